Background: an optimization exercise with open tools, aiming at small area, a short achievable clock period and few clock cycles per item. Do not read the settings as production practice.
RTL that was checked went through simulation tests only; none was proved equivalent to the original.
Runs are listed by start time; runs that overlapped did not see each other's results, and the first one shown may already differ from the original design.
Not every run is shown, and edits may drop behaviour that the tests do not exercise.
The RTL of runs 6 to 10, 12 to 14 and 21 was laid out without a check of its function.
Power figures rest on the tool's default switching activity, not on a simulated workload.

`design/flow/run.sh`:
```
#!/bin/bash
# synth_recipe.tcl (not shown) runs the flow's synth.tcl, then flattens the netlist and writes it again
# the make line also repeats each setting of config.mk as NAME=value (left out here)
make -C /OpenROAD-flow-scripts/flow DESIGN_CONFIG=/design/flow/config.mk WORK_HOME=/design/flow/orfs CLKGATE_MAP_FILE= SYNTH_SCRIPT=/design/flow/synth_recipe.tcl finish
```
`design/flow/config.mk`:
```
export PLATFORM = sky130hd
export DESIGN_NAME = sha256_byte_stream_hasher_top
export DESIGN_NICKNAME = sha256_byte_stream_hasher_top
export VERILOG_FILES = /design/flow/design.v
export SDC_FILE = /design/flow/constraint.sdc
export NUM_CORES = 4
export LEC_CHECK = 0
export CAP_MARGIN = 20
export CORE_MARGIN = 2
export CORE_UTILIZATION = 40
export SLEW_MARGIN = 20
```
`design/flow/constraint.sdc`:
```
create_clock -name core_clock -period 12.0 [get_ports {clk_i}]
set_input_delay 2.4000 -clock core_clock [delete_from_list [all_inputs] [get_ports {clk_i}]]
set_output_delay 2.4000 -clock core_clock [all_outputs]
set_load 0.01 [all_outputs]
```
`design/flow/design.v`:
```
`timescale 1ns / 1ps
package sha256_pkg;
  typedef enum logic {
    OP_ABSORB = 1'b0,
    OP_FINISH = 1'b1
  } op_e;
  typedef struct packed {
    op_e        op;
    logic [7:0] data;
  } item_t;
  typedef struct packed {
    logic        word_vld;
    logic [31:0] word;
    logic        start;
    logic        chain_init;
  } core_cmd_t;
  typedef struct packed {
    logic busy;
    logic done;
  } core_stat_t;
  localparam logic [255:0] SHA_IV = {
    32'h5be0cd19, 32'h1f83d9ab, 32'h9b05688c, 32'h510e527f,
    32'ha54ff53a, 32'h3c6ef372, 32'hbb67ae85, 32'h6a09e667
  };
  localparam logic [63:0] BLOCK_BITS = 64'd512;
  localparam logic [5:0]  LEN_POS    = 6'd56;
  localparam logic [7:0]  PAD_BYTE   = 8'h80;
endpackage
`timescale 1ns / 1ps
module sha256_front (
  input  logic       clk_i,
  input  logic       rst_ni,
  input  logic       s_axis_tvalid,
  output logic       s_axis_tready,
  input  logic [7:0] s_axis_tdata,    
  input  logic       s_axis_tuser,    
  output logic       q_valid_o,
  output sha256_pkg::item_t      q_item_o,
  input  logic       q_ready_i
);
  logic [8:0]  entry_q [2];
  logic        wr_ptr_q, wr_ptr_d;
  logic        rd_ptr_q, rd_ptr_d;
  logic [1:0]  cnt_q, cnt_d;
  logic        push, pop;
  sha256_pkg::item_t       item_in;
  always_comb begin
    item_in.op   = s_axis_tuser ? sha256_pkg::OP_FINISH : sha256_pkg::OP_ABSORB;
    item_in.data = s_axis_tdata;
  end
  assign s_axis_tready = (cnt_q != 2'd2);
  assign push          = s_axis_tvalid && s_axis_tready;
  assign q_valid_o     = (cnt_q != 2'd0);
  assign pop           = q_valid_o && q_ready_i;
  assign q_item_o      = entry_q[rd_ptr_q];
  always_comb begin
    wr_ptr_d = push ? ~wr_ptr_q : wr_ptr_q;
    rd_ptr_d = pop ? ~rd_ptr_q : rd_ptr_q;
    cnt_d    = cnt_q + {1'b0, push} - {1'b0, pop};
  end
  always_ff @(posedge clk_i or negedge rst_ni) begin
    if (!rst_ni) begin
      wr_ptr_q <= 1'b0;
      rd_ptr_q <= 1'b0;
      cnt_q    <= 2'd0;
    end else begin
      wr_ptr_q <= wr_ptr_d;
      rd_ptr_q <= rd_ptr_d;
      cnt_q    <= cnt_d;
    end
  end
  always_ff @(posedge clk_i) begin
    if (push) begin
      entry_q[wr_ptr_q] <= item_in;
    end
  end
endmodule
`timescale 1ns / 1ps
module sha256_core (
  input  logic              clk_i,
  input  logic              rst_ni,
  input  sha256_pkg::core_cmd_t         cmd_i,
  output sha256_pkg::core_stat_t        stat_o,
  output logic [7:0][31:0]  chain_o
);
  function automatic logic [31:0] big0(input logic [31:0] x);
    big0 = {x[1:0], x[31:2]} ^ {x[12:0], x[31:13]} ^ {x[21:0], x[31:22]};
  endfunction
  function automatic logic [31:0] big1(input logic [31:0] x);
    big1 = {x[5:0], x[31:6]} ^ {x[10:0], x[31:11]} ^ {x[24:0], x[31:25]};
  endfunction
  function automatic logic [31:0] small0(input logic [31:0] x);
    small0 = {x[6:0], x[31:7]} ^ {x[17:0], x[31:18]} ^ {3'b000, x[31:3]};
  endfunction
  function automatic logic [31:0] small1(input logic [31:0] x);
    small1 = {x[16:0], x[31:17]} ^ {x[18:0], x[31:19]} ^ {10'b0, x[31:10]};
  endfunction
  function automatic logic [31:0] choose(input logic [31:0] e, input logic [31:0] f,
                                         input logic [31:0] g);
    choose = (e & f) ^ (~e & g);
  endfunction
  function automatic logic [31:0] major(input logic [31:0] a, input logic [31:0] b,
                                        input logic [31:0] c);
    major = (a & b) ^ (a & c) ^ (b & c);
  endfunction
  function automatic logic [31:0] round_k(input logic [5:0] t);
    unique case (t)
      6'd0:  round_k = 32'h428a2f98;
      6'd1:  round_k = 32'h71374491;
      6'd2:  round_k = 32'hb5c0fbcf;
      6'd3:  round_k = 32'he9b5dba5;
      6'd4:  round_k = 32'h3956c25b;
      6'd5:  round_k = 32'h59f111f1;
      6'd6:  round_k = 32'h923f82a4;
      6'd7:  round_k = 32'hab1c5ed5;
      6'd8:  round_k = 32'hd807aa98;
      6'd9:  round_k = 32'h12835b01;
      6'd10: round_k = 32'h243185be;
      6'd11: round_k = 32'h550c7dc3;
      6'd12: round_k = 32'h72be5d74;
      6'd13: round_k = 32'h80deb1fe;
      6'd14: round_k = 32'h9bdc06a7;
      6'd15: round_k = 32'hc19bf174;
      6'd16: round_k = 32'he49b69c1;
      6'd17: round_k = 32'hefbe4786;
      6'd18: round_k = 32'h0fc19dc6;
      6'd19: round_k = 32'h240ca1cc;
      6'd20: round_k = 32'h2de92c6f;
      6'd21: round_k = 32'h4a7484aa;
      6'd22: round_k = 32'h5cb0a9dc;
      6'd23: round_k = 32'h76f988da;
      6'd24: round_k = 32'h983e5152;
      6'd25: round_k = 32'ha831c66d;
      6'd26: round_k = 32'hb00327c8;
      6'd27: round_k = 32'hbf597fc7;
      6'd28: round_k = 32'hc6e00bf3;
      6'd29: round_k = 32'hd5a79147;
      6'd30: round_k = 32'h06ca6351;
      6'd31: round_k = 32'h14292967;
      6'd32: round_k = 32'h27b70a85;
      6'd33: round_k = 32'h2e1b2138;
      6'd34: round_k = 32'h4d2c6dfc;
      6'd35: round_k = 32'h53380d13;
      6'd36: round_k = 32'h650a7354;
      6'd37: round_k = 32'h766a0abb;
      6'd38: round_k = 32'h81c2c92e;
      6'd39: round_k = 32'h92722c85;
      6'd40: round_k = 32'ha2bfe8a1;
      6'd41: round_k = 32'ha81a664b;
      6'd42: round_k = 32'hc24b8b70;
      6'd43: round_k = 32'hc76c51a3;
      6'd44: round_k = 32'hd192e819;
      6'd45: round_k = 32'hd6990624;
      6'd46: round_k = 32'hf40e3585;
      6'd47: round_k = 32'h106aa070;
      6'd48: round_k = 32'h19a4c116;
      6'd49: round_k = 32'h1e376c08;
      6'd50: round_k = 32'h2748774c;
      6'd51: round_k = 32'h34b0bcb5;
      6'd52: round_k = 32'h391c0cb3;
      6'd53: round_k = 32'h4ed8aa4a;
      6'd54: round_k = 32'h5b9cca4f;
      6'd55: round_k = 32'h682e6ff3;
      6'd56: round_k = 32'h748f82ee;
      6'd57: round_k = 32'h78a5636f;
      6'd58: round_k = 32'h84c87814;
      6'd59: round_k = 32'h8cc70208;
      6'd60: round_k = 32'h90befffa;
      6'd61: round_k = 32'ha4506ceb;
      6'd62: round_k = 32'hbef9a3f7;
      6'd63: round_k = 32'hc67178f2;
    endcase
  endfunction
  logic [7:0][31:0]  chain_q;
  logic [7:0][31:0]  v_q;
  logic [15:0][31:0] w_q;
  logic [5:0]        round_q;
  logic              busy_q;
  logic              add_q;
  logic [31:0] t1, t2, sched_new;
  always_comb begin
    t1 = v_q[7] + big1(v_q[4]) + choose(v_q[4], v_q[5], v_q[6]) + round_k(round_q) + w_q[0];
    t2 = big0(v_q[0]) + major(v_q[0], v_q[1], v_q[2]);
    sched_new = small1(w_q[14]) + w_q[9] + small0(w_q[1]) + w_q[0];
  end
  always_ff @(posedge clk_i or negedge rst_ni) begin
    if (!rst_ni) begin
      busy_q  <= 1'b0;
      add_q   <= 1'b0;
      round_q <= 6'd0;
      chain_q <= sha256_pkg::SHA_IV;
    end else begin
      add_q <= busy_q && (round_q == 6'd63);
      if (cmd_i.start) begin
        busy_q  <= 1'b1;
        round_q <= 6'd0;
      end else if (busy_q) begin
        round_q <= round_q + 6'd1;
        if (round_q == 6'd63) begin
          busy_q <= 1'b0;
        end
      end
      if (cmd_i.chain_init) begin
        chain_q <= sha256_pkg::SHA_IV;
      end else if (add_q) begin
        for (int i = 0; i < 8; i++) begin
          chain_q[i] <= chain_q[i] + v_q[i];
        end
      end
    end
  end
  always_ff @(posedge clk_i) begin
    if (cmd_i.start) begin
      v_q <= chain_q;
    end else if (busy_q) begin
      v_q[7] <= v_q[6];
      v_q[6] <= v_q[5];
      v_q[5] <= v_q[4];
      v_q[4] <= v_q[3] + t1;
      v_q[3] <= v_q[2];
      v_q[2] <= v_q[1];
      v_q[1] <= v_q[0];
      v_q[0] <= t1 + t2;
    end
    if (cmd_i.word_vld || busy_q) begin
      for (int i = 0; i < 15; i++) begin
        w_q[i] <= w_q[i+1];
      end
      w_q[15] <= busy_q ? sched_new : cmd_i.word;
    end
  end
  assign stat_o.busy = busy_q;
  assign stat_o.done = add_q;
  assign chain_o     = chain_q;
endmodule
`timescale 1ns / 1ps
module sha256_back (
  input  logic              clk_i,
  input  logic              rst_ni,
  input  logic              q_valid_i,
  input  sha256_pkg::item_t             q_item_i,
  output logic              q_ready_o,
  output sha256_pkg::core_cmd_t         cmd_o,
  input  sha256_pkg::core_stat_t        stat_i,
  input  logic [7:0][31:0]  chain_i,
  output logic              m_axis_tvalid,
  input  logic              m_axis_tready,
  output logic [31:0]       m_axis_tdata,    
  output logic [2:0]        m_axis_tuser,    
  output logic              m_axis_tlast     
);
  localparam logic [1:0] ST_RUN  = 2'd0;
  localparam logic [1:0] ST_PAD  = 2'd1;
  localparam logic [1:0] ST_WAIT = 2'd2;
  localparam logic [1:0] ST_OUT  = 2'd3;
  logic [1:0]  state_q, state_d;
  logic [5:0]  fill_q, fill_d;
  logic [23:0] acc_q, acc_d;
  logic [63:0] bitlen_q, bitlen_d;
  logic [63:0] total_q, total_d;
  logic        pad_q, pad_d;
  logic        sent80_q, sent80_d;
  logic        lenblk_q, lenblk_d;
  logic        final_q, final_d;
  logic [2:0]  idx_q, idx_d;
  logic        m_valid_q, m_valid_d;
  logic [31:0] m_data_q, m_data_d;
  logic [2:0]  m_user_q, m_user_d;
  logic        m_last_q, m_last_d;
  logic        byte_vld;
  logic [7:0]  byte_val;
  logic [63:0] len_shift;
  assign len_shift = total_q >> {~fill_q[2:0], 3'b000};
  always_comb begin
    state_d   = state_q;
    fill_d    = fill_q;
    acc_d     = acc_q;
    bitlen_d  = bitlen_q;
    total_d   = total_q;
    pad_d     = pad_q;
    sent80_d  = sent80_q;
    lenblk_d  = lenblk_q;
    final_d   = final_q;
    idx_d     = idx_q;
    m_valid_d = m_valid_q;
    m_data_d  = m_data_q;
    m_user_d  = m_user_q;
    m_last_d  = m_last_q;
    byte_vld  = 1'b0;
    byte_val  = 8'h00;
    q_ready_o = 1'b0;
    cmd_o     = '0;
    if (m_axis_tready) begin
      m_valid_d = 1'b0;
    end
    unique case (state_q)
      ST_RUN: begin
        q_ready_o = 1'b1;
        if (q_valid_i) begin
          if (q_item_i.op == sha256_pkg::OP_ABSORB) begin
            byte_vld = 1'b1;
            byte_val = q_item_i.data;
          end else begin
            total_d  = bitlen_q + {55'b0, fill_q, 3'b000};
            pad_d    = 1'b1;
            sent80_d = 1'b0;
            lenblk_d = 1'b0;
            final_d  = 1'b0;
            state_d  = ST_PAD;
          end
        end
      end
      ST_PAD: begin
        byte_vld = 1'b1;
        if (!sent80_q) begin
          byte_val = sha256_pkg::PAD_BYTE;
          sent80_d = 1'b1;
          lenblk_d = (fill_q < sha256_pkg::LEN_POS);
        end else if (lenblk_q && (fill_q >= sha256_pkg::LEN_POS)) begin
          byte_val = len_shift[7:0];
        end
      end
      ST_WAIT: begin
        if (stat_i.done) begin
          if (final_q) begin
            idx_d   = 3'd0;
            state_d = ST_OUT;
          end else if (pad_q) begin
            state_d = ST_PAD;
          end else begin
            state_d = ST_RUN;
          end
        end
      end
      ST_OUT: begin
        if (!m_valid_q || m_axis_tready) begin
          m_valid_d = 1'b1;
          m_data_d  = chain_i[idx_q];
          m_user_d  = idx_q;
          m_last_d  = (idx_q == 3'd7);
          idx_d     = idx_q + 3'd1;
          if (idx_q == 3'd7) begin
            cmd_o.chain_init = 1'b1;
            bitlen_d = 64'd0;
            pad_d    = 1'b0;
            final_d  = 1'b0;
            state_d  = ST_RUN;
          end
        end
      end
    endcase
    if (byte_vld) begin
      fill_d = fill_q + 6'd1;
      if (fill_q[1:0] == 2'b11) begin
        cmd_o.word_vld = 1'b1;
        cmd_o.word     = {acc_q, byte_val};
      end else begin
        acc_d = {acc_q[15:0], byte_val};
      end
      if (fill_q == 6'd63) begin
        cmd_o.start = 1'b1;
        state_d     = ST_WAIT;
        if (pad_q) begin
          final_d  = lenblk_q;
          lenblk_d = 1'b1;
        end else begin
          bitlen_d = bitlen_q + sha256_pkg::BLOCK_BITS;
        end
      end
    end
  end
  always_ff @(posedge clk_i or negedge rst_ni) begin
    if (!rst_ni) begin
      state_q   <= ST_RUN;
      fill_q    <= 6'd0;
      bitlen_q  <= 64'd0;
      pad_q     <= 1'b0;
      sent80_q  <= 1'b0;
      lenblk_q  <= 1'b0;
      final_q   <= 1'b0;
      idx_q     <= 3'd0;
      m_valid_q <= 1'b0;
    end else begin
      state_q   <= state_d;
      fill_q    <= fill_d;
      bitlen_q  <= bitlen_d;
      pad_q     <= pad_d;
      sent80_q  <= sent80_d;
      lenblk_q  <= lenblk_d;
      final_q   <= final_d;
      idx_q     <= idx_d;
      m_valid_q <= m_valid_d;
    end
  end
  always_ff @(posedge clk_i) begin
    acc_q    <= acc_d;
    total_q  <= total_d;
    m_data_q <= m_data_d;
    m_user_q <= m_user_d;
    m_last_q <= m_last_d;
  end
  assign m_axis_tvalid = m_valid_q;
  assign m_axis_tdata  = m_data_q;
  assign m_axis_tuser  = m_user_q;
  assign m_axis_tlast  = m_last_q;
endmodule
`timescale 1ns / 1ps
module sha256_byte_stream_hasher_top (
  input  logic        clk_i,
  input  logic        rst_ni,
  input  logic        s_axis_tvalid,
  output logic        s_axis_tready,
  input  logic [7:0]  s_axis_tdata,    
  input  logic        s_axis_tuser,    
  output logic        m_axis_tvalid,
  input  logic        m_axis_tready,
  output logic [31:0] m_axis_tdata,    
  output logic [2:0]  m_axis_tuser,    
  output logic        m_axis_tlast     
);
  logic             q_valid;
  logic             q_ready;
  sha256_pkg::item_t            q_item;
  sha256_pkg::core_cmd_t        core_cmd;
  sha256_pkg::core_stat_t       core_stat;
  logic [7:0][31:0] chain;
  sha256_front u_front (
    .clk_i         (clk_i),
    .rst_ni        (rst_ni),
    .s_axis_tvalid (s_axis_tvalid),
    .s_axis_tready (s_axis_tready),
    .s_axis_tdata  (s_axis_tdata),
    .s_axis_tuser  (s_axis_tuser),
    .q_valid_o     (q_valid),
    .q_item_o      (q_item),
    .q_ready_i     (q_ready)
  );
  sha256_back u_back (
    .clk_i         (clk_i),
    .rst_ni        (rst_ni),
    .q_valid_i     (q_valid),
    .q_item_i      (q_item),
    .q_ready_o     (q_ready),
    .cmd_o         (core_cmd),
    .stat_i        (core_stat),
    .chain_i       (chain),
    .m_axis_tvalid (m_axis_tvalid),
    .m_axis_tready (m_axis_tready),
    .m_axis_tdata  (m_axis_tdata),
    .m_axis_tuser  (m_axis_tuser),
    .m_axis_tlast  (m_axis_tlast)
  );
  sha256_core u_core (
    .clk_i   (clk_i),
    .rst_ni  (rst_ni),
    .cmd_i   (core_cmd),
    .stat_o  (core_stat),
    .chain_o (chain)
  );
endmodule
```
==> results of run 1 <==
[worst max-delay path, delay by kind of cell (launching register included)]
kind / cells / cell delay [ns]
buffers and inverters: 4 / 0.89
muxes: 1 / 0.56
xor gates and xnor gates: 3 / 0.65
and+or+nand+nor: 10 / 1.67
adders and majority gates: 8 / 3.57
DFF: 1 / 0.71
AOI/OAI and AO/OA: 10 / 2.32
[kinds of logic after synthesis]
kind of cell | share of synthesized area, %
AND/OR/NAND/NOR | 12.1
multiplexers | 4.83
flip-flops | 47.4
buffers and inverters | 3.13
AO/OA/AOI/OAI | 13.2
XOR/XNOR | 7.12
adder cells (fa/ha/maj) | 12.2
[stage by stage]
stage,hold slack [ns],utilization [%],setup slack (ns),cells
floorplan,0.400,-,3.22,7121
global placement,0.400,41.9,1.58,9435
detailed placement,0.405,41.9,1.54,9435
CTS,0.401,44.4,1.45,9702
global route,0.408,44.4,0.752,9703
finish,0.404,44.4,1.31,9703
[final cells by class]
cell class | count | area, sq um
antenna | 1 | 2.50
sequential | 1258 | 36200
timing repair buffer | 128 | 1140
clock inverter | 75 | 882
tap | 2511 | 3140
multi-input combinational | 5229 | 37900
fill | 17700 | 106000
inverter | 309 | 1160
clock buffer | 192 | 3890
[placed cells by master, fill, tap and decap left out, types with 40 or more instances in the layout]
cell             Yosys  routed
nand2_1           1039    1037
edfxtp_1           910     910
o21ai_0            475     475
nor2_1             474     473
a21oi_1            452     452
xnor2_1            433     433
ha_1               412     412
inv_1              307     305
dfrtp_1            212     205
fa_1               196     196
xor2_1             185     185
a21o_1             167     167
clkbuf_16            0     143
dfstp_2            136     136
nand3_1            134     132
mux2i_1            129     129
mux4_2              86      86
nor3_1              80      80
buf_4                0      73
nand2b_1            68      68
o21a_1              67      67
nand4_1             60      60
nor2b_1             54      53
and3_1              54      52
a211oi_1            53      52
o31ai_1             51      51
clkdlybuf4s50_1      0      49
a31oi_1             45      45
mux2_2              41      41
o21bai_1            40      40
[metal layers]
| metal | track usage [%] | up-vias |
|---|---|---|
| li1 | - | 25400 |
| met1 | 34.0 | 27600 |
| met2 | 37.2 | 1923 |
| met3 | 4.38 | 328 |
| met4 | 6.84 | 2 |
| met5 | 0 | - |
[registers in the layout, indices dropped and copies added (netlist names), 18 cells and up]
name / flops
u_core.chain_q: 256
u_back.bitlen_q: 64
u_front.entry_q: 18
u_back.total_q: 64
u_core.v_q: 256
u_core.w_q: 512
u_back.acc_q: 24
u_back.m_data_q: 32
[path summary, 6_finish.rpt]
kind,startpoint,to,slack (ns)
hold / removal,u_core.w_q[194],u_core.w_q[162],0.40
min in group asynchronous,rst_ni,u_back.bitlen_q[63],1.52
setup / recovery,u_core.round_q[1],u_core.v_q[31],1.31
setup reg to reg,u_core.round_q[1],u_core.v_q[31],1.31
max in group asynchronous,rst_ni,u_core.round_q[3],8.09
hold reg to reg,u_core.w_q[194],u_core.w_q[162],0.40
==> flow_metrics.tcl, run 1 <==
set metrics [dict create \
    cts-resized-gates 0 \
    routed_via_density 5.69 \
    tns_ns 0 \
    status "timing/DRC/antenna clean" \
    drc 0 \
    tightestPinTransition_ns 1.08 \
    placedInstanceArea_sq_um 79500 \
    worst_path_max_delay_cell "ha_1" \
    synth_edf_count 910 \
    cts_tree "built" \
    cp.arrival_ns 11.21 \
    ys_seq_elements 1258 \
    htree_levels 4 \
    final-setup-viol-count 0 \
    die_x_um 441 \
    fin_nets 7690 \
    drive_gt1_share_pct 8.57 \
    grt_overflow_total 0 \
    yosysMostFrequentCell "nand2_1" \
    wirelength_um 234000 \
    grt_use_total_pct 23.9 \
    seq_area_frac_synth_pct 47.4 \
    crit_path_start_kind "register" \
    cp.required_ns 12.51 \
    dr.max_layer_used "met5" \
    port_buffers 50 \
    holdPathStages 0 \
    synth_area_leaders "edfxtp_1 36%, dfrtp_1 6.9%, ha_1 6.7%" \
    syn_nets 7742 \
    design_area_sq_um 84300 \
    synth_warnings 3 \
    maxCapViolations 0 \
    cts_made_buffers 143 \
    grt_pass1_vias 52600 \
    dpl.hpwl_um 171000 \
    clock_latency_ns 0.84 \
    max_freq_mhz 93.5 \
    routed-via-count 55300 \
    gp_congestion 0.935 \
    cts_sinks 1258 \
    root_buffer "clkbuf_16" \
    slew_headroom_pct 27.1 \
    met2_length_um 107000 \
    area_growth_pct 10.4 \
    wl_met1_um 105000 \
    synth_top_area_cell "edfxtp_1" \
    die_h_um 441 \
    synth_common_cells "1039 x nand2_1, 910 x edfxtp_1, 475 x o21ai_0, 474 x nor2_1, 452 x a21oi_1" \
    grt_max_degree 161 \
    dr.pass1.iters 8 \
    avgSynthCellArea_sq_um 10.7 \
    end_kind "register" \
    ys.flop_type "edfxtp_1" \
    postCtsHoldBufs 0 \
    initialDrtViolationCount 5695 \
    design.core.area_sq_um 190000 \
    antenna_found_initial 4 \
    clockBufferDepth 3 \
    ant_nets 0 \
    syn_area_sq_um 76400 \
    worstSetupPathType "reg2reg" \
    wl_per_cell_um 24.1 \
    synthCells 7121 \
    drv_slew 0 \
    routed-wl-met3_um 15800 \
    hold_violations 0 \
    start_util_pct 40.2 \
    grt_pass1_wl_um 349000 \
    path_clk_slew_ns 0.07 \
    row_count 160 \
    yosysTopAreaCellShare_pct 35.8 \
    synth.distinct_cells 97 \
    dieArea_sq_um 194000 \
    ys_async_sr_fraction_pct 27.7 \
    hold_class "reg2reg" \
    cp_max_fo 17 \
    fin_crit_ns 10.69 \
    postCtsSetupBuffers 0 \
    fin_worst_skew_ns 0.0467 \
    fin_crit_sh_pct 89.1 \
    rsz0062_at_grt "no" \
    worst-r2r-cell-count 36 \
    cpPeakStageDelay_ns 0.79 \
    io_pins 51 \
]
Testbench counts, summed over its fixed seeds: cycles 144,160, bytes 62,794.
Power of run 1 is left out: the tool's default activity adds up to more than one toggle a clock period on the data nets, which glitch-free logic cannot reach.
==> inputs of run 2 (changes only) <==
==> design/flow/design.v (replaced) <==
`timescale 1ns / 1ps
package sha256_pkg;
  typedef enum logic {
    OP_ABSORB = 1'b0,
    OP_FINISH = 1'b1
  } op_e;
  typedef struct packed {
    op_e        op;
    logic [7:0] data;
  } item_t;
  localparam logic [255:0] SHA_IV = {
    32'h5be0cd19, 32'h1f83d9ab, 32'h9b05688c, 32'h510e527f,
    32'ha54ff53a, 32'h3c6ef372, 32'hbb67ae85, 32'h6a09e667
  };
  localparam logic [7:0]  PAD_BYTE   = 8'h80;
endpackage
`timescale 1ns / 1ps
module sha256_front (
  input  logic       clk_i,
  input  logic       rst_ni,
  input  logic       s_axis_tvalid,
  output logic       s_axis_tready,
  input  logic [7:0] s_axis_tdata,    
  input  logic       s_axis_tuser,    
  output logic       q_valid_o,
  output sha256_pkg::item_t      q_item_o,
  input  logic       q_ready_i
);
  logic [8:0]  entry0_q, entry1_q;
  logic        wr_ptr_q, rd_ptr_q;
  logic [1:0]  cnt_q, cnt_d;
  logic        full_q;
  logic        push, pop;
  assign s_axis_tready = ~full_q;
  assign push          = s_axis_tvalid & ~full_q;
  assign q_valid_o     = (cnt_q != 2'd0);
  assign pop           = q_valid_o & q_ready_i;
  assign q_item_o      = rd_ptr_q ? entry1_q : entry0_q;
  assign cnt_d         = cnt_q + {1'b0, push} - {1'b0, pop};
  always_ff @(posedge clk_i or negedge rst_ni) begin
    if (!rst_ni) begin
      wr_ptr_q <= 1'b0;
      rd_ptr_q <= 1'b0;
      cnt_q    <= 2'd0;
      full_q   <= 1'b0;
    end else begin
      if (push) wr_ptr_q <= ~wr_ptr_q;
      if (pop)  rd_ptr_q <= ~rd_ptr_q;
      cnt_q  <= cnt_d;
      full_q <= (cnt_d == 2'd2);
    end
  end
  always_ff @(posedge clk_i) begin
    if (push && !wr_ptr_q) entry0_q <= {s_axis_tuser, s_axis_tdata};
    if (push &&  wr_ptr_q) entry1_q <= {s_axis_tuser, s_axis_tdata};
  end
endmodule
`timescale 1ns / 1ps
module sha256_core (
  input  logic              clk_i,
  input  logic              rst_ni,
  input  logic              blk_rdy_i,
  input  logic              blk_first_i,
  input  logic              blk_last_i,
  input  logic [15:0][31:0] blk_i,
  output logic              take_o,
  output logic              m_axis_tvalid,
  input  logic              m_axis_tready,
  output logic [31:0]       m_axis_tdata,
  output logic [2:0]        m_axis_tuser,
  output logic              m_axis_tlast
);
  function automatic logic [31:0] big0(input logic [31:0] x);
    big0 = {x[1:0], x[31:2]} ^ {x[12:0], x[31:13]} ^ {x[21:0], x[31:22]};
  endfunction
  function automatic logic [31:0] big1(input logic [31:0] x);
    big1 = {x[5:0], x[31:6]} ^ {x[10:0], x[31:11]} ^ {x[24:0], x[31:25]};
  endfunction
  function automatic logic [31:0] small0(input logic [31:0] x);
    small0 = {x[6:0], x[31:7]} ^ {x[17:0], x[31:18]} ^ {3'b000, x[31:3]};
  endfunction
  function automatic logic [31:0] small1(input logic [31:0] x);
    small1 = {x[16:0], x[31:17]} ^ {x[18:0], x[31:19]} ^ {10'b0, x[31:10]};
  endfunction
  function automatic logic [31:0] choose(input logic [31:0] e, input logic [31:0] f,
                                         input logic [31:0] g);
    choose = (e & f) ^ (~e & g);
  endfunction
  function automatic logic [31:0] major(input logic [31:0] a, input logic [31:0] b,
                                        input logic [31:0] c);
    major = (a & b) ^ (a & c) ^ (b & c);
  endfunction
  function automatic logic [31:0] round_k(input logic [5:0] t);
    unique case (t)
      6'd0: round_k = 32'h428a2f98;
      6'd1: round_k = 32'h71374491;
      6'd2: round_k = 32'hb5c0fbcf;
      6'd3: round_k = 32'he9b5dba5;
      6'd4: round_k = 32'h3956c25b;
      6'd5: round_k = 32'h59f111f1;
      6'd6: round_k = 32'h923f82a4;
      6'd7: round_k = 32'hab1c5ed5;
      6'd8: round_k = 32'hd807aa98;
      6'd9: round_k = 32'h12835b01;
      6'd10: round_k = 32'h243185be;
      6'd11: round_k = 32'h550c7dc3;
      6'd12: round_k = 32'h72be5d74;
      6'd13: round_k = 32'h80deb1fe;
      6'd14: round_k = 32'h9bdc06a7;
      6'd15: round_k = 32'hc19bf174;
      6'd16: round_k = 32'he49b69c1;
      6'd17: round_k = 32'hefbe4786;
      6'd18: round_k = 32'h0fc19dc6;
      6'd19: round_k = 32'h240ca1cc;
      6'd20: round_k = 32'h2de92c6f;
      6'd21: round_k = 32'h4a7484aa;
      6'd22: round_k = 32'h5cb0a9dc;
      6'd23: round_k = 32'h76f988da;
      6'd24: round_k = 32'h983e5152;
      6'd25: round_k = 32'ha831c66d;
      6'd26: round_k = 32'hb00327c8;
      6'd27: round_k = 32'hbf597fc7;
      6'd28: round_k = 32'hc6e00bf3;
      6'd29: round_k = 32'hd5a79147;
      6'd30: round_k = 32'h06ca6351;
      6'd31: round_k = 32'h14292967;
      6'd32: round_k = 32'h27b70a85;
      6'd33: round_k = 32'h2e1b2138;
      6'd34: round_k = 32'h4d2c6dfc;
      6'd35: round_k = 32'h53380d13;
      6'd36: round_k = 32'h650a7354;
      6'd37: round_k = 32'h766a0abb;
      6'd38: round_k = 32'h81c2c92e;
      6'd39: round_k = 32'h92722c85;
      6'd40: round_k = 32'ha2bfe8a1;
      6'd41: round_k = 32'ha81a664b;
      6'd42: round_k = 32'hc24b8b70;
      6'd43: round_k = 32'hc76c51a3;
      6'd44: round_k = 32'hd192e819;
      6'd45: round_k = 32'hd6990624;
      6'd46: round_k = 32'hf40e3585;
      6'd47: round_k = 32'h106aa070;
      6'd48: round_k = 32'h19a4c116;
      6'd49: round_k = 32'h1e376c08;
      6'd50: round_k = 32'h2748774c;
      6'd51: round_k = 32'h34b0bcb5;
      6'd52: round_k = 32'h391c0cb3;
      6'd53: round_k = 32'h4ed8aa4a;
      6'd54: round_k = 32'h5b9cca4f;
      6'd55: round_k = 32'h682e6ff3;
      6'd56: round_k = 32'h748f82ee;
      6'd57: round_k = 32'h78a5636f;
      6'd58: round_k = 32'h84c87814;
      6'd59: round_k = 32'h8cc70208;
      6'd60: round_k = 32'h90befffa;
      6'd61: round_k = 32'ha4506ceb;
      6'd62: round_k = 32'hbef9a3f7;
      6'd63: round_k = 32'hc67178f2;
    endcase
  endfunction
  function automatic logic [31:0] iv(input int i);
    iv = sha256_pkg::SHA_IV[32*i +: 32];
  endfunction
  logic [31:0] a1_q, a2_q, a3_q;
  logic [31:0] e0_q, e1_q, e2_q, e3_q;
  logic [31:0] t1_q, hkw_q, dhkw_q, kw_q;
  logic [15:0][31:0] w_q;
  logic [7:0][31:0]  chain_q;
  logic [5:0]  rnd_q, kidx_q, kidx_d;
  logic        run_q, fin_q, pre_q, pre_d;
  logic        hfirst_q, hlast_q;
  logic        obusy_q, ovalid_q, took_q, olast_q;
  logic [2:0]  oidx_q;
  logic        stall, take, ld_iv, last_rnd;
  logic [31:0] h0, h1, h2, h3, h4, h5, h6, h7;
  logic [31:0] s1, ch, esum, tsum, asum, sched;
  logic [31:0] sum1, sum2, sum3;
  logic [31:0] wsel, xh, hh, xd1, xd2;
  always_comb begin
    h0 = hfirst_q ? iv(0) : chain_q[0];
    h1 = hfirst_q ? iv(1) : chain_q[1];
    h2 = hfirst_q ? iv(2) : chain_q[2];
    h3 = hfirst_q ? iv(3) : chain_q[3];
    h4 = hfirst_q ? iv(4) : chain_q[4];
    h5 = hfirst_q ? iv(5) : chain_q[5];
    h6 = hfirst_q ? iv(6) : chain_q[6];
    h7 = hfirst_q ? iv(7) : chain_q[7];
  end
  assign stall    = fin_q & obusy_q;
  assign take     = blk_rdy_i & pre_q & ((fin_q & ~obusy_q) | (~run_q & ~fin_q));
  assign ld_iv    = take & blk_first_i;
  assign last_rnd = run_q & (rnd_q == 6'd63);
  assign take_o   = take;
  assign s1    = big1(e0_q);
  assign ch    = choose(e0_q, e1_q, e2_q);
  assign esum  = dhkw_q + s1 + ch;
  assign tsum  = hkw_q + s1 + ch;
  assign asum  = t1_q + big0(a1_q) + major(a1_q, a2_q, a3_q);
  assign sched = small1(w_q[14]) + w_q[9] + small0(w_q[1]) + w_q[0];
  assign sum1  = a1_q + h1;
  assign sum2  = a2_q + h2;
  assign sum3  = a3_q + h3;
  always_comb begin
    wsel = (run_q && rnd_q != 6'd63) ? w_q[2] : (kidx_q[0] ? blk_i[1] : blk_i[0]);
    if (run_q) begin
      xh  = e2_q;
      hh  = (rnd_q == 6'd62) ? h0 : 32'h0;
      xd1 = a2_q;
      xd2 = (rnd_q == 6'd62) ? h4 : 32'h0;
    end else begin
      xh  = blk_first_i ? iv(7) : e3_q;
      hh  = 32'h0;
      xd1 = blk_first_i ? iv(3) : a3_q;
      xd2 = (fin_q && !blk_first_i) ? h3 : 32'h0;
    end
  end
  always_comb begin
    pre_d = pre_q;
    if (last_rnd) pre_d = blk_rdy_i;
    else if (!run_q && !fin_q && blk_rdy_i) pre_d = 1'b1;
    if (take) pre_d = 1'b0;
    if (take) kidx_d = 6'd2;
    else if (run_q) begin
      if (rnd_q == 6'd63) kidx_d = 6'd1;
      else if (rnd_q == 6'd62) kidx_d = 6'd0;
      else kidx_d = kidx_q + 6'd1;
    end else if (fin_q) kidx_d = stall ? 6'd1 : 6'd0;
    else kidx_d = pre_d ? 6'd1 : 6'd0;
  end
  always_ff @(posedge clk_i or negedge rst_ni) begin
    if (!rst_ni) begin
      run_q    <= 1'b0;
      fin_q    <= 1'b0;
      pre_q    <= 1'b0;
      kidx_q   <= 6'd0;
      obusy_q  <= 1'b0;
      ovalid_q <= 1'b0;
      took_q   <= 1'b0;
    end else begin
      pre_q  <= pre_d;
      kidx_q <= kidx_d;
      if (take) begin
        run_q <= 1'b1;
      end else if (last_rnd) begin
        run_q <= 1'b0;
      end
      if (last_rnd) fin_q <= 1'b1;
      else if (fin_q && !stall) fin_q <= 1'b0;
      if (fin_q && !stall && hlast_q) begin
        obusy_q  <= 1'b1;
        ovalid_q <= 1'b1;
      end else begin
        if (ovalid_q && m_axis_tready) begin
          ovalid_q <= 1'b0;
          took_q   <= 1'b1;
        end
        if (took_q) begin
          took_q <= 1'b0;
          if (oidx_q == 3'd7) obusy_q <= 1'b0;
          else ovalid_q <= 1'b1;
        end
      end
    end
  end
  always_ff @(posedge clk_i) begin
    if (take) begin
      rnd_q    <= 6'd0;
      hfirst_q <= blk_first_i;
      hlast_q  <= blk_last_i;
    end else if (run_q) begin
      rnd_q <= rnd_q + 6'd1;
    end
    if (fin_q && !stall && hlast_q) begin
      oidx_q  <= 3'd0;
      olast_q <= 1'b0;
    end else if (took_q) begin
      oidx_q  <= oidx_q + 3'd1;
      olast_q <= (oidx_q == 3'd6);
    end
    if (!stall) kw_q <= round_k(kidx_q) + wsel;
    hkw_q  <= xh + kw_q + hh;
    dhkw_q <= xd1 + xd2 + xh + kw_q;
    for (int i = 0; i < 15; i++) w_q[i] <= take ? blk_i[i] : w_q[i+1];
    w_q[15] <= take ? blk_i[15] : sched;
    if (run_q) begin
      t1_q <= tsum;
      e0_q <= esum;
      if (rnd_q == 6'd63) begin
        e1_q <= e0_q + h5;
        e2_q <= e1_q + h6;
        e3_q <= e2_q + h7;
      end else begin
        e1_q <= e0_q;
        e2_q <= e1_q;
        e3_q <= e2_q;
      end
      a1_q <= (rnd_q == 6'd0) ? h0 : asum;
      a2_q <= a1_q;
      a3_q <= a2_q;
    end else if (ld_iv) begin
      a1_q <= iv(1);
      a2_q <= iv(2);
      a3_q <= iv(3);
      e0_q <= iv(4);
      e1_q <= iv(5);
      e2_q <= iv(6);
      e3_q <= iv(7);
    end else if (fin_q && !stall) begin
      a1_q <= sum1;
      a2_q <= sum2;
      a3_q <= sum3;
    end
    if (fin_q && !stall) begin
      chain_q[0] <= asum;
      chain_q[1] <= sum1;
      chain_q[2] <= sum2;
      chain_q[3] <= sum3;
      chain_q[4] <= e0_q;
      chain_q[5] <= e1_q;
      chain_q[6] <= e2_q;
      chain_q[7] <= e3_q;
    end else if (took_q) begin
      for (int i = 0; i < 7; i++) chain_q[i] <= chain_q[i+1];
    end
  end
  assign m_axis_tvalid = ovalid_q;
  assign m_axis_tdata  = chain_q[0];
  assign m_axis_tuser  = oidx_q;
  assign m_axis_tlast  = olast_q;
endmodule
`timescale 1ns / 1ps
module sha256_back (
  input  logic              clk_i,
  input  logic              rst_ni,
  input  logic              q_valid_i,
  input  sha256_pkg::item_t q_item_i,
  output logic              q_ready_o,
  input  logic              take_i,
  output logic              blk_rdy_o,
  output logic              blk_first_o,
  output logic              blk_last_o,
  output logic [15:0][31:0] blk_o
);
  logic [15:0][31:0] m_q;
  logic [23:0] acc_q;
  logic [1:0]  bcnt_q;
  logic [3:0]  wcnt_q;
  logic        mfull_q;
  logic        pad_q, p80_q, lenok_q;
  logic [5:0]  ffill_q;
  logic [54:0] blkcnt_q;
  logic        msgfirst_q, bfirst_q, blast_q;
  logic        is_fin, pop, push, blk_done, fin_blk;
  logic [31:0] pword, padword;
  logic [63:0] len;
  assign is_fin = (q_item_i.op == sha256_pkg::OP_FINISH);
  assign len    = {blkcnt_q, ffill_q, 3'b000};
  always_comb begin
    unique case (bcnt_q)
      2'd0: padword = {sha256_pkg::PAD_BYTE, 24'h0};
      2'd1: padword = {acc_q[7:0], sha256_pkg::PAD_BYTE, 16'h0};
      2'd2: padword = {acc_q[15:0], sha256_pkg::PAD_BYTE, 8'h0};
      default: padword = {acc_q[23:0], sha256_pkg::PAD_BYTE};
    endcase
  end
  always_comb begin
    q_ready_o = ~pad_q & (is_fin | ~((bcnt_q == 2'd3) & mfull_q));
    pop       = q_valid_i & q_ready_o;
    push      = 1'b0;
    pword     = {acc_q, q_item_i.data};
    if (pop && !is_fin && bcnt_q == 2'd3) push = 1'b1;
    if (pad_q && !mfull_q) begin
      push = 1'b1;
      if (!p80_q)                          pword = padword;
      else if (lenok_q && wcnt_q == 4'd14) pword = len[63:32];
      else if (lenok_q && wcnt_q == 4'd15) pword = len[31:0];
      else                                 pword = 32'h0;
    end
    blk_done = push & (wcnt_q == 4'd15);
    fin_blk  = pad_q & p80_q & lenok_q;
  end
  always_ff @(posedge clk_i or negedge rst_ni) begin
    if (!rst_ni) begin
      bcnt_q     <= 2'd0;
      wcnt_q     <= 4'd0;
      mfull_q    <= 1'b0;
      pad_q      <= 1'b0;
      p80_q      <= 1'b0;
      lenok_q    <= 1'b0;
      blkcnt_q   <= 55'd0;
      msgfirst_q <= 1'b1;
    end else begin
      if (push) wcnt_q <= wcnt_q + 4'd1;
      if (take_i) mfull_q <= 1'b0;
      if (blk_done) begin
        mfull_q    <= 1'b1;
        msgfirst_q <= fin_blk;
      end
      if (pop) begin
        if (is_fin) begin
          pad_q   <= 1'b1;
          p80_q   <= 1'b0;
          lenok_q <= 1'b0;
        end else begin
          bcnt_q <= bcnt_q + 2'd1;
          if (bcnt_q == 2'd3 && wcnt_q == 4'd15) blkcnt_q <= blkcnt_q + 55'd1;
        end
      end
      if (pad_q && push) begin
        if (!p80_q) begin
          p80_q  <= 1'b1;
          bcnt_q <= 2'd0;
          if (wcnt_q <= 4'd13) lenok_q <= 1'b1;
        end
        if (blk_done) begin
          if (fin_blk) begin
            pad_q    <= 1'b0;
            lenok_q  <= 1'b0;
            blkcnt_q <= 55'd0;
          end else begin
            lenok_q <= 1'b1;
          end
        end
      end
    end
  end
  always_ff @(posedge clk_i) begin
    if (push) begin
      for (int i = 0; i < 15; i++) m_q[i] <= m_q[i+1];
      m_q[15] <= pword;
    end
    if (pop && !is_fin) acc_q <= {acc_q[15:0], q_item_i.data};
    if (pop && is_fin) ffill_q <= {wcnt_q, bcnt_q};
    if (blk_done) begin
      bfirst_q <= msgfirst_q;
      blast_q  <= fin_blk;
    end
  end
  assign blk_rdy_o   = mfull_q;
  assign blk_first_o = bfirst_q;
  assign blk_last_o  = blast_q;
  assign blk_o       = m_q;
endmodule
`timescale 1ns / 1ps
module sha256_byte_stream_hasher_top (
  input  logic        clk_i,
  input  logic        rst_ni,
  input  logic        s_axis_tvalid,
  output logic        s_axis_tready,
  input  logic [7:0]  s_axis_tdata,    
  input  logic        s_axis_tuser,    
  output logic        m_axis_tvalid,
  input  logic        m_axis_tready,
  output logic [31:0] m_axis_tdata,    
  output logic [2:0]  m_axis_tuser,    
  output logic        m_axis_tlast     
);
  logic              q_valid;
  logic              q_ready;
  sha256_pkg::item_t q_item;
  logic              take;
  logic              blk_rdy, blk_first, blk_last;
  logic [15:0][31:0] blk;
  sha256_front u_front (
    .clk_i         (clk_i),
    .rst_ni        (rst_ni),
    .s_axis_tvalid (s_axis_tvalid),
    .s_axis_tready (s_axis_tready),
    .s_axis_tdata  (s_axis_tdata),
    .s_axis_tuser  (s_axis_tuser),
    .q_valid_o     (q_valid),
    .q_item_o      (q_item),
    .q_ready_i     (q_ready)
  );
  sha256_back u_back (
    .clk_i       (clk_i),
    .rst_ni      (rst_ni),
    .q_valid_i   (q_valid),
    .q_item_i    (q_item),
    .q_ready_o   (q_ready),
    .take_i      (take),
    .blk_rdy_o   (blk_rdy),
    .blk_first_o (blk_first),
    .blk_last_o  (blk_last),
    .blk_o       (blk)
  );
  sha256_core u_core (
    .clk_i         (clk_i),
    .rst_ni        (rst_ni),
    .blk_rdy_i     (blk_rdy),
    .blk_first_i   (blk_first),
    .blk_last_i    (blk_last),
    .blk_i         (blk),
    .take_o        (take),
    .m_axis_tvalid (m_axis_tvalid),
    .m_axis_tready (m_axis_tready),
    .m_axis_tdata  (m_axis_tdata),
    .m_axis_tuser  (m_axis_tuser),
    .m_axis_tlast  (m_axis_tlast)
  );
endmodule
--- a/design/flow/config.mk
+++ b/design/flow/config.mk
@@ -7,5 +7,7 @@
 export LEC_CHECK = 0
+export ABC_CLOCK_PERIOD_IN_PS = 4000
 export CAP_MARGIN = 20
 export CORE_MARGIN = 2
-export CORE_UTILIZATION = 40
+export CORE_UTILIZATION = 50
+export SETUP_SLACK_MARGIN = 5
 export SLEW_MARGIN = 20
==> run 2 against run 1 <==
Fmax is 63% higher. First-iteration DRC count is 9.6% higher. Final cell count is 26% higher. Sequential share of layout area is 1.8 points higher. Final area is 25% higher. Critical path type unchanged. Critical endpoint is now u_core.dhkw_q[30]. Highest routed layer unchanged.
==> flow_metrics.tcl, run 2 <==
set metrics [dict create \
    status "timing/DRC/antenna clean" \
    drc 0 \
    grt_overflow_total 0 \
    grt_pass1_vias 68700 \
    post-place-cells 11900 \
    max_freq_mhz 152 \
    routed_via_density 5.76 \
    fin_crit_sh_pct 54.7 \
    worst-path-buf-inv 4 \
    postCtsHoldBufs 0 \
    design_area_sq_um 105000 \
    ys_seq_elements 1777 \
    area_growth_pct 9.54 \
    syn_nets 10400 \
    stdcell_count 12200 \
    cp_top_family "compound AO/OA/AOI/OAI gates" \
    drv_slew 0 \
    grt_pass1_wl_um 457000 \
    path_cells "buf_12 > or2_2 > nor2_2 > buf_4 > a22oi_1 > nor2_1 > fa_1 > inv_1 > fa_1 > inv_1 > ha_1 > and4_1 > nand3_1 > o32ai_1 > a2111oi_0 > or3_1 > o21ai_0 > a221oi_1 > xnor2_1" \
    ant_nets 0 \
    met2_length_um 155000 \
    clockBufferDepth 3 \
    avgSynthCellArea_sq_um 9.90 \
    cts_sinks 1777 \
    antenna_found_initial 7 \
    clock_latency_ns 0.88 \
    cts_made_buffers 189 \
    routed-wl-met3_um 16400 \
    wl_met1_um 124000 \
    tns_ns 0 \
    synth_edf_count 1108 \
    htree_levels 4 \
    largest_registers "u_back.m_q (512), u_core.w_q (512), u_core.chain_q (256)" \
    dr.pass1.iters 6 \
    cp.arrival_ns 7.30 \
    syn_area_sq_um 96100 \
    port_buffers 50 \
    cp_max_fo 94 \
    routed-via-count 70500 \
    synth_area_leaders "edfxtp_1 35%, dfxtp_1 12%, nand2_1 9.0%" \
    start_util_pct 50.4 \
    die_x_um 442 \
    drive_gt1_share_pct 6.38 \
    ys.flop_type "edfxtp_1" \
    fin_nets 10300 \
    seq_area_frac_synth_pct 49.0 \
    die_h_um 442 \
    hold_class "reg2reg" \
    path_clk_slew_ns 0.06 \
    synth_warnings 3 \
    worst_path_max_delay_cell "dfrtp_4" \
    layout_common_cells "2295 x nand2_1, 1108 x edfxtp_1, 586 x dfxtp_1" \
    wl_per_cell_um 25.6 \
    root_buffer "clkbuf_16" \
    slew_headroom_pct 14.9 \
    dr.max_layer_used "met5" \
    final-setup-viol-count 0 \
    row_count 160 \
    final_common_cell "nand2_1" \
    fin_worst_skew_ns 0.0659 \
    end_kind "register" \
    rsz0062_at_grt "no" \
    worstSetupPathType "reg2reg" \
    synthCells 9715 \
    cpPeakStageDelay_ns 0.80 \
    wirelength_um 313000 \
    dieArea_sq_um 196000 \
    placedInstanceArea_sq_um 98700 \
    fin_crit_ns 6.56 \
    maxCapViolations 0 \
    yosysMostFrequentCell "nand2_1" \
    gp_congestion 0.979 \
    synth_common_cells "2300 x nand2_1, 1108 x edfxtp_1, 586 x dfxtp_1, 557 x o21ai_0, 494 x inv_1" \
    dpl.hpwl_um 230000 \
    tightestPinTransition_ns 1.28 \
    grt_max_degree 213 \
    hold_violations 0 \
    crit_path_start_kind "register" \
    grt_use_total_pct 31.4 \
    yosysTopAreaCellShare_pct 34.6 \
    cts_tree "built" \
    initialDrtViolationCount 6239 \
    ys_async_sr_fraction_pct 4.67 \
    synth.distinct_cells 100 \
    io_pins 51 \
    design.core.area_sq_um 191000 \
    cp.required_ns 12.74 \
    synth_top_area_cell "edfxtp_1" \
]
-- run 2: worst min-delay path, cell delays in order (launching register included) --
cell,delay (ns)
dfxtp_1,0.30
nand2_1,0.04
nand2_1,0.05
-- run 2: cell type report --
type | instances | area [sq um]
clock buffers | 273 | 5540
well taps | 2511 | 3140
inverters | 499 | 1890
repair buffers | 141 | 1240
fillers | 16900 | 85300
multi-input cells | 6948 | 45300
clock inverters | 84 | 1050
diodes | 3 | 7.51
flip-flops and latches | 1777 | 47100
-- run 2: metrics by stage --
step | setup slack, ns | hold slack [ns] | util [%]
after global routing | 5.15 | 0.425 | 55.3
after global placement | 5.11 | 0.400 | 51.8
after CTS | 5.10 | 0.414 | 55.2
after detailed placement | 5.10 | 0.403 | 51.8
final | 5.44 | 0.410 | 55.3
after floorplan | 5.52 | 0.399 | -
-- run 2: final timing paths --
check | slack [ns] | startpoint | to | depth (start not counted)
hold / removal | 0.41 | u_core.w_q[212] | u_core.w_q[180] | 2
min in group asynchronous | 1.51 | rst_ni | u_front.cnt_q[1] | 1
max in group asynchronous | 9.30 | rst_ni | u_back.blkcnt_q[53] | 2
hold reg to reg | 0.41 | u_core.w_q[212] | u_core.w_q[180] | 2
setup / recovery | 5.44 | u_core.run_q | u_core.dhkw_q[30] | 19
setup reg to reg | 5.44 | u_core.run_q | u_core.dhkw_q[30] | 19
-- run 2: cell families (layout without fill, tap and decap cells) --
family          after synthesis  count (layout)  synth area share (%)
buf+inv                     990             997                  3.99
mux                         110             110                  1.36
other cells                   0               3                     0
simple gates               3547            3547                  15.7
fa+ha+maj                   713             713                  11.3
xor+xnor                    648             648                  5.90
compound gates             1930            1930                  12.7
flops                      1777            1777                  49.0
-- run 2: what timing repair did --
item	4_1_cts	5_1_grt
gates resized for setup	0	2
setup buffers	0	1
endpoints found under the setup margin	0	5
-- run 2: metal layers --
layer	track usage, %	up-vias
met5	0	-
met1	38.6	34400
met2	54.4	2310
met3	4.04	628
li1	-	33100
met4	15.4	4
Testbench counts for the RTL of run 2, summed over its fixed seeds: cycles 72,300, bytes 62,794.
Power of run 2 is left out for the same reason.
==> inputs of run 3 (changes only) <==
==> design/flow/flow/run.sh (new file) <==
#!/bin/bash
set -euo pipefail
MARGIN=$(cat flow/margin.txt)
sed "s/SETUP_SLACK_MARGIN=[0-9.]*/SETUP_SLACK_MARGIN=${MARGIN}/" standard.sh > standard_margin.sh
bash standard_margin.sh > standard.log 2>&1
==> design/flow/flow/margin.txt (new file) <==
8
==> design/flow/standard.sh (new file) <==
#!/bin/bash
# synth_recipe.tcl (not shown) runs the flow's synth.tcl, then flattens the netlist and writes it again
# the make line also repeats each setting of config.mk as NAME=value (left out here)
make -C /OpenROAD-flow-scripts/flow DESIGN_CONFIG=/design/flow/config.mk WORK_HOME=/design/flow/orfs CLKGATE_MAP_FILE= SYNTH_SCRIPT=/design/flow/synth_recipe.tcl "${@:-finish}"
removed: design/flow/run.sh
==> run 3 against run 2 <==
Still clean on timing, DRC and antenna. Die area is the same. Register-to-register slack better by 1.7 ns. Clock-buffer cell count down 24. Synthesized cell count stayed put. Fmax increased by 35%. Setup slack better by 1.7 ns. Sequential share of layout area shrank 4.5 points. Critical endpoint is now u_core.dhkw_q[28]. Highest routed layer unchanged.
==> flow_metrics.tcl, run 3 <==
set metrics [dict create \
    gr-usage-met3_pct 6.22 \
    grt_overflow_total 0 \
    worstSetupPathType "reg2reg" \
    avgSynthCellArea_sq_um 9.90 \
    antenna_found_initial 9 \
    met2_usage_pct 53.0 \
    cpPeakStageDelay_ns 0.54 \
    routed-via-count 75800 \
    status "timing/DRC/antenna clean" \
    ys.flop_type "edfxtp_1" \
    synth_comb_area_leader "simple AND/OR/NAND/NOR gates" \
    yosys.area_share.simple_pct 15.7 \
    grt_use_total_pct 33.7 \
    drc 0 \
    synth-compound-area-share_pct 12.7 \
    worst_path_max_delay_cell "dfrtp_4" \
    ys_async_sr_fraction_pct 4.67 \
    postCtsHoldBufs 0 \
    dr.pass1.iters 6 \
    maxCapViolations 0 \
    synthCells 9715 \
    start_util_pct 50.4 \
    cts_tree "built" \
    synth_fa_ha_area_share_pct 11.3 \
    design.core.area_sq_um 191000 \
    dpl.hpwl_um 226000 \
    die_h_um 442 \
    area_growth_pct 22.0 \
    final_common_cell "nand2_1" \
    path_clk_slew_ns 0.06 \
    synth.distinct_cells 100 \
    clock_latency_ns 0.87 \
    synth_mux_area_share_pct 1.36 \
    htree_levels 4 \
    dieArea_sq_um 196000 \
    end_kind "register" \
    syn_area_sq_um 96100 \
    wl_per_cell_um 26.6 \
    io_pins 51 \
    port_buffers 50 \
    synth_edf_count 1108 \
    synth_warnings 3 \
    layout_common_cells "2263 x nand2_1, 1108 x edfxtp_1, 533 x dfxtp_1" \
    die_x_um 442 \
    hold_class "reg2reg" \
    seq_area_frac_synth_pct 49.0 \
    busiest_layer "met2" \
    grt_max_degree 193 \
    cts_sinks 1777 \
    rsz0062_at_grt "yes" \
    row_count 160 \
    yosys.area_share.xor_xnor_pct 5.90 \
    synth_area_leaders "edfxtp_1 35%, dfxtp_1 12%, nand2_1 9.0%" \
    clockBufferDepth 3 \
    fin_worst_skew_ns 0.0523 \
    tightestPinTransition_ns 1.19 \
    tns_ns 0 \
    fin_crit_sh_pct 40.6 \
    grt_pass1_vias 72000 \
    yosysTopAreaCellShare_pct 34.6 \
    syn_nets 10400 \
    fin_crit_ns 4.87 \
    path_cells "buf_12 > nor2_4 > buf_12 > buf_4 > a22o_1 > fa_1 > inv_1 > fa_1 > inv_1 > ha_4 > and4_4 > nand2_2 > o211ai_1 > a21oi_2 > o32ai_4 > a2111oi_4 > or3_4 > o21ai_4 > or4_1 > nand3_1" \
    synth_common_cells "2300 x nand2_1, 1108 x edfxtp_1, 586 x dfxtp_1, 557 x o21ai_0, 494 x inv_1" \
    grt_pass1_wl_um 488000 \
    crit_path_start_kind "register" \
    final-setup-viol-count 0 \
    largest_registers "u_back.m_q (512), u_core.w_q (512), u_core.chain_q (256)" \
    gp_congestion 0.992 \
    synth_top_area_cell "edfxtp_1" \
    fin_nets 10800 \
    drive_gt1_share_pct 19.5 \
    use_met1_pct 45.1 \
    cp_max_fo 5 \
    cts_made_buffers 191 \
    drv_slew 0 \
    max_freq_mhz 205 \
    hold_violations 0 \
    routed_via_density 5.92 \
    ant_nets 0 \
    cp.required_ns 12.78 \
    wirelength_um 341000 \
    slew_headroom_pct 19.7 \
    ys_seq_elements 1777 \
    cp.arrival_ns 5.65 \
    yosysMostFrequentCell "nand2_1" \
    root_buffer "clkbuf_16" \
    initialDrtViolationCount 7749 \
]
run 3: cell counts after synthesis:
Identical to the previous run, type by type.
run 3: critical path: cells and delay by family, from the launching register on:
| family | cells | cell delay, ns |
|---|---|---|
| buf+inv | 5 | 0.72 |
| compound gates | 6 | 1.38 |
| simple gates | 6 | 1.04 |
| flops | 1 | 0.54 |
| fa+ha+maj | 3 | 1.12 |
run 3: cell families after synthesis:
logic type | after synthesis
buf+inv | 990
xor+xnor | 648
simple gates | 3547
fa+ha+maj | 713
compound gates | 1930
flops | 1777
mux | 110
run 3: metal layers:
layer  vias to the layer above  wire length, um
li1                      34300                -
met1                     37400           137000
met2                      3332           156000
met3                       782            29100
met4                         4            18600
met5                         -               28
run 3: what timing repair did:
action | 4_1_cts | 5_1_grt
setup buffers | 376 | 173
gates cloned | 32 | 3
resized for setup | 1029 | 479
pin swaps | 360 | 384
hold endpoints to repair | 0 | 0
endpoints found under the setup margin | 1111 | 556
run 3: worst paths after layout:
path | startpoint | to | slack (ns) | depth (start not counted)
max | u_core.run_q | u_core.dhkw_q[28] | 7.13 | 20
min | u_core.w_q[257] | u_core.w_q[225] | 0.40 | 2
max reg2reg | u_core.run_q | u_core.dhkw_q[28] | 7.13 | 20
min reg2reg | u_core.w_q[257] | u_core.w_q[225] | 0.40 | 2
max in group asynchronous | rst_ni | u_front.rd_ptr_q | 9.25 | 2
min in group asynchronous | rst_ni | u_back.blkcnt_q[41] | 1.51 | 1
run 3: layout make-up:
cell class | count | area, sq um
Fill cell | 15700 | 73300
Multi-Input combinational cell | 6952 | 51000
Sequential cell | 1777 | 47200
Timing Repair Buffer | 706 | 7400
Clock buffer | 249 | 5260
Tap cell | 2511 | 3140
Inverter | 499 | 2000
Clock inverter | 112 | 1260
Antenna cell | 3 | 7.51
run 3: through the flow:
stage / area (sq um) / cells / setup WS (ns) / hold WS (ns) / util, %
finish: 117000 / 12800 / 7.13 / 0.404 / 61.5
global route: 117000 / 12800 / 6.98 / 0.422 / 61.5
CTS: 114000 / 12600 / 7.10 / 0.409 / 59.6
detailed placement: 99000 / 11900 / 5.94 / 0.403 / 51.9
global placement: 99000 / 11900 / 5.95 / 0.402 / 51.9
floorplan: 96700 / 9715 / 7.21 / 0.399 / -
Power of run 3 is left out for the same reason.
==> inputs of run 4 (changes only) <==
--- a/design/flow/design.v
+++ b/design/flow/design.v
@@ -31,6 +31,6 @@
   logic [1:0]  cnt_q, cnt_d;
-  logic        full_q;
+  logic        rdy_q;
   logic        push, pop;
-  assign s_axis_tready = ~full_q;
-  assign push          = s_axis_tvalid & ~full_q;
+  assign s_axis_tready = rdy_q;
+  assign push          = s_axis_tvalid & rdy_q;
   assign q_valid_o     = (cnt_q != 2'd0);
@@ -44,3 +44,3 @@
       cnt_q    <= 2'd0;
-      full_q   <= 1'b0;
+      rdy_q    <= 1'b1;
     end else begin
@@ -49,3 +49,3 @@
       cnt_q  <= cnt_d;
-      full_q <= (cnt_d == 2'd2);
+      rdy_q  <= (cnt_d != 2'd2);
     end
@@ -165,3 +165,3 @@
   logic [31:0] e0_q, e1_q, e2_q, e3_q;
-  logic [31:0] t1_q, hkw_q, dhkw_q, kw_q;
+  logic [31:0] t1_q, hkw_q, dhkw_q, kwa_q, kwd_q, k_q;
   logic [15:0][31:0] w_q;
@@ -177,3 +177,3 @@
   logic [31:0] sum1, sum2, sum3;
-  logic [31:0] wsel, xh, hh, xd1, xd2;
+  logic [31:0] wsel, xh, xd, ha, hd;
   always_comb begin
@@ -204,12 +204,16 @@
     wsel = (run_q && rnd_q != 6'd63) ? w_q[2] : (kidx_q[0] ? blk_i[1] : blk_i[0]);
+    ha   = 32'h0;
+    hd   = 32'h0;
+    if (run_q && rnd_q == 6'd61) begin
+      ha = h0;
+      hd = h4;
+    end else if (!kidx_q[0] && (last_rnd || !run_q)) begin
+      hd = blk_first_i ? iv(3) : (last_rnd ? h3 : 32'h0);
+    end
     if (run_q) begin
-      xh  = e2_q;
-      hh  = (rnd_q == 6'd62) ? h0 : 32'h0;
-      xd1 = a2_q;
-      xd2 = (rnd_q == 6'd62) ? h4 : 32'h0;
+      xh = e2_q;
+      xd = a2_q;
     end else begin
-      xh  = blk_first_i ? iv(7) : e3_q;
-      hh  = 32'h0;
-      xd1 = blk_first_i ? iv(3) : a3_q;
-      xd2 = (fin_q && !blk_first_i) ? h3 : 32'h0;
+      xh = blk_first_i ? iv(7) : e3_q;
+      xd = blk_first_i ? 32'h0 : a3_q;
     end
@@ -279,5 +283,9 @@
     end
-    if (!stall) kw_q <= round_k(kidx_q) + wsel;
-    hkw_q  <= xh + kw_q + hh;
-    dhkw_q <= xd1 + xd2 + xh + kw_q;
+    k_q <= round_k(kidx_d);
+    if (!stall) begin
+      kwa_q <= k_q + wsel + ha;
+      kwd_q <= k_q + wsel + hd;
+    end
+    hkw_q  <= xh + kwa_q;
+    dhkw_q <= xd + xh + kwd_q;
     for (int i = 0; i < 15; i++) w_q[i] <= take ? blk_i[i] : w_q[i+1];
==> design/flow/run.sh (new file) <==
#!/bin/bash
# synth_recipe.tcl (not shown) runs the flow's synth.tcl, then flattens the netlist and writes it again
# the make line also repeats each setting of config.mk as NAME=value (left out here)
make -C /OpenROAD-flow-scripts/flow DESIGN_CONFIG=/design/flow/config.mk WORK_HOME=/design/flow/orfs CLKGATE_MAP_FILE= SYNTH_SCRIPT=/design/flow/synth_recipe.tcl finish
removed: design/flow/flow/run.sh
removed: design/flow/flow/margin.txt
removed: design/flow/standard.sh
==> run 4 against run 3 <==
Sequential share of layout area is 4.8 points higher. Final area is 7.9% lower. Fmax is 27% lower. Die area is 2.0% higher. Hold slack better by 0.0060 ns. Via count is 3.9% lower. Critical endpoint is now u_core.kwa_q[28]. Critical path depth is 8 higher.
==> flow_metrics.tcl, run 4 <==
set metrics [dict create \
    cp.arrival_ns 7.26 \
    dpl.hpwl_um 240000 \
    final-setup-viol-count 0 \
    cts_made_buffers 200 \
    max_freq_mhz 150 \
    final_common_cell "nand2_1" \
    layout_common_cells "2368 x nand2_1, 1140 x edfxtp_1, 618 x dfxtp_1" \
    hold_violations 0 \
    drc 0 \
    fin_crit_sh_pct 55.7 \
    cp_max_fo 35 \
    root_buffer "clkbuf_16" \
    die_h_um 447 \
    synth_warnings 3 \
    die_x_um 447 \
    drv_slew 0 \
    htree_levels 4 \
    dr.pass1.iters 8 \
    worstSetupPathType "reg2reg" \
    path_clk_slew_ns 0.06 \
    cp.required_ns 12.58 \
    seq_area_frac_synth_pct 49.6 \
    maxCapViolations 0 \
    synth_area_leaders "edfxtp_1 35%, dfxtp_1 13%, nand2_1 9.1%" \
    ys.flop_type "edfxtp_1" \
    synth_edf_count 1140 \
    largest_registers "u_back.m_q (512), u_core.w_q (512), u_core.chain_q (256)" \
    tns_ns 0 \
    ys_seq_elements 1841 \
    crit_top_cell "ha_1" \
    synth_top_area_cell "edfxtp_1" \
    area_growth_pct 10.1 \
    fin_crit_ns 6.68 \
    cts_sinks 1841 \
    clock_latency_ns 0.86 \
    dieArea_sq_um 200000 \
    start_util_pct 50.3 \
    grt_max_degree 159 \
    cpPeakStageDelay_ns 0.42 \
    wirelength_um 325000 \
    status "timing/DRC/antenna clean" \
    io_pins 51 \
    design.core.area_sq_um 195000 \
    end_kind "register" \
    synth.distinct_cells 105 \
    fin_nets 10400 \
    tightestPinTransition_ns 1.20 \
    routed_via_density 5.82 \
    worst_path_max_delay_cell "fa_1" \
    avgSynthCellArea_sq_um 9.97 \
    grt_use_total_pct 32.2 \
    grt_overflow_total 0 \
    grt_pass1_wl_um 474000 \
    hold_class "reg2reg" \
    gp_congestion 0.988 \
    post-place-cells 12100 \
    ant_nets 0 \
    yosysMostFrequentCell "nand2_1" \
    grt_pass1_vias 69600 \
    ys_async_sr_fraction_pct 4.51 \
    fin_worst_skew_ns 0.0445 \
    slew_headroom_pct 19.6 \
    cts_tree "built" \
    clockBufferDepth 3 \
    syn_area_sq_um 98100 \
    yosysTopAreaCellShare_pct 34.9 \
    drive_gt1_share_pct 6.88 \
    row_count 162 \
    synth_common_cells "2374 x nand2_1, 1140 x edfxtp_1, 618 x dfxtp_1, 592 x a21oi_1, 521 x xnor2_1" \
    crit_path_start_kind "register" \
    fillCellCount 17300 \
    port_buffers 50 \
    initialDrtViolationCount 7325 \
    synthCells 9844 \
    wl_per_cell_um 26.0 \
    rsz0062_at_grt "yes" \
    stdcell_count 12500 \
    syn_nets 10600 \
    routed-via-count 72800 \
    antenna_found_initial 13 \
]
run 4: logic make-up after synthesis:
kind of cell	Yosys count	share of synthesized area, %
AOI/OAI and AO/OA	2023	13.0
xor gates and xnor gates	753	6.78
adders and majority gates	728	10.7
buffers and inverters	803	3.23
DFF	1841	49.6
muxes	86	0.928
and+or+nand+nor	3610	15.7
run 4: worst paths after layout:
path,to,startpoint,cells after the start,slack (ns)
setup / recovery,u_core.kwa_q[28],u_core.rnd_q[0],28,5.32
hold / removal,u_core.w_q[232],u_core.w_q[264],2,0.41
setup reg to reg,u_core.kwa_q[28],u_core.rnd_q[0],28,5.32
hold reg to reg,u_core.w_q[232],u_core.w_q[264],2,0.41
max in group asynchronous,u_front.cnt_q[0],rst_ni,2,9.22
min in group asynchronous,u_back.bcnt_q[0],rst_ni,1,1.51
run 4: cell type report:
type	instances	area (sq um)	area share, %
repair buffers	165	1500	1.39
multi-input cells	7200	46500	43.0
well taps	2624	3280	3.04
inverters	306	1170	1.08
diodes	6	15.0	0.0139
clock inverters	102	1260	1.16
flip-flops and latches	1841	48700	45.1
clock buffers	279	5620	5.20
run 4: worst max-delay path: cells and delay by family (launching register included):
| family | cells | cell delay [ns] |
|---|---|---|
| AND/OR/NAND/NOR | 8 | 1.48 |
| adder cells (fa/ha/maj) | 4 | 1.33 |
| buffers and inverters | 3 | 0.50 |
| XOR/XNOR | 1 | 0.11 |
| multiplexers | 1 | 0.21 |
| AO/OA/AOI/OAI | 11 | 2.34 |
| flip-flops | 1 | 0.36 |
run 4: stage by stage:
| stage | worst slack, ns | hold slack, ns | utilization, % | area [sq um] |
|---|---|---|---|---|
| after floorplan | 5.08 | 0.399 | - | 98100 |
| after global placement | 3.99 | 0.402 | 51.7 | 101000 |
| after detailed placement | 3.93 | 0.403 | 51.7 | 101000 |
| after CTS | 5.06 | 0.413 | 55.3 | 108000 |
| after global routing | 4.91 | 0.425 | 55.4 | 108000 |
| final | 5.32 | 0.410 | 55.4 | 108000 |
run 4: layer usage:
metal	wire, um	vias to the layer above	GRT usage [%]
met2	149000	2621	50.9
met1	138000	35700	43.5
met4	17400	6	15.2
met5	36	-	0
met3	21100	571	5.06
li1	-	33900	-
run 4: what timing repair did:
item | in CTS | in global routing
setup buffers | 4 | 3
gates resized for setup | 13 | 20
cloned | 0 | 1
hold buffers | 0 | 0
setup endpoints to repair | 26 | 12
pin swaps | 0 | 5
Testbench counts for the RTL of run 4, summed over its fixed seeds: cycles 72,300, bytes 62,794.
Power of run 4 is left out for the same reason.
==> inputs of run 5 (changes only) <==
--- a/design/flow/design.v
+++ b/design/flow/design.v
@@ -169,3 +169,3 @@
   logic [5:0]  rnd_q, kidx_q, kidx_d;
-  logic        run_q, fin_q, pre_q, pre_d;
+  logic        run_q, fin_q, pre_q, pre_d, mq, mg;
   logic        hfirst_q, hlast_q;
@@ -177,3 +177,4 @@
   logic [31:0] sum1, sum2, sum3;
-  logic [31:0] wsel, xh, xd, ha, hd;
+  logic [31:0] wsel, xh, xd, ha, hd, hd2;
+  logic        wr_chain, mrg0;
   always_comb begin
@@ -189,5 +190,9 @@
   assign stall    = fin_q & obusy_q;
-  assign take     = blk_rdy_i & pre_q & ((fin_q & ~obusy_q) | (~run_q & ~fin_q));
-  assign ld_iv    = take & blk_first_i;
   assign last_rnd = run_q & (rnd_q == 6'd63);
+  assign mg       = run_q & (rnd_q == 6'd62) & blk_rdy_i & ~hlast_q & ~obusy_q;
+  assign mrg0     = run_q & (rnd_q == 6'd0) & mq;
+  assign take     = (blk_rdy_i & pre_q & ((fin_q & ~obusy_q) | (~run_q & ~fin_q))) |
+                    (last_rnd & mq);
+  assign wr_chain = (fin_q & ~obusy_q) | mrg0;
+  assign ld_iv    = take & blk_first_i;
   assign take_o   = take;
@@ -203,5 +208,6 @@
   always_comb begin
-    wsel = (run_q && rnd_q != 6'd63) ? w_q[2] : (kidx_q[0] ? blk_i[1] : blk_i[0]);
+    wsel = (run_q && rnd_q < 6'd62) ? w_q[2] : (kidx_q[0] ? blk_i[1] : blk_i[0]);
     ha   = 32'h0;
     hd   = 32'h0;
+    hd2  = 32'h0;
     if (run_q && rnd_q == 6'd61) begin
@@ -209,2 +215,8 @@
       hd = h4;
+    end else if (mg) begin
+      ha  = h7;
+      hd  = h3;
+      hd2 = h7;
+    end else if (last_rnd && mq) begin
+      hd = h2;
     end else if (!kidx_q[0] && (last_rnd || !run_q)) begin
@@ -222,3 +234,3 @@
     pre_d = pre_q;
-    if (last_rnd) pre_d = blk_rdy_i;
+    if (last_rnd) pre_d = blk_rdy_i & ~mq;
     else if (!run_q && !fin_q && blk_rdy_i) pre_d = 1'b1;
@@ -228,3 +240,3 @@
       if (rnd_q == 6'd63) kidx_d = 6'd1;
-      else if (rnd_q == 6'd62) kidx_d = 6'd0;
+      else if (rnd_q == 6'd62) kidx_d = mg ? 6'd1 : 6'd0;
       else kidx_d = kidx_q + 6'd1;
@@ -239,2 +251,3 @@
       kidx_q   <= 6'd0;
+      mq       <= 1'b0;
       obusy_q  <= 1'b0;
@@ -245,2 +258,4 @@
       kidx_q <= kidx_d;
+      if (mg) mq <= 1'b1;
+      else if (mrg0) mq <= 1'b0;
       if (take) begin
@@ -250,3 +265,3 @@
       end
-      if (last_rnd) fin_q <= 1'b1;
+      if (last_rnd && !mq) fin_q <= 1'b1;
       else if (fin_q && !stall) fin_q <= 1'b0;
@@ -271,4 +286,4 @@
       rnd_q    <= 6'd0;
-      hfirst_q <= blk_first_i;
       hlast_q  <= blk_last_i;
+      if (!mq) hfirst_q <= blk_first_i;
     end else if (run_q) begin
@@ -276,2 +291,3 @@
     end
+    if (mrg0) hfirst_q <= 1'b0;
     if (fin_q && !stall && hlast_q) begin
@@ -286,3 +302,3 @@
       kwa_q <= k_q + wsel + ha;
-      kwd_q <= k_q + wsel + hd;
+      kwd_q <= k_q + wsel + hd + hd2;
     end
@@ -304,5 +320,5 @@
       end
-      a1_q <= (rnd_q == 6'd0) ? h0 : asum;
-      a2_q <= a1_q;
-      a3_q <= a2_q;
+      a1_q <= (rnd_q == 6'd0 && !mq) ? h0 : asum;
+      a2_q <= mrg0 ? sum1 : a1_q;
+      a3_q <= mrg0 ? sum2 : a2_q;
     end else if (ld_iv) begin
@@ -320,3 +336,3 @@
     end
-    if (fin_q && !stall) begin
+    if (wr_chain) begin
       chain_q[0] <= asum;
==> design/flow/flow/run.sh (new file) <==
#!/bin/bash
set -euo pipefail
MARGIN=$(cat flow/margin.txt)
sed "s/SETUP_SLACK_MARGIN=[0-9.]*/SETUP_SLACK_MARGIN=${MARGIN}/" standard.sh > standard_margin.sh
bash standard_margin.sh > standard.log 2>&1
==> design/flow/flow/margin.txt (new file) <==
8.5
==> design/flow/standard.sh (new file) <==
#!/bin/bash
# synth_recipe.tcl (not shown) runs the flow's synth.tcl, then flattens the netlist and writes it again
# the make line also repeats each setting of config.mk as NAME=value (left out here)
make -C /OpenROAD-flow-scripts/flow DESIGN_CONFIG=/design/flow/config.mk WORK_HOME=/design/flow/orfs CLKGATE_MAP_FILE= SYNTH_SCRIPT=/design/flow/synth_recipe.tcl "${@:-finish}"
--- a/design/flow/config.mk
+++ b/design/flow/config.mk
@@ -7,3 +7,2 @@
 export LEC_CHECK = 0
-export ABC_CLOCK_PERIOD_IN_PS = 4000
 export CAP_MARGIN = 20
removed: design/flow/run.sh
==> run 5 against run 4 <==
Still clean. Via count increased by 18%. Setup slack better by 0.25 ns. Hold slack lost 0.020 ns. Non-clock buffer count increased by 1180. Synthesized area increased by 1.3%. Clock skew grew 0.017 ns. Clock-buffer cell count up 6. Die area increased by 1.3%. Critical path depth grew 9. Core utilization is 12 points higher. First-iteration DRC count is 46% higher. Global-route usage up 5.3 points. Critical path type unchanged. Highest routed layer unchanged.
==> flow_metrics.tcl, run 5 <==
set metrics [dict create \
    status "timing/DRC/antenna clean" \
    final-setup-viol-count 0 \
    gp_congestion 0.994 \
    fin_nets 11900 \
    worstSetupPathType "reg2reg" \
    multi_input_area_sq_um 57100 \
    fin_crit_sh_pct 53.6 \
    clock_latency_ns 0.89 \
    initialDrtViolationCount 10700 \
    avgSynthCellArea_sq_um 9.88 \
    worst_path_max_delay_cell "dfrtp_4" \
    fin_crit_ns 6.43 \
    cp_max_fo 23 \
    crit_path_start_kind "register" \
    tns_ns 0 \
    postCtsHoldBufs 0 \
    synth_common_cells "2402 x nand2_1, 1139 x edfxtp_1, 619 x dfxtp_1, 562 x a21oi_1, 535 x o21ai_0" \
    ys_async_sr_fraction_pct 4.56 \
    slew_headroom_pct 18.5 \
    crit_top_cell "buf_4" \
    synthCells 10100 \
    grt_pass1_wl_um 557000 \
    drv_slew 0 \
    synth_area_leaders "edfxtp_1 34%, dfxtp_1 12%, nand2_1 9.1%" \
    io_pins 51 \
    tightestPinTransition_ns 1.22 \
    grt_pass1_vias 79200 \
    synth_warnings 3 \
    design.core.area_sq_um 197000 \
    path_clk_slew_ns 0.06 \
    largest_registers "u_back.m_q (512), u_core.w_q (512), u_core.chain_q (256)" \
    synth_edf_count 1139 \
    dr.pass1.iters 6 \
    cts_sinks 1842 \
    routed-via-count 85700 \
    grt_max_degree 170 \
    grt_overflow_total 0 \
    maxCapViolations 0 \
    synth_top_area_cell "edfxtp_1" \
    root_buffer "clkbuf_16" \
    area_growth_pct 34.7 \
    final_common_cell "nand2_1" \
    layout_common_cells "2187 x nand2_1, 1139 x edfxtp_1, 684 x buf_4" \
    htree_levels 4 \
    grt_use_total_pct 37.5 \
    seq_area_frac_synth_pct 49.0 \
    wl_per_cell_um 29.5 \
    drc 0 \
    cp.arrival_ns 7.01 \
    end_kind "register" \
    hold_class "reg2reg" \
    die_h_um 450 \
    die_x_um 450 \
    routed_via_density 6.15 \
    cts_tree "built" \
    antenna_found_initial 19 \
    dpl.hpwl_um 247000 \
    rsz0062_at_grt "yes" \
    fin_worst_skew_ns 0.0616 \
    syn_nets 10800 \
    wirelength_um 412000 \
    cts_made_buffers 201 \
    synth.distinct_cells 100 \
    dieArea_sq_um 202000 \
    ys_seq_elements 1842 \
    cpPeakStageDelay_ns 0.53 \
    syn_area_sq_um 99400 \
    regArea_sq_um 48800 \
    drive_gt1_share_pct 29.1 \
    hold_violations 0 \
    ys.flop_type "edfxtp_1" \
    cp.required_ns 12.57 \
    max_freq_mhz 155 \
    port_buffers 50 \
    start_util_pct 50.3 \
    clockBufferDepth 3 \
    row_count 163 \
    yosysTopAreaCellShare_pct 34.4 \
    fillCellCount 14800 \
    yosysMostFrequentCell "nand2_1" \
    ant_nets 0 \
]
run 5: metal layers:
layer / share of wire [%] / GRT usage, % / vias to the layer above
met3: 12 / 9.81 / 848
met2: 43 / 54.5 / 4858
met4: 4.6 / 13.3 / 10
met1: 41 / 53.9 / 42700
li1: - / - / 37300
met5: 0.053 / 0.450 / -
run 5: metrics by stage:
stage,worst slack [ns],instance area [sq um],utilization [%],instances,hold slack (ns)
floorplan,2.56,99400,-,10100,0.392
global placement,3.38,102000,51.9,12400,0.393
detailed placement,3.83,102000,51.9,12400,0.397
CTS,5.76,125000,63.5,13500,0.390
global route,5.38,134000,67.8,13900,0.421
finish,5.57,134000,67.8,13900,0.390
run 5: critical path: cells and delay by family (launching register included):
family	cells	cell delay (ns)
buffers and inverters	21	2.71
AOI/OAI and AO/OA	7	1.38
adders and majority gates	2	0.67
DFF	1	0.53
and+or+nand+nor	5	0.50
xor gates and xnor gates	2	0.34
run 5: kinds of logic after synthesis:
| logic type | Yosys count | synth area share [%] |
|---|---|---|
| xor gates and xnor gates | 717 | 6.32 |
| DFF | 1842 | 49.0 |
| and+or+nand+nor | 3840 | 16.5 |
| adders and majority gates | 752 | 11.1 |
| AOI/OAI and AO/OA | 2027 | 12.9 |
| buffers and inverters | 788 | 3.12 |
| muxes | 96 | 1.02 |
run 5: final cells by class:
type                            count  share of cell area, %
Clock inverter                     91                  0.808
Clock buffer                      285                   4.22
Sequential cell                  1842                   36.4
Timing Repair Buffer             1345                   12.2
Multi-Input combinational cell   7434                   42.7
Tap cell                         2640                   2.47
Inverter                          277                  0.851
Antenna cell                       10                 0.0187
Timing Repair inverter             18                  0.302
run 5: final timing paths:
kind,startpoint,to,slack [ns],cells past startpoint
setup / recovery,u_core.run_q,u_core.kwa_q[17],5.57,37
hold / removal,u_core.w_q[397],u_core.w_q[365],0.39,2
setup reg to reg,u_core.run_q,u_core.kwa_q[17],5.57,37
hold reg to reg,u_core.w_q[397],u_core.w_q[365],0.39,2
max in group asynchronous,rst_ni,u_back.mfull_q,9.08,2
min in group asynchronous,rst_ni,u_back.blkcnt_q[50],1.45,1
run 5: what timing repair did:
item                       in CTS  in global routing
pin swaps                     800                642
cloned                         91                 97
setup endpoints to repair    1802               1317
setup buffers                 692                307
resized for setup            2138                940
Testbench counts for the RTL of run 5, summed over its fixed seeds: cycles 71,389, bytes 62,794.
Power of run 5 is left out for the same reason.
==> inputs of run 6 (changes only) <==
--- a/design/flow/design.v
+++ b/design/flow/design.v
@@ -169,3 +169,5 @@
   logic [5:0]  rnd_q, kidx_q, kidx_d;
-  logic        run_q, fin_q, pre_q, pre_d, mq, mg;
+  logic        run_q, fin_q, pre_q, pre_d, mq;
+  logic        ph0_q, ph61_q, ph62_q, ph63_q;
+  logic        wsw_q, sxh_q, sxd_q, sdp_q, asel_q;
   logic        hfirst_q, hlast_q;
@@ -173,3 +175,3 @@
   logic [2:0]  oidx_q;
-  logic        stall, take, ld_iv, last_rnd;
+  logic        stall, take, ld_iv, mrg0, wr_chain, idle;
   logic [31:0] h0, h1, h2, h3, h4, h5, h6, h7;
@@ -177,4 +179,3 @@
   logic [31:0] sum1, sum2, sum3;
-  logic [31:0] wsel, xh, xd, ha, hd, hd2;
-  logic        wr_chain, mrg0;
+  logic [31:0] wsel, xh, xd, ha, hd, a1alt;
   always_comb begin
@@ -189,8 +190,6 @@
   end
+  assign idle     = ~run_q & ~fin_q;
   assign stall    = fin_q & obusy_q;
-  assign last_rnd = run_q & (rnd_q == 6'd63);
-  assign mg       = run_q & (rnd_q == 6'd62) & blk_rdy_i & ~hlast_q & ~obusy_q;
-  assign mrg0     = run_q & (rnd_q == 6'd0) & mq;
-  assign take     = (blk_rdy_i & pre_q & ((fin_q & ~obusy_q) | (~run_q & ~fin_q))) |
-                    (last_rnd & mq);
+  assign mrg0     = ph0_q & mq;
+  assign take     = (blk_rdy_i & pre_q & ((fin_q & ~obusy_q) | idle)) | (ph63_q & mq);
   assign wr_chain = (fin_q & ~obusy_q) | mrg0;
@@ -204,29 +203,15 @@
   assign sched = small1(w_q[14]) + w_q[9] + small0(w_q[1]) + w_q[0];
-  assign sum1  = a1_q + h1;
-  assign sum2  = a2_q + h2;
-  assign sum3  = a3_q + h3;
+  assign sum1  = (ph63_q ? e0_q : a1_q) + (ph63_q ? h5 : h1);
+  assign sum2  = (ph63_q ? e1_q : a2_q) + (ph63_q ? h6 : h2);
+  assign sum3  = (ph62_q ? e1_q : a3_q) + (ph62_q ? h7 : h3);
   always_comb begin
-    wsel = (run_q && rnd_q < 6'd62) ? w_q[2] : (kidx_q[0] ? blk_i[1] : blk_i[0]);
-    ha   = 32'h0;
+    wsel = wsw_q ? w_q[2] : (kidx_q[0] ? blk_i[1] : blk_i[0]);
+    ha   = ph61_q ? h0 : 32'h0;
     hd   = 32'h0;
-    hd2  = 32'h0;
-    if (run_q && rnd_q == 6'd61) begin
-      ha = h0;
-      hd = h4;
-    end else if (mg) begin
-      ha  = h7;
-      hd  = h3;
-      hd2 = h7;
-    end else if (last_rnd && mq) begin
-      hd = h2;
-    end else if (!kidx_q[0] && (last_rnd || !run_q)) begin
-      hd = blk_first_i ? iv(3) : (last_rnd ? h3 : 32'h0);
-    end
-    if (run_q) begin
-      xh = e2_q;
-      xd = a2_q;
-    end else begin
-      xh = blk_first_i ? iv(7) : e3_q;
-      xd = blk_first_i ? 32'h0 : a3_q;
-    end
+    if (ph61_q) hd = h4;
+    else if (ph62_q && mq) hd = h3;
+    else if (ph63_q && mq) hd = h2;
+    else if (sdp_q) hd = blk_first_i ? iv(3) : (ph63_q ? h3 : 32'h0);
+    xh = sxh_q ? (blk_first_i ? iv(7) : e3_q) : e2_q;
+    xd = sxd_q ? (blk_first_i ? 32'h0 : a3_q) : a2_q;
   end
@@ -234,4 +219,4 @@
     pre_d = pre_q;
-    if (last_rnd) pre_d = blk_rdy_i & ~mq;
-    else if (!run_q && !fin_q && blk_rdy_i) pre_d = 1'b1;
+    if (ph63_q) pre_d = blk_rdy_i & ~mq;
+    else if (idle && blk_rdy_i) pre_d = 1'b1;
     if (take) pre_d = 1'b0;
@@ -239,4 +224,4 @@
     else if (run_q) begin
-      if (rnd_q == 6'd63) kidx_d = 6'd1;
-      else if (rnd_q == 6'd62) kidx_d = mg ? 6'd1 : 6'd0;
+      if (ph63_q) kidx_d = 6'd1;
+      else if (ph62_q) kidx_d = mq ? 6'd1 : 6'd0;
       else kidx_d = kidx_q + 6'd1;
@@ -252,2 +237,11 @@
       mq       <= 1'b0;
+      ph0_q    <= 1'b0;
+      ph61_q   <= 1'b0;
+      ph62_q   <= 1'b0;
+      ph63_q   <= 1'b0;
+      wsw_q    <= 1'b0;
+      sxh_q    <= 1'b1;
+      sxd_q    <= 1'b1;
+      sdp_q    <= 1'b0;
+      asel_q   <= 1'b0;
       obusy_q  <= 1'b0;
@@ -258,11 +252,17 @@
       kidx_q <= kidx_d;
-      if (mg) mq <= 1'b1;
-      else if (mrg0) mq <= 1'b0;
-      if (take) begin
-        run_q <= 1'b1;
-      end else if (last_rnd) begin
-        run_q <= 1'b0;
-      end
-      if (last_rnd && !mq) fin_q <= 1'b1;
+      if (take) run_q <= 1'b1;
+      else if (ph63_q) run_q <= 1'b0;
+      if (ph63_q && !mq) fin_q <= 1'b1;
       else if (fin_q && !stall) fin_q <= 1'b0;
+      ph0_q  <= take;
+      ph61_q <= run_q & (rnd_q == 6'd60);
+      ph62_q <= ph61_q;
+      ph63_q <= ph62_q;
+      if (ph61_q) mq <= blk_rdy_i & ~hlast_q & ~obusy_q;
+      else if (mrg0) mq <= 1'b0;
+      wsw_q  <= take | (run_q & (rnd_q < 6'd61));
+      sxh_q  <= run_q ? ((ph62_q & mq) | (ph63_q & ~mq)) : ~take;
+      sxd_q  <= run_q ? (ph63_q & ~mq) : ~take;
+      sdp_q  <= (ph62_q & ~mq) | (idle & ~pre_d & ~take) | (fin_q & ~stall & ~take);
+      asel_q <= (run_q & ~ph63_q) | (ph63_q & mq);
       if (fin_q && !stall && hlast_q) begin
@@ -283,6 +283,7 @@
   end
+  assign a1alt = (run_q && !mq) ? h0 : (ld_iv ? iv(1) : sum1);
   always_ff @(posedge clk_i) begin
     if (take) begin
-      rnd_q    <= 6'd0;
-      hlast_q  <= blk_last_i;
+      rnd_q   <= 6'd0;
+      hlast_q <= blk_last_i;
       if (!mq) hfirst_q <= blk_first_i;
@@ -302,3 +303,3 @@
       kwa_q <= k_q + wsel + ha;
-      kwd_q <= k_q + wsel + hd + hd2;
+      kwd_q <= k_q + wsel + hd;
     end
@@ -311,6 +312,5 @@
       e0_q <= esum;
-      if (rnd_q == 6'd63) begin
-        e1_q <= e0_q + h5;
-        e2_q <= e1_q + h6;
-        e3_q <= e2_q + h7;
+      if (ph63_q) begin
+        e1_q <= sum1;
+        e2_q <= sum2;
       end else begin
@@ -318,11 +318,6 @@
         e2_q <= e1_q;
-        e3_q <= e2_q;
       end
-      a1_q <= (rnd_q == 6'd0 && !mq) ? h0 : asum;
-      a2_q <= mrg0 ? sum1 : a1_q;
-      a3_q <= mrg0 ? sum2 : a2_q;
+      if (ph62_q) e3_q <= sum3;
+      else if (!ph63_q) e3_q <= e2_q;
     end else if (ld_iv) begin
-      a1_q <= iv(1);
-      a2_q <= iv(2);
-      a3_q <= iv(3);
       e0_q <= iv(4);
@@ -331,4 +326,12 @@
       e3_q <= iv(7);
+    end
+    if (asel_q) a1_q <= asum;
+    else if (run_q || ld_iv || (fin_q && !stall)) a1_q <= a1alt;
+    if (run_q) begin
+      a2_q <= mrg0 ? sum1 : a1_q;
+      a3_q <= mrg0 ? sum2 : a2_q;
+    end else if (ld_iv) begin
+      a2_q <= iv(2);
+      a3_q <= iv(3);
     end else if (fin_q && !stall) begin
-      a1_q <= sum1;
       a2_q <= sum2;
==> run 6 against run 5 <==
Still clean. Clock-buffer cell count is 20 lower. Routed wire length is 8.1% lower. Global-route usage is 0.80 points lower. Critical path depth is 15 lower. Core utilization is 3.7 points lower. Sequential share of layout area is 2.9 points higher. Largest cell class unchanged.
==> flow_metrics.tcl, run 6 <==
set metrics [dict create \
    routed_via_density 6.03 \
    avgSynthCellArea_sq_um 9.85 \
    routed-via-count 80500 \
    synth_common_cells "2569 x nand2_1, 1139 x edfxtp_1, 625 x o21ai_0, 619 x dfxtp_1, 539 x nor2_1" \
    cts_sinks 1851 \
    tns_ns 0 \
    grt_pass1_vias 75900 \
    syn_nets 10500 \
    dr.pass1.iters 7 \
    fin_nets 11200 \
    rsz0062_at_grt "yes" \
    synth_edf_count 1139 \
    holdPathStages 2 \
    ys_seq_elements 1851 \
    design.core.area_sq_um 194000 \
    synth_area_leaders "edfxtp_1 35%, dfxtp_1 13%, nand2_1 9.9%" \
    yosysTopAreaCellShare_pct 35.0 \
    cp_max_fo 9 \
    maxCapViolations 0 \
    clockBufferDepth 3 \
    io_pins 51 \
    dpl.hpwl_um 248000 \
    cp.required_ns 12.60 \
    tightestPinTransition_ns 1.16 \
    final-setup-viol-count 0 \
    antenna_found_initial 15 \
    cts_tree "built" \
    r2r_start "u_core.kidx_q[0]" \
    cp.arrival_ns 5.95 \
    max_freq_mhz 187 \
    largest_registers "u_back.m_q (512), u_core.w_q (512), u_core.chain_q (256)" \
    die_h_um 446 \
    row_count 162 \
    drc 0 \
    syn_area_sq_um 97600 \
    hold_violations 0 \
    ys.flop_type "edfxtp_1" \
    layout_common_cells "2494 x nand2_1, 1139 x edfxtp_1, 577 x dfxtp_1" \
    grt_use_total_pct 36.7 \
    drv_slew 0 \
    clock_latency_ns 0.89 \
    gp_congestion 1.01 \
    fin_ws_ns 6.64 \
    wl_per_cell_um 28.4 \
    grt_overflow_total 0 \
    postCtsHoldBufs 0 \
    worstSetupPathType "reg2reg" \
    htree_levels 4 \
    reg2reg_slack_ns 6.64 \
    ant_nets 0 \
    status "timing/DRC/antenna clean" \
    fin_crit_ns 5.36 \
    synth.distinct_cells 122 \
    slew_headroom_pct 22.5 \
    synthCells 9910 \
    grt_max_degree 153 \
    port_buffers 50 \
    hold_class "reg2reg" \
    wirelength_um 378000 \
    seq_area_frac_synth_pct 50.1 \
    regToRegEndpoint "u_core.kwd_q[31]" \
    worst-r2r-cell-count 22 \
    endpoint "u_core.kwd_q[31]" \
    initialDrtViolationCount 9823 \
    fin_worst_skew_ns 0.0558 \
    yosysMostFrequentCell "nand2_1" \
    post-place-ws_ns 5.31 \
    crit_path_start "u_core.kidx_q[0]" \
    start_util_pct 50.2 \
    crit_path_start_kind "register" \
    final_common_cell "nand2_1" \
    die_x_um 446 \
    end_kind "register" \
    synth_top_area_cell "edfxtp_1" \
    area_growth_pct 27.7 \
    cts_made_buffers 195 \
    drive_gt1_share_pct 25.0 \
    root_buffer "clkbuf_16" \
    path_clk_slew_ns 0.06 \
    fin_crit_sh_pct 44.6 \
    dieArea_sq_um 199000 \
    grt_pass1_wl_um 530000 \
    synth_warnings 3 \
    ys_async_sr_fraction_pct 5.02 \
    min_from "u_core.w_q[270]" \
]
run 6: changes by cell type in the layout (fill, tap and decap cells not counted), moves of 72 or more:
cell / previous run / this run
buf_16: 90 / 15
buf_4: 684 / 574
ha_1: 386 / 310
inv_1: 241 / 324
mux2i_1: 53 / 127
nand2_1: 2187 / 2494
nand2_2: 160 / 45
nor2b_1: 138 / 66
or2_2: 86 / 12
run 6: through the flow:
stage / utilization [%] / hold slack, ns / instances / area, sq um
after floorplan: - / 0.392 / 9910 / 98300
after global placement: 51.7 / 0.394 / 12100 / 100000
after detailed placement: 51.7 / 0.398 / 12100 / 100000
after CTS: 61.2 / 0.396 / 13100 / 119000
after global routing: 64.1 / 0.405 / 13300 / 125000
final: 64.1 / 0.396 / 13300 / 125000
run 6: critical path, stage by stage (launching register included):
cell	delay, ns
dfrtp_2	0.42
buf_12	0.15
mux2i_1	0.15
o21ai_1	0.09
ha_2	0.22
fa_2	0.39
a211oi_4	0.29
o211ai_2	0.15
a31oi_4	0.32
buf_6	0.18
nand3b_1	0.16
and2_1	0.15
ha_1	0.23
a21oi_2	0.24
inv_1	0.13
a31o_2	0.25
o22ai_4	0.13
a2111oi_4	0.07
o21a_2	0.25
or4_4	0.44
and2_4	0.16
a311oi_2	0.27
xor3_1	0.24
run 6: final cells by class:
class | count | area [sq um]
Sequential cell | 1851 | 49000
Clock buffer | 265 | 5390
Timing Repair Buffer | 1033 | 10700
Antenna cell | 12 | 30.0
Tap cell | 2542 | 3180
Inverter | 355 | 1390
Clock inverter | 105 | 1330
Fill cell | 15400 | 69700
Multi-Input combinational cell | 7172 | 53500
Timing Repair inverter | 1 | 8.76
run 6: what timing repair did:
item,in CTS,in global routing
gates cloned,25,8
setup buffers,588,254
hold endpoints to repair,0,0
setup endpoints to repair,1924,766
pin swaps,568,515
resized for setup,1658,809
run 6: worst min-delay path by stage:
| stage | endpoint |
|---|---|
| after floorplan | u_core.w_q[100] |
| after global placement | u_core.w_q[191] |
| after detailed placement | u_core.w_q[228] |
| after CTS | u_core.w_q[238] |
| after global routing | u_core.w_q[238] |
| final | u_core.w_q[238] |
run 6: cell families after synthesis:
logic type	share of synthesized area, %
flip-flops	50.1
adder cells (fa/ha/maj)	9.52
AO/OA/AOI/OAI	12.5
XOR/XNOR	6.31
AND/OR/NAND/NOR	15.4
multiplexers	2.56
buffers and inverters	3.61
run 6: layer usage:
layer / routed length, um / track usage (%)
met5: 42 / 0
met3: 42700 / 10.6
met2: 155000 / 51.3
met4: 22900 / 18.3
met1: 157000 / 51.8
Power of run 6 is left out for the same reason.
==> inputs of run 7 (changes only) <==
--- a/design/flow/design.v
+++ b/design/flow/design.v
@@ -92,2 +92,19 @@
   endfunction
+  function automatic logic [63:0] csa(input logic [31:0] a, input logic [31:0] b,
+                                      input logic [31:0] c);
+    csa = {((a & b) | (a & c) | (b & c)) << 1, a ^ b ^ c};
+  endfunction
+  function automatic logic [31:0] add3(input logic [31:0] a, input logic [31:0] b,
+                                       input logic [31:0] c);
+    logic [63:0] t;
+    t    = csa(a, b, c);
+    add3 = t[63:32] + t[31:0];
+  endfunction
+  function automatic logic [31:0] add4(input logic [31:0] a, input logic [31:0] b,
+                                       input logic [31:0] c, input logic [31:0] d);
+    logic [63:0] t, u;
+    t    = csa(a, b, c);
+    u    = csa(t[63:32], t[31:0], d);
+    add4 = u[63:32] + u[31:0];
+  endfunction
   function automatic logic [31:0] round_k(input logic [5:0] t);
@@ -199,6 +216,6 @@
   assign ch    = choose(e0_q, e1_q, e2_q);
-  assign esum  = dhkw_q + s1 + ch;
-  assign tsum  = hkw_q + s1 + ch;
-  assign asum  = t1_q + big0(a1_q) + major(a1_q, a2_q, a3_q);
-  assign sched = small1(w_q[14]) + w_q[9] + small0(w_q[1]) + w_q[0];
+  assign esum  = add3(dhkw_q, s1, ch);
+  assign tsum  = add3(hkw_q, s1, ch);
+  assign asum  = add3(t1_q, big0(a1_q), major(a1_q, a2_q, a3_q));
+  assign sched = add4(small1(w_q[14]), w_q[9], small0(w_q[1]), w_q[0]);
   assign sum1  = (ph63_q ? e0_q : a1_q) + (ph63_q ? h5 : h1);
@@ -302,7 +319,7 @@
     if (!stall) begin
-      kwa_q <= k_q + wsel + ha;
-      kwd_q <= k_q + wsel + hd;
+      kwa_q <= add3(k_q, wsel, ha);
+      kwd_q <= add3(k_q, wsel, hd);
     end
     hkw_q  <= xh + kwa_q;
-    dhkw_q <= xd + xh + kwd_q;
+    dhkw_q <= add3(xd, xh, kwd_q);
     for (int i = 0; i < 15; i++) w_q[i] <= take ? blk_i[i] : w_q[i+1];
--- a/design/flow/config.mk
+++ b/design/flow/config.mk
@@ -12 +12,2 @@
 export SLEW_MARGIN = 20
+export TNS_END_PERCENT = 0
==> run 7 against run 6 <==
Register-to-register slack gained 0.43 ns. Clock-buffer cell count grew 29. Fmax up 8.8%. Critical endpoint is now u_core.chain_q[31]. First-iteration DRC count is 7.4% lower. Hold slack better by 0.010 ns. Synthesized area is 0.69% higher. Synthesized cell count is 1.3% higher. Routed wire length fell by 5.7%. Largest cell class is now flip-flops and latches. Final cell count decreased by 3.8%.
==> flow_metrics.tcl, run 7 <==
set metrics [dict create \
    status "timing/DRC/antenna clean" \
    ys_seq_elements 1851 \
    ys.flop_type "edfxtp_1" \
    ant_nets 0 \
    htree_levels 4 \
    synth_edf_count 1139 \
    layout_common_cells "2555 x nand2_1, 1139 x edfxtp_1, 609 x dfxtp_1" \
    crit_path_start_kind "register" \
    max_freq_mhz 203 \
    row_count 162 \
    clock_latency_ns 0.87 \
    avgSynthCellArea_sq_um 9.79 \
    root_buffer "clkbuf_16" \
    initialDrtViolationCount 9095 \
    cts_tree "built" \
    path_clk_slew_ns 0.07 \
    dieArea_sq_um 200000 \
    cts_sinks 1851 \
    gp_congestion 1.04 \
    design.core.area_sq_um 195000 \
    slew_headroom_pct 14.6 \
    fin_crit_ns 4.92 \
    dpl.hpwl_um 261000 \
    clockBufferDepth 3 \
    cp_max_fo 6 \
    drive_gt1_share_pct 9.43 \
    wirelength_um 357000 \
    yosysMostFrequentCell "nand2_1" \
    grt_overflow_total 0 \
    hold_violations 0 \
    final-setup-viol-count 0 \
    port_buffers 50 \
    seq_area_frac_synth_pct 49.8 \
    yosysTopAreaCellShare_pct 34.8 \
    fin_nets 10700 \
    grt_use_total_pct 35.1 \
    cp.required_ns 12.56 \
    cp.arrival_ns 5.48 \
    fin_worst_skew_ns 0.0573 \
    tns_ns 0 \
    worst-r2r-cell-count 14 \
    routed-via-count 76400 \
    start_util_pct 50.4 \
    syn_nets 10700 \
    ys_async_sr_fraction_pct 5.02 \
    synth_warnings 3 \
    drc 0 \
    grt_pass1_wl_um 507000 \
    antenna_found_initial 21 \
    maxCapViolations 0 \
    holdPathStages 2 \
    die_x_um 447 \
    grt_max_degree 186 \
    dr.pass1.iters 6 \
    end_kind "register" \
    io_pins 51 \
    synth_area_leaders "edfxtp_1 35%, dfxtp_1 13%, nand2_1 9.8%" \
    post-place-ws_ns 5.52 \
    worstSetupPathType "reg2reg" \
    largest_registers "u_back.m_q (512), u_core.w_q (512), u_core.chain_q (256)" \
    routed_via_density 5.96 \
    synth_top_area_cell "edfxtp_1" \
    synth.distinct_cells 98 \
    grt_pass1_vias 72000 \
    fillCellCount 17200 \
    final_common_cell "nand2_1" \
    syn_area_sq_um 98300 \
    rsz0062_at_grt "yes" \
    fin_crit_sh_pct 41.0 \
    tightestPinTransition_ns 1.27 \
    synth_common_cells "2565 x nand2_1, 1139 x edfxtp_1, 619 x dfxtp_1, 581 x o21ai_0, 572 x inv_1" \
    cts_made_buffers 199 \
    hold_class "reg2reg" \
    drv_slew 0 \
    synthCells 10000 \
    wl_per_cell_um 27.8 \
    area_growth_pct 12.7 \
    fin_ws_ns 7.08 \
    die_h_um 447 \
]
## run 7: changes by cell type after synthesis, sizes merged, moves of 23 or more
| cell | before | now |
|---|---|---|
| inv | 352 | 575 |
| fa | 197 | 258 |
| a21o | 189 | 141 |
| nor2 | 541 | 494 |
| o21ai | 630 | 583 |
| o21a | 46 | 89 |
| xnor2 | 486 | 447 |
| xor2 | 195 | 159 |
| ha | 403 | 370 |
| a21oi | 510 | 541 |
| a31oi | 45 | 69 |
| mux2i | 130 | 153 |
## run 7: worst max-delay path, stage by stage (launching register included)
cell       delay (ns)
edfxtp_1         0.59
xnor2_1          0.23
xnor2_1          0.68
fa_1             0.55
ha_1             0.37
o21a_1           0.21
o211a_1          0.24
o41ai_4          0.08
a21boi_2         0.20
a41o_1           0.37
a211oi_2         0.37
o2111ai_1        0.19
a21oi_1          0.21
xnor2_1          0.18
o21ai_0          0.13
## run 7: kinds of logic after synthesis
| family | after synthesis | share of synthesized area [%] |
|---|---|---|
| mux | 262 | 2.82 |
| buf+inv | 1107 | 4.37 |
| simple gates | 3622 | 15.2 |
| compound gates | 1932 | 12.2 |
| fa+ha+maj | 658 | 10.3 |
| xor+xnor | 606 | 5.40 |
| flops | 1851 | 49.8 |
## run 7: path summary, 6_finish.rpt
kind / start / endpoint / slack, ns
setup reg to reg: u_core.a1_q[19] / u_core.chain_q[31] / 7.08
hold / removal: u_core.w_q[353] / u_core.w_q[321] / 0.41
min in group asynchronous: rst_ni / u_core.kidx_q[0] / 1.70
setup / recovery: u_core.a1_q[19] / u_core.chain_q[31] / 7.08
hold reg to reg: u_core.w_q[353] / u_core.w_q[321] / 0.41
max in group asynchronous: rst_ni / u_back.blkcnt_q[33] / 9.06
## run 7: cell type report
| class | instances | area, sq um | share of cell area (%) |
|---|---|---|---|
| Multi-Input combinational cell | 7080 | 46400 | 41.9 |
| Clock inverter | 83 | 1080 | 0.973 |
| Antenna cell | 10 | 25.0 | 0.0226 |
| Timing Repair Buffer | 310 | 2970 | 2.68 |
| Inverter | 577 | 2190 | 1.98 |
| Tap cell | 2624 | 3280 | 2.96 |
| Sequential cell | 1851 | 49000 | 44.2 |
| Clock buffer | 294 | 5860 | 5.29 |
## run 7: stage by stage
step                      hold WS (ns)  instances  cell area, sq um  utilization, %
after CTS                        0.404      12800            110000            56.2
after global placement           0.394      12300            101000            51.9
after floorplan                  0.352      10000             98600               -
after detailed placement         0.398      12300            101000            51.9
after global routing             0.419      12800            111000            56.8
final                            0.406      12800            111000            56.8
## run 7: timing repair
action	4_1_cts	5_1_grt
pin swaps	32	44
endpoints found under the setup margin	1772	1603
setup buffers	76	50
gates resized for setup	145	116
hold buffers	0	0
gates cloned	2	5
## run 7: layer usage
| layer | share of wire, % | GRT usage [%] |
|---|---|---|
| met1 | 42 | 49.3 |
| met2 | 41 | 49.9 |
| met3 | 11 | 9.41 |
| met4 | 6.0 | 17.3 |
| met5 | 0.024 | 0 |
Power of run 7 is left out for the same reason.
==> inputs of run 8 (changes only) <==
--- a/design/flow/design.v
+++ b/design/flow/design.v
@@ -187,3 +187,4 @@
   logic        run_q, fin_q, pre_q, pre_d, mq;
-  logic        ph0_q, ph61_q, ph62_q, ph63_q;
+  logic        ph0_q, ph61_q, ph62_q, ph63_q, mrg0_q, sa63_q, sa62_q;
+  logic [31:0] e0h_q, a1h_q;
   logic        wsw_q, sxh_q, sxd_q, sdp_q, asel_q;
@@ -209,3 +210,3 @@
   assign stall    = fin_q & obusy_q;
-  assign mrg0     = ph0_q & mq;
+  assign mrg0     = mrg0_q;
   assign take     = (blk_rdy_i & pre_q & ((fin_q & ~obusy_q) | idle)) | (ph63_q & mq);
@@ -220,5 +221,5 @@
   assign sched = add4(small1(w_q[14]), w_q[9], small0(w_q[1]), w_q[0]);
-  assign sum1  = (ph63_q ? e0_q : a1_q) + (ph63_q ? h5 : h1);
-  assign sum2  = (ph63_q ? e1_q : a2_q) + (ph63_q ? h6 : h2);
-  assign sum3  = (ph62_q ? e1_q : a3_q) + (ph62_q ? h7 : h3);
+  assign sum1  = (sa63_q ? e0_q : a1_q) + (sa63_q ? h5 : h1);
+  assign sum2  = (sa63_q ? e1_q : a2_q) + (sa63_q ? h6 : h2);
+  assign sum3  = (sa62_q ? e1_q : a3_q) + (sa62_q ? h7 : h3);
   always_comb begin
@@ -255,2 +256,5 @@
       ph0_q    <= 1'b0;
+      mrg0_q   <= 1'b0;
+      sa62_q   <= 1'b0;
+      sa63_q   <= 1'b0;
       ph61_q   <= 1'b0;
@@ -277,2 +281,5 @@
       ph63_q <= ph62_q;
+      sa62_q <= ph61_q & run_q;
+      sa63_q <= ph62_q & run_q;
+      mrg0_q <= ph63_q & mq;
       if (ph61_q) mq <= blk_rdy_i & ~hlast_q & ~obusy_q;
@@ -326,5 +333,6 @@
     w_q[15] <= take ? blk_i[15] : sched;
+    e0_q <= run_q ? esum : (ld_iv ? iv(4) : e0h_q);
+    if (ph63_q) e0h_q <= esum;
     if (run_q) begin
       t1_q <= tsum;
-      e0_q <= esum;
       if (ph63_q) begin
@@ -339,3 +347,2 @@
     end else if (ld_iv) begin
-      e0_q <= iv(4);
       e1_q <= iv(5);
@@ -344,4 +351,5 @@
     end
-    if (asel_q) a1_q <= asum;
-    else if (run_q || ld_iv || (fin_q && !stall)) a1_q <= a1alt;
+    a1_q <= asel_q ? asum : ((run_q || ld_iv || (fin_q && !stall)) ? a1alt : a1h_q);
+    if (ph63_q) a1h_q <= asum;
+    else if (fin_q && !stall) a1h_q <= sum1;
     if (run_q) begin
==> run 8 against run 7 <==
Sequential share of layout area up 0.82 points. First-iteration DRC count down 1.6%. Clock-buffer cell count down 5. Register-to-register slack worse by 0.27 ns. Non-clock buffer count down 57. Critical path depth unchanged. Setup slack worse by 0.27 ns. Hold slack worse by 0.019 ns. Routed wire length up 2.8%. Core utilization down 0.70 points. Final area up 0.92%. Synthesized area up 1.9%. Critical endpoint is now u_core.k_q[19].
==> flow_metrics.tcl, run 8 <==
set metrics [dict create \
    layout_common_cells "2531 x nand2_1, 1139 x edfxtp_1, 654 x dfxtp_1" \
    fin_worst_skew_ns 0.0660 \
    placedInstanceArea_sq_um 103000 \
    wl_per_cell_um 28.3 \
    synth_top_area_cell "edfxtp_1" \
    cp_max_fo 85 \
    final-setup-viol-count 0 \
    syn_nets 10800 \
    rsz0062_at_grt "yes" \
    synth_warnings 3 \
    fin_crit_sh_pct 43.3 \
    fin_crit_ns 5.19 \
    io_pins 51 \
    ys.flop_type "edfxtp_1" \
    maxCapViolations 0 \
    path_clk_slew_ns 0.06 \
    port_buffers 50 \
    row_count 164 \
    fin_nets 10800 \
    grt_pass1_wl_um 522000 \
    worst_path_max_delay_cell "o2111ai_2" \
    dr.pass1.iters 6 \
    synth_common_cells "2537 x nand2_1, 1139 x edfxtp_1, 683 x dfxtp_1, 609 x o21ai_0, 597 x inv_1" \
    reg2reg_slack_ns 6.81 \
    synth_area_leaders "edfxtp_1 34%, dfxtp_1 14%, nand2_1 9.5%" \
    dpl.hpwl_um 267000 \
    syn_area_sq_um 100000 \
    yosysTopAreaCellShare_pct 34.1 \
    drive_gt1_share_pct 8.29 \
    area_growth_pct 11.6 \
    slew_headroom_pct 19.2 \
    synthCells 10200 \
    gp_congestion 1.03 \
    grt_max_degree 188 \
    worstSetupPathType "reg2reg" \
    ys_seq_elements 1917 \
    cp.arrival_ns 5.87 \
    clockBufferDepth 3 \
    routed_via_density 5.92 \
    postCtsHoldBufs 0 \
    seq_area_frac_synth_pct 50.2 \
    largest_registers "u_back.m_q (512), u_core.w_q (512), u_core.chain_q (256)" \
    ant_nets 0 \
    final_core_util_pct 56.1 \
    grt_overflow_total 0 \
    die_h_um 452 \
    hold_violations 0 \
    design.core.area_sq_um 199000 \
    cts_tree "built" \
    end_kind "register" \
    avgSynthCellArea_sq_um 9.82 \
    dieArea_sq_um 204000 \
    crit_path_start_kind "register" \
    synth_edf_count 1139 \
    synth.distinct_cells 85 \
    final_common_cell "nand2_1" \
    root_buffer "clkbuf_16" \
    hold_class "reg2reg" \
    antenna_found_initial 27 \
    status "timing/DRC/antenna clean" \
    htree_levels 4 \
    start_util_pct 50.2 \
    cts_sinks 1917 \
    routed-via-count 76700 \
    grt_use_total_pct 35.4 \
    die_x_um 452 \
    clock_latency_ns 0.91 \
    wirelength_um 367000 \
    fillCellCount 17700 \
    ys_async_sr_fraction_pct 4.96 \
    tns_ns 0 \
    yosysMostFrequentCell "nand2_1" \
    max_freq_mhz 193 \
    drc 0 \
    drv_slew 0 \
    tightestPinTransition_ns 1.21 \
    cts_made_buffers 206 \
    design_area_sq_um 112000 \
    cpPeakStageDelay_ns 0.68 \
    path_cells "clkinv_2 > buf_6 > o2111ai_2 > and2_4 > inv_12 > or3_1 > buf_4 > ha_4 > nor2_1 > o21bai_1 > a21oi_1 > a21oi_1 > o21ai_0 > o21ai_0" \
    grt_pass1_vias 73000 \
    initialDrtViolationCount 8953 \
    cp.required_ns 12.68 \
]
==> run 8: cell count changes in the layout (fill, tap and decap cells not counted), moves of 24 or more <==
cell / previous run / this run
nor2_1: 474 / 525
xor2_1: 149 / 185
buf_4: 211 / 160
mux2i_1: 151 / 182
a211oi_1: 40 / 64
inv_1: 564 / 591
dfxtp_1: 609 / 654
o21ai_0: 562 / 589
nand2_1: 2555 / 2531
a21oi_1: 529 / 505
a31oi_1: 60 / 31
==> run 8: final cells by class <==
cell class	count	area, sq um	share of cell area [%]
clock buffer	289	5790	5.18
inverter	605	2320	2.08
antenna	6	15.0	0.0134
multi-input combinational	7138	46400	41.5
clock inverter	103	1140	1.02
sequential	1917	50300	45.0
tap	2656	3320	2.97
timing repair buffer	253	2470	2.21
==> run 8: worst max-delay path: cells and delay by family (launching register included) <==
family                   cells  cell delay, ns
flip-flops                   1            0.42
AND/OR/NAND/NOR              3            1.24
AO/OA/AOI/OAI                6            1.81
adder cells (fa/ha/maj)      1            0.58
buffers and inverters        4            0.76
==> run 8: path summary, 6_finish.rpt <==
path	from	endpoint	depth (start not counted)
worst max-delay path	u_core.run_q	u_core.k_q[19]	14
worst min-delay path	u_core.w_q[424]	u_core.w_q[392]	2
worst max register to register	u_core.run_q	u_core.k_q[19]	14
worst min register to register	u_core.w_q[424]	u_core.w_q[392]	2
max in group asynchronous	rst_ni	u_core.run_q	2
min in group asynchronous	rst_ni	u_core.kidx_q[5]	1
==> run 8: stage by stage <==
step | std cells | hold WS, ns | setup WS (ns)
2_1_floorplan | 10200 | 0.352 | 2.73
3_3_place_gp | 12500 | 0.394 | 4.20
3_5_place_dp | 12500 | 0.397 | 4.91
4_1_cts | 12900 | 0.379 | 6.92
5_1_grt | 13000 | 0.389 | 6.77
6_report | 13000 | 0.387 | 6.81
==> run 8: cell families (layout without fill, tap and decap cells) <==
logic type                 after synthesis  count (layout)  synth area share, %
and+or+nand+nor                       3607            3609                 14.7
AOI/OAI and AO/OA                     1952            1952                 12.1
DFF                                   1917            1917                 50.2
buffers and inverters                 1152            1250                 4.46
adders and majority gates              657             657                 10.1
xor gates and xnor gates               630             630                 5.51
muxes                                  290             290                 3.03
other                                    0               6                    0
==> run 8: timing repair <==
item                                    4_1_cts  5_1_grt
hold endpoints to repair                      0        0
setup buffers                                41       22
endpoints found under the setup margin     1835     1734
gates cloned                                  6        2
resized for setup                           148      104
pin swaps                                    26       23
==> run 8: per-layer routing <==
metal,global-route usage [%],vias up,wire [um]
met2,51.7,3421,155000
met5,0,-,117
li1,-,34600,-
met3,7.67,838,32400
met1,48.7,37900,154000
met4,20.5,16,26100
Power of run 8 is left out for the same reason.
==> inputs of run 9 (changes only) <==
--- a/design/flow/design.v
+++ b/design/flow/design.v
@@ -185,6 +185,7 @@
   logic [7:0][31:0]  chain_q;
-  logic [5:0]  rnd_q, kidx_q, kidx_d;
+  logic [5:0]  rnd_q, kidx_q, kidx_d, kidx_nt;
+  logic        run_d, fin_d, obusy_d, tk_q, mtk_q;
   logic        run_q, fin_q, pre_q, pre_d, mq;
   logic        ph0_q, ph61_q, ph62_q, ph63_q, mrg0_q, sa63_q, sa62_q;
-  logic [31:0] e0h_q, a1h_q;
+  logic [31:0] e0h_q, a1h_q, tdata_q, sp_q;
   logic        wsw_q, sxh_q, sxd_q, sdp_q, asel_q;
@@ -211,3 +212,3 @@
   assign mrg0     = mrg0_q;
-  assign take     = (blk_rdy_i & pre_q & ((fin_q & ~obusy_q) | idle)) | (ph63_q & mq);
+  assign take     = (blk_rdy_i & tk_q) | mtk_q;
   assign wr_chain = (fin_q & ~obusy_q) | mrg0;
@@ -220,3 +221,3 @@
   assign asum  = add3(t1_q, big0(a1_q), major(a1_q, a2_q, a3_q));
-  assign sched = add4(small1(w_q[14]), w_q[9], small0(w_q[1]), w_q[0]);
+  assign sched = small1(w_q[14]) + sp_q;
   assign sum1  = (sa63_q ? e0_q : a1_q) + (sa63_q ? h5 : h1);
@@ -240,9 +241,14 @@
     if (take) pre_d = 1'b0;
-    if (take) kidx_d = 6'd2;
-    else if (run_q) begin
-      if (ph63_q) kidx_d = 6'd1;
-      else if (ph62_q) kidx_d = mq ? 6'd1 : 6'd0;
-      else kidx_d = kidx_q + 6'd1;
-    end else if (fin_q) kidx_d = stall ? 6'd1 : 6'd0;
-    else kidx_d = pre_d ? 6'd1 : 6'd0;
+    if (run_q) begin
+      if (ph63_q) kidx_nt = 6'd1;
+      else if (ph62_q) kidx_nt = mq ? 6'd1 : 6'd0;
+      else kidx_nt = kidx_q + 6'd1;
+    end else if (fin_q) kidx_nt = stall ? 6'd1 : 6'd0;
+    else kidx_nt = (pre_q | blk_rdy_i) ? 6'd1 : 6'd0;
+    kidx_d = take ? 6'd2 : kidx_nt;
+    run_d  = take | (run_q & ~ph63_q);
+    fin_d  = (ph63_q & ~mq) | (fin_q & stall);
+    obusy_d = obusy_q;
+    if (fin_q && !stall && hlast_q) obusy_d = 1'b1;
+    else if (took_q && oidx_q == 3'd7) obusy_d = 1'b0;
   end
@@ -268,2 +274,4 @@
       obusy_q  <= 1'b0;
+      tk_q     <= 1'b0;
+      mtk_q    <= 1'b0;
       ovalid_q <= 1'b0;
@@ -273,6 +281,7 @@
       kidx_q <= kidx_d;
-      if (take) run_q <= 1'b1;
-      else if (ph63_q) run_q <= 1'b0;
-      if (ph63_q && !mq) fin_q <= 1'b1;
-      else if (fin_q && !stall) fin_q <= 1'b0;
+      run_q  <= run_d;
+      fin_q  <= fin_d;
+      obusy_q <= obusy_d;
+      tk_q   <= pre_d & ((fin_d & ~obusy_d) | (~run_d & ~fin_d));
+      mtk_q  <= ph62_q & mq;
       ph0_q  <= take;
@@ -292,3 +301,2 @@
       if (fin_q && !stall && hlast_q) begin
-        obusy_q  <= 1'b1;
         ovalid_q <= 1'b1;
@@ -301,4 +309,3 @@
           took_q <= 1'b0;
-          if (oidx_q == 3'd7) obusy_q <= 1'b0;
-          else ovalid_q <= 1'b1;
+          if (oidx_q != 3'd7) ovalid_q <= 1'b1;
         end
@@ -324,3 +331,3 @@
     end
-    k_q <= round_k(kidx_d);
+    k_q <= take ? round_k(6'd2) : round_k(kidx_nt);
     if (!stall) begin
@@ -331,2 +338,4 @@
     dhkw_q <= add3(xd, xh, kwd_q);
+    sp_q <= add3(take ? blk_i[9] : w_q[10], small0(take ? blk_i[1] : w_q[2]),
+                 take ? blk_i[0] : w_q[1]);
     for (int i = 0; i < 15; i++) w_q[i] <= take ? blk_i[i] : w_q[i+1];
@@ -364,2 +373,3 @@
     end
+    tdata_q <= wr_chain ? asum : (took_q ? chain_q[1] : chain_q[0]);
     if (wr_chain) begin
@@ -378,3 +388,3 @@
   assign m_axis_tvalid = ovalid_q;
-  assign m_axis_tdata  = chain_q[0];
+  assign m_axis_tdata  = tdata_q;
   assign m_axis_tuser  = oidx_q;
==> run 9 against run 8 <==
Final area is 3.0% higher. Still clean. Clock-buffer cell count shrank 3. Critical path depth grew 1. Core utilization up 1.6 points. Synthesized area is 0.39% higher. Setup slack better by 0.31 ns. Routed wire length shrank 0.56%.
==> flow_metrics.tcl, run 9 <==
set metrics [dict create \
    dieArea_sq_um 205000 \
    gp_congestion 1.05 \
    yosys.area_share.xor_xnor_pct 5.73 \
    multi_input_area_sq_um 47900 \
    layout_common_cells "2317 x nand2_1, 1139 x edfxtp_1, 649 x dfxtp_1" \
    regArea_sq_um 50400 \
    drive_gt1_share_pct 10.7 \
    tightestPinTransition_ns 1.27 \
    synth_area_leaders "edfxtp_1 34%, dfxtp_1 14%, nand2_1 8.7%" \
    fin_crit_ns 4.88 \
    yosysTopAreaCellShare_pct 34.0 \
    design.core.area_sq_um 200000 \
    worst-path-buf-inv 1 \
    synth_comb_area_leader "simple AND/OR/NAND/NOR gates" \
    yosys.area_share.simple_pct 14.1 \
    dpl.hpwl_um 257000 \
    cp_max_fo 7 \
    htree_levels 4 \
    start_util_pct 50.3 \
    synth_warnings 3 \
    largest_reg_flops 512 \
    path_cells "xnor2_2 > buf_4 > fa_1 > ha_1 > a21o_1 > a21oi_2 > o21a_1 > nor2_1 > a311o_1 > and2_1 > or4_1 > a31oi_1 > o21ai_1 > xor2_1 > a22o_1" \
    synthCells 10200 \
    cts_sinks 1919 \
    synth_common_cells "2328 x nand2_1, 1139 x edfxtp_1, 683 x dfxtp_1, 605 x inv_1, 594 x o21ai_0" \
    synth.distinct_cells 92 \
    grt_pass1_vias 74400 \
    final-setup-viol-count 0 \
    ys_async_sr_fraction_pct 5.05 \
    ant_nets 0 \
    postCtsHoldBufs 0 \
    worstSetupPathType "reg2reg" \
    path_clk_slew_ns 0.06 \
    slew_headroom_pct 14.9 \
    tns_ns 0 \
    cts_made_buffers 205 \
    seq_area_frac_synth_pct 50.0 \
    end_kind "register" \
    clockBufferDepth 3 \
    final_common_cell "nand2_1" \
    ys_seq_elements 1919 \
    drv_slew 0 \
    cts_tree "built" \
    hold_class "reg2reg" \
    fin_crit_sh_pct 40.7 \
    cp_top_family "compound AO/OA/AOI/OAI gates" \
    root_buffer "clkbuf_16" \
    antenna_found_initial 18 \
    synth_fa_ha_area_share_pct 9.83 \
    routed_via_density 5.99 \
    worst_path_max_delay_cell "dfxtp_1" \
    area_growth_pct 14.5 \
    max_freq_mhz 205 \
    top_register "u_back.m_q" \
    dr.pass1.iters 7 \
    synth-compound-area-share_pct 12.4 \
    clock_latency_ns 0.87 \
    die_x_um 453 \
    avgSynthCellArea_sq_um 9.90 \
    cpPeakStageDelay_ns 0.78 \
    status "timing/DRC/antenna clean" \
    yosysMostFrequentCell "nand2_1" \
    maxCapViolations 0 \
    fillCellCount 17200 \
    grt_overflow_total 0 \
    die_h_um 453 \
    port_buffers 50 \
    row_count 164 \
    initialDrtViolationCount 9834 \
    wl_per_cell_um 28.0 \
    hold_violations 0 \
    drc 0 \
    syn_area_sq_um 101000 \
    grt_use_total_pct 34.9 \
    crit_path_start_kind "register" \
    grt_max_degree 168 \
    synth_edf_count 1139 \
    routed-via-count 78200 \
    grt_pass1_wl_um 521000 \
    wirelength_um 365000 \
    cp.arrival_ns 5.62 \
    synth_top_area_cell "edfxtp_1" \
    largest_registers "u_back.m_q (512), u_core.w_q (480), u_core.chain_q (225)" \
    syn_nets 10800 \
    synth_mux_area_share_pct 3.56 \
    cp.required_ns 12.74 \
    ys.flop_type "edfxtp_1" \
    rsz0062_at_grt "yes" \
    fin_nets 10800 \
    fin_worst_skew_ns 0.0392 \
    io_pins 51 \
]
-- run 9: changes by cell type after synthesis, sizes merged, moves of 29 or more --
| cell | previous run | this run |
|---|---|---|
| and2 | 41 | 70 |
| fa | 258 | 229 |
| ha | 369 | 400 |
| mux2i | 184 | 248 |
| nand2 | 2537 | 2328 |
| nand3 | 94 | 129 |
| xnor2 | 438 | 472 |
-- run 9: per-stage QoR --
step | utilization (%) | setup slack, ns | instance area, sq um | instances | hold slack, ns
2_1_floorplan | - | 7.38 | 101000 | 10200 | 0.352
3_3_place_gp | 51.9 | 5.10 | 104000 | 12500 | 0.395
3_5_place_dp | 51.9 | 5.07 | 104000 | 12500 | 0.398
4_1_cts | 56.8 | 7.07 | 114000 | 13000 | 0.403
5_1_grt | 57.6 | 7.05 | 115000 | 13000 | 0.411
6_report | 57.6 | 7.12 | 115000 | 13000 | 0.401
-- run 9: cell type report --
class	instances	share of cell area (%)
timing repair buffer	371	3.53
sequential	1919	43.8
timing repair inverter	4	0.0304
antenna	7	0.0152
tap	2656	2.89
clock inverter	101	1.03
multi-input combinational	7091	41.6
inverter	611	2.04
clock buffer	286	5.07
-- run 9: what timing repair did --
item,CTS,global route
pin swaps,66,95
setup buffers,94,75
cloned,21,5
gates resized for setup,301,203
endpoints found under the setup margin,1092,1275
-- run 9: logic make-up after synthesis --
family | after synthesis
xor+xnor | 658
mux | 344
fa+ha+maj | 659
compound gates | 1992
flops | 1919
buf+inv | 1149
simple gates | 3438
-- run 9: worst paths after layout --
kind | to | startpoint | cells after the start | slack (ns)
max | u_core.e0_q[20] | u_core.e0_q[8] | 15 | 7.12
min | u_core.w_q[342] | u_core.w_q[374] | 2 | 0.40
max reg2reg | u_core.e0_q[20] | u_core.e0_q[8] | 15 | 7.12
min reg2reg | u_core.w_q[342] | u_core.w_q[374] | 2 | 0.40
max in group asynchronous | u_front.rd_ptr_q | rst_ni | 2 | 9.02
min in group asynchronous | u_core.sa62_q | rst_ni | 1 | 1.58
-- run 9: worst min-delay path, delay by kind of cell (launching register included) --
| kind | cells | cell delay, ns |
|---|---|---|
| flops | 1 | 0.30 |
| simple gates | 2 | 0.08 |
-- run 9: layer usage --
| metal | track usage (%) | up-vias | wire, um |
|---|---|---|---|
| met5 | 0 | - | 111 |
| met4 | 14.6 | 16 | 17500 |
| met3 | 8.41 | 707 | 37400 |
| met2 | 49.4 | 3807 | 150000 |
| met1 | 50.8 | 38700 | 159000 |
| li1 | - | 34900 | - |
Power of run 9 is left out for the same reason.
==> inputs of run 10 (changes only) <==
--- a/design/flow/design.v
+++ b/design/flow/design.v
@@ -186,6 +186,7 @@
   logic [5:0]  rnd_q, kidx_q, kidx_d, kidx_nt;
-  logic        run_d, fin_d, obusy_d, tk_q, mtk_q;
+  logic        run_d, fin_d, obusy_d, tk_q, mtk_q, rdyp_q, rdy2;
   logic        run_q, fin_q, pre_q, pre_d, mq;
   logic        ph0_q, ph61_q, ph62_q, ph63_q, mrg0_q, sa63_q, sa62_q;
-  logic [31:0] e0h_q, a1h_q, tdata_q, sp_q;
+  logic [31:0] e0h_q, a1h_q, tdata_q, sp_q, ha_q, hd_q;
+  logic [31:0] ha_d, hd_d;
   logic        wsw_q, sxh_q, sxd_q, sdp_q, asel_q;
@@ -227,8 +228,11 @@
     wsel = wsw_q ? w_q[2] : (kidx_q[0] ? blk_i[1] : blk_i[0]);
-    ha   = ph61_q ? h0 : 32'h0;
-    hd   = 32'h0;
-    if (ph61_q) hd = h4;
-    else if (ph62_q && mq) hd = h3;
-    else if (ph63_q && mq) hd = h2;
-    else if (sdp_q) hd = blk_first_i ? iv(3) : (ph63_q ? h3 : 32'h0);
+    ha = ha_q;
+    hd = hd_q;
+    ha_d = (run_q && rnd_q == 6'd60) ? h0 : 32'h0;
+    hd_d = 32'h0;
+    if (run_q && rnd_q == 6'd60) hd_d = h4;
+    else if (ph61_q && blk_rdy_i && !hlast_q && !obusy_q) hd_d = h3;
+    else if (ph62_q && mq) hd_d = h2;
+    else if (ph62_q) hd_d = blk_first_i ? iv(3) : h3;
+    else if (!run_d && !fin_d && !pre_d) hd_d = blk_first_i ? iv(3) : 32'h0;
     xh = sxh_q ? (blk_first_i ? iv(7) : e3_q) : e2_q;
@@ -237,5 +241,6 @@
   always_comb begin
+    rdy2  = blk_rdy_i & rdyp_q;
     pre_d = pre_q;
-    if (ph63_q) pre_d = blk_rdy_i & ~mq;
-    else if (idle && blk_rdy_i) pre_d = 1'b1;
+    if (ph63_q) pre_d = rdy2 & ~mq;
+    else if (idle && rdy2) pre_d = 1'b1;
     if (take) pre_d = 1'b0;
@@ -246,3 +251,3 @@
     end else if (fin_q) kidx_nt = stall ? 6'd1 : 6'd0;
-    else kidx_nt = (pre_q | blk_rdy_i) ? 6'd1 : 6'd0;
+    else kidx_nt = (pre_q | rdy2) ? 6'd1 : 6'd0;
     kidx_d = take ? 6'd2 : kidx_nt;
@@ -275,2 +280,3 @@
       tk_q     <= 1'b0;
+      rdyp_q   <= 1'b0;
       mtk_q    <= 1'b0;
@@ -286,2 +292,3 @@
       mtk_q  <= ph62_q & mq;
+      rdyp_q <= blk_rdy_i & ~take;
       ph0_q  <= take;
@@ -332,2 +339,4 @@
     k_q <= take ? round_k(6'd2) : round_k(kidx_nt);
+    ha_q <= ha_d;
+    hd_q <= hd_d;
     if (!stall) begin
@@ -373,3 +382,3 @@
     end
-    tdata_q <= wr_chain ? asum : (took_q ? chain_q[1] : chain_q[0]);
+    tdata_q <= took_q ? chain_q[1] : ((fin_q && !stall && hlast_q) ? asum : chain_q[0]);
     if (wr_chain) begin
==> run 10 against run 9 <==
First-iteration DRC count fell by 10%. Sequential cell count rose by 96. Setup slack got worse by 0.088 ns. Final cell count up 2.6%. Core utilization is 0.49 points lower. Largest cell class unchanged. Global-route usage fell by 1.7 points. Register-to-register slack lost 0.09 ns. Die area increased by 2.8%. Fmax decreased by 1.8%. Non-clock buffer count is 68 lower.
==> flow_metrics.tcl, run 10 <==
set metrics [dict create \
    tightestPinTransition_ns 1.25 \
    ant_nets 0 \
    wl_per_cell_um 26.6 \
    synth_edf_count 1139 \
    cts_tree "built" \
    synthCells 10500 \
    syn_area_sq_um 103000 \
    grt_use_total_pct 33.1 \
    grt_overflow_total 0 \
    synth.distinct_cells 110 \
    area_growth_pct 13.3 \
    routed_via_density 5.87 \
    slew_headroom_pct 15.7 \
    cts_sinks 2015 \
    cp.arrival_ns 5.67 \
    max_freq_mhz 201 \
    end_kind "register" \
    drc 0 \
    routed-via-count 78600 \
    dr.pass1.iters 8 \
    final-setup-viol-count 0 \
    fillCellCount 17500 \
    dieArea_sq_um 210000 \
    clockBufferDepth 3 \
    gp_congestion 1.01 \
    grt_pass1_vias 76000 \
    path_cells "nand2b_1 > nor2_4 > nand2_1 > buf_4 > ha_1 > buf_4 > nor2_1 > a21oi_1 > a21oi_1 > o22ai_1 > o21ai_0 > a222oi_1" \
    row_count 166 \
    drive_gt1_share_pct 8.93 \
    grt_max_degree 160 \
    port_buffers 50 \
    crit_path_start_kind "register" \
    drv_slew 0 \
    min_from "u_core.w_q[236]" \
    cpPeakStageDelay_ns 0.71 \
    maxCapViolations 0 \
    rsz0062_at_grt "yes" \
    ys.flop_type "edfxtp_1" \
    final_common_cell "nand2_1" \
    fin_worst_skew_ns 0.0743 \
    yosysMostFrequentCell "nand2_1" \
    path_clk_slew_ns 0.07 \
    ys_async_sr_fraction_pct 4.81 \
    r2r_start "u_core.ph63_q" \
    die_x_um 459 \
    grt_pass1_wl_um 512000 \
    crit_path_start "u_core.ph63_q" \
    cp.required_ns 12.70 \
    hold_violations 0 \
    avgSynthCellArea_sq_um 9.86 \
    synth_top_area_cell "edfxtp_1" \
    wirelength_um 355000 \
    die_h_um 459 \
    io_pins 51 \
    dpl.hpwl_um 252000 \
    top_register "u_back.m_q" \
    ys_seq_elements 2015 \
    status "timing/DRC/antenna clean" \
    fin_crit_sh_pct 41.4 \
    initialDrtViolationCount 8825 \
    worst_path_max_delay_cell "a222oi_1" \
    syn_nets 11100 \
    fin_crit_ns 4.97 \
    synth_area_leaders "edfxtp_1 33%, dfxtp_1 15%, nand2_1 8.9%" \
    layout_common_cells "2443 x nand2_1, 1139 x edfxtp_1, 760 x dfxtp_1" \
    cts_made_buffers 213 \
    largest_reg_flops 512 \
    clock_latency_ns 0.92 \
    synth_common_cells "2450 x nand2_1, 1139 x edfxtp_1, 779 x dfxtp_1, 719 x o21ai_0, 609 x nor2_1" \
    cp_max_fo 30 \
    design.core.area_sq_um 205000 \
    seq_area_frac_synth_pct 50.5 \
    tns_ns 0 \
    start_util_pct 50.4 \
    fin_nets 11100 \
    synth_warnings 3 \
    worstSetupPathType "reg2reg" \
    htree_levels 4 \
    hold_class "reg2reg" \
    antenna_found_initial 11 \
    yosysTopAreaCellShare_pct 33.1 \
    largest_registers "u_back.m_q (512), u_core.w_q (480), u_core.chain_q (256)" \
    root_buffer "clkbuf_16" \
]
run 10: changes by cell type after synthesis, moves of 18 or more:
cell | before | now
xor2_1 | 186 | 215
nor2_1 | 517 | 609
maj3_1 | 30 | 4
nor2b_1 | 61 | 89
a211o_1 | 11 | 41
nand2_1 | 2328 | 2450
o21a_1 | 109 | 73
inv_1 | 605 | 572
buf_4 | 32 | 2
o21ai_0 | 594 | 719
dfxtp_1 | 683 | 779
a21oi_1 | 534 | 516
nand3_1 | 129 | 104
xnor2_1 | 472 | 431
run 10: final cells by class:
type	instances	area (sq um)	area share (%)
clock buffer	299	6170	5.27
timing repair buffer	303	3350	2.86
multi-input combinational	7372	48300	41.2
antenna	14	35.0	0.0299
clock inverter	108	1370	1.17
sequential	2015	52300	44.7
timing repair inverter	4	37.5	0.0320
tap	2688	3360	2.87
inverter	578	2210	1.89
run 10: worst max-delay path: cells and delay by family, from the launching register on:
family | cells | cell delay (ns)
AOI/OAI and AO/OA | 5 | 1.55
buffers and inverters | 2 | 0.63
DFF | 1 | 0.69
adders and majority gates | 1 | 0.66
and+or+nand+nor | 4 | 1.20
run 10: stage by stage:
step / hold WS (ns) / instances / cell area [sq um] / util [%] / setup WS [ns]
after floorplan: 0.372 / 10500 / 104000 / - / 7.33
after global placement: 0.394 / 12800 / 107000 / 52.1 / 5.09
after detailed placement: 0.397 / 12800 / 107000 / 52.1 / 5.13
after CTS: 0.389 / 13300 / 116000 / 56.8 / 7.11
after global routing: 0.411 / 13400 / 117000 / 57.1 / 7.01
final: 0.382 / 13400 / 117000 / 57.1 / 7.03
run 10: final timing paths:
path	endpoint	slack, ns	cells after the start
min in group asynchronous	u_back.blkcnt_q[49]	1.55	1
max in group asynchronous	u_back.wcnt_q[2]	9.16	2
setup / recovery	u_core.k_q[13]	7.03	12
setup reg to reg	u_core.k_q[13]	7.03	12
hold / removal	u_core.w_q[204]	0.38	2
hold reg to reg	u_core.w_q[204]	0.38	2
run 10: repair_timing:
action / 4_1_cts / 5_1_grt
resized for setup: 215 / 86
setup endpoints to repair: 1299 / 1163
cloned: 19 / 4
hold buffers: 0 / 0
setup buffers: 58 / 31
pin swaps: 35 / 29
run 10: layer usage:
metal	part of all wire (%)	GRT usage (%)	vias up
met5	0.0079	0	-
met4	7.3	20.1	4
met3	8.2	5.95	862
met2	46	53.6	3549
met1	39	41.3	38200
li1	-	-	36000
run 10: cell families after synthesis:
logic type / share of synthesized area (%)
flip-flops: 50.5
XOR/XNOR: 5.50
adder cells (fa/ha/maj): 9.29
multiplexers: 3.28
buffers and inverters: 4.01
AO/OA/AOI/OAI: 12.7
AND/OR/NAND/NOR: 14.7
Power of run 10 is left out for the same reason.
==> inputs of run 11 (changes only) <==
==> design/flow/design.v: back to that of run 2 <==
==> run 11 against run 10 <==
Sequential share of layout area decreased by 1.1 points. Final area is 7.7% lower. Global-route usage shrank 0.47 points. Critical path type unchanged. Critical path depth up 2. Clock skew fell by 0.0024 ns. Synthesized area down 7.0%. Setup slack improved by 0.022 ns. Still clean. Via count fell by 8.3%. First-iteration DRC count down 23%. Core utilization down 0.41 points. Synthesized cell count decreased by 7.3%.
==> flow_metrics.tcl, run 11 <==
set metrics [dict create \
    post-place-cells 11900 \
    final_common_cell "nand2_1" \
    die_x_um 442 \
    fin_crit_sh_pct 41.2 \
    maxCapViolations 0 \
    slew_headroom_pct 14.2 \
    synth_top_area_cell "edfxtp_1" \
    tightestPinTransition_ns 1.27 \
    design.core.area_sq_um 191000 \
    drv_slew 0 \
    avgSynthCellArea_sq_um 9.90 \
    antenna_found_initial 9 \
    ys_seq_elements 1777 \
    end_kind "register" \
    cp_max_fo 6 \
    layout_common_cells "2286 x nand2_1, 1108 x edfxtp_1, 571 x dfxtp_1" \
    yosysTopAreaCellShare_pct 34.6 \
    tns_ns 0 \
    drive_gt1_share_pct 9.50 \
    seq_area_frac_synth_pct 49.0 \
    wl_per_cell_um 26.4 \
    dieArea_sq_um 196000 \
    path_clk_slew_ns 0.06 \
    grt_use_total_pct 32.6 \
    post-place-ws_ns 5.68 \
    synth_common_cells "2300 x nand2_1, 1108 x edfxtp_1, 586 x dfxtp_1, 557 x o21ai_0, 494 x inv_1" \
    grt_pass1_vias 69000 \
    htree_levels 4 \
    routed_via_density 5.83 \
    grt_max_degree 191 \
    syn_area_sq_um 96100 \
    fin_worst_skew_ns 0.0719 \
    postCtsHoldBufs 0 \
    ys_async_sr_fraction_pct 4.67 \
    gp_congestion 0.958 \
    cp.required_ns 12.57 \
    worstSetupPathType "reg2reg" \
    design_area_sq_um 108000 \
    hold_class "reg2reg" \
    fin_nets 10400 \
    hold_violations 0 \
    status "timing/DRC/antenna clean" \
    ys.flop_type "edfxtp_1" \
    routed-via-count 72100 \
    area_growth_pct 12.5 \
    yosysMostFrequentCell "nand2_1" \
    placedInstanceArea_sq_um 98700 \
    io_pins 51 \
    cts_made_buffers 191 \
    cts_sinks 1777 \
    fin_ws_ns 7.05 \
    root_buffer "clkbuf_16" \
    row_count 160 \
    clock_latency_ns 0.88 \
    synth_area_leaders "edfxtp_1 35%, dfxtp_1 12%, nand2_1 9.0%" \
    final-setup-viol-count 0 \
    synth.distinct_cells 100 \
    crit_path_start_kind "register" \
    cp.arrival_ns 5.52 \
    synthCells 9715 \
    initialDrtViolationCount 6827 \
    max_freq_mhz 202 \
    cts_tree "built" \
    fin_crit_ns 4.95 \
    port_buffers 50 \
    ant_nets 0 \
    rsz0062_at_grt "yes" \
    grt_pass1_wl_um 473000 \
    stdcell_count 12400 \
    wirelength_um 327000 \
    syn_nets 10400 \
    dpl.hpwl_um 235000 \
    largest_registers "u_back.m_q (512), u_core.w_q (512), u_core.chain_q (256)" \
    drc 0 \
    dr.pass1.iters 7 \
    start_util_pct 50.4 \
    synth_warnings 3 \
    synth_edf_count 1108 \
    fillCellCount 16500 \
    clockBufferDepth 3 \
    die_h_um 442 \
    grt_overflow_total 0 \
]
run 11: changes by cell type after synthesis, sizes merged, moves of 106 or more:
cell | before | now
nand2 | 2450 | 2300
mux2i | 243 | 53
dfxtp | 779 | 586
or2 | 13 | 119
nor2 | 609 | 466
o21ai | 737 | 559
run 11: per-layer routing:
metal / share of wire [%] / track usage, % / up-vias
met2: 48 / 54.5 / 2546
met3: 5.9 / 4.31 / 609
met4: 5.1 / 14.6 / 2
li1: - / - / 33400
met1: 41 / 42.4 / 35600
met5: 0.0034 / 0 / -
run 11: final cells by class:
class | instances | area (sq um) | area share (%)
antenna | 8 | 20.0 | 0.0185
clock buffer | 246 | 5240 | 4.85
clock inverter | 112 | 1330 | 1.23
inverter | 499 | 1940 | 1.80
multi-input combinational | 6950 | 46400 | 43.0
sequential | 1777 | 47100 | 43.6
tap | 2511 | 3140 | 2.91
timing repair buffer | 262 | 2850 | 2.64
timing repair inverter | 1 | 11.3 | 0.0104
run 11: final timing paths:
check                                      from                  to  slack (ns)  depth (start not counted)
worst max-delay path            u_core.hfirst_q     u_core.e2_q[30]        7.05                         14
worst min-delay path            u_core.w_q[503]     u_core.w_q[471]        0.39                          2
worst max register to register  u_core.hfirst_q     u_core.e2_q[30]        7.05                         14
worst min register to register  u_core.w_q[503]     u_core.w_q[471]        0.39                          2
max in group asynchronous                rst_ni    u_core.kidx_q[4]        9.22                          2
min in group asynchronous                rst_ni  u_back.blkcnt_q[6]        1.51                          1
run 11: what timing repair did:
item | 4_1_cts | 5_1_grt
setup endpoints to repair | 1668 | 1475
resized for setup | 199 | 119
setup buffers | 70 | 37
gates cloned | 14 | 3
pin swaps | 39 | 55
run 11: cells by family after synthesis:
group,synth area share (%)
adder cells (fa/ha/maj),11.3
flip-flops,49.0
multiplexers,1.36
AO/OA/AOI/OAI,12.7
buffers and inverters,3.99
AND/OR/NAND/NOR,15.7
XOR/XNOR,5.90
run 11: per-stage QoR:
step | utilization [%] | hold WS [ns]
2_1_floorplan | - | 0.399
3_3_place_gp | 51.8 | 0.400
3_5_place_dp | 51.8 | 0.403
4_1_cts | 56.3 | 0.382
5_1_grt | 56.7 | 0.404
6_report | 56.7 | 0.388
run 11: critical path, stage by stage (launching register included):
cell       delay [ns]
edfxtp_1         0.42
buf_12           0.17
buf_4            0.16
or2_2            0.29
ha_1             0.28
nor3_1           0.76
o2111ai_1        0.64
nand3_1          0.44
o21ai_0          0.23
a31oi_1          0.40
o21ai_0          0.22
a21o_1           0.23
nand3_1          0.11
mux2i_1          0.10
a22o_1           0.21
Testbench counts for the RTL of run 11, summed over its fixed seeds: cycles 72,300, bytes 62,794.
Power of run 11 is left out for the same reason.
==> inputs of run 12 (changes only) <==
--- a/design/flow/design.v
+++ b/design/flow/design.v
@@ -31,6 +31,6 @@
   logic [1:0]  cnt_q, cnt_d;
-  logic        full_q;
+  logic        rdy_q;
   logic        push, pop;
-  assign s_axis_tready = ~full_q;
-  assign push          = s_axis_tvalid & ~full_q;
+  assign s_axis_tready = rdy_q;
+  assign push          = s_axis_tvalid & rdy_q;
   assign q_valid_o     = (cnt_q != 2'd0);
@@ -44,3 +44,3 @@
       cnt_q    <= 2'd0;
-      full_q   <= 1'b0;
+      rdy_q    <= 1'b1;
     end else begin
@@ -49,3 +49,3 @@
       cnt_q  <= cnt_d;
-      full_q <= (cnt_d == 2'd2);
+      rdy_q  <= (cnt_d != 2'd2);
     end
@@ -199,5 +199,5 @@
   assign sched = small1(w_q[14]) + w_q[9] + small0(w_q[1]) + w_q[0];
-  assign sum1  = a1_q + h1;
-  assign sum2  = a2_q + h2;
-  assign sum3  = a3_q + h3;
+  assign sum1  = (last_rnd ? e0_q : a1_q) + (last_rnd ? h5 : h1);
+  assign sum2  = (last_rnd ? e1_q : a2_q) + (last_rnd ? h6 : h2);
+  assign sum3  = (last_rnd ? e2_q : a3_q) + (last_rnd ? h7 : h3);
   always_comb begin
@@ -288,5 +288,5 @@
       if (rnd_q == 6'd63) begin
-        e1_q <= e0_q + h5;
-        e2_q <= e1_q + h6;
-        e3_q <= e2_q + h7;
+        e1_q <= sum1;
+        e2_q <= sum2;
+        e3_q <= sum3;
       end else begin
==> run 12 against run 11 <==
Clock-buffer cell count up 22. Core utilization decreased by 0.82 points. Sequential cell count unchanged. Final cell count down 2.9%. Largest cell class unchanged. Final area decreased by 5.1%. Die area decreased by 3.7%. Synthesized area fell by 3.7%.
==> flow_metrics.tcl, run 12 <==
set metrics [dict create \
    cts_sinks 1777 \
    start_util_pct 50.4 \
    hold_class "reg2reg" \
    drive_gt1_share_pct 6.49 \
    end_kind "register" \
    grt_pass1_wl_um 442000 \
    path_clk_slew_ns 0.06 \
    busiest_layer "met2" \
    worstSetupPathType "reg2reg" \
    ant_nets 0 \
    max_freq_mhz 182 \
    cp.required_ns 12.60 \
    grt_max_degree 181 \
    drv_slew 0 \
    synth_area_leaders "edfxtp_1 36%, dfxtp_1 13%, nand2_1 11%" \
    maxCapViolations 0 \
    ys_async_sr_fraction_pct 4.67 \
    synthCells 9470 \
    hold_violations 0 \
    use_met1_pct 41.8 \
    postCtsHoldBufs 0 \
    antenna_found_initial 7 \
    clock_latency_ns 0.85 \
    ys.flop_type "edfxtp_1" \
    ys_seq_elements 1777 \
    row_count 157 \
    drc 0 \
    synth_top_area_cell "edfxtp_1" \
    crit_path_start_kind "register" \
    grt_use_total_pct 31.9 \
    tns_ns 0 \
    root_buffer "clkbuf_16" \
    seq_area_frac_synth_pct 50.9 \
    fin_crit_ns 5.51 \
    gp_congestion 1.00 \
    met2_usage_pct 51.4 \
    synth.distinct_cells 105 \
    largest_registers "u_back.m_q (512), u_core.w_q (512), u_core.chain_q (256)" \
    yosysMostFrequentCell "nand2_1" \
    cts_made_buffers 189 \
    synth_common_cells "2726 x nand2_1, 1108 x edfxtp_1, 586 x dfxtp_1, 484 x o21ai_0, 467 x a21oi_1" \
    fin_worst_skew_ns 0.0492 \
    final_common_cell "nand2_1" \
    cp.arrival_ns 6.10 \
    dr.pass1.iters 6 \
    rsz0062_at_grt "yes" \
    synth_edf_count 1108 \
    grt_pass1_vias 66900 \
    reg2reg_slack_ns 6.49 \
    htree_levels 4 \
    routed-via-count 69200 \
    status "timing/DRC/antenna clean" \
    tightestPinTransition_ns 1.11 \
    fin_nets 9997 \
    avgSynthCellArea_sq_um 9.77 \
    die_h_um 434 \
    die_x_um 434 \
    dpl.hpwl_um 214000 \
    final-setup-viol-count 0 \
    synth_warnings 3 \
    cp_max_fo 46 \
    initialDrtViolationCount 7616 \
    cts_tree "built" \
    port_buffers 50 \
    grt_overflow_total 0 \
    layout_common_cells "2718 x nand2_1, 1108 x edfxtp_1, 583 x dfxtp_1" \
    area_growth_pct 10.8 \
    design.core.area_sq_um 183000 \
    syn_area_sq_um 92500 \
    yosysTopAreaCellShare_pct 36.0 \
    syn_nets 10100 \
    dieArea_sq_um 189000 \
    wl_per_cell_um 25.3 \
    wirelength_um 303000 \
    routed_via_density 5.77 \
    fin_crit_sh_pct 45.9 \
    slew_headroom_pct 25.8 \
    gr-usage-met3_pct 5.57 \
    clockBufferDepth 3 \
    fillCellCount 16300 \
    n_antenna_cell 0 \
    io_pins 51 \
]
run 12: layout make-up:
type	instances	area, sq um	share of cell area, %
well taps	2464	3080	3.01
clock inverters	89	1040	1.02
multi-input cells	6730	42200	41.1
repair inverters	2	13.8	0.0134
inverters	471	1820	1.78
clock buffers	268	5230	5.10
repair buffers	205	2100	2.05
flip-flops and latches	1777	47100	45.9
run 12: worst paths after layout:
path / cells past startpoint / start / endpoint
min in group asynchronous: 1 / rst_ni / u_back.blkcnt_q[19]
hold / removal: 2 / u_core.w_q[377] / u_core.w_q[345]
max in group asynchronous: 2 / rst_ni / u_core.kidx_q[0]
hold reg to reg: 2 / u_core.w_q[377] / u_core.w_q[345]
setup reg to reg: 19 / u_core.run_q / u_core.chain_q[94]
setup / recovery: 19 / u_core.run_q / u_core.chain_q[94]
run 12: routing by layer:
metal  part of all wire, %  vias up  wire length (um)
met1                    40    33600            121000
li1                      -    32000                 -
met3                   8.1      591             24700
met4                   5.4        4             16400
met5                0.0099        -                30
met2                    47     3020            141000
run 12: stage by stage:
step                hold WS [ns]  cell area (sq um)  utilization (%)  instances  worst slack, ns
floorplan                  0.399              92700                -       9470             7.20
global placement           0.401              95100             51.9      11600             5.86
detailed placement         0.403              95100             51.9      11600             5.81
CTS                        0.394             102000             55.6      12000             6.58
global route               0.418             103000             55.9      12000             6.54
finish                     0.401             103000             55.9      12000             6.49
run 12: what timing repair did:
action	in CTS	in global routing
setup buffers	32	22
pin swaps	15	27
resized for setup	61	64
endpoints found under the setup margin	1628	1632
gates cloned	6	3
run 12: cells by family after synthesis:
group / Yosys count / synth area share, %
adders and majority gates: 617 / 10.4
muxes: 102 / 1.29
buffers and inverters: 964 / 4.04
AOI/OAI and AO/OA: 1724 / 11.7
xor gates and xnor gates: 578 / 5.47
DFF: 1777 / 50.9
and+or+nand+nor: 3708 / 16.3
run 12: worst max-delay path: stages (launching register included):
cell     delay, ns
dfrtp_4       0.63
buf_12        0.17
nand3_1       0.28
nor2_4        0.20
buf_8         0.38
o21ai_0       0.15
nand2_1       0.11
ha_1          0.23
inv_1         0.08
fa_1          0.47
nor2b_1       0.18
o31a_1        0.18
o21ai_1       0.17
a21oi_1       0.40
a41oi_1       0.40
a21oi_2       0.41
a21oi_1       0.17
a21oi_1       0.21
xnor2_1       0.14
mux2_2        0.28
Power of run 12 is left out for the same reason.
==> inputs of run 13 (changes only) <==
--- a/design/flow/design.v
+++ b/design/flow/design.v
@@ -28,30 +28,6 @@
 );
-  logic [8:0]  entry0_q, entry1_q;
-  logic        wr_ptr_q, rd_ptr_q;
-  logic [1:0]  cnt_q, cnt_d;
-  logic        rdy_q;
-  logic        push, pop;
-  assign s_axis_tready = rdy_q;
-  assign push          = s_axis_tvalid & rdy_q;
-  assign q_valid_o     = (cnt_q != 2'd0);
-  assign pop           = q_valid_o & q_ready_i;
-  assign q_item_o      = rd_ptr_q ? entry1_q : entry0_q;
-  assign cnt_d         = cnt_q + {1'b0, push} - {1'b0, pop};
-  always_ff @(posedge clk_i or negedge rst_ni) begin
-    if (!rst_ni) begin
-      wr_ptr_q <= 1'b0;
-      rd_ptr_q <= 1'b0;
-      cnt_q    <= 2'd0;
-      rdy_q    <= 1'b1;
-    end else begin
-      if (push) wr_ptr_q <= ~wr_ptr_q;
-      if (pop)  rd_ptr_q <= ~rd_ptr_q;
-      cnt_q  <= cnt_d;
-      rdy_q  <= (cnt_d != 2'd2);
-    end
-  end
-  always_ff @(posedge clk_i) begin
-    if (push && !wr_ptr_q) entry0_q <= {s_axis_tuser, s_axis_tdata};
-    if (push &&  wr_ptr_q) entry1_q <= {s_axis_tuser, s_axis_tdata};
-  end
+  assign q_valid_o     = s_axis_tvalid;
+  assign q_item_o.op   = s_axis_tuser ? sha256_pkg::OP_FINISH : sha256_pkg::OP_ABSORB;
+  assign q_item_o.data = s_axis_tdata;
+  assign s_axis_tready = q_ready_i;
 endmodule
@@ -165,3 +141,3 @@
   logic [31:0] e0_q, e1_q, e2_q, e3_q;
-  logic [31:0] t1_q, hkw_q, dhkw_q, kw_q;
+  logic [31:0] t1_q, hkw_q, dhkw_q, kwa_q, kwd_q, k_q;
   logic [15:0][31:0] w_q;
@@ -177,3 +153,3 @@
   logic [31:0] sum1, sum2, sum3;
-  logic [31:0] wsel, xh, hh, xd1, xd2;
+  logic [31:0] wsel, xh, xd, ha, hd;
   always_comb begin
@@ -204,12 +180,16 @@
     wsel = (run_q && rnd_q != 6'd63) ? w_q[2] : (kidx_q[0] ? blk_i[1] : blk_i[0]);
+    ha   = 32'h0;
+    hd   = 32'h0;
+    if (run_q && rnd_q == 6'd61) begin
+      ha = h0;
+      hd = h4;
+    end else if (!kidx_q[0] && (last_rnd || !run_q)) begin
+      hd = blk_first_i ? iv(3) : (last_rnd ? h3 : 32'h0);
+    end
     if (run_q) begin
-      xh  = e2_q;
-      hh  = (rnd_q == 6'd62) ? h0 : 32'h0;
-      xd1 = a2_q;
-      xd2 = (rnd_q == 6'd62) ? h4 : 32'h0;
+      xh = e2_q;
+      xd = a2_q;
     end else begin
-      xh  = blk_first_i ? iv(7) : e3_q;
-      hh  = 32'h0;
-      xd1 = blk_first_i ? iv(3) : a3_q;
-      xd2 = (fin_q && !blk_first_i) ? h3 : 32'h0;
+      xh = blk_first_i ? iv(7) : e3_q;
+      xd = blk_first_i ? 32'h0 : a3_q;
     end
@@ -279,5 +259,9 @@
     end
-    if (!stall) kw_q <= round_k(kidx_q) + wsel;
-    hkw_q  <= xh + kw_q + hh;
-    dhkw_q <= xd1 + xd2 + xh + kw_q;
+    k_q <= round_k(kidx_d);
+    if (!stall) begin
+      kwa_q <= k_q + wsel + ha;
+      kwd_q <= k_q + wsel + hd;
+    end
+    hkw_q  <= xh + kwa_q;
+    dhkw_q <= xd + xh + kwd_q;
     for (int i = 0; i < 15; i++) w_q[i] <= take ? blk_i[i] : w_q[i+1];
@@ -366,3 +350,3 @@
   always_comb begin
-    q_ready_o = ~pad_q & (is_fin | ~((bcnt_q == 2'd3) & mfull_q));
+    q_ready_o = ~pad_q & ~((bcnt_q == 2'd3) & mfull_q);
     pop       = q_valid_i & q_ready_o;
==> run 13 against run 12 <==
Via count up 5.4%. Clock-buffer cell count down 5. Largest cell class unchanged. Fmax down 2.3%. Register-to-register slack worse by 0.13 ns. Hold slack better by 0.013 ns. Clock skew down 0.0025 ns. First-iteration DRC count up 5.7%. Setup slack worse by 0.13 ns. Core utilization down 0.060 points. Final area up 3.2%. Sequential cell count up 41. Synthesized area up 2.7%.
==> flow_metrics.tcl, run 13 <==
set metrics [dict create \
    maxCapViolations 0 \
    drv_slew 0 \
    rsz0062_at_grt "yes" \
    row_count 160 \
    status "timing/DRC/antenna clean" \
    initialDrtViolationCount 8051 \
    cts_sinks 1818 \
    die_h_um 440 \
    layout_common_cells "2778 x nand2_1, 1122 x edfxtp_1, 612 x dfxtp_1" \
    tightestPinTransition_ns 1.19 \
    final-setup-viol-count 0 \
    stdcell_count 12300 \
    area_growth_pct 11.4 \
    port_buffers 50 \
    grt_use_total_pct 34.0 \
    vdd.ir_drop.worst_mv 0.168 \
    wl_per_cell_um 27.0 \
    fin_crit_sh_pct 47.0 \
    routed-via-count 73000 \
    routed_via_density 5.92 \
    cts_tree "built" \
    end_kind "register" \
    fin_worst_skew_ns 0.0466 \
    largest_registers "u_back.m_q (512), u_core.w_q (512), u_core.chain_q (256)" \
    clock_latency_ns 0.86 \
    ys_async_sr_fraction_pct 4.29 \
    crit_path_start_kind "register" \
    design.core.area_sq_um 190000 \
    synth_edf_count 1122 \
    drive_gt1_share_pct 7.29 \
    power.density_nw_per_um2 151 \
    yosysMostFrequentCell "nand2_1" \
    fin_nets 10300 \
    grt_pass1_wl_um 480000 \
    cp_max_fo 50 \
    p_total_uw 15900 \
    cts_made_buffers 198 \
    grt_pass1_vias 69200 \
    final_core_util_pct 55.8 \
    drc 0 \
    synth_common_cells "2787 x nand2_1, 1122 x edfxtp_1, 618 x dfxtp_1, 527 x o21ai_0, 492 x xnor2_1" \
    synth_area_leaders "edfxtp_1 35%, dfxtp_1 13%, nand2_1 11%" \
    ant_nets 0 \
    max_freq_mhz 177 \
    synth_warnings 2 \
    fillCellCount 16700 \
    tns_ns 0 \
    grt_max_degree 174 \
    dieArea_sq_um 194000 \
    yosysTopAreaCellShare_pct 35.5 \
    dr.pass1.iters 8 \
    grt_overflow_total 0 \
    syn_area_sq_um 95000 \
    path_clk_slew_ns 0.06 \
    synth.distinct_cells 107 \
    final_common_cell "nand2_1" \
    ys.flop_type "edfxtp_1" \
    hold_class "reg2reg" \
    multi_input_area_sq_um 44700 \
    cp.required_ns 12.57 \
    synthCells 9739 \
    cp.arrival_ns 6.21 \
    leakage_uw 0.0445 \
    worstSetupPathType "reg2reg" \
    antenna_found_initial 13 \
    avgSynthCellArea_sq_um 9.76 \
    dpl.hpwl_um 236000 \
    die_x_um 440 \
    syn_nets 10400 \
    wirelength_um 333000 \
    post-place-cells 11900 \
    gp_congestion 1.02 \
    fin_crit_ns 5.64 \
    start_util_pct 50.1 \
    root_buffer "clkbuf_16" \
    regArea_sq_um 48000 \
    slew_headroom_pct 20.8 \
    clockBufferDepth 3 \
    seq_area_frac_synth_pct 50.5 \
    io_pins 51 \
    ys_seq_elements 1818 \
    hold_violations 0 \
    htree_levels 4 \
    synth_top_area_cell "edfxtp_1" \
]
-- run 13: changes by cell type in the layout (fill, tap and decap cells not counted), sizes merged, moves of 21 or more --
cell and change:
maj3 +22, fa -59, dfxtp +32, nand2 +61, a22oi +21, buf +33
inv -186, nand3 +21, xnor2 +93, ha +51
-- run 13: power by group --
part           total, uW  internal (uW)  switching (uW)
Clock               6220           3540            2680
Sequential          8710           8050             665
Combinational       1010            237             769
-- run 13: final timing paths --
path                                 startpoint            endpoint  slack [ns]  depth (start not counted)
worst max-delay path            u_core.rnd_q[0]  u_core.chain_q[92]        6.36                         20
max in group asynchronous                rst_ni    u_core.kidx_q[0]        9.19                          2
worst min-delay path            u_core.w_q[496]     u_core.w_q[464]        0.41                          2
min in group asynchronous                rst_ni      u_back.mfull_q        1.54                          1
worst max register to register  u_core.rnd_q[0]  u_core.chain_q[92]        6.36                         20
worst min register to register  u_core.w_q[496]     u_core.w_q[464]        0.41                          2
-- run 13: cell type report --
cell class,count,area share [%]
flip-flops and latches,1818,45.4
clock buffers,263,5.18
clock inverters,110,1.08
inverters,278,1.01
repair buffers,236,2.17
well taps,2511,2.97
diodes,3,0.00709
multi-input cells,7109,42.2
-- run 13: what timing repair did --
item                                     CTS  global route
hold buffers                               0             0
setup buffers                             49            23
pin swaps                                 47            47
cloned                                     9             0
endpoints found under the setup margin  1515          1576
resized for setup                        130            42
-- run 13: per-stage QoR --
| step | hold slack [ns] | worst slack (ns) | cell area (sq um) |
|---|---|---|---|
| after global routing | 0.429 | 6.21 | 106000 |
| after CTS | 0.414 | 6.44 | 105000 |
| final | 0.414 | 6.36 | 106000 |
| after global placement | 0.402 | 5.26 | 97600 |
| after detailed placement | 0.404 | 5.29 | 97600 |
| after floorplan | 0.399 | 6.58 | 95200 |
-- run 13: critical path: stages, from the launching register on --
cell and delay, ns:
dfxtp_4 0.36, ha_4 0.17, and4_4 0.37, nand3_4 0.10
buf_12 0.17, buf_16 0.20, nor2_2 0.16, buf_6 0.35
nand2_1 0.11, nand2_1 0.09, ha_1 0.31, nor2b_1 0.18
o21ai_0 0.42, o211ai_1 0.16, a21oi_1 0.35, o21ai_2 0.22
a21boi_1 0.50, o31ai_4 0.20, a311oi_1 0.35, xor2_1 0.36
o21ai_0 0.12
-- run 13: cells by family (layout without fill, tap and decap cells) --
logic type | after synthesis | in the layout | share of synthesized area [%]
adder cells (fa/ha/maj) | 631 | 631 | 9.78
XOR/XNOR | 678 | 678 | 6.32
AO/OA/AOI/OAI | 1844 | 1846 | 12.3
buffers and inverters | 815 | 887 | 3.41
flip-flops | 1818 | 1818 | 50.5
multiplexers | 87 | 87 | 0.965
other | 0 | 3 | 0
AND/OR/NAND/NOR | 3866 | 3867 | 16.7
-- run 13: routing by layer --
| layer | global-route usage, % | vias up | share of wire [%] | wire (um) |
|---|---|---|---|---|
| li1 | - | 33300 | - | - |
| met1 | 47.9 | 35700 | 43 | 143000 |
| met2 | 49.9 | 3281 | 43 | 142000 |
| met3 | 7.39 | 635 | 9.1 | 30200 |
| met4 | 15.6 | 6 | 5.3 | 17700 |
| met5 | 0 | - | 0.013 | 44 |
==> inputs of run 14 (changes only) <==
--- a/design/flow/design.v
+++ b/design/flow/design.v
@@ -141,3 +141,3 @@
   logic [31:0] e0_q, e1_q, e2_q, e3_q;
-  logic [31:0] t1_q, hkw_q, dhkw_q, kwa_q, kwd_q, k_q;
+  logic [31:0] t1_q, hkw_q, dhkw_q, kw_q;
   logic [15:0][31:0] w_q;
@@ -149,3 +149,3 @@
   logic [2:0]  oidx_q;
-  logic        stall, take, ld_iv, last_rnd;
+  logic        stall, take, ld_iv, last_rnd, sa_q, r62_q, wsw_q;
   logic [31:0] h0, h1, h2, h3, h4, h5, h6, h7;
@@ -153,3 +153,3 @@
   logic [31:0] sum1, sum2, sum3;
-  logic [31:0] wsel, xh, xd, ha, hd;
+  logic [31:0] wsel, xh, hh, xd1, xd2;
   always_comb begin
@@ -175,21 +175,17 @@
   assign sched = small1(w_q[14]) + w_q[9] + small0(w_q[1]) + w_q[0];
-  assign sum1  = (last_rnd ? e0_q : a1_q) + (last_rnd ? h5 : h1);
-  assign sum2  = (last_rnd ? e1_q : a2_q) + (last_rnd ? h6 : h2);
-  assign sum3  = (last_rnd ? e2_q : a3_q) + (last_rnd ? h7 : h3);
+  assign sum1  = (sa_q ? e0_q : a1_q) + (sa_q ? h5 : h1);
+  assign sum2  = (sa_q ? e1_q : a2_q) + (sa_q ? h6 : h2);
+  assign sum3  = (sa_q ? e2_q : a3_q) + (sa_q ? h7 : h3);
   always_comb begin
-    wsel = (run_q && rnd_q != 6'd63) ? w_q[2] : (kidx_q[0] ? blk_i[1] : blk_i[0]);
-    ha   = 32'h0;
-    hd   = 32'h0;
-    if (run_q && rnd_q == 6'd61) begin
-      ha = h0;
-      hd = h4;
-    end else if (!kidx_q[0] && (last_rnd || !run_q)) begin
-      hd = blk_first_i ? iv(3) : (last_rnd ? h3 : 32'h0);
-    end
+    wsel = wsw_q ? w_q[2] : (kidx_q[0] ? blk_i[1] : blk_i[0]);
     if (run_q) begin
-      xh = e2_q;
-      xd = a2_q;
+      xh  = e2_q;
+      hh  = r62_q ? h0 : 32'h0;
+      xd1 = a2_q;
+      xd2 = r62_q ? h4 : 32'h0;
     end else begin
-      xh = blk_first_i ? iv(7) : e3_q;
-      xd = blk_first_i ? 32'h0 : a3_q;
+      xh  = blk_first_i ? iv(7) : e3_q;
+      hh  = 32'h0;
+      xd1 = blk_first_i ? iv(3) : a3_q;
+      xd2 = (fin_q && !blk_first_i) ? h3 : 32'h0;
     end
@@ -218,2 +214,5 @@
       took_q   <= 1'b0;
+      sa_q     <= 1'b0;
+      r62_q    <= 1'b0;
+      wsw_q    <= 1'b0;
     end else begin
@@ -226,2 +225,5 @@
       end
+      sa_q <= run_q & (rnd_q == 6'd62);
+      r62_q <= run_q & (rnd_q == 6'd61);
+      wsw_q <= take | (run_q & (rnd_q < 6'd62));
       if (last_rnd) fin_q <= 1'b1;
@@ -259,9 +261,5 @@
     end
-    k_q <= round_k(kidx_d);
-    if (!stall) begin
-      kwa_q <= k_q + wsel + ha;
-      kwd_q <= k_q + wsel + hd;
-    end
-    hkw_q  <= xh + kwa_q;
-    dhkw_q <= xd + xh + kwd_q;
+    if (!stall) kw_q <= round_k(kidx_q) + wsel;
+    hkw_q  <= xh + kw_q + hh;
+    dhkw_q <= xd1 + xd2 + xh + kw_q;
     for (int i = 0; i < 15; i++) w_q[i] <= take ? blk_i[i] : w_q[i+1];
==> run 14 against run 13 <==
Critical endpoint is now u_core.a1_q[30]. Sequential power shrank 25%. Sequential cell count shrank 61. Final cell count shrank 3.7%. Global-route usage shrank 1.4 points. Setup slack gained 0.34 ns.
==> flow_metrics.tcl, run 14 <==
set metrics [dict create \
    status "timing/DRC/antenna clean" \
    port_buffers 50 \
    fin_ws_ns 6.71 \
    grt_pass1_wl_um 448000 \
    dr.pass1.iters 8 \
    yosysMostFrequentCell "nand2_1" \
    ys_async_sr_fraction_pct 4.61 \
    fin_nets 9858 \
    end_kind "register" \
    fin_crit_sh_pct 44.1 \
    slew_headroom_pct 22.3 \
    largest_registers "u_back.m_q (512), u_core.w_q (512), u_core.chain_q (256)" \
    wirelength_um 308000 \
    synth_top_area_cell "edfxtp_1" \
    htree_levels 4 \
    initialDrtViolationCount 6944 \
    synth_warnings 2 \
    wl_per_cell_um 25.9 \
    cp_max_fo 7 \
    antenna_found_initial 3 \
    max_freq_mhz 189 \
    final-setup-viol-count 0 \
    grt_overflow_total 0 \
    ant_nets 0 \
    grt_use_total_pct 32.6 \
    drive_gt1_share_pct 7.96 \
    post-place-ws_ns 4.58 \
    cts_made_buffers 190 \
    die_x_um 433 \
    syn_nets 9912 \
    seq_area_frac_synth_pct 50.4 \
    synth_area_leaders "edfxtp_1 35%, dfxtp_1 13%, nand2_1 9.6%" \
    cp.required_ns 12.62 \
    synth_common_cells "2353 x nand2_1, 1090 x edfxtp_1, 586 x dfxtp_1, 579 x o21ai_0, 574 x inv_1" \
    drc 0 \
    routed_via_density 5.77 \
    fin_crit_ns 5.29 \
    area_growth_pct 11.6 \
    dpl.hpwl_um 220000 \
    yosysTopAreaCellShare_pct 35.5 \
    design.core.area_sq_um 183000 \
    ys.flop_type "edfxtp_1" \
    synthCells 9298 \
    drv_slew 0 \
    die_h_um 433 \
    grt_pass1_vias 66600 \
    crit_path_start_kind "register" \
    fillCellCount 16100 \
    cts_sinks 1757 \
    clockBufferDepth 3 \
    io_pins 51 \
    root_buffer "clkbuf_16" \
    power.density_nw_per_um2 127 \
    synth_edf_count 1090 \
    maxCapViolations 0 \
    leakage_uw 0.0435 \
    rsz0062_at_grt "yes" \
    avgSynthCellArea_sq_um 9.92 \
    layout_common_cells "2346 x nand2_1, 1090 x edfxtp_1, 586 x dfxtp_1" \
    final_common_cell "nand2_1" \
    syn_area_sq_um 92200 \
    vdd.ir_drop.worst_mv 0.145 \
    dieArea_sq_um 188000 \
    gp_congestion 1.03 \
    final_core_util_pct 56.2 \
    hold_violations 0 \
    hold_class "reg2reg" \
    ys_seq_elements 1757 \
    worstSetupPathType "reg2reg" \
    fin_worst_skew_ns 0.0408 \
    path_clk_slew_ns 0.06 \
    row_count 157 \
    routed-via-count 68500 \
    cts_tree "built" \
    synth.distinct_cells 90 \
    start_util_pct 50.4 \
    tightestPinTransition_ns 1.17 \
    grt_max_degree 185 \
    clock_latency_ns 0.86 \
    cp.arrival_ns 5.91 \
]
run 14: changes by cell type after synthesis, sizes merged, moves of 59 or more:
| cell | delta |
|---|---|
| a21oi | -59 |
| nand2 | -433 |
| mux2 | +74 |
| inv | +298 |
| fa | +59 |
| xnor2 | -122 |
run 14: final cells by class:
type                            count  area, sq um  area share, %
Timing Repair Buffer              235         2370           2.31
Tap cell                         2464         3080           3.00
Inverter                          577         2200           2.14
Clock inverter                     95         1130           1.10
Clock buffer                      262         5260           5.11
Antenna cell                        1         2.50        0.00243
Sequential cell                  1757        46500           45.2
Multi-Input combinational cell   6483        42300           41.1
run 14: stage by stage:
| stage | std cells | TNS [ns] | total power, uW | instance area (sq um) | hold WS, ns |
|---|---|---|---|---|---|
| 2_1_floorplan | 9298 | -14.76 | 6950 | 92200 | 0.399 |
| 3_3_place_gp | 11400 | 0 | 7140 | 94900 | 0.400 |
| 3_5_place_dp | 11400 | 0 | 7140 | 94900 | 0.403 |
| 4_1_cts | 11800 | 0 | 13100 | 102000 | 0.402 |
| 5_1_grt | 11900 | 0 | 13400 | 103000 | 0.421 |
| 6_report | 11900 | 0 | 13000 | 103000 | 0.409 |
run 14: path summary, 6_finish.rpt:
kind                                    end  slack [ns]       startpoint  cells after the start
min reg2reg                  u_core.w_q[80]        0.41  u_core.w_q[112]                      2
max in group asynchronous     u_core.took_q        9.10           rst_ni                      2
min in group asynchronous  u_core.kidx_q[4]        1.60           rst_ni                      1
max                         u_core.a1_q[30]        6.71  u_core.a1_q[15]                     15
min                          u_core.w_q[80]        0.41  u_core.w_q[112]                      2
max reg2reg                 u_core.a1_q[30]        6.71  u_core.a1_q[15]                     15
run 14: kinds of logic after synthesis:
family	synth area share [%]
xor+xnor	5.40
flops	50.4
compound gates	11.8
fa+ha+maj	10.3
mux	2.76
simple gates	14.9
buf+inv	4.44
run 14: power breakdown:
part,switching [uW],total [uW],internal [uW]
sequential,83.6,6540,6450
clock,2580,6000,3420
combinational,327,503,176
run 14: metal layers:
| layer | global-route usage, % | part of all wire (%) |
|---|---|---|
| met4 | 16.3 | 5.4 |
| met5 | 0 | 0.0039 |
| met1 | 42.5 | 40 |
| met3 | 5.79 | 7.8 |
| met2 | 52.3 | 47 |
run 14: timing repair:
| item | in CTS | in global routing |
|---|---|---|
| setup buffers | 37 | 26 |
| hold buffers | 0 | 0 |
| gates cloned | 8 | 0 |
| pin swaps | 20 | 29 |
| resized for setup | 105 | 77 |
| setup endpoints to repair | 1825 | 1917 |
run 14: critical path, stage by stage, from the launching register on:
cell and delay (ns):
edfxtp_1 0.57, xor2_1 0.24, xnor2_1 0.55, fa_1 0.57, inv_1 0.08, ha_1 0.23, a211o_1 0.26, o211ai_1 0.18
a211oi_1 0.24, o21ai_0 0.69, a31oi_2 0.37, a21o_1 0.25, a21oi_1 0.17, xor2_1 0.29, o21ai_0 0.15, a22o_1 0.20
==> inputs of run 15 (changes only) <==
--- a/design/flow/design.v
+++ b/design/flow/design.v
@@ -149,3 +149,3 @@
   logic [2:0]  oidx_q;
-  logic        stall, take, ld_iv, last_rnd, sa_q, r62_q, wsw_q;
+  logic        stall, take, ld_iv, last_rnd;
   logic [31:0] h0, h1, h2, h3, h4, h5, h6, h7;
@@ -175,12 +175,12 @@
   assign sched = small1(w_q[14]) + w_q[9] + small0(w_q[1]) + w_q[0];
-  assign sum1  = (sa_q ? e0_q : a1_q) + (sa_q ? h5 : h1);
-  assign sum2  = (sa_q ? e1_q : a2_q) + (sa_q ? h6 : h2);
-  assign sum3  = (sa_q ? e2_q : a3_q) + (sa_q ? h7 : h3);
+  assign sum1  = (last_rnd ? e0_q : a1_q) + (last_rnd ? h5 : h1);
+  assign sum2  = (last_rnd ? e1_q : a2_q) + (last_rnd ? h6 : h2);
+  assign sum3  = (last_rnd ? e2_q : a3_q) + (last_rnd ? h7 : h3);
   always_comb begin
-    wsel = wsw_q ? w_q[2] : (kidx_q[0] ? blk_i[1] : blk_i[0]);
+    wsel = (run_q && rnd_q != 6'd63) ? w_q[2] : (kidx_q[0] ? blk_i[1] : blk_i[0]);
     if (run_q) begin
       xh  = e2_q;
-      hh  = r62_q ? h0 : 32'h0;
+      hh  = (rnd_q == 6'd62) ? h0 : 32'h0;
       xd1 = a2_q;
-      xd2 = r62_q ? h4 : 32'h0;
+      xd2 = (rnd_q == 6'd62) ? h4 : 32'h0;
     end else begin
@@ -214,5 +214,2 @@
       took_q   <= 1'b0;
-      sa_q     <= 1'b0;
-      r62_q    <= 1'b0;
-      wsw_q    <= 1'b0;
     end else begin
@@ -225,5 +222,2 @@
       end
-      sa_q <= run_q & (rnd_q == 6'd62);
-      r62_q <= run_q & (rnd_q == 6'd61);
-      wsw_q <= take | (run_q & (rnd_q < 6'd62));
       if (last_rnd) fin_q <= 1'b1;
--- a/design/flow/config.mk
+++ b/design/flow/config.mk
@@ -10,2 +10,3 @@
 export CORE_UTILIZATION = 50
+export CTS_BUF_LIST = sky130_fd_sc_hd__clkbuf_8
 export SETUP_SLACK_MARGIN = 5
==> run 15 against run 14 <==
Still clean on timing, DRC and antenna. Sequential cell count decreased by 3. Critical path depth grew 6. Via count increased by 4.5%. Clock-buffer cell count is 106 higher. Sequential power about the same. Die area is 0.12% higher. Synthesized cell count up 2.5%. Global-route usage increased by 1.4 points. Final cell count increased by 3.9%. Hold slack got worse by 0.019 ns. Register-to-register slack improved by 0.20 ns. Critical path type unchanged. Highest routed layer unchanged.
==> flow_metrics.tcl, run 15 <==
set metrics [dict create \
    drc 0 \
    combPwrFrac_pct 4.0 \
    cts_tree "built" \
    worstSetupPathType "reg2reg" \
    cts_made_buffers 321 \
    fin_worst_skew_ns 0.0990 \
    worst-path-buf-inv 2 \
    area_growth_pct 12.0 \
    maxCapViolations 0 \
    routed_via_density 5.80 \
    dieArea_sq_um 188000 \
    max_freq_mhz 196 \
    grt_use_total_pct 34.0 \
    worst_path_max_delay_cell "dfrtp_2" \
    gp_congestion 1.00 \
    fin_nets 10200 \
    synth_area_leaders "edfxtp_1 35%, dfxtp_1 13%, nand2_1 11%" \
    synth_common_cells "2783 x nand2_1, 1090 x edfxtp_1, 586 x dfxtp_1, 540 x o21ai_0, 471 x a21oi_1" \
    grt_pass1_vias 67300 \
    synth.distinct_cells 98 \
    routed-via-count 71600 \
    cpPeakStageDelay_ns 0.50 \
    clock_latency_ns 1.07 \
    worst-r2r-cell-count 21 \
    final-setup-viol-count 0 \
    placedInstanceArea_sq_um 94900 \
    layout_common_cells "2772 x nand2_1, 1090 x edfxtp_1, 576 x dfxtp_1" \
    min_to "u_core.w_q[250]" \
    end_kind "register" \
    die_h_um 434 \
    port_buffers 50 \
    path_clk_slew_ns 0.06 \
    clockBufferDepth 4 \
    die_x_um 434 \
    grt_pass1_wl_um 464000 \
    synth_mux_area_share_pct 1.35 \
    hold_class "reg2reg" \
    fin_crit_sh_pct 42.4 \
    dpl.hpwl_um 229000 \
    postCtsHoldBufs 0 \
    synth_fa_ha_area_share_pct 10.3 \
    power.density_nw_per_um2 120 \
    regToRegEndpoint "u_core.kw_q[24]" \
    reg2reg_slack_ns 6.91 \
    synth_top_area_cell "edfxtp_1" \
    crit_top_cell "nand2_1" \
    wirelength_um 325000 \
    swShare_pct 23.8 \
    cp.required_ns 12.85 \
    start_util_pct 50.4 \
    synthCells 9533 \
    seq_area_frac_synth_pct 50.3 \
    wl_per_cell_um 26.3 \
    rsz0062_at_grt "yes" \
    ys_async_sr_fraction_pct 4.45 \
    htree_levels 5 \
    p_seq_share_pct 52.5 \
    grt_max_degree 198 \
    ant_nets 0 \
    grt_overflow_total 0 \
    fin_crit_ns 5.09 \
    yosysTopAreaCellShare_pct 35.5 \
    power.internal_uw 9490 \
    cp_max_fo 14 \
    holdPathStages 2 \
    p_clk_share_pct 43.5 \
    syn_nets 10100 \
    slew_headroom_pct 26.9 \
    final_common_cell "nand2_1" \
    tns_ns 0 \
    r2r_start "u_core.kidx_q[0]" \
    ys_seq_elements 1754 \
    initialDrtViolationCount 7809 \
    largest_registers "u_back.m_q (512), u_core.w_q (512), u_core.chain_q (256)" \
    design_area_sq_um 103000 \
    cp.arrival_ns 5.94 \
    drv_slew 0 \
    status "timing/DRC/antenna clean" \
    syn_area_sq_um 92300 \
    io_pins 51 \
    yosys.area_share.simple_pct 16.4 \
    hold_violations 0 \
    design.core.area_sq_um 183000 \
    row_count 157 \
    synth-compound-area-share_pct 12.0 \
    synth_comb_area_leader "simple AND/OR/NAND/NOR gates" \
    ys.flop_type "edfxtp_1" \
    avgSynthCellArea_sq_um 9.69 \
    synth_edf_count 1090 \
    cts_sinks 1754 \
    dr.pass1.iters 6 \
    drive_gt1_share_pct 9.37 \
    leakage_uw 0.0446 \
    antenna_found_initial 9 \
    tightestPinTransition_ns 1.10 \
    cp_top_family "compound AO/OA/AOI/OAI gates" \
    crit_path_start_kind "register" \
    switchingPower_uw 2960 \
    min_from "u_core.w_q[282]" \
    root_buffer "clkbuf_8" \
    yosysMostFrequentCell "nand2_1" \
    yosys.area_share.xor_xnor_pct 5.51 \
    path_cells "clkinvlp_4 > ha_4 > nand2_4 > nand2_1 > nand2_1 > o311ai_0 > o21ai_0 > a21oi_2 > ha_2 > inv_1 > fa_1 > nor2b_1 > o21ai_0 > a21oi_2 > o211ai_1 > a31o_2 > a21o_1 > a31oi_4 > nand2_1 > o211ai_1 > a22o_1" \
    vdd.ir_drop.worst_mv 0.133 \
    synth_warnings 2 \
]
-- run 15: changes by cell type in the layout (fill, tap and decap cells not counted), moves of 48 or more --
cell	previous run	this run
nand2_1	2346	2772
a21oi_1	402	452
mux2i_1	105	57
clkbuf_8	19	368
mux2_2	111	34
clkbuf_1	51	0
clkbuf_16	192	3
-- run 15: final cells by class --
cell class                      count  area, sq um
Multi-Input combinational cell   6805        43200
Sequential cell                  1754        46400
Inverter                          460         1770
Timing Repair Buffer              283         2880
Clock buffer                      368         5060
Tap cell                         2464         3080
Antenna cell                        8         20.0
Fill cell                       16300        79900
Clock inverter                    192          890
-- run 15: cells by family (layout without fill, tap and decap cells) --
group,Yosys count,count (layout)
multiplexers,104,104
buffers and inverters,975,1303
AO/OA/AOI/OAI,1768,1768
adder cells (fa/ha/maj),611,611
XOR/XNOR,581,581
flip-flops,1754,1754
AND/OR/NAND/NOR,3740,3741
other,0,8
-- run 15: worst max-delay path by stage --
stage                           startpoint                end  slack, ns  cells past startpoint
after floorplan              s_axis_tvalid   u_back.wcnt_q[3]       6.69                      5
after global placement        u_core.run_q    u_core.a1_q[23]       5.44                     19
after detailed placement      u_core.run_q  u_core.dhkw_q[31]       5.40                     22
after CTS                     u_core.run_q  u_core.dhkw_q[28]       6.94                     19
after global routing       u_core.hfirst_q  u_core.dhkw_q[28]       6.76                     19
final                     u_core.kidx_q[0]    u_core.kw_q[24]       6.91                     21
-- run 15: metal layers --
layer | vias up | GRT usage (%) | wire (um)
met5 | - | 0 | 13
met4 | 2 | 18.8 | 20900
met3 | 766 | 5.61 | 26000
met2 | 3281 | 52.1 | 145000
met1 | 34900 | 46.0 | 133000
li1 | 32600 | - | -
-- run 15: power groups by stage --
stage | combinational [uW] | sequential [uW] | clock [uW]
global route | 542 | 6530 | 5740
floorplan | 319 | 6620 | 0
finish | 497 | 6540 | 5410
CTS | 485 | 6530 | 5500
global placement | 478 | 6660 | 0
detailed placement | 481 | 6660 | 0
-- run 15: worst min-delay path: cells and delay by family, from the launching register on --
family	cells	cell delay [ns]
flip-flops	1	0.30
AND/OR/NAND/NOR	2	0.09
-- run 15: per-stage QoR --
step / hold slack, ns / util, % / worst slack (ns) / total power (uW) / std cells
floorplan: 0.399 / - / 6.69 / 6940 / 9533
global placement: 0.401 / 51.8 / 5.44 / 7140 / 11600
detailed placement: 0.403 / 51.8 / 5.40 / 7140 / 11600
CTS: 0.383 / 55.9 / 6.94 / 12500 / 12300
global route: 0.387 / 56.4 / 6.76 / 12800 / 12300
finish: 0.389 / 56.4 / 6.91 / 12400 / 12300
-- run 15: what timing repair did --
| action | 4_1_cts | 5_1_grt |
|---|---|---|
| gates resized for setup | 178 | 96 |
| pin swaps | 30 | 51 |
| cloned | 7 | 4 |
| setup endpoints to repair | 1628 | 1663 |
| setup buffers | 70 | 50 |
Testbench counts for the RTL of run 15, summed over its fixed seeds: cycles 72,292, bytes 62,794.
==> inputs of run 16 (changes only) <==
--- a/design/flow/config.mk
+++ b/design/flow/config.mk
@@ -10,3 +10,2 @@
 export CORE_UTILIZATION = 50
-export CTS_BUF_LIST = sky130_fd_sc_hd__clkbuf_8
 export SETUP_SLACK_MARGIN = 5
==> run 16 against run 15 <==
Sequential cell count unchanged. Final cell count down 1.8%. Power up 3.9%. Sequential share of layout area down 0.13 points. Synthesized area unchanged. Final area up 0.30%. Largest cell class unchanged. Largest power group unchanged.
==> flow_metrics.tcl, run 16 <==
set metrics [dict create \
    status "timing/DRC/antenna clean" \
    cts_tree "built" \
    row_count 157 \
    final-setup-viol-count 0 \
    ant_nets 0 \
    synth_warnings 2 \
    largest_registers "u_back.m_q (512), u_core.w_q (512), u_core.chain_q (256)" \
    start_util_pct 50.4 \
    design.core.area_sq_um 183000 \
    ys_async_sr_fraction_pct 4.45 \
    synthCells 9533 \
    syn_nets 10100 \
    synth_edf_count 1090 \
    grt_use_total_pct 33.7 \
    end_kind "register" \
    yosys.area_share.simple_pct 16.4 \
    port_buffers 50 \
    htree_levels 4 \
    fin_nets 10100 \
    cp.required_ns 12.61 \
    synth.distinct_cells 98 \
    grt_pass1_wl_um 460000 \
    synth_common_cells "2783 x nand2_1, 1090 x edfxtp_1, 586 x dfxtp_1, 540 x o21ai_0, 471 x a21oi_1" \
    vdd.ir_drop.worst_mv 0.114 \
    area_growth_pct 12.3 \
    yosys.area_share.xor_xnor_pct 5.51 \
    clockBufferDepth 3 \
    grt_pass1_vias 66100 \
    ys.flop_type "edfxtp_1" \
    drv_slew 0 \
    tightestPinTransition_ns 1.15 \
    yosysMostFrequentCell "nand2_1" \
    die_h_um 434 \
    max_freq_mhz 196 \
    fin_crit_ns 5.10 \
    cp_max_fo 7 \
    cts_made_buffers 185 \
    antenna_found_initial 6 \
    synth_comb_area_leader "simple AND/OR/NAND/NOR gates" \
    drc 0 \
    final_common_cell "nand2_1" \
    cts_sinks 1754 \
    rsz0062_at_grt "yes" \
    post-place-cells 11600 \
    synth_area_leaders "edfxtp_1 35%, dfxtp_1 13%, nand2_1 11%" \
    postCtsHoldBufs 0 \
    initialDrtViolationCount 7946 \
    power.density_nw_per_um2 125 \
    hold_violations 0 \
    synth-compound-area-share_pct 12.0 \
    grt_overflow_total 0 \
    worstSetupPathType "reg2reg" \
    crit_path_start_kind "register" \
    avgSynthCellArea_sq_um 9.69 \
    grt_max_degree 198 \
    clock_latency_ns 0.88 \
    synth_mux_area_share_pct 1.35 \
    leakage_uw 0.0441 \
    wirelength_um 321000 \
    routed_via_density 5.85 \
    slew_headroom_pct 23.5 \
    root_buffer "clkbuf_16" \
    path_clk_slew_ns 0.06 \
    stdcell_count 12100 \
    die_x_um 434 \
    hold_class "reg2reg" \
    gp_congestion 1.00 \
    drive_gt1_share_pct 8.19 \
    fillCellCount 16100 \
    maxCapViolations 0 \
    synth_fa_ha_area_share_pct 10.3 \
    io_pins 51 \
    fin_crit_sh_pct 42.5 \
    syn_area_sq_um 92300 \
    seq_area_frac_synth_pct 50.3 \
    dpl.hpwl_um 229000 \
    dieArea_sq_um 188000 \
    routed-via-count 70800 \
    dr.pass1.iters 10 \
    yosysTopAreaCellShare_pct 35.5 \
    tns_ns 0 \
    layout_common_cells "2772 x nand2_1, 1090 x edfxtp_1, 572 x dfxtp_1" \
    ys_seq_elements 1754 \
    synth_top_area_cell "edfxtp_1" \
    cp.arrival_ns 5.71 \
    fin_worst_skew_ns 0.0822 \
    wl_per_cell_um 26.6 \
]
run 16: final cells by class:
cell class,instances,area (sq um),share of cell area [%]
Clock buffer,267,5290,5.10
Antenna cell,4,10.0,0.00965
Timing Repair Buffer,267,2810,2.71
Clock inverter,85,1000,0.967
Tap cell,2464,3080,2.97
Multi-Input combinational cell,6805,43300,41.7
Sequential cell,1754,46400,44.8
Inverter,460,1770,1.71
run 16: critical path, cell delays in order, from the launching register on:
cell      delay, ns
edfxtp_1       0.74
xor2_1         0.20
xnor2_2        0.27
fa_1           0.56
inv_1          0.05
ha_1           0.33
o21a_1         0.13
o21ai_0        0.10
o31ai_1        0.53
o21ai_1        0.26
a21oi_2        0.35
a41oi_2        0.30
o41ai_2        0.57
mux2i_1        0.13
a21oi_1        0.22
o21ai_1        0.09
run 16: power breakdown:
group / internal (uW) / leakage, uW / switching, uW
Sequential: 6440 / 0.0163 / 88.7
Combinational: 176 / 0.0247 / 322
Clock: 3340 / 0.00308 / 2560
Total: 9960 / 0.0441 / 2970
run 16: worst paths after layout:
path                                  from  cells past startpoint  slack (ns)                   to
setup / recovery            u_core.a1_q[8]                     15        6.90      u_core.a1_q[30]
hold / removal             u_core.w_q[500]                      2        0.41      u_core.w_q[468]
setup reg to reg            u_core.a1_q[8]                     15        6.90      u_core.a1_q[30]
hold reg to reg            u_core.w_q[500]                      2        0.41      u_core.w_q[468]
max in group asynchronous           rst_ni                      2        9.23     u_core.kidx_q[3]
min in group asynchronous           rst_ni                      1        1.56  u_back.blkcnt_q[29]
run 16: cell families after synthesis:
kind of cell / after synthesis
buffers and inverters: 975
adder cells (fa/ha/maj): 611
AND/OR/NAND/NOR: 3740
XOR/XNOR: 581
multiplexers: 104
flip-flops: 1754
AO/OA/AOI/OAI: 1768
run 16: per-layer routing:
layer  wire, um  vias up  share of wire, %  track usage (%)
met4      20200        2               6.3             17.9
met3      24300      704               7.6             5.23
li1           -    32300                 -                -
met5         12        -            0.0037                0
met1     133000    34600                41             45.9
met2     144000     3186                45             51.9
run 16: per-stage QoR:
step / area (sq um) / total power [uW] / hold WS (ns) / utilization (%) / worst slack (ns)
2_1_floorplan: 92400 / 6940 / 0.399 / - / 6.69
4_1_cts: 103000 / 13000 / 0.417 / 56.0 / 6.95
3_3_place_gp: 94900 / 7140 / 0.401 / 51.8 / 5.44
5_1_grt: 104000 / 13300 / 0.422 / 56.6 / 6.74
6_report: 104000 / 12900 / 0.412 / 56.6 / 6.90
3_5_place_dp: 94900 / 7140 / 0.403 / 51.8 / 5.40
run 16: what timing repair did:
| item | CTS | global route |
|---|---|---|
| gates cloned | 7 | 3 |
| gates resized for setup | 178 | 102 |
| setup buffers | 64 | 40 |
| endpoints found under the setup margin | 1630 | 1670 |
| pin swaps | 32 | 44 |
| endpoints found under the hold margin | 0 | 0 |
==> inputs of run 17 (changes only) <==
--- a/design/flow/config.mk
+++ b/design/flow/config.mk
@@ -9,3 +9,3 @@
 export CORE_MARGIN = 2
-export CORE_UTILIZATION = 50
+export CORE_UTILIZATION = 60
 export SETUP_SLACK_MARGIN = 5
==> run 17 against run 16 <==
Synthesized area unchanged. Largest power group unchanged. Non-clock buffer count decreased by 21. Sequential power about the same. Register-to-register slack got worse by 0.13 ns. Final area decreased by 1.1%. Clock skew increased by 0.0073 ns. Highest routed layer unchanged. Sequential share of layout area increased by 0.48 points. Critical path type unchanged. First-iteration DRC count increased by 10%. Setup slack got worse by 0.13 ns. Routed wire length decreased by 4.6%. Fmax decreased by 2.5%.
==> flow_metrics.tcl, run 17 <==
set metrics [dict create \
    path_clk_slew_ns 0.06 \
    design.core.area_sq_um 152000 \
    dieArea_sq_um 157000 \
    io_pins 51 \
    use_met1_pct 49.6 \
    largest_registers "u_back.m_q (512), u_core.w_q (512), u_core.chain_q (256)" \
    tns_ns 0 \
    drv_slew 0 \
    post-place-cells 11200 \
    syn_nets 10100 \
    port_buffers 50 \
    initialDrtViolationCount 8746 \
    clockBufferDepth 3 \
    fin_worst_skew_ns 0.0895 \
    cts_tree "built" \
    cp.required_ns 12.55 \
    seq_area_frac_synth_pct 50.3 \
    slew_headroom_pct 13.3 \
    root_buffer "clkbuf_16" \
    crit_path_start_kind "register" \
    power.density_nw_per_um2 124 \
    grt_pass1_vias 67600 \
    status "timing/DRC/antenna clean" \
    hold_class "reg2reg" \
    gp_congestion 1.06 \
    yosysTopAreaCellShare_pct 35.5 \
    gr-usage-met3_pct 8.58 \
    antenna_found_initial 9 \
    p_total_uw 12700 \
    avgSynthCellArea_sq_um 9.69 \
    layout_common_cells "2773 x nand2_1, 1090 x edfxtp_1, 583 x dfxtp_1" \
    drive_gt1_share_pct 7.38 \
    max_freq_mhz 191 \
    rsz0062_at_grt "yes" \
    wirelength_um 307000 \
    fin_crit_sh_pct 43.6 \
    ys.flop_type "edfxtp_1" \
    met2_usage_pct 58.5 \
    leakage_uw 0.0437 \
    row_count 143 \
    worstSetupPathType "reg2reg" \
    stdcell_count 11600 \
    dr.pass1.iters 9 \
    routed_via_density 6.17 \
    synthCells 9533 \
    drc 0 \
    final_common_cell "nand2_1" \
    routed-via-count 71800 \
    cp.arrival_ns 5.78 \
    busiest_layer "met2" \
    synth_edf_count 1090 \
    fin_crit_ns 5.23 \
    die_h_um 396 \
    cts_sinks 1754 \
    synth_area_leaders "edfxtp_1 35%, dfxtp_1 13%, nand2_1 11%" \
    grt_max_degree 216 \
    ant_nets 0 \
    clock_latency_ns 0.86 \
    grt_pass1_wl_um 443000 \
    fin_ws_ns 6.77 \
    synth.distinct_cells 98 \
    maxCapViolations 0 \
    cp_max_fo 7 \
    syn_area_sq_um 92300 \
    grt_overflow_total 0 \
    wl_per_cell_um 26.4 \
    fin_nets 10100 \
    dpl.hpwl_um 214000 \
    grt_use_total_pct 38.3 \
    area_growth_pct 11.1 \
    cts_made_buffers 179 \
    ys_seq_elements 1754 \
    synth_common_cells "2783 x nand2_1, 1090 x edfxtp_1, 586 x dfxtp_1, 540 x o21ai_0, 471 x a21oi_1" \
    start_util_pct 60.6 \
    die_x_um 396 \
    synth_warnings 2 \
    htree_levels 4 \
    final-setup-viol-count 0 \
    post-place-ws_ns 5.56 \
    reg2reg_slack_ns 6.77 \
    end_kind "register" \
    ys_async_sr_fraction_pct 4.45 \
    yosysMostFrequentCell "nand2_1" \
    tightestPinTransition_ns 1.30 \
    vdd.ir_drop.worst_mv 0.147 \
    postCtsHoldBufs 0 \
    synth_top_area_cell "edfxtp_1" \
    hold_violations 0 \
]
==> run 17: cell counts after synthesis <==
No cell type changed its count.
==> run 17: kinds of logic after synthesis <==
kind of cell | synth area share (%)
AO/OA/AOI/OAI | 12.0
XOR/XNOR | 5.51
buffers and inverters | 4.10
multiplexers | 1.35
adder cells (fa/ha/maj) | 10.3
flip-flops | 50.3
AND/OR/NAND/NOR | 16.4
==> run 17: final cells by class <==
cell class	count	area, sq um
repair inverters	2	17.5
clock buffers	256	4930
diodes	2	5.00
fillers	12000	49900
inverters	460	1780
multi-input cells	6806	43000
well taps	2030	2540
flip-flops and latches	1754	46400
repair buffers	246	2730
clock inverters	82	1070
==> run 17: metal layers <==
metal	wire (um)	vias up
li1	-	32200
met1	115000	34600
met2	135000	4039
met3	31700	1015
met4	24600	6
met5	39	-
==> run 17: final timing paths <==
check                                start                 end  depth (start not counted)
max                        u_core.e0_q[21]     u_core.t1_q[30]                         13
max reg2reg                u_core.e0_q[21]     u_core.t1_q[30]                         13
min reg2reg                u_core.w_q[129]      u_core.w_q[97]                          2
max in group asynchronous           rst_ni    u_core.kidx_q[3]                          2
min in group asynchronous           rst_ni  u_back.blkcnt_q[4]                          1
min                        u_core.w_q[129]      u_core.w_q[97]                          2
==> run 17: what timing repair did <==
action                     in CTS  in global routing
gates cloned                   13                  4
setup endpoints to repair    1717               1700
setup buffers                  82                 19
pin swaps                      41                 29
gates resized for setup       191                 46
==> run 17: report_power, final <==
group	leakage, uW	switching, uW	total [uW]	internal [uW]
registers	0.0163	84.5	6530	6440
logic	0.0246	329	503	174
clock network	0.00286	2490	5670	3180
total	0.0437	2900	12700	9800
==> run 17: worst max-delay path, cell delays in order, from the launching register on <==
cell and delay (ns):
edfxtp_1 0.82, xnor2_1 0.20, xnor2_1 0.37, fa_1 0.49, ha_1 0.36, and3_1 0.25
nand3_1 0.11, nor2_1 0.20, nand3_1 0.19, a21boi_0 0.57, a21oi_1 0.36, o211ai_1 0.33
a21oi_1 0.13, xnor2_1 0.59
==> run 17: stage by stage <==
step                      area, sq um  util [%]  hold slack [ns]
after floorplan                 92400         -            0.399
after global placement          94200      61.8            0.401
after detailed placement        94200      61.8            0.405
after CTS                      102000      66.9            0.394
after global routing           103000      67.3            0.410
final                          103000      67.3            0.398
==> inputs of run 18 (changes only) <==
--- a/design/flow/config.mk
+++ b/design/flow/config.mk
@@ -9,3 +9,4 @@
 export CORE_MARGIN = 2
-export CORE_UTILIZATION = 60
+export CORE_UTILIZATION = 50
+export PLACE_DENSITY = 0.72
 export SETUP_SLACK_MARGIN = 5
==> run 18 against run 17 <==
Hold slack got worse by 0.0042 ns. Clock power increased by 3.5%. Setup slack improved by 0.20 ns. Largest cell class unchanged. Final cell count increased by 3.9%. Sequential cell count unchanged. Non-clock buffer count increased by 16. Routed wire length increased by 0.70%. Die area increased by 20%. Synthesized cell count unchanged.
==> flow_metrics.tcl, run 18 <==
set metrics [dict create \
    layout_common_cells "2774 x nand2_1, 1090 x edfxtp_1, 580 x dfxtp_1" \
    slew_headroom_pct 27.6 \
    cts_made_buffers 181 \
    cts_tree "built" \
    worst_path_max_delay_cell "fa_1" \
    crit_path_start "u_core.hfirst_q" \
    crit_top_cell "a21oi_1" \
    syn_area_sq_um 92300 \
    ys_async_sr_fraction_pct 4.45 \
    die_x_um 434 \
    fin_worst_skew_ns 0.0844 \
    cp.required_ns 12.76 \
    seq_area_frac_synth_pct 50.3 \
    root_buffer "clkbuf_16" \
    ys_seq_elements 1754 \
    grt_use_total_pct 32.0 \
    synth_edf_count 1090 \
    gp_congestion 0.997 \
    power.density_nw_per_um2 125 \
    io_pins 51 \
    routed-via-count 71900 \
    cpPeakStageDelay_ns 0.46 \
    fin_crit_sh_pct 41.9 \
    yosysMostFrequentCell "nand2_1" \
    rsz0062_at_grt "yes" \
    min_from "u_core.w_q[214]" \
    row_count 157 \
    avgSynthCellArea_sq_um 9.69 \
    synth.distinct_cells 98 \
    crit_path_start_kind "register" \
    grt_pass1_wl_um 444000 \
    initialDrtViolationCount 9286 \
    fin_nets 10100 \
    area_growth_pct 12.1 \
    final_common_cell "nand2_1" \
    synth_area_leaders "edfxtp_1 35%, dfxtp_1 13%, nand2_1 11%" \
    port_buffers 50 \
    grt_pass1_vias 68100 \
    yosysTopAreaCellShare_pct 35.5 \
    clockBufferDepth 3 \
    path_clk_slew_ns 0.06 \
    dr.pass1.iters 7 \
    final_core_util_pct 56.5 \
    largest_registers "u_back.m_q (512), u_core.w_q (512), u_core.chain_q (256)" \
    syn_nets 10100 \
    synth_common_cells "2783 x nand2_1, 1090 x edfxtp_1, 586 x dfxtp_1, 540 x o21ai_0, 471 x a21oi_1" \
    tns_ns 0 \
    dpl.hpwl_um 213000 \
    cts_sinks 1754 \
    ys.flop_type "edfxtp_1" \
    grt_overflow_total 0 \
    wirelength_um 309000 \
    routed_via_density 5.95 \
    vdd.ir_drop.worst_mv 0.171 \
    drive_gt1_share_pct 7.62 \
    synth_warnings 2 \
    die_h_um 434 \
    htree_levels 4 \
    cp.arrival_ns 5.79 \
    design_area_sq_um 104000 \
    whs_ns 0.394 \
    path_cells "buf_4 > inv_6 > buf_8 > nand2_1 > nor2_1 > fa_1 > ha_1 > a21o_1 > a21oi_1 > o211ai_1 > a31oi_1 > a21oi_1 > nor3_2 > nor2_1 > a21o_1 > a21oi_1 > xnor2_1" \
    synthCells 9533 \
    wl_per_cell_um 25.5 \
    ant_nets 0 \
    tightestPinTransition_ns 1.09 \
    drc 0 \
    placedInstanceArea_sq_um 94800 \
    final-setup-viol-count 0 \
    hold_violations 0 \
    worstSetupPathType "reg2reg" \
    fin_crit_ns 5.03 \
    max_freq_mhz 199 \
    cp_max_fo 40 \
    postCtsHoldBufs 0 \
    end_kind "register" \
    status "timing/DRC/antenna clean" \
    r2r_start "u_core.hfirst_q" \
    synth_top_area_cell "edfxtp_1" \
    drv_slew 0 \
    grt_max_degree 212 \
    start_util_pct 50.4 \
    dieArea_sq_um 188000 \
    leakage_uw 0.0440 \
    maxCapViolations 0 \
    clock_latency_ns 0.89 \
    hold_class "reg2reg" \
    design.core.area_sq_um 183000 \
    antenna_found_initial 4 \
]
[run 18: changes by cell type in the layout (fill, tap and decap cells not counted), sizes merged]
cell	previous run	this run
clkinv	56	71
buf	185	199
nor2	452	451
clkbuf	260	252
bufinv	13	17
clkinvlp	12	5
or2	12	13
diode	2	6
[run 18: cell type report]
class                           instances  area [sq um]
Clock inverter                         95          1210
Fill cell                           15500         79700
Tap cell                             2464          3080
Sequential cell                      1754         46400
Multi-Input combinational cell       6806         43100
Timing Repair Buffer                  262          2920
Antenna cell                            6          15.0
Inverter                              460          1780
Clock buffer                          246          5030
Timing Repair inverter                  1          8.76
[run 18: final timing paths]
check | to | slack (ns) | cells past startpoint
max in group asynchronous | u_back.blkcnt_q[6] | 9.39 | 2
max reg2reg | u_core.hkw_q[29] | 6.97 | 17
min in group asynchronous | u_back.wcnt_q[2] | 1.51 | 1
min | u_core.w_q[182] | 0.39 | 2
min reg2reg | u_core.w_q[182] | 0.39 | 2
max | u_core.hkw_q[29] | 6.97 | 17
[run 18: where the power goes]
group / leakage [uW] / internal [uW] / total [uW] / switching [uW]
Sequential: 0.0163 / 6440 / 6530 / 83.5
Combinational: 0.0248 / 174 / 493 / 319
Clock: 0.00301 / 3340 / 5870 / 2530
Total: 0.0440 / 9960 / 12900 / 2930
[run 18: cell families (layout without fill, tap and decap cells)]
| group | Yosys count | after routing | synth area share [%] |
|---|---|---|---|
| other | 0 | 6 | 0 |
| muxes | 104 | 104 | 1.35 |
| adders and majority gates | 611 | 611 | 10.3 |
| xor gates and xnor gates | 581 | 581 | 5.51 |
| buffers and inverters | 975 | 1064 | 4.10 |
| AOI/OAI and AO/OA | 1768 | 1768 | 12.0 |
| DFF | 1754 | 1754 | 50.3 |
| and+or+nand+nor | 3740 | 3742 | 16.4 |
[run 18: repair_timing]
item / CTS / global route
setup buffers: 68 / 31
resized for setup: 140 / 97
endpoints found under the setup margin: 1581 / 1668
cloned: 12 / 7
pin swaps: 27 / 32
[run 18: routing by layer]
| metal | GRT usage [%] | part of all wire [%] | vias to the layer above |
|---|---|---|---|
| li1 | - | - | 32200 |
| met1 | 40.3 | 37 | 34900 |
| met2 | 49.8 | 45 | 3860 |
| met3 | 6.50 | 9.7 | 967 |
| met4 | 21.8 | 8.0 | 0 |
| met5 | 0 | 0 | - |
[run 18: through the flow]
stage	cells	setup slack (ns)	power (uW)
floorplan	9533	6.69	6940
global placement	11600	5.29	7120
detailed placement	11600	5.30	7130
CTS	12000	6.92	12900
global route	12100	6.83	13200
finish	12100	6.97	12900
[run 18: worst max-delay path, delay by kind of cell, from the launching register on]
kind,cells,cell delay (ns)
XOR/XNOR,1,0.13
adder cells (fa/ha/maj),2,0.81
AO/OA/AOI/OAI,7,1.64
flip-flops,1,0.43
AND/OR/NAND/NOR,4,0.99
buffers and inverters,3,0.86
==> inputs of run 19 (changes only) <==
--- a/design/flow/config.mk
+++ b/design/flow/config.mk
@@ -10,3 +10,4 @@
 export CORE_UTILIZATION = 50
-export PLACE_DENSITY = 0.72
+export CTS_CLUSTER_DIAMETER = 90
+export CTS_CLUSTER_SIZE = 22
 export SETUP_SLACK_MARGIN = 5
==> run 19 against run 18 <==
Still clean. Global-route usage up 1.4 points. Non-clock buffer count increased by 6. Synthesized area is the same. First-iteration DRC count shrank 17%. Combinational power up 1%. Register-to-register slack worse by 0.06 ns. Highest routed layer is now met5.
==> flow_metrics.tcl, run 19 <==
set metrics [dict create \
    status "timing/DRC/antenna clean" \
    path_clk_slew_ns 0.09 \
    cp_top_family "compound AO/OA/AOI/OAI gates" \
    synth_area_leaders "edfxtp_1 35%, dfxtp_1 13%, nand2_1 11%" \
    final-setup-viol-count 0 \
    cpPeakStageDelay_ns 0.98 \
    synth_fa_ha_area_share_pct 10.3 \
    dr.pass1.iters 11 \
    fin_worst_skew_ns 0.104 \
    area_growth_pct 9.14 \
    gp_congestion 1.00 \
    syn_nets 10100 \
    rsz0062_at_grt "yes" \
    io_pins 51 \
    row_count 157 \
    gr-usage-met3_pct 4.74 \
    tightestPinTransition_ns 1.11 \
    yosys.area_share.xor_xnor_pct 5.51 \
    cp.required_ns 12.54 \
    tns_ns 0 \
    wl_per_cell_um 26.7 \
    dpl.hpwl_um 229000 \
    holdPathStages 2 \
    root_buffer "clkbuf_16" \
    cts_tree "built" \
    worstSetupPathType "reg2reg" \
    synth_mux_area_share_pct 1.35 \
    routed_via_density 5.85 \
    synth_comb_area_leader "simple AND/OR/NAND/NOR gates" \
    grt_pass1_wl_um 456000 \
    ys.flop_type "edfxtp_1" \
    busiest_layer "met2" \
    vdd.ir_drop.worst_mv 0.121 \
    slew_headroom_pct 26.3 \
    layout_common_cells "2772 x nand2_1, 1090 x edfxtp_1, 571 x dfxtp_1" \
    yosys.area_share.simple_pct 16.4 \
    start_util_pct 50.4 \
    cts_made_buffers 106 \
    synth_common_cells "2783 x nand2_1, 1090 x edfxtp_1, 586 x dfxtp_1, 540 x o21ai_0, 471 x a21oi_1" \
    yosysMostFrequentCell "nand2_1" \
    clockBufferDepth 3 \
    largest_registers "u_back.m_q (512), u_core.w_q (512), u_core.chain_q (256)" \
    drc 0 \
    met2_usage_pct 51.4 \
    leakage_uw 0.0426 \
    seq_area_frac_synth_pct 50.3 \
    ys_seq_elements 1754 \
    regArea_sq_um 46400 \
    ys_async_sr_fraction_pct 4.45 \
    ant_nets 0 \
    die_h_um 434 \
    worst-path-buf-inv 0 \
    routed-via-count 69900 \
    worst-path-stages 13 \
    port_buffers 50 \
    grt_use_total_pct 33.4 \
    hold_class "reg2reg" \
    final_core_util_pct 55.0 \
    fin_nets 10000 \
    initialDrtViolationCount 7683 \
    fin_crit_ns 5.09 \
    drive_gt1_share_pct 6.99 \
    synth_edf_count 1090 \
    syn_area_sq_um 92300 \
    yosysTopAreaCellShare_pct 35.5 \
    synth_warnings 2 \
    cts_sinks 1754 \
    p_total_uw 11100 \
    htree_levels 3 \
    synth.distinct_cells 98 \
    design.core.area_sq_um 183000 \
    avgSynthCellArea_sq_um 9.69 \
    grt_max_degree 198 \
    wirelength_um 319000 \
    antenna_found_initial 7 \
    multi_input_area_sq_um 43200 \
    clock_latency_ns 0.84 \
    grt_overflow_total 0 \
    cp.arrival_ns 5.63 \
    worst_path_max_delay_cell "edfxtp_1" \
    final_common_cell "nand2_1" \
    cp_max_fo 7 \
    path_cells "mux2_2 > fa_1 > ha_1 > and3_1 > nand3_1 > nor2_1 > nand3_1 > a21boi_0 > a21oi_1 > o211a_1 > o21bai_1 > a21oi_1 > xnor2_1" \
    synthCells 9533 \
    maxCapViolations 0 \
    fillCellCount 16400 \
    drv_slew 0 \
    end_kind "register" \
    hold_violations 0 \
    synth-compound-area-share_pct 12.0 \
    fin_crit_sh_pct 42.4 \
    use_met1_pct 45.9 \
    power.density_nw_per_um2 110 \
    worst-r2r-cell-count 13 \
    die_x_um 434 \
    grt_pass1_vias 65000 \
    dieArea_sq_um 188000 \
    synth_top_area_cell "edfxtp_1" \
    max_freq_mhz 197 \
    crit_path_start_kind "register" \
]
[run 19: cell count changes in the layout (fill, tap and decap cells not counted), moves of 10 or more]
cell,delta
a21oi_1,-10
buf_4,+20
bufinv_16,-14
clkbuf_16,-84
clkbuf_8,-15
clkinv_1,-28
clkinv_2,-23
dfxtp_2,+10
[run 19: repair_timing]
action / in CTS / in global routing
gates resized for setup: 189 / 83
endpoints found under the setup margin: 1630 / 1671
hold buffers: 0 / 0
setup buffers: 71 / 38
pin swaps: 38 / 49
endpoints found under the hold margin: 0 / 0
gates cloned: 7 / 1
[run 19: worst min-delay path, stage by stage, from the launching register on]
cell and delay [ns]:
dfxtp_1 0.30, nand2_1 0.05, nand2_1 0.04
[run 19: where the power goes]
group | leakage (uW) | switching, uW | internal (uW) | total, uW
Clock | 0.00168 | 2280 | 1800 | 4080
Combinational | 0.0247 | 323 | 176 | 499
Sequential | 0.0163 | 87.7 | 6430 | 6520
[run 19: logic make-up (layout without fill, tap and decap cells)]
family          count (synthesis)  after routing
flops                        1754           1754
xor+xnor                      581            581
buf+inv                       975            924
mux                           104            104
simple gates                 3740           3741
other cells                     0              3
compound gates               1768           1768
fa+ha+maj                     611            611
[run 19: cell type report]
class | instances | share of cell area, %
timing repair buffer | 268 | 2.69
antenna | 3 | 0.00745
inverter | 460 | 1.76
tap | 2464 | 3.06
clock inverter | 49 | 0.723
clock buffer | 147 | 2.79
sequential | 1754 | 46.1
multi-input combinational | 6805 | 42.9
[run 19: worst paths after layout]
kind	start	endpoint	slack (ns)
max in group asynchronous	rst_ni	u_core.kidx_q[3]	9.16
setup reg to reg	u_core.e0_q[9]	u_core.t1_q[28]	6.91
hold / removal	u_core.w_q[244]	u_core.w_q[212]	0.41
setup / recovery	u_core.e0_q[9]	u_core.t1_q[28]	6.91
min in group asynchronous	rst_ni	u_back.blkcnt_q[45]	1.60
hold reg to reg	u_core.w_q[244]	u_core.w_q[212]	0.41
[run 19: through the flow]
stage / hold WS (ns) / worst slack [ns] / instance area [sq um] / instances
floorplan: 0.399 / 6.69 / 92400 / 9533
finish: 0.413 / 6.91 / 101000 / 12000
CTS: 0.409 / 6.97 / 100000 / 11900
global placement: 0.401 / 5.44 / 94900 / 11600
detailed placement: 0.403 / 5.40 / 94900 / 11600
global route: 0.423 / 6.82 / 101000 / 11900
[run 19: routing by layer]
metal / vias to the layer above / routed length (um)
li1: 32000 / -
met1: 34100 / 133000
met2: 3041 / 142000
met3: 662 / 23400
met4: 6 / 20600
met5: - / 52
==> inputs of run 20 (changes only) <==
--- a/design/flow/config.mk
+++ b/design/flow/config.mk
@@ -12,2 +12,3 @@
 export CTS_CLUSTER_SIZE = 22
+export PLACE_DENSITY = 0.72
 export SETUP_SLACK_MARGIN = 5
==> run 20 against run 19 <==
Final area down 0.59%. Largest cell class unchanged. Synthesized area unchanged. Clock skew shrank 0.038 ns. Setup slack worse by 0.014 ns. Die area did not move. Combinational power fell by 2%. Final cell count decreased by 0.26%. Sequential cell count did not move. Sequential share of layout area up 0.27 points. Critical path depth did not move.
==> flow_metrics.tcl, run 20 <==
set metrics [dict create \
    status "timing/DRC/antenna clean" \
    synth_edf_count 1090 \
    synth_common_cells "2783 x nand2_1, 1090 x edfxtp_1, 586 x dfxtp_1, 540 x o21ai_0, 471 x a21oi_1" \
    stdcell_count 11900 \
    port_buffers 50 \
    grt_pass1_wl_um 439000 \
    fin_crit_sh_pct 42.5 \
    drc 0 \
    cts_tree "built" \
    wirelength_um 304000 \
    vdd.ir_drop.worst_mv 0.115 \
    fin_nets 9980 \
    leakage_uw 0.0424 \
    regArea_sq_um 46400 \
    avgSynthCellArea_sq_um 9.69 \
    cp_max_fo 7 \
    ys_seq_elements 1754 \
    p_seq_share_pct 60.1 \
    drive_gt1_share_pct 6.10 \
    crit_path_start_kind "register" \
    combPwrFrac_pct 4.5 \
    gp_congestion 0.997 \
    io_pins 51 \
    post-place-cells 11600 \
    seq_area_frac_synth_pct 50.3 \
    fillCellCount 16000 \
    tns_ns 0 \
    p_clk_share_pct 35.3 \
    routed_via_density 5.95 \
    ant_nets 0 \
    synth.distinct_cells 98 \
    ys_async_sr_fraction_pct 4.45 \
    clockBufferDepth 3 \
    worstSetupPathType "reg2reg" \
    yosysTopAreaCellShare_pct 35.5 \
    grt_max_degree 212 \
    switchingPower_uw 2580 \
    fin_worst_skew_ns 0.0657 \
    fin_crit_ns 5.10 \
    syn_area_sq_um 92300 \
    clock_latency_ns 0.83 \
    synth_warnings 2 \
    design.core.area_sq_um 183000 \
    synthCells 9533 \
    area_growth_pct 8.49 \
    start_util_pct 50.4 \
    end_kind "register" \
    p_total_uw 10800 \
    grt_overflow_total 0 \
    maxCapViolations 0 \
    swShare_pct 23.8 \
    max_freq_mhz 196 \
    slew_headroom_pct 26.8 \
    cp.arrival_ns 5.64 \
    die_h_um 434 \
    largest_registers "u_back.m_q (512), u_core.w_q (512), u_core.chain_q (256)" \
    layout_common_cells "2774 x nand2_1, 1090 x edfxtp_1, 577 x dfxtp_1" \
    ys.flop_type "edfxtp_1" \
    htree_levels 3 \
    final-setup-viol-count 0 \
    row_count 157 \
    rsz0062_at_grt "yes" \
    drv_slew 0 \
    syn_nets 10100 \
    dpl.hpwl_um 213000 \
    hold_class "reg2reg" \
    power.internal_uw 8260 \
    dieArea_sq_um 188000 \
    path_clk_slew_ns 0.10 \
    dr.pass1.iters 7 \
    cts_sinks 1754 \
    whs_ns 0.395 \
    postCtsHoldBufs 0 \
    wl_per_cell_um 25.5 \
    root_buffer "clkbuf_16" \
    hold_violations 0 \
    grt_use_total_pct 31.6 \
    routed-via-count 70900 \
    grt_pass1_vias 67000 \
    initialDrtViolationCount 8782 \
    multi_input_area_sq_um 43000 \
    die_x_um 434 \
    antenna_found_initial 10 \
    yosysMostFrequentCell "nand2_1" \
    synth_area_leaders "edfxtp_1 35%, dfxtp_1 13%, nand2_1 11%" \
    final_core_util_pct 54.7 \
    cp.required_ns 12.54 \
    final_common_cell "nand2_1" \
    power.density_nw_per_um2 108 \
    cts_made_buffers 100 \
    synth_top_area_cell "edfxtp_1" \
    tightestPinTransition_ns 1.10 \
]
==> run 20: timing repair <==
action,4_1_cts,5_1_grt
gates cloned,11,4
setup endpoints to repair,1596,1667
setup buffers,63,22
resized for setup,133,93
pin swaps,32,26
==> run 20: logic make-up (layout without fill, tap and decap cells) <==
| group | after synthesis | in the layout | share of synthesized area (%) |
|---|---|---|---|
| buffers and inverters | 975 | 891 | 4.10 |
| multiplexers | 104 | 104 | 1.35 |
| AO/OA/AOI/OAI | 1768 | 1768 | 12.0 |
| XOR/XNOR | 581 | 581 | 5.51 |
| other | 0 | 5 | 0 |
| flip-flops | 1754 | 1754 | 50.3 |
| AND/OR/NAND/NOR | 3740 | 3741 | 16.4 |
| adder cells (fa/ha/maj) | 611 | 611 | 10.3 |
==> run 20: power by group through the flow <==
| stage | clock [uW] | combinational [uW] | sequential, uW |
|---|---|---|---|
| 5_1_grt | 4070 | 533 | 6520 |
| 3_5_place_dp | 0 | 476 | 6650 |
| 6_report | 3830 | 491 | 6520 |
| 3_3_place_gp | 0 | 467 | 6650 |
| 4_1_cts | 3870 | 480 | 6510 |
| 2_1_floorplan | 0 | 319 | 6620 |
==> run 20: layer usage <==
metal  GRT usage [%]  up-vias  routed length [um]
met3            6.37      873               28600
met2            49.3     3688              137000
li1                -    32000                   -
met4            21.2        8               24300
met1            39.9    34300              114000
met5               0        -                  44
==> run 20: path summary, 6_finish.rpt <==
path / startpoint / end / slack [ns] / cells after the start
min in group asynchronous: rst_ni / u_back.wcnt_q[2] / 1.57 / 1
worst min-delay path: u_core.w_q[407] / u_core.w_q[375] / 0.39 / 2
worst max-delay path: u_core.e0_q[8] / u_core.t1_q[28] / 6.90 / 13
worst min register to register: u_core.w_q[407] / u_core.w_q[375] / 0.39 / 2
worst max register to register: u_core.e0_q[8] / u_core.t1_q[28] / 6.90 / 13
max in group asynchronous: rst_ni / u_back.blkcnt_q[8] / 9.35 / 2
==> run 20: final cells by class <==
cell class / instances / share of cell area, %
flip-flops and latches: 1754 / 46.4
inverters: 460 / 1.76
clock inverters: 35 / 0.475
multi-input cells: 6805 / 42.9
repair inverters: 1 / 0.00874
well taps: 2464 / 3.08
diodes: 5 / 0.0125
repair buffers: 243 / 2.65
clock buffers: 152 / 2.72
==> run 20: metrics by stage <==
step	worst slack (ns)	cell area, sq um
after detailed placement	5.30	94800
after global placement	5.29	94800
after floorplan	6.69	92400
after global routing	6.83	100000
final	6.90	100000
after CTS	6.89	99500
==> run 20: worst max-delay path, stage by stage, from the launching register on <==
cell and delay [ns]:
edfxtp_1 0.95, mux2_2 0.47, fa_1 0.46, ha_1 0.40, and3_1 0.25, nand3_1 0.09
nor2_1 0.14, nand3_1 0.13, a21boi_0 0.48, a21oi_1 0.34, o211a_1 0.30, o21bai_1 0.15
a21oi_1 0.10, xnor2_1 0.59
==> inputs of run 21 (changes only) <==
--- a/design/flow/design.v
+++ b/design/flow/design.v
@@ -149,3 +149,3 @@
   logic [2:0]  oidx_q;
-  logic        stall, take, ld_iv, last_rnd;
+  logic        stall, take, ld_iv, last_rnd, sa_q, r62_q, wsw_q;
   logic [31:0] h0, h1, h2, h3, h4, h5, h6, h7;
@@ -175,12 +175,12 @@
   assign sched = small1(w_q[14]) + w_q[9] + small0(w_q[1]) + w_q[0];
-  assign sum1  = (last_rnd ? e0_q : a1_q) + (last_rnd ? h5 : h1);
-  assign sum2  = (last_rnd ? e1_q : a2_q) + (last_rnd ? h6 : h2);
-  assign sum3  = (last_rnd ? e2_q : a3_q) + (last_rnd ? h7 : h3);
+  assign sum1  = (sa_q ? e0_q : a1_q) + (sa_q ? h5 : h1);
+  assign sum2  = (sa_q ? e1_q : a2_q) + (sa_q ? h6 : h2);
+  assign sum3  = (sa_q ? e2_q : a3_q) + (sa_q ? h7 : h3);
   always_comb begin
-    wsel = (run_q && rnd_q != 6'd63) ? w_q[2] : (kidx_q[0] ? blk_i[1] : blk_i[0]);
+    wsel = wsw_q ? w_q[2] : (kidx_q[0] ? blk_i[1] : blk_i[0]);
     if (run_q) begin
       xh  = e2_q;
-      hh  = (rnd_q == 6'd62) ? h0 : 32'h0;
+      hh  = r62_q ? h0 : 32'h0;
       xd1 = a2_q;
-      xd2 = (rnd_q == 6'd62) ? h4 : 32'h0;
+      xd2 = r62_q ? h4 : 32'h0;
     end else begin
@@ -214,2 +214,5 @@
       took_q   <= 1'b0;
+      sa_q     <= 1'b0;
+      r62_q    <= 1'b0;
+      wsw_q    <= 1'b0;
     end else begin
@@ -222,2 +225,5 @@
       end
+      sa_q <= run_q & (rnd_q == 6'd62);
+      r62_q <= run_q & (rnd_q == 6'd61);
+      wsw_q <= take | (run_q & (rnd_q < 6'd62));
       if (last_rnd) fin_q <= 1'b1;
--- a/design/flow/config.mk
+++ b/design/flow/config.mk
@@ -12,3 +12,2 @@
 export CTS_CLUSTER_SIZE = 22
-export PLACE_DENSITY = 0.72
 export SETUP_SLACK_MARGIN = 5
==> run 21 against run 20 <==
Final area down 0.44%. Sequential cell count up 3. Hold slack better by 0.024 ns. Synthesized cell count down 2.5%. Routed wire length up 0.54%. Still clean. Clock skew down 0.00070 ns. Sequential power about the same. First-iteration DRC count down 17%. Non-clock buffer count down 9.
==> flow_metrics.tcl, run 21 <==
set metrics [dict create \
    io_pins 51 \
    yosysMostFrequentCell "nand2_1" \
    synth_common_cells "2353 x nand2_1, 1090 x edfxtp_1, 586 x dfxtp_1, 579 x o21ai_0, 574 x inv_1" \
    dpl.hpwl_um 220000 \
    grt_max_degree 185 \
    cts_sinks 1757 \
    clockBufferDepth 3 \
    wl_met1_um 124000 \
    maxCapViolations 0 \
    htree_levels 3 \
    routed-via-count 67700 \
    antenna_found_initial 3 \
    post-place-ws_ns 4.58 \
    path_cells "xnor2_1 > xnor2_1 > fa_1 > ha_1 > nand2_1 > nor2_1 > nand3_1 > a2111oi_1 > nand3b_1 > o41ai_4 > o2111ai_1 > a21o_1 > a21oi_1 > xnor2_1" \
    cp.arrival_ns 5.79 \
    final-setup-viol-count 0 \
    fin_nets 9768 \
    power.density_nw_per_um2 110 \
    design_area_sq_um 99700 \
    initialDrtViolationCount 7261 \
    dr.pass1.iters 6 \
    status "timing/DRC/antenna clean" \
    start_util_pct 50.4 \
    routed-wl-met3_um 22900 \
    seq_area_frac_synth_pct 50.4 \
    syn_nets 9912 \
    met2_length_um 143000 \
    fin_ws_ns 6.76 \
    gp_congestion 1.03 \
    worst_path_max_delay_cell "edfxtp_1" \
    port_buffers 50 \
    crit_path_start_kind "register" \
    area_growth_pct 8.14 \
    wirelength_um 305000 \
    ant_nets 0 \
    cp_max_fo 7 \
    fin_worst_skew_ns 0.0650 \
    synth.distinct_cells 90 \
    synth_edf_count 1090 \
    row_count 157 \
    whs_ns 0.418 \
    synth_top_area_cell "edfxtp_1" \
    synth_area_leaders "edfxtp_1 35%, dfxtp_1 13%, nand2_1 9.6%" \
    leakage_uw 0.0420 \
    routed_via_density 5.78 \
    dr.max_layer_used "met5" \
    clock_latency_ns 0.81 \
    placedInstanceArea_sq_um 94900 \
    drc 0 \
    cts_made_buffers 101 \
    cp.required_ns 12.55 \
    post-place-cells 11400 \
    end_kind "register" \
    crit_top_cell "xnor2_1" \
    fin_crit_sh_pct 43.6 \
    hold_class "reg2reg" \
    hold_violations 0 \
    largest_registers "u_back.m_q (512), u_core.w_q (512), u_core.chain_q (256)" \
    avgSynthCellArea_sq_um 9.92 \
    yosysTopAreaCellShare_pct 35.5 \
    cpPeakStageDelay_ns 0.67 \
    root_buffer "clkbuf_16" \
    stdcell_count 11700 \
    grt_overflow_total 0 \
    final_core_util_pct 54.5 \
    worstSetupPathType "reg2reg" \
    tightestPinTransition_ns 1.16 \
    grt_pass1_vias 65200 \
    grt_pass1_wl_um 444000 \
    ys.flop_type "edfxtp_1" \
    slew_headroom_pct 22.5 \
    final_common_cell "nand2_1" \
    synth_warnings 2 \
    design.core.area_sq_um 183000 \
    max_freq_mhz 191 \
    synthCells 9298 \
    die_x_um 433 \
    grt_use_total_pct 32.2 \
    layout_common_cells "2346 x nand2_1, 1090 x edfxtp_1, 586 x dfxtp_1" \
    cts_tree "built" \
    syn_area_sq_um 92200 \
    ys_async_sr_fraction_pct 4.61 \
    ys_seq_elements 1757 \
    path_clk_slew_ns 0.10 \
    reg2reg_slack_ns 6.76 \
    die_h_um 433 \
    drive_gt1_share_pct 6.50 \
    rsz0062_at_grt "yes" \
    fin_crit_ns 5.24 \
    dieArea_sq_um 188000 \
    wl_per_cell_um 26.1 \
    vdd.ir_drop.worst_mv 0.125 \
    drv_slew 0 \
]
-- run 21: cell types whose count changed after synthesis, sizes merged, moves of 42 or more --
| cell | previous run | this run |
|---|---|---|
| a21oi | 476 | 417 |
| inv | 459 | 575 |
| mux2 | 34 | 111 |
| nand2 | 2783 | 2354 |
| mux2i | 57 | 105 |
| clkbuf | 442 | 400 |
-- run 21: cells by family (layout without fill, tap and decap cells) --
family / Yosys count / in the layout / share of synthesized area, %
buf+inv: 1058 / 997 / 4.44
other cells: 0 / 2 / 0
compound gates: 1747 / 1747 / 11.8
xor+xnor: 569 / 569 / 5.40
flops: 1757 / 1757 / 50.4
mux: 227 / 227 / 2.76
fa+ha+maj: 604 / 604 / 10.3
simple gates: 3336 / 3336 / 14.9
-- run 21: path summary, 6_finish.rpt --
check,start,end,cells after the start
hold / removal,u_core.w_q[158],u_core.w_q[126],2
setup reg to reg,u_core.e0_q[13],u_core.t1_q[29],14
hold reg to reg,u_core.w_q[158],u_core.w_q[126],2
max in group asynchronous,rst_ni,u_core.took_q,2
setup / recovery,u_core.e0_q[13],u_core.t1_q[29],14
min in group asynchronous,rst_ni,u_core.r62_q,1
-- run 21: final cells by class --
cell class / instances / area (sq um)
fill: 16400 / 83400
sequential: 1757 / 46500
multi-input combinational: 6483 / 42200
tap: 2464 / 3080
clock buffer: 148 / 2740
timing repair buffer: 234 / 2380
inverter: 577 / 2200
clock inverter: 38 / 568
antenna: 2 / 5.00
-- run 21: report_power, final --
group	total, uW	internal (uW)	switching [uW]	leakage (uW)
combinational	503	176	327	0.0241
sequential	6530	6440	83.9	0.0163
clock	3950	1750	2200	0.00158
-- run 21: through the flow --
step | total power (uW) | setup TNS [ns]
after floorplan | 6950 | -14.76
after global placement | 7140 | 0
after detailed placement | 7140 | 0
after CTS | 11000 | 0
after global routing | 11300 | 0
final | 11000 | 0
-- run 21: repair_timing --
item / in CTS / in global routing
hold buffers: 0 / 0
setup buffers: 35 / 27
gates resized for setup: 94 / 73
setup endpoints to repair: 1863 / 1921
pin swaps: 19 / 26
cloned: 8 / 0
-- run 21: metal layers --
layer	up-vias	GRT usage, %
met3	504	4.79
met5	-	0
met2	2723	52.5
met4	4	14.3
li1	31300	-
met1	33100	42.7
-- run 21: critical path: cells and delay by family (launching register included) --
kind                       cells  cell delay (ns)
xor gates and xnor gates       3             0.97
DFF                            1             0.67
AOI/OAI and AO/OA              5             1.39
adders and majority gates      2             0.84
and+or+nand+nor                4             1.11
==> inputs of run 22 (changes only) <==
--- a/design/flow/design.v
+++ b/design/flow/design.v
@@ -149,3 +149,3 @@
   logic [2:0]  oidx_q;
-  logic        stall, take, ld_iv, last_rnd, sa_q, r62_q, wsw_q;
+  logic        stall, take, ld_iv, last_rnd;
   logic [31:0] h0, h1, h2, h3, h4, h5, h6, h7;
@@ -175,12 +175,12 @@
   assign sched = small1(w_q[14]) + w_q[9] + small0(w_q[1]) + w_q[0];
-  assign sum1  = (sa_q ? e0_q : a1_q) + (sa_q ? h5 : h1);
-  assign sum2  = (sa_q ? e1_q : a2_q) + (sa_q ? h6 : h2);
-  assign sum3  = (sa_q ? e2_q : a3_q) + (sa_q ? h7 : h3);
+  assign sum1  = (last_rnd ? e0_q : a1_q) + (last_rnd ? h5 : h1);
+  assign sum2  = (last_rnd ? e1_q : a2_q) + (last_rnd ? h6 : h2);
+  assign sum3  = (last_rnd ? e2_q : a3_q) + (last_rnd ? h7 : h3);
   always_comb begin
-    wsel = wsw_q ? w_q[2] : (kidx_q[0] ? blk_i[1] : blk_i[0]);
+    wsel = (run_q && rnd_q != 6'd63) ? w_q[2] : (kidx_q[0] ? blk_i[1] : blk_i[0]);
     if (run_q) begin
       xh  = e2_q;
-      hh  = r62_q ? h0 : 32'h0;
+      hh  = (rnd_q == 6'd62) ? h0 : 32'h0;
       xd1 = a2_q;
-      xd2 = r62_q ? h4 : 32'h0;
+      xd2 = (rnd_q == 6'd62) ? h4 : 32'h0;
     end else begin
@@ -214,5 +214,2 @@
       took_q   <= 1'b0;
-      sa_q     <= 1'b0;
-      r62_q    <= 1'b0;
-      wsw_q    <= 1'b0;
     end else begin
@@ -225,5 +222,2 @@
       end
-      sa_q <= run_q & (rnd_q == 6'd62);
-      r62_q <= run_q & (rnd_q == 6'd61);
-      wsw_q <= take | (run_q & (rnd_q < 6'd62));
       if (last_rnd) fin_q <= 1'b1;
--- a/design/flow/config.mk
+++ b/design/flow/config.mk
@@ -9,3 +9,3 @@
 export CORE_MARGIN = 2
-export CORE_UTILIZATION = 50
+export CORE_UTILIZATION = 45
 export CTS_CLUSTER_DIAMETER = 90
==> run 22 against run 21 <==
Core utilization down 5.3 points. Die area is 11% higher. Hold slack lost 0.019 ns. Clock-buffer cell count is 5 higher. Setup slack better by 0.058 ns. Global-route usage shrank 2.9 points. Clock skew shrank 0.013 ns. Register-to-register slack improved by 0.06 ns. Largest cell class unchanged.
==> flow_metrics.tcl, run 22 <==
set metrics [dict create \
    syn_nets 10100 \
    synth_warnings 2 \
    row_count 166 \
    crit_path_start_kind "register" \
    r2r_start "u_core.run_q" \
    regToRegEndpoint "u_core.dhkw_q[28]" \
    yosysTopAreaCellShare_pct 35.5 \
    slew_headroom_pct 19.7 \
    syn_area_sq_um 92300 \
    grt_pass1_wl_um 451000 \
    drc 0 \
    worst_path_max_delay_cell "fa_1" \
    cts_sinks 1754 \
    worst-path-stages 22 \
    path_clk_slew_ns 0.09 \
    power.density_nw_per_um2 109 \
    worst-path-buf-inv 6 \
    root_buffer "clkbuf_16" \
    leakage_uw 0.0423 \
    dpl.hpwl_um 223000 \
    cpPeakStageDelay_ns 0.52 \
    cp.required_ns 12.72 \
    ant_nets 0 \
    cp_max_fo 7 \
    drive_gt1_share_pct 6.07 \
    largest_registers "u_back.m_q (512), u_core.w_q (512), u_core.chain_q (256)" \
    seq_area_frac_synth_pct 50.3 \
    avgSynthCellArea_sq_um 9.69 \
    dieArea_sq_um 209000 \
    crit_path_start "u_core.run_q" \
    cp_top_family "compound AO/OA/AOI/OAI gates" \
    htree_levels 3 \
    hold_class "reg2reg" \
    wl_per_cell_um 25.9 \
    synth_area_leaders "edfxtp_1 35%, dfxtp_1 13%, nand2_1 11%" \
    synth.distinct_cells 98 \
    final_core_util_pct 49.1 \
    final_common_cell "nand2_1" \
    die_x_um 457 \
    grt_pass1_vias 65800 \
    layout_common_cells "2775 x nand2_1, 1090 x edfxtp_1, 585 x dfxtp_1" \
    port_buffers 50 \
    grt_max_degree 174 \
    max_freq_mhz 193 \
    fin_crit_sh_pct 43.2 \
    design_area_sq_um 100000 \
    tns_ns 0 \
    synth_edf_count 1090 \
    synth_top_area_cell "edfxtp_1" \
    synthCells 9533 \
    final-setup-viol-count 0 \
    endpoint "u_core.dhkw_q[28]" \
    initialDrtViolationCount 7857 \
    routed-via-count 69700 \
    path_cells "buf_12 > or2_4 > buf_12 > nor2_4 > buf_6 > a221o_1 > fa_1 > inv_1 > fa_1 > inv_1 > ha_4 > a2111oi_4 > o21ai_2 > a31o_2 > nor2_4 > o21ai_4 > a311o_1 > a311oi_2 > buf_4 > o21bai_1 > a21oi_2 > xnor2_1" \
    clockBufferDepth 3 \
    area_growth_pct 8.74 \
    ys_seq_elements 1754 \
    p_total_uw 11000 \
    design.core.area_sq_um 204000 \
    yosysMostFrequentCell "nand2_1" \
    ys_async_sr_fraction_pct 4.45 \
    rsz0062_at_grt "yes" \
    io_pins 51 \
    gp_congestion 0.976 \
    antenna_found_initial 6 \
    reg2reg_slack_ns 6.82 \
    end_kind "register" \
    cts_tree "built" \
    dr.pass1.iters 7 \
    cts_made_buffers 101 \
    ys.flop_type "edfxtp_1" \
    cp.arrival_ns 5.90 \
    grt_overflow_total 0 \
    grt_use_total_pct 29.3 \
    postCtsHoldBufs 0 \
    fin_nets 9971 \
    fin_worst_skew_ns 0.0516 \
    die_h_um 457 \
    start_util_pct 45.2 \
    worst-r2r-cell-count 22 \
    vdd.ir_drop.worst_mv 0.112 \
    status "timing/DRC/antenna clean" \
    placedInstanceArea_sq_um 95100 \
    worstSetupPathType "reg2reg" \
    maxCapViolations 0 \
    clock_latency_ns 0.80 \
    wirelength_um 314000 \
    routed_via_density 5.74 \
    hold_violations 0 \
    tightestPinTransition_ns 1.20 \
    synth_common_cells "2783 x nand2_1, 1090 x edfxtp_1, 586 x dfxtp_1, 540 x o21ai_0, 471 x a21oi_1" \
    fin_crit_ns 5.18 \
    drv_slew 0 \
]
[run 22: logic make-up (layout without fill, tap and decap cells)]
family                     count (synthesis)  count (layout)  synth area share [%]
buffers and inverters                    975             881                  4.10
DFF                                     1754            1754                  50.3
muxes                                    104             104                  1.35
other                                      0               5                     0
xor gates and xnor gates                 581             581                  5.51
and+or+nand+nor                         3740            3742                  16.4
AOI/OAI and AO/OA                       1768            1768                  12.0
adders and majority gates                611             611                  10.3
[run 22: how the worst min path moves through the flow]
stage,from,to,depth (start not counted)
global placement,u_core.w_q[191],u_core.w_q[159],2
global route,u_core.w_q[506],u_core.w_q[474],2
detailed placement,u_core.w_q[203],u_core.w_q[171],2
CTS,u_core.w_q[196],u_core.w_q[164],2
floorplan,u_core.w_q[132],u_core.w_q[100],2
finish,u_core.w_q[241],u_core.w_q[209],2
[run 22: through the flow]
step,setup WS [ns],std cells,hold slack (ns)
after detailed placement,5.12,11900,0.404
after CTS,6.85,12100,0.400
final,6.82,12100,0.399
after global routing,6.73,12100,0.424
after floorplan,6.69,9533,0.399
after global placement,5.17,11900,0.401
[run 22: timing repair]
item / in CTS / in global routing
setup endpoints to repair: 1594 / 1741
setup buffers: 60 / 11
resized for setup: 140 / 81
pin swaps: 24 / 25
cloned: 14 / 2
[run 22: worst register-to-register path, cell delays in order (launching register included)]
cell and delay, ns:
dfrtp_4 0.47, buf_12 0.20, or2_4 0.24, buf_12 0.18, nor2_4 0.06, buf_6 0.16, a221o_1 0.32, fa_1 0.52
inv_1 0.05, fa_1 0.47, inv_1 0.07, ha_4 0.19, a2111oi_4 0.32, o21ai_2 0.14, a31o_2 0.28, nor2_4 0.12
o21ai_4 0.12, a311o_1 0.44, a311oi_2 0.24, buf_4 0.17, o21bai_1 0.08, a21oi_2 0.17, xnor2_1 0.12
[run 22: area by class of cell]
| class | instances | area [sq um] |
|---|---|---|
| multi-input combinational | 6806 | 43000 |
| timing repair inverter | 1 | 8.76 |
| timing repair buffer | 232 | 2490 |
| inverter | 460 | 1770 |
| clock buffer | 153 | 2780 |
| sequential | 1754 | 46400 |
| tap | 2688 | 3360 |
| clock inverter | 35 | 524 |
| fill | 18900 | 104000 |
| antenna | 5 | 12.5 |
[run 22: layer usage]
metal / global-route usage, % / vias up / wire length (um) / part of all wire, %
li1: - / 31900 / - / -
met1: 39.5 / 34100 / 129000 / 41
met2: 45.7 / 2974 / 141000 / 45
met3: 4.19 / 669 / 23800 / 7.6
met4: 15.9 / 0 / 19700 / 6.3
met5: 0 / - / 0 / 0
[run 22: power by group]
group          total (uW)  leakage, uW  switching, uW  internal [uW]
combinational         498       0.0245            322            176
sequential           6520       0.0163           84.9           6440
clock                3960      0.00159           2200           1760
total               11000       0.0423           2600           8370
Testbench counts for the RTL of run 22, summed over its fixed seeds: cycles 72,292, bytes 62,794.
==> inputs of run 23 (changes only) <==
--- a/design/flow/config.mk
+++ b/design/flow/config.mk
@@ -9,3 +9,4 @@
 export CORE_MARGIN = 2
-export CORE_UTILIZATION = 45
+export CORE_UTILIZATION = 50
+export CTS_BUF_LIST = sky130_fd_sc_hd__clkbuf_16 sky130_fd_sc_hd__clkbuf_8
 export CTS_CLUSTER_DIAMETER = 90
==> run 23 against run 22 <==
Clock power grew 2%. Power rose by 0.90%. Register-to-register slack gained 0.09 ns. Routed wire length rose by 1.5%. First-iteration DRC count fell by 2.3%. Fmax is 1.8% higher. Non-clock buffer count grew 36. Largest cell class unchanged.
==> flow_metrics.tcl, run 23 <==
set metrics [dict create \
    status "timing/DRC/antenna clean" \
    htree_levels 3 \
    r2r_start "u_core.e0_q[9]" \
    cp.arrival_ns 5.63 \
    final-setup-viol-count 0 \
    grt_pass1_wl_um 456000 \
    regToRegEndpoint "u_core.t1_q[28]" \
    worst-r2r-cell-count 13 \
    synth.distinct_cells 98 \
    layout_common_cells "2772 x nand2_1, 1090 x edfxtp_1, 571 x dfxtp_1" \
    cts_tree "built" \
    tns_ns 0 \
    fin_worst_skew_ns 0.101 \
    ant_nets 0 \
    routed-via-count 69900 \
    drv_slew 0 \
    cpPeakStageDelay_ns 0.96 \
    drc 0 \
    hold_class "reg2reg" \
    maxCapViolations 0 \
    start_util_pct 50.4 \
    leakage_uw 0.0428 \
    synth_top_area_cell "edfxtp_1" \
    row_count 157 \
    die_h_um 434 \
    ys_async_sr_fraction_pct 4.45 \
    synth_common_cells "2783 x nand2_1, 1090 x edfxtp_1, 586 x dfxtp_1, 540 x o21ai_0, 471 x a21oi_1" \
    dr.pass1.iters 6 \
    min_from "u_core.w_q[244]" \
    crit_path_start "u_core.e0_q[9]" \
    fillCellCount 16400 \
    cts_made_buffers 106 \
    slew_headroom_pct 25.9 \
    wirelength_um 319000 \
    whs_ns 0.411 \
    grt_overflow_total 0 \
    final_common_cell "nand2_1" \
    max_freq_mhz 196 \
    drive_gt1_share_pct 6.99 \
    synth-compound-area-share_pct 12.0 \
    tightestPinTransition_ns 1.11 \
    fin_nets 10000 \
    die_x_um 434 \
    dieArea_sq_um 188000 \
    initialDrtViolationCount 7673 \
    antenna_found_initial 7 \
    fin_crit_sh_pct 42.4 \
    cp.required_ns 12.54 \
    synth_warnings 2 \
    seq_area_frac_synth_pct 50.3 \
    synth_edf_count 1090 \
    design.core.area_sq_um 183000 \
    ys.flop_type "edfxtp_1" \
    ys_seq_elements 1754 \
    p_total_uw 11100 \
    grt_pass1_vias 65000 \
    power.density_nw_per_um2 110 \
    rsz0062_at_grt "yes" \
    synth_area_leaders "edfxtp_1 35%, dfxtp_1 13%, nand2_1 11%" \
    syn_nets 10100 \
    port_buffers 50 \
    grt_max_degree 198 \
    endpoint "u_core.t1_q[28]" \
    clockBufferDepth 3 \
    clock_latency_ns 0.84 \
    cts_sinks 1754 \
    grt_use_total_pct 33.4 \
    root_buffer "clkbuf_16" \
    dpl.hpwl_um 229000 \
    end_kind "register" \
    synth_comb_area_leader "simple AND/OR/NAND/NOR gates" \
    cp_max_fo 7 \
    area_growth_pct 9.14 \
    worstSetupPathType "reg2reg" \
    hold_violations 0 \
    gp_congestion 1.00 \
    fin_crit_ns 5.09 \
    worst_path_max_delay_cell "edfxtp_1" \
    avgSynthCellArea_sq_um 9.69 \
    path_clk_slew_ns 0.09 \
    syn_area_sq_um 92300 \
    yosysMostFrequentCell "nand2_1" \
    wl_per_cell_um 26.7 \
    path_cells "mux2_2 > fa_1 > ha_1 > and3_1 > nand3_1 > nor2_1 > nand3_1 > a21boi_0 > a21oi_1 > o211a_1 > o21bai_1 > a21oi_1 > xnor2_1" \
    routed_via_density 5.85 \
    yosysTopAreaCellShare_pct 35.5 \
    yosys.area_share.xor_xnor_pct 5.51 \
    placedInstanceArea_sq_um 94900 \
    yosys.area_share.simple_pct 16.4 \
    crit_path_start_kind "register" \
    design_area_sq_um 101000 \
    final_core_util_pct 55.0 \
    synthCells 9533 \
    reg2reg_slack_ns 6.91 \
    synth_mux_area_share_pct 1.35 \
    largest_registers "u_back.m_q (512), u_core.w_q (512), u_core.chain_q (256)" \
    synth_fa_ha_area_share_pct 10.3 \
    io_pins 51 \
    vdd.ir_drop.worst_mv 0.122 \
]
run 23: changes by cell type in the layout (fill, tap and decap cells not counted), moves of 7 or more:
cell,before,now
clkbuf_1,47,0
inv_1,448,486
buf_4,135,166
dfxtp_1,585,571
dfxtp_2,1,14
ha_1,333,325
xnor2_1,372,365
run 23: area by class of cell:
class	count	area [sq um]	area share [%]
tap	2464	3080	3.06
multi-input combinational	6805	43200	42.9
antenna	3	7.51	0.00745
inverter	460	1770	1.76
timing repair buffer	268	2710	2.69
clock inverter	90	882	0.875
sequential	1754	46400	46.1
clock buffer	106	2650	2.63
run 23: cells by family (layout without fill, tap and decap cells):
logic type / Yosys count / count (layout)
AOI/OAI and AO/OA: 1768 / 1768
and+or+nand+nor: 3740 / 3741
buffers and inverters: 975 / 924
adders and majority gates: 611 / 611
xor gates and xnor gates: 581 / 581
muxes: 104 / 104
DFF: 1754 / 1754
other: 0 / 3
run 23: per-stage QoR:
step	setup slack, ns	std cells
final	6.91	12000
after detailed placement	5.40	11600
after floorplan	6.69	9533
after global placement	5.44	11600
after CTS	6.97	11900
after global routing	6.82	11900
run 23: worst max-delay path: cells and delay by family (launching register included):
kind	cells	cell delay (ns)
compound gates	5	1.36
xor+xnor	1	0.58
fa+ha+maj	2	0.87
flops	1	0.96
mux	1	0.47
simple gates	4	0.61
run 23: worst min-delay path by stage:
stage	cells past startpoint	endpoint	slack, ns
floorplan	2	u_core.w_q[100]	0.40
global placement	2	u_core.w_q[463]	0.40
detailed placement	2	u_core.w_q[251]	0.40
CTS	0	u_back.m_q[47]	0.41
global route	0	u_back.m_q[47]	0.42
finish	2	u_core.w_q[212]	0.41
run 23: routing by layer:
| layer | wire length (um) | vias up | GRT usage, % |
|---|---|---|---|
| li1 | - | 32000 | - |
| met1 | 133000 | 34200 | 45.9 |
| met2 | 142000 | 2978 | 51.4 |
| met3 | 23400 | 656 | 4.74 |
| met4 | 20400 | 6 | 17.9 |
| met5 | 43 | - | 0 |
run 23: where the power goes:
group	internal, uW	switching (uW)	leakage (uW)
Sequential	6430	88.2	0.0163
Clock	1770	2280	0.00185
Combinational	176	323	0.0247
run 23: what timing repair did:
| action | CTS | global route |
|---|---|---|
| pin swaps | 38 | 49 |
| hold endpoints to repair | 0 | 0 |
| hold buffers | 0 | 0 |
| gates resized for setup | 189 | 83 |
| gates cloned | 7 | 1 |
| setup buffers | 71 | 38 |
| setup endpoints to repair | 1630 | 1671 |
==> inputs of run 24 (changes only) <==
==> design/flow/flow/margin.txt (replaced) <==
9.5
--- a/design/flow/config.mk
+++ b/design/flow/config.mk
@@ -10,3 +10,2 @@
 export CORE_UTILIZATION = 50
-export CTS_BUF_LIST = sky130_fd_sc_hd__clkbuf_16 sky130_fd_sc_hd__clkbuf_8
 export CTS_CLUSTER_DIAMETER = 90
==> run 24 against run 23 <==
Still clean. Via count barely moved. Setup slack better by 0.0016 ns. Global-route usage about the same. Sequential share of layout area unchanged. Sequential cell count stayed put. Non-clock buffer count is the same. First-iteration DRC count increased by 0.13%. Synthesized cell count stayed put. Critical path type unchanged.
==> flow_metrics.tcl, run 24 <==
set metrics [dict create \
    status "timing/DRC/antenna clean" \
    synth_top_area_cell "edfxtp_1" \
    synth_common_cells "2783 x nand2_1, 1090 x edfxtp_1, 586 x dfxtp_1, 540 x o21ai_0, 471 x a21oi_1" \
    fin_crit_ns 5.09 \
    tightestPinTransition_ns 1.11 \
    max_freq_mhz 197 \
    path_clk_slew_ns 0.09 \
    die_h_um 434 \
    synth_warnings 2 \
    design.core.area_sq_um 183000 \
    clock_latency_ns 0.84 \
    io_pins 51 \
    syn_area_sq_um 92300 \
    postCtsHoldBufs 0 \
    synth_edf_count 1090 \
    ys_seq_elements 1754 \
    synth_area_leaders "edfxtp_1 35%, dfxtp_1 13%, nand2_1 11%" \
    htree_levels 3 \
    cp_max_fo 7 \
    synthCells 9533 \
    row_count 157 \
    wirelength_um 319000 \
    grt_pass1_wl_um 456000 \
    yosysTopAreaCellShare_pct 35.5 \
    start_util_pct 50.4 \
    cp.arrival_ns 5.63 \
    avgSynthCellArea_sq_um 9.69 \
    vdd.ir_drop.worst_mv 0.121 \
    dpl.hpwl_um 229000 \
    gp_congestion 1.00 \
    fin_nets 10000 \
    port_buffers 50 \
    ant_nets 0 \
    maxCapViolations 0 \
    drive_gt1_share_pct 6.99 \
    drv_slew 0 \
    cts_sinks 1754 \
    final_common_cell "nand2_1" \
    seq_area_frac_synth_pct 50.3 \
    area_growth_pct 9.14 \
    tns_ns 0 \
    grt_use_total_pct 33.4 \
    stdcell_count 12000 \
    power.internal_uw 8410 \
    ys.flop_type "edfxtp_1" \
    fin_worst_skew_ns 0.104 \
    rsz0062_at_grt "yes" \
    worst_path_max_delay_cell "edfxtp_1" \
    whs_ns 0.413 \
    grt_max_degree 198 \
    slew_headroom_pct 26.3 \
    hold_class "reg2reg" \
    die_x_um 434 \
    drc 0 \
    fin_crit_sh_pct 42.4 \
    routed-via-count 69900 \
    largest_registers "u_back.m_q (512), u_core.w_q (512), u_core.chain_q (256)" \
    dieArea_sq_um 188000 \
    hold_violations 0 \
    yosysMostFrequentCell "nand2_1" \
    ys_async_sr_fraction_pct 4.45 \
    swShare_pct 24.2 \
    switchingPower_uw 2690 \
    post-place-cells 11600 \
    grt_overflow_total 0 \
    syn_nets 10100 \
    cts_made_buffers 106 \
    cp.required_ns 12.54 \
    p_clk_share_pct 36.8 \
    layout_common_cells "2772 x nand2_1, 1090 x edfxtp_1, 571 x dfxtp_1" \
    path_cells "mux2_2 > fa_1 > ha_1 > and3_1 > nand3_1 > nor2_1 > nand3_1 > a21boi_0 > a21oi_1 > o211a_1 > o21bai_1 > a21oi_1 > xnor2_1" \
    combPwrFrac_pct 4.5 \
    clockBufferDepth 3 \
    end_kind "register" \
    cpPeakStageDelay_ns 0.98 \
    p_seq_share_pct 58.7 \
    final-setup-viol-count 0 \
    routed_via_density 5.85 \
    root_buffer "clkbuf_16" \
    initialDrtViolationCount 7683 \
    worstSetupPathType "reg2reg" \
    leakage_uw 0.0426 \
    power.density_nw_per_um2 110 \
    grt_pass1_vias 65000 \
    cts_tree "built" \
    wl_per_cell_um 26.7 \
    dr.pass1.iters 11 \
    crit_path_start_kind "register" \
    synth.distinct_cells 98 \
    antenna_found_initial 7 \
]
-- run 24: cell counts after synthesis --
Identical to the previous run, type by type.
-- run 24: final timing paths --
kind                                 startpoint                  end  slack, ns  cells past startpoint
worst max-delay path             u_core.e0_q[9]      u_core.t1_q[28]       6.91                     13
worst min-delay path            u_core.w_q[244]      u_core.w_q[212]       0.41                      2
worst max register to register   u_core.e0_q[9]      u_core.t1_q[28]       6.91                     13
worst min register to register  u_core.w_q[244]      u_core.w_q[212]       0.41                      2
max in group asynchronous                rst_ni     u_core.kidx_q[3]       9.16                      2
min in group asynchronous                rst_ni  u_back.blkcnt_q[45]       1.60                      1
-- run 24: power by group through the flow --
stage | registers (uW) | logic [uW] | clock network [uW]
floorplan | 6620 | 319 | 0
global placement | 6660 | 478 | 0
detailed placement | 6660 | 481 | 0
CTS | 6520 | 485 | 4150
global route | 6530 | 543 | 4350
finish | 6520 | 499 | 4080
-- run 24: cell families (layout without fill, tap and decap cells) --
family	after synthesis	in the layout	synth area share [%]
compound gates	1768	1768	12.0
xor+xnor	581	581	5.51
fa+ha+maj	611	611	10.3
buf+inv	975	924	4.10
flops	1754	1754	50.3
mux	104	104	1.35
other cells	0	3	0
simple gates	3740	3741	16.4
-- run 24: metrics by stage --
step / setup WS, ns / cell area (sq um) / utilization (%) / total power [uW]
2_1_floorplan: 6.69 / 92400 / - / 6940
3_3_place_gp: 5.44 / 94900 / 51.8 / 7140
3_5_place_dp: 5.40 / 94900 / 51.8 / 7140
4_1_cts: 6.97 / 100000 / 54.6 / 11200
5_1_grt: 6.82 / 101000 / 55.0 / 11400
6_report: 6.91 / 101000 / 55.0 / 11100
-- run 24: worst max-delay path: cells and delay by family, from the launching register on --
family | cells | cell delay (ns)
adders and majority gates | 2 | 0.86
AOI/OAI and AO/OA | 5 | 1.37
and+or+nand+nor | 4 | 0.60
muxes | 1 | 0.47
DFF | 1 | 0.98
xor gates and xnor gates | 1 | 0.57
-- run 24: routing by layer --
layer | track usage [%] | wire (um)
met1 | 45.9 | 133000
met2 | 51.4 | 142000
met3 | 4.74 | 23400
met4 | 17.9 | 20600
met5 | 0 | 52
-- run 24: area by class of cell --
cell class                 count  area [sq um]
fill                       16400         82500
sequential                  1754         46400
multi-input combinational   6805         43200
tap                         2464          3080
clock buffer                 147          2810
timing repair buffer         268          2710
inverter                     460          1770
clock inverter                49           728
antenna                        3          7.51
-- run 24: repair_timing --
| item | 4_1_cts | 5_1_grt |
|---|---|---|
| resized for setup | 189 | 83 |
| pin swaps | 38 | 49 |
| cloned | 7 | 1 |
| endpoints found under the setup margin | 2181 | 2172 |
| setup buffers | 71 | 38 |

## re-timing with driven ports
How much do the figures lean on ideal ports? The routed layouts below were timed once more, with nothing changed but the port constraints.
Step 1: set_driving_cell puts a clkbuf_16 on clk_i and a buf_2 on each other input, an assumption about the parent block.
Step 2 adds t to the input delays and takes it off the output delays; t is the mean of the earliest and latest rising clock arrival at the registers after step 1. Input paths then give back, and output paths get back, about the clock's delay inside the block.
Slacks: no drivers / after step 1 / after step 2; pairs: no drivers / after step 1.
run	t, ns	setup slack, ns	worst hold slack (ns)	worst setup path at the end	worst register clock-pin slew, ns
run 1	0.900	1.307 / 1.307 / 1.307	0.404 / 0.404 / 0.404	register to register	0.07 / 0.07
run 2	0.934	5.437 / 5.437 / 5.437	0.410 / 0.410 / 0.410	register to register	0.07 / 0.07
run 3	0.935	7.129 / 7.129 / 7.129	0.404 / 0.404 / 0.404	register to register	0.07 / 0.07
run 4	0.932	5.319 / 5.319 / 5.319	0.410 / 0.410 / 0.410	register to register	0.07 / 0.07
run 5	0.959	5.566 / 5.566 / 5.566	0.390 / 0.390 / 0.390	register to register	0.07 / 0.07
run 6	0.949	6.643 / 6.643 / 6.643	0.396 / 0.396 / 0.396	register to register	0.07 / 0.07
run 7	0.931	7.076 / 7.076 / 7.076	0.406 / 0.406 / 0.406	register to register	0.07 / 0.07
run 8	0.955	6.806 / 6.806 / 6.806	0.387 / 0.387 / 0.387	register to register	0.07 / 0.07
run 9	0.940	7.117 / 7.117 / 7.117	0.401 / 0.401 / 0.401	register to register	0.07 / 0.07
run 10	0.970	7.028 / 7.028 / 7.028	0.382 / 0.382 / 0.382	register to register	0.07 / 0.07
run 11	0.933	7.051 / 7.051 / 7.051	0.388 / 0.388 / 0.388	register to register	0.07 / 0.07
run 12	0.909	6.494 / 6.494 / 6.494	0.401 / 0.401 / 0.401	register to register	0.08 / 0.08
run 13	0.925	6.365 / 6.365 / 5.586	0.414 / 0.414 / 0.414	input to register	0.07 / 0.07
run 14	0.930	6.705 / 6.705 / 6.059	0.409 / 0.409 / 0.409	input to register	0.07 / 0.07
run 15	1.106	6.909 / 6.909 / 6.604	0.389 / 0.389 / 0.389	input to register	0.07 / 0.07
run 16	0.931	6.899 / 6.899 / 6.617	0.412 / 0.412 / 0.412	input to register	0.07 / 0.07
run 17	0.896	6.766 / 6.766 / 6.299	0.398 / 0.398 / 0.398	input to register	0.07 / 0.07
run 18	0.936	6.970 / 6.970 / 6.258	0.394 / 0.394 / 0.394	input to register	0.07 / 0.07
run 19	0.877	6.912 / 6.912 / 6.645	0.413 / 0.413 / 0.413	input to register	0.11 / 0.11
run 20	0.888	6.898 / 6.898 / 6.357	0.395 / 0.395 / 0.395	input to register	0.10 / 0.10
run 21	0.869	6.762 / 6.762 / 6.044	0.418 / 0.418 / 0.418	input to register	0.10 / 0.10
run 22	0.869	6.820 / 6.820 / 6.578	0.399 / 0.399 / 0.399	input to register	0.10 / 0.10
run 23	0.881	6.910 / 6.910 / 6.624	0.411 / 0.411 / 0.411	input to register	0.11 / 0.11
run 24	0.877	6.912 / 6.912 / 6.645	0.413 / 0.413 / 0.413	input to register	0.11 / 0.11
After both steps every run listed still meets setup and hold. The setup slack of run 13, which loses most, moves by 0.000 ns with the drivers and by -0.779 ns with both steps.
